Source: an optimization exercise on an open RTL-to-GDS flow (aim: small area, a short achievable clock period and few clock cycles per item). Production flows keep margins and buffers that such runs may drop.
Where RTL was checked, it was by simulation tests only, not by an equivalence proof against the original.
The runs stand in the order in which they began. Some may have run side by side, so a run need not build on the results above it, and the first need not be the original design.
The series may have gaps, and a smaller design here may also do less where the tests do not look.
Function not checked in runs 4 to 7, 10 to 12, 14 and 15: the RTL went through the layout flow alone.
Power figures rest on the tool's default switching activity, not on a simulated workload.

File: flow/design.v
module ram_sp_rsp #(
  parameter int AW    = 9,
  parameter int DW    = 8,
  parameter int DEPTH = 384,
  parameter int CW    = 16
) (
  input  logic          clk,
  input  logic          reset,
  input  logic          req_valid,
  output logic          req_ready,
  input  logic          req_we,
  input  logic          req_oe,
  input  logic [AW-1:0] req_addr,
  input  logic [DW-1:0] req_wdata,
  output logic          rsp_valid,
  input  logic          rsp_ready,
  output logic [DW-1:0] rsp_rdata,
  output logic          rsp_err,
  output logic [CW-1:0] wr_cnt,
  output logic [CW-1:0] rd_cnt
);
  localparam int IW = (DEPTH > 1) ? $clog2(DEPTH) : 1;
  logic [DW-1:0] r_mem [DEPTH];
  logic [DW-1:0] r_q_data [2];
  logic          r_q_err [2];
  logic          r_wr_ptr;
  logic          r_rd_ptr;
  logic [1:0]    r_count;
  logic [CW-1:0] r_wr_cnt;
  logic [CW-1:0] r_rd_cnt;
  logic          w_ready;
  logic          w_accept;
  logic          w_in_range;
  logic          w_write;
  logic          w_push;
  logic          w_pop;
  logic          w_rsp_valid;
  logic [IW-1:0] w_idx;
  logic [AW:0]   w_addr_ext;
  logic [DW-1:0] w_rd_data;
  assign w_ready     = !reset && (r_count < 2'd2);
  assign w_accept    = req_valid && w_ready;
  assign w_addr_ext  = {1'b0, req_addr};
  assign w_in_range  = w_addr_ext < (AW + 1)'(DEPTH);
  assign w_idx       = req_addr[IW-1:0];
  assign w_write     = w_accept && req_we && w_in_range;
  assign w_push      = w_accept && !req_we && req_oe;
  assign w_rsp_valid = (r_count != 2'd0);
  assign w_pop       = w_rsp_valid && rsp_ready;
  assign w_rd_data   = w_in_range ? r_mem[w_idx] : '0;
  always_ff @(posedge clk) begin
    if (w_write) begin
      r_mem[w_idx] <= req_wdata;
    end
  end
  for (genvar gi = 0; gi < 2; gi++) begin : g_q_entry
    always_ff @(posedge clk) begin
      if (w_push && (r_wr_ptr == 1'(gi))) begin
        r_q_data[gi] <= w_rd_data;
        r_q_err[gi]  <= !w_in_range;
      end
    end
  end
  always_ff @(posedge clk) begin
    if (reset) begin
      r_wr_ptr <= 1'b0;
      r_rd_ptr <= 1'b0;
      r_count  <= 2'd0;
      r_wr_cnt <= '0;
      r_rd_cnt <= '0;
    end else begin
      if (w_push) begin
        r_wr_ptr <= ~r_wr_ptr;
        r_rd_cnt <= r_rd_cnt + 1'b1;
      end
      if (w_pop) begin
        r_rd_ptr <= ~r_rd_ptr;
      end
      if (w_write) begin
        r_wr_cnt <= r_wr_cnt + 1'b1;
      end
      case ({w_push, w_pop})
        2'b10:   r_count <= r_count + 2'd1;
        2'b01:   r_count <= r_count - 2'd1;
        default: r_count <= r_count;
      endcase
    end
  end
  assign req_ready = w_ready;
  assign rsp_valid = w_rsp_valid;
  assign rsp_rdata = w_rsp_valid ? r_q_data[r_rd_ptr] : '0;
  assign rsp_err   = w_rsp_valid ? r_q_err[r_rd_ptr] : 1'b0;
  assign wr_cnt    = r_wr_cnt;
  assign rd_cnt    = r_rd_cnt;
endmodule
File: flow/constraint.sdc
create_clock -name core_clock -period 5.0 [get_ports {clk}]
set_input_delay 1.0000 -clock core_clock [delete_from_list [all_inputs] [get_ports {clk}]]
set_output_delay 1.0000 -clock core_clock [all_outputs]
set_load 0.01 [all_outputs]
File: flow/run.sh
#!/bin/bash
# synth_recipe.tcl (not shown) runs the flow's synth.tcl, then flattens the netlist and writes it again
# the make line also repeats each setting of config.mk as NAME=value (left out here)
make -C /OpenROAD-flow-scripts/flow DESIGN_CONFIG=/design/flow/config.mk WORK_HOME=/design/flow/orfs CLKGATE_MAP_FILE= SYNTH_SCRIPT=/design/flow/synth_recipe.tcl finish
File: flow/config.mk
export PLATFORM = sky130hd
export DESIGN_NAME = ram_sp_rsp
export DESIGN_NICKNAME = ram_sp_rsp
export VERILOG_FILES = /design/flow/design.v
export SDC_FILE = /design/flow/constraint.sdc
export NUM_CORES = 4
export LEC_CHECK = 0
export CAP_MARGIN = 20
export CORE_MARGIN = 2
export CORE_UTILIZATION = 50
export SLEW_MARGIN = 20
==> impl_metrics.yaml, run 1 <==
hold_path:
  min_from: "req_wdata[4]"
  hold_path_end: "r_mem[281][4]"
  hold_path.class: "in2reg"
  min_path_cells: 1
clocking:
  cts.sinks: 3126
  cts_resized: 0
  cts_hold_buf: 0
  htree_num_levels: 5
  cts_buffers: 335
  clk_pin_slew_ps: 60
  cts_tree: "built"
  clk_path_buf_depth: 4
  clock_latency_ps: 960
  cts_setup_buffers: 0
  root_buffer: "clkbuf_16"
setup_path:
  rr_startpoint: "r_mem[331][4]"
  crit_type: "in2reg"
  r2r_setup_slack_ps: 1550
  start_kind: "primary input"
  rr_worst_depth: 7
  cp-end-kind: "flip-flop"
  cp.required_ps: 5780
  cp.arrival_ps: 5070
  path_max_fanout: 13
  r2r-end: "r_q_data[1][4]"
logic_synthesis:
  synth_seq_area_share: 0.770
  synth_edf_count: 3090
  synth_warnings: 3
  syn_area_sq_um: 121000
  avgSynthCellArea_sq_um: 20.8
  synth_flop_cell: "edfxtp_1"
  netlist_instances: 5827
  syn-num-nets: 5853
  ys_types: 75
  async_flop_share: 0
  ys_ff_latch: 3126
global_routing:
  track_usage: 0.268
  grt_max_degree: 157
  grt_pass1_vias: 62300
  gr-total-overflow: 0
  grt_pass1_wl_mm: 465
  antenna_found_initial: 12
outcome:
  status: "no timing/DRC/antenna violations"
layout:
  n_fill_cell: 17600
  areaGrowthSynthToFinish_pct: 16.8
  multi_input_area_sq_um: 26100
  layout.area.seq_sq_um: 93500
  nets: 6779
  fin_cells: 10200
  fin_area_sq_um: 142000
  final_core_util: 0.588
  layout-drive-gt1-share: 0.292
sta:
  period_share: 0.858
  hold_ws_ps: 447
  drv_slew: 0
  hold_viol: 0
  timing.fmax_ghz: 0.233
  layout_min_cycle_time_ps: 4290
  fin_skew_ps: 48.1
  setup_viol: 0
  rsz0062_at_grt: "false"
  slew_headroom: 0.261
  tightestPinTransition_ps: 1090
routing:
  drt-total-wl_mm: 331
  final_antenna_net_count: 0
  drtIter0Drc: 7598
  drc: 0
  via_count: 63000
  first_pass_iters: 5
  via_per_inst: 6.19
  post_drt_wl_per_cell_microns: 32.5
pwr:
  irDropWorstVdd_uv: 288
  leakagePower_uw: 0.0463
  pwr_density_cell_nw_per_um2: 384
placement:
  hpwlAfterDp_mm: 208
  gp_congestion: 0.881
  io_buffers: 65
  post_dp_cell_area_sq_um: 132000
  placedCellCount: 9600
die:
  rows: 180
  die_x_microns: 497
  ios: 66
  initial_core_util: 0.504
  die_y_microns: 497
  die_area_sq_um: 247000
  core_sq_um: 241000
run:
  maxCapViolations: 0
routing by layer:
metal,share of wire,wire [microns],track usage
met2,0.47,156000,0.416
met3,0.088,29200,0.0558
met5,0.000067,22,0
met4,0.028,9400,0.0770
met1,0.41,136000,0.389
critical path, cell delays in order:
cell	delay [ps]
clkdlybuf4s50_1	900
nor3b_2	640
nand2_1	670
a2111oi_0	940
nor4_1	210
a21oi_1	410
nor4_1	120
o211ai_1	150
sequential cells by signal, indices dropped and copies added (netlist names):
signal,flops
r_q_err,2
r_mem,3072
r_rd_cnt,16
r_wr_ptr,1
r_rd_ptr,1
r_count,2
r_q_data,16
r_wr_cnt,16
metrics by stage:
step                      TNS, ps  power (uW)  worst slack (ps)
after detailed placement     -465       32100              -132
final                           0       54400               708
after CTS                       0       54800               892
after floorplan                 0       30700              1250
after global placement      -4620       32000              -488
after global routing            0       55900               673
cell type report:
type                            count  area share
Antenna cell                        5   0.0000882
Clock buffer                      422      0.0622
Clock inverter                    139     0.00751
Inverter                            9    0.000274
Multi-Input combinational cell   2337       0.184
Sequential cell                  3126       0.659
Tap cell                         3185      0.0281
Timing Repair Buffer              944      0.0587
cell families (layout without fill, tap and decap cells):
group,after synthesis,in the layout,synth area share
DFF,3126,3126,0.770
muxes,1042,1042,0.157
and+or+nand+nor,792,792,0.0278
AOI/OAI and AO/OA,470,470,0.0264
buffers and inverters,364,1514,0.0158
xor gates and xnor gates,30,30,0.00216
adders and majority gates,3,3,0.000309
other,0,5,0
power breakdown:
part	leakage [uW]	switching (uW)	internal, uW
registers	0.0280	4.80	28800
logic	0.0134	1750	962
clock network	0.00482	9720	13200
cells in the final DEF, fill, tap and decap left out, types with 10 or more instances in the layout:
master and count:
edfxtp_1 3090, buf_4 798, mux4_2 678, nor2_1 465, mux2i_1 345, clkbuf_16 340
nand2_1 136, a22oi_1 82, o22ai_1 82, clkbuf_1 82, buf_12 81, a21oi_1 72
o21ai_0 65, clkinv_1 63, clkdlybuf4s50_1 51, clkinv_2 45, dfxtp_1 36, nand3_1 35
a221oi_1 35, a211oi_1 33, nand4_1 25, nor2b_1 24, xor2_1 21, nand2_2 17
nor3_1 17, bufinv_16 15, a31oi_1 14, o211ai_1 12, buf_8 11, nand2b_1 10
mux2_2 10, a22o_1 10, a2111oi_0 10
worst max-delay path by stage:
| stage | startpoint | end |
|---|---|---|
| global placement | req_addr[7] | r_q_data[0][4] |
| global route | req_addr[0] | r_q_data[1][4] |
| finish | req_addr[7] | r_q_data[0][3] |
| detailed placement | req_addr[7] | r_q_data[1][3] |
| CTS | req_addr[7] | r_q_data[1][3] |
| floorplan | req_addr[1] | r_mem[130][0] |
synth_stat cells, types with 8 or more instances:
library cell	number	area [sq um]
a211o_1	8	70.1
nand2_1	153	574
edfxtp_1	3090	92800
and2_1	10	62.6
a2111oi_0	10	87.6
o22ai_1	82	513
a221oi_1	35	307
a22o_1	10	87.6
o21ai_0	65	325
dfxtp_1	36	721
mux4_1	9	236
nand4_1	25	156
or3_1	8	50.1
xor2_1	21	184
buf_4	62	465
a31oi_1	14	87.6
buf_6	14	158
a22oi_1	82	616
clkbuf_1	126	473
buf_2	125	626
mux4_2	678	15300
nor3_1	17	85.1
mux2_2	10	113
xnor2_1	9	78.8
nor2_1	468	1760
buf_1	22	82.6
mux2i_1	345	3450
nor2b_1	29	181
nor4_1	8	50.1
o211ai_1	12	90.1
a21oi_1	72	360
nand3_1	35	175
a211oi_1	34	255
nand2b_1	11	68.8
Testbench counts, summed over its fixed seeds: cycles 249,255, items 240,000.
==> run 2: changes to the inputs <==
==> flow/design.v (replaced) <==
module ram_sp_rsp #(
  parameter int AW    = 9,
  parameter int DW    = 8,
  parameter int DEPTH = 384,
  parameter int CW    = 16,
  parameter int RQ    = 4      
) (
  input  logic          clk,
  input  logic          reset,
  input  logic          req_valid,
  output logic          req_ready,
  input  logic          req_we,
  input  logic          req_oe,
  input  logic [AW-1:0] req_addr,
  input  logic [DW-1:0] req_wdata,
  output logic          rsp_valid,
  input  logic          rsp_ready,
  output logic [DW-1:0] rsp_rdata,
  output logic          rsp_err,
  output logic [CW-1:0] wr_cnt,
  output logic [CW-1:0] rd_cnt
);
  localparam int IW  = (DEPTH > 1) ? $clog2(DEPTH) : 1;
  localparam int CAP = RQ + 1;                
  localparam int OW  = $clog2(CAP + 1);
  localparam int PW  = (RQ > 1) ? $clog2(RQ) : 1;
  logic [DW-1:0] r_mem [DEPTH];
  logic          r_v;
  logic          r_we;
  logic          r_oe;
  logic [AW-1:0] r_addr;
  logic [DW-1:0] r_wdata;
  logic          r_rdy;
  logic [OW-1:0] r_out;         
  logic [CW-1:0] r_wr_cnt;
  logic [CW-1:0] r_rd_cnt;
  logic          r_h_v;
  logic [DW-1:0] r_h_d;
  logic          r_h_e;
  logic [DW-1:0] r_q_d [RQ];
  logic          r_q_e [RQ];
  logic [PW-1:0] r_q_wp;
  logic [PW-1:0] r_q_rp;
  logic [OW-1:0] r_q_n;
  logic          w_acc;
  logic          w_acc_wr;
  logic          w_acc_rd;
  logic          w_pop;
  logic          w_s_inr;
  logic          w_s_wr;
  logic          w_s_rd;
  logic [DW-1:0] w_s_d;
  logic [OW-1:0] w_out_nx;
  assign req_ready = r_rdy && !reset;
  assign w_acc     = req_valid && req_ready;
  assign w_acc_wr  = w_acc && req_we && ({1'b0, req_addr} < (AW + 1)'(DEPTH));
  assign w_acc_rd  = w_acc && !req_we && req_oe;
  assign w_pop     = r_h_v && rsp_ready;
  always_ff @(posedge clk) begin
    r_v     <= w_acc;
    r_we    <= req_we;
    r_oe    <= req_oe;
    r_addr  <= req_addr;
    r_wdata <= req_wdata;
  end
  assign w_s_inr = {1'b0, r_addr} < (AW + 1)'(DEPTH);
  assign w_s_wr  = r_v && r_we && w_s_inr;
  assign w_s_rd  = r_v && !r_we && r_oe;
  assign w_s_d   = w_s_inr ? r_mem[r_addr[IW-1:0]] : '0;
  always_ff @(posedge clk) begin
    if (w_s_wr) begin
      r_mem[r_addr[IW-1:0]] <= r_wdata;
    end
  end
  assign w_out_nx = r_out + OW'(w_acc_rd) - OW'(w_pop);
  always_ff @(posedge clk) begin
    if (reset) begin
      r_rdy    <= 1'b1;
      r_out    <= '0;
      r_wr_cnt <= '0;
      r_rd_cnt <= '0;
    end else begin
      r_rdy    <= w_out_nx < OW'(CAP);
      r_out    <= w_out_nx;
      if (w_acc_wr) r_wr_cnt <= r_wr_cnt + 1'b1;
      if (w_acc_rd) r_rd_cnt <= r_rd_cnt + 1'b1;
    end
  end
  always_ff @(posedge clk) begin
    if (reset) begin
      r_h_v  <= 1'b0;
      r_h_d  <= '0;
      r_h_e  <= 1'b0;
      r_q_wp <= '0;
      r_q_rp <= '0;
      r_q_n  <= '0;
    end else begin
      if (!r_h_v || w_pop) begin
        if (r_q_n != '0) begin
          r_h_v  <= 1'b1;
          r_h_d  <= r_q_d[r_q_rp];
          r_h_e  <= r_q_e[r_q_rp];
          r_q_rp <= (r_q_rp == PW'(RQ - 1)) ? '0 : r_q_rp + 1'b1;
          if (!w_s_rd) r_q_n <= r_q_n - 1'b1;
        end else begin
          r_h_v <= w_s_rd;
          r_h_d <= w_s_rd ? w_s_d : '0;
          r_h_e <= w_s_rd && !w_s_inr;
        end
      end else if (w_s_rd) begin
        r_q_n <= r_q_n + 1'b1;
      end
      if (w_s_rd && ((r_h_v && !w_pop) || r_q_n != '0)) begin
        r_q_wp <= (r_q_wp == PW'(RQ - 1)) ? '0 : r_q_wp + 1'b1;
      end
    end
  end
  for (genvar gi = 0; gi < RQ; gi++) begin : g_q
    always_ff @(posedge clk) begin
      if (w_s_rd && ((r_h_v && !w_pop) || r_q_n != '0) && r_q_wp == PW'(gi)) begin
        r_q_d[gi] <= w_s_d;
        r_q_e[gi] <= !w_s_inr;
      end
    end
  end
  assign rsp_valid = r_h_v;
  assign rsp_rdata = r_h_d;
  assign rsp_err   = r_h_e;
  assign wr_cnt    = r_wr_cnt;
  assign rd_cnt    = r_rd_cnt;
endmodule
==> run 2 against run 1 <==
Net effect:
- global-route usage up 0.13 points
- wire length is 2.0% higher
- via count about the same
- register-to-register slack got worse by 1400 ps
- cell count is 3.9% lower
- clock power grew 3%
- setup slack worse by 570 ps
- largest power group unchanged
- highest routed layer unchanged
==> impl_metrics.yaml, run 2 <==
outcome:
  status: "no timing/DRC/antenna violations"
setup_path:
  cp-end-kind: "flip-flop"
  cp.required_ps: 5670
  crit_type: "reg2reg"
  start_kind: "flip-flop"
  cp.arrival_ps: 5530
  rr_worst_depth: 9
  path_max_fanout: 38
placement:
  gp_congestion: 0.882
  io_buffers: 65
  placedCellCount: 9182
  hpwlAfterDp_mm: 209
  post_dp_cell_area_sq_um: 129000
sta:
  period_share: 0.972
  drv_slew: 0
  fin_skew_ps: 66.2
  setup_viol: 0
  tightestPinTransition_ps: 1230
  slew_headroom: 0.177
  rsz0062_at_grt: "false"
  hold_viol: 0
  layout_min_cycle_time_ps: 4860
  tns_ps: 0
  timing.fmax_ghz: 0.206
clocking:
  htree_num_levels: 5
  root_buffer: "clkbuf_16"
  cts_tree: "built"
  cts_hold_buf: 0
  cts.sinks: 3181
  clk_path_buf_depth: 4
  clk_pin_slew_ps: 60
  clock_latency_ps: 990
  cts_buffers: 341
logic_synthesis:
  async_flop_share: 0
  ys_types: 66
  yosysMostFrequentCell: "edfxtp_1"
  synth_warnings: 3
  synth_seq_area_share: 0.772
  yosysTopAreaCell: "edfxtp_1"
  syn-num-nets: 5982
  syn_area_sq_um: 123000
  synth_flop_cell: "edfxtp_1"
  synth_area_leaders: "edfxtp_1 76%, mux4_2 12%, mux2i_1 2.1%, a22oi_1 1.5%, nor2_1 1.5%"
  avgSynthCellArea_sq_um: 20.6
  ys_ff_latch: 3181
  netlist_instances: 5945
  synth_top_area_frac: 0.761
  synth_common_cells: "3108 x edfxtp_1, 678 x mux4_2, 476 x nor2_1, 255 x mux2i_1, 250 x a22oi_1"
  synth_edf_count: 3108
global_routing:
  grt_pass1_vias: 61900
  grt_max_degree: 196
  gr-total-overflow: 0
  grt_pass1_wl_mm: 475
  track_usage: 0.269
  antenna_found_initial: 19
routing:
  via_count: 63000
  post_drt_wl_per_cell_microns: 34.5
  via_per_inst: 6.44
  drtIter0Drc: 9066
  drc: 0
  drt-total-wl_mm: 337
  first_pass_iters: 8
  final_antenna_net_count: 0
die:
  die_x_microns: 499
  ios: 66
  rows: 181
  core_sq_um: 244000
  initial_core_util: 0.504
  die_area_sq_um: 249000
  die_y_microns: 499
layout:
  n_fill_cell: 18000
  layout_commonest_cell: "edfxtp_1"
  fin_area_sq_um: 139000
  layout-drive-gt1-share: 0.231
  final_core_util: 0.571
  areaGrowthSynthToFinish_pct: 13.4
  largest_reg_flops: 3072
  final_cell_mix: "3108 x edfxtp_1, 678 x mux4_2, 474 x nor2_1, 347 x clkbuf_16, 277 x buf_4"
  fin_cells: 9772
  nets: 6361
pwr:
  pwr_density_cell_nw_per_um2: 403
  power_uw: 56100
  irDropWorstVdd_uv: 373
  leakagePower_uw: 0.0437
run:
  maxCapViolations: 0
hold_path:
  hold_path.class: "in2reg"
  min_path_cells: 2
==> run 2: cell types whose count changed in the layout (fill, tap and decap cells not counted), sizes merged, moves of 19 or more <==
cell    delta
dfxtp     +37
a211oi    -27
clkinv    +19
nand3     +43
a22oi    +168
buf      -562
mux2i     -90
o22ai     -64
==> run 2: metrics by stage <==
| step | setup WS (ps) | hold slack [ps] |
|---|---|---|
| floorplan | 1520 | 459 |
| finish | 141 | 444 |
| global route | 221 | 402 |
| CTS | 249 | 380 |
| detailed placement | -31.1 | 492 |
| global placement | 53.0 | 466 |
==> run 2: what timing repair did <==
item                                    CTS  global route
setup buffers                             0             0
gates resized for setup                   1             0
endpoints found under the setup margin    4             0
==> run 2: cell families (layout without fill, tap and decap cells) <==
kind of cell,count (synthesis),count (layout),share of synthesized area
flip-flops,3181,3181,0.772
multiplexers,942,942,0.146
AND/OR/NAND/NOR,881,881,0.0316
AO/OA/AOI/OAI,527,527,0.0309
buffers and inverters,373,994,0.0151
XOR/XNOR,27,27,0.00193
adder cells (fa/ha/maj),14,14,0.00155
other,0,4,0
==> run 2: report_power, final <==
group / switching, uW / internal (uW) / leakage [uW]
logic: 1820 / 1050 / 0.0101
registers: 178 / 29300 / 0.0285
clock network: 10000 / 13700 / 0.00506
total: 12000 / 44100 / 0.0437
==> run 2: layout make-up <==
cell class	count	area [sq um]	share of cell area
sequential	3181	94800	0.681
clock inverter	161	1310	0.00939
tap	3202	4010	0.0288
clock buffer	424	9010	0.0647
multi-input combinational	2391	26200	0.188
antenna	4	10.0	0.0000719
inverter	14	55.1	0.000395
timing repair buffer	395	3760	0.0270
==> run 2: critical path, stage by stage (launching register included) <==
cell	delay [ps]
dfxtp_4	600
buf_4	410
buf_4	590
mux4_2	420
mux2i_1	440
o22ai_1	260
or4_1	540
nor4_1	910
buf_4	260
nand2_1	90
==> run 2: metal layers <==
layer	share of wire	track usage
met1	0.41	0.404
met3	0.093	0.0521
met5	0.00014	0
met2	0.46	0.404
met4	0.032	0.0821
==> run 2: worst paths after layout <==
path                 end  slack, ps   startpoint
min reg2reg  r_rd_cnt[7]        510  r_rd_cnt[7]
max reg2reg  r_q_d[0][7]        140    r_addr[1]
max          r_q_d[0][7]        140    r_addr[1]
min                  r_v        440        reset
Testbench counts for the RTL of run 2, summed over its fixed seeds: cycles 240,126, items 240,000.
==> run 3: changes to the inputs <==
--- a/flow/design.v
+++ b/flow/design.v
@@ -3,7 +3,9 @@
   parameter int DW    = 8,
   parameter int DEPTH = 384,
   parameter int CW    = 16,
-  parameter int RQ    = 4      
+  parameter int RQ    = 4,     
+  parameter int K     = 4,     
+  parameter int NP    = 8      
 ) (
   input  logic          clk,
   input  logic          reset,
@@ -20,11 +22,12 @@
   output logic [CW-1:0] wr_cnt,
   output logic [CW-1:0] rd_cnt
 );
-  localparam int IW  = (DEPTH > 1) ? $clog2(DEPTH) : 1;
+  localparam int KW  = $clog2(K);
+  localparam int NR  = DEPTH / K;             
   localparam int CAP = RQ + 1;                
   localparam int OW  = $clog2(CAP + 1);
   localparam int PW  = (RQ > 1) ? $clog2(RQ) : 1;
-  logic [DW-1:0] r_mem [DEPTH];
+  localparam int NW  = $clog2(NP + 1);
   logic          r_v;
   logic          r_we;
   logic          r_oe;
@@ -34,6 +37,16 @@
   logic [OW-1:0] r_out;         
   logic [CW-1:0] r_wr_cnt;
   logic [CW-1:0] r_rd_cnt;
+  logic [KW-1:0] r_ph;
+  logic [DW-1:0] r_ring [NR][K];
+  logic          r_c_v;
+  logic [AW-1:0] r_c_a;
+  logic [DW-1:0] r_c_d;
+  logic [NP-1:0] r_p_v;
+  logic [NP-1:0] r_p_v2;
+  logic [NP-1:0] w_p_v;
+  logic [AW-1:0] r_p_a [NP];
+  logic [DW-1:0] r_p_d [NP];
   logic          r_h_v;
   logic [DW-1:0] r_h_d;
   logic          r_h_e;
@@ -66,12 +79,111 @@
   assign w_s_inr = {1'b0, r_addr} < (AW + 1)'(DEPTH);
   assign w_s_wr  = r_v && r_we && w_s_inr;
   assign w_s_rd  = r_v && !r_we && r_oe;
-  assign w_s_d   = w_s_inr ? r_mem[r_addr[IW-1:0]] : '0;
-  always_ff @(posedge clk) begin
-    if (w_s_wr) begin
-      r_mem[r_addr[IW-1:0]] <= r_wdata;
-    end
-  end
+  always_ff @(posedge clk) begin
+    r_ph <= r_ph + 1'b1;
+  end
+  for (genvar gr = 0; gr < NR; gr++) begin : g_ring
+    always_ff @(posedge clk) begin
+      r_ring[gr][0] <= (r_c_v && r_c_a[AW-1:KW] == (AW - KW)'(gr)) ? r_c_d : r_ring[gr][K-1];
+      for (int p = 1; p < K; p++) begin
+        r_ring[gr][p] <= r_ring[gr][p-1];
+      end
+    end
+  end
+  logic [KW-1:0] w_el_ph;       
+  logic [NP-1:0] w_m;           
+  logic [NP-1:0] w_el;          
+  logic [NP-1:0] w_sel;         
+  logic [NP-1:0] w_free_sel;    
+  logic          w_any_el;
+  logic          w_s_el;
+  logic          w_m_sel;
+  logic          w_alloc;
+  logic [AW-1:0] w_sel_a;
+  logic [DW-1:0] w_sel_d;
+  logic [NW-1:0] w_p_n;
+  assign w_p_v   = r_p_v & r_p_v2;
+  assign w_el_ph = ~(r_ph + 1'b1);
+  assign w_s_el  = r_addr[KW-1:0] == w_el_ph;
+  always_comb begin
+    w_sel      = '0;
+    w_free_sel = '0;
+    w_sel_a    = '0;
+    w_sel_d    = '0;
+    w_p_n      = '0;
+    for (int i = 0; i < NP; i++) begin
+      w_m[i]  = w_p_v[i] && r_p_a[i] == r_addr;
+      w_el[i] = w_p_v[i] && r_p_a[i][KW-1:0] == w_el_ph;
+      w_p_n   = w_p_n + NW'(w_p_v[i]);
+    end
+    for (int i = NP - 1; i >= 0; i--) begin
+      if (w_el[i])    w_sel      = NP'(1) << i;
+      if (!w_p_v[i])  w_free_sel = NP'(1) << i;
+    end
+    for (int i = 0; i < NP; i++) begin
+      w_sel_a = w_sel_a | (r_p_a[i] & {AW{w_sel[i]}});
+      w_sel_d = w_sel_d | (r_p_d[i] & {DW{w_sel[i]}});
+    end
+  end
+  assign w_any_el = |w_el;
+  assign w_m_sel  = |(w_m & w_sel);
+  assign w_alloc  = w_s_wr && !(|w_m) && (w_any_el || !w_s_el);
+  always_ff @(posedge clk) begin
+    if (w_any_el) begin
+      r_c_v <= 1'b1;
+      r_c_a <= w_sel_a;
+      r_c_d <= (w_s_wr && w_m_sel) ? r_wdata : w_sel_d;
+    end else if (w_s_wr && w_s_el) begin
+      r_c_v <= 1'b1;
+      r_c_a <= r_addr;
+      r_c_d <= r_wdata;
+    end else begin
+      r_c_v <= 1'b0;
+    end
+  end
+  for (genvar gi = 0; gi < NP; gi++) begin : g_pool
+    always_ff @(posedge clk) begin
+      if (w_sel[gi]) begin
+        r_p_v[gi]  <= 1'b0;
+        r_p_v2[gi] <= 1'b0;
+      end else if (w_alloc && w_free_sel[gi]) begin
+        r_p_v[gi]  <= 1'b1;
+        r_p_v2[gi] <= 1'b1;
+      end
+      if (w_alloc && w_free_sel[gi]) begin
+        r_p_a[gi] <= r_addr;
+      end
+      if (w_s_wr && (w_m[gi] || w_free_sel[gi])) begin
+        r_p_d[gi] <= r_wdata;
+      end
+    end
+  end
+  logic [KW-1:0] w_rd_pos;
+  logic [DW-1:0] w_ring_d;
+  logic [DW-1:0] w_fwd_d;
+  logic          w_fwd;
+  logic          w_c_hit;
+  assign w_rd_pos = r_addr[KW-1:0] + r_ph;
+  assign w_c_hit  = r_c_v && r_c_a == r_addr;
+  always_comb begin
+    w_ring_d = '0;
+    for (int r = 0; r < NR; r++) begin
+      for (int p = 0; p < K; p++) begin
+        w_ring_d = w_ring_d | (r_ring[r][p] &
+                   {DW{r_addr[AW-1:KW] == (AW - KW)'(r) && w_rd_pos == KW'(p)}});
+      end
+    end
+    w_fwd_d = r_c_d & {DW{w_c_hit}};
+    for (int i = 0; i < NP; i++) begin
+      w_fwd_d = w_fwd_d | (r_p_d[i] & {DW{w_m[i]}});
+    end
+  end
+  assign w_fwd = w_c_hit || (|w_m);
+  assign w_s_d = !w_s_inr ? '0 : w_fwd ? w_fwd_d : w_ring_d;
+  logic [NW:0]   w_p_nx;
+  logic          w_p_ok;
+  assign w_p_nx = (NW + 1)'(w_p_n) - (NW + 1)'(w_any_el) + (NW + 1)'(w_alloc);
+  assign w_p_ok = w_p_nx + (NW + 1)'(w_acc_wr) < (NW + 1)'(NP);
   assign w_out_nx = r_out + OW'(w_acc_rd) - OW'(w_pop);
   always_ff @(posedge clk) begin
     if (reset) begin
@@ -80,7 +192,7 @@
       r_wr_cnt <= '0;
       r_rd_cnt <= '0;
     end else begin
-      r_rdy    <= w_out_nx < OW'(CAP);
+      r_rdy    <= (w_out_nx < OW'(CAP)) && w_p_ok;
       r_out    <= w_out_nx;
       if (w_acc_wr) r_wr_cnt <= r_wr_cnt + 1'b1;
       if (w_acc_rd) r_rd_cnt <= r_rd_cnt + 1'b1;
==> run 3 against run 2 <==
Net effect:
- the flow now stops in global routing (5_1_grt)
- synthesized cell count rose by 49%
- synthesized area fell by 12%
==> impl_metrics.yaml, run 3 <==
placement:
  pre_cts_ws_ps: -202
  placedCellCount: 12300
  post_dp_cell_area_sq_um: 121000
  gp_congestion: 1.38
  io_buffers: 65
  hpwlAfterDp_mm: 625
logic_synthesis:
  syn_area_sq_um: 108000
  ys_ff_latch: 3345
  synth_flop_cell: "dfxtp_1"
  yosysTopAreaCell: "dfxtp_1"
  async_flop_share: 0
  syn-num-nets: 8928
  synth_top_area_frac: 0.586
  synth_edf_count: 189
  avgSynthCellArea_sq_um: 12.2
  synth_common_cells: "3156 x dfxtp_1, 826 x mux2_2, 510 x nand3_1, 407 x a22oi_1, 381 x nor2_1"
  yosysMostFrequentCell: "dfxtp_1"
  synth_seq_area_share: 0.638
  netlist_instances: 8879
  ys_types: 90
  synth_warnings: 6
  synth_area_leaders: "dfxtp_1 59%, mux2_2 8.6%, edfxtp_1 5.3%, a22oi_1 2.8%, a32oi_1 2.7%"
global_routing:
  gr-total-overflow: 218
  track_usage: 0.824
  grt_pass1_vias: 109000
  grt_max_degree: 96
  grt_pass1_wl_mm: 1200
clocking:
  cts_buffers: 346
  htree_num_levels: 5
  clk_path_buf_depth: 4
  cts.sinks: 3345
  cts_hold_buf: 0
  root_buffer: "clkbuf_16"
die:
  die_y_microns: 469
  rows: 170
  die_x_microns: 469
  initial_core_util: 0.503
  ios: 66
outcome:
  error: "[ERROR GRT-0116] Global routing finished with congestion. Check the congestion regions in the DRC Viewer."
  failing_step: "global routing (5_1_grt)"
  status: "did not finish"
==> run 3: worst max path at each step <==
stage	start	to	depth (start not counted)
2_1_floorplan	r_ph[1]	r_rdy	23
3_3_place_gp	r_ph[0]	r_q_d[3][7]	14
3_5_place_dp	r_ph[0]	r_q_d[1][7]	14
4_1_cts	r_ph[1]	r_q_d[3][1]	11
==> run 3: power by group through the flow <==
stage          sequential [uW]  clock (uW)  combinational, uW
4_1_cts                  29400       27300               4050
2_1_floorplan            29300           0               1950
3_3_place_gp             30000           0               3970
3_5_place_dp             30000           0               4030
==> run 3: what timing repair did <==
action | 4_1_cts
endpoints found under the setup margin | 9
pin swaps | 2
setup buffers | 5
resized for setup | 3
==> run 3: kinds of logic after synthesis <==
| logic type | count (synthesis) | synth area share |
|---|---|---|
| AO/OA/AOI/OAI | 1788 | 0.129 |
| multiplexers | 922 | 0.0952 |
| XOR/XNOR | 124 | 0.0103 |
| adder cells (fa/ha/maj) | 26 | 0.00350 |
| AND/OR/NAND/NOR | 2020 | 0.0978 |
| flip-flops | 3345 | 0.638 |
| buffers and inverters | 654 | 0.0265 |
==> run 3: metrics by stage <==
| step | util | TNS (ps) |
|---|---|---|
| floorplan | - | 0 |
| global placement | 0.564 | -1350 |
| detailed placement | 0.566 | -914 |
| CTS | 0.622 | 0 |
==> run 3: per-layer routing <==
layer	overflow	GRT usage
met1	22	0.854
met2	91	0.898
met3	24	0.758
met4	76	0.743
met5	5	0.619
Testbench counts for the RTL of run 3, summed over its fixed seeds: cycles 240,126, items 240,000.
==> run 4: changes to the inputs <==
--- a/flow/design.v
+++ b/flow/design.v
@@ -165,14 +165,19 @@
   logic          w_c_hit;
   assign w_rd_pos = r_addr[KW-1:0] + r_ph;
   assign w_c_hit  = r_c_v && r_c_a == r_addr;
+  logic [DW-1:0] w_col [K];
+  logic [NR-1:0] w_rsel;
   always_comb begin
-    w_ring_d = '0;
     for (int r = 0; r < NR; r++) begin
-      for (int p = 0; p < K; p++) begin
-        w_ring_d = w_ring_d | (r_ring[r][p] &
-                   {DW{r_addr[AW-1:KW] == (AW - KW)'(r) && w_rd_pos == KW'(p)}});
-      end
-    end
+      w_rsel[r] = r_addr[AW-1:KW] == (AW - KW)'(r);
+    end
+    for (int p = 0; p < K; p++) begin
+      w_col[p] = '0;
+      for (int r = 0; r < NR; r++) begin
+        w_col[p] = w_col[p] | (r_ring[r][p] & {DW{w_rsel[r]}});
+      end
+    end
+    w_ring_d = w_col[w_rd_pos];
     w_fwd_d = r_c_d & {DW{w_c_hit}};
     for (int i = 0; i < NP; i++) begin
       w_fwd_d = w_fwd_d | (r_p_d[i] & {DW{w_m[i]}});
--- a/flow/config.mk
+++ b/flow/config.mk
@@ -5,7 +5,9 @@
 export SDC_FILE = /design/flow/constraint.sdc
 export NUM_CORES = 4
 export LEC_CHECK = 0
+export ABC_CLOCK_PERIOD_IN_PS = 2500
 export CAP_MARGIN = 20
 export CORE_MARGIN = 2
-export CORE_UTILIZATION = 50
+export CORE_UTILIZATION = 35
+export SETUP_SLACK_MARGIN = 2.5
 export SLEW_MARGIN = 20
==> run 4 against run 3 <==
Net effect:
- the run now finishes clean
- synthesized cell count shrank 3.2%
- synthesized area shrank 0.94%
==> impl_metrics.yaml, run 4 <==
layout:
  largest_reg_flops: 3072
  final_core_util: 0.463
  layout.area.seq_sq_um: 69000
  multi_input_area_sq_um: 38700
  layout_commonest_cell: "dfxtp_1"
  areaGrowthSynthToFinish_pct: 31.4
  n_fill_cell: 27200
  layout-drive-gt1-share: 0.346
  nets: 9792
  final_cell_mix: "3107 x dfxtp_1, 899 x buf_4, 880 x mux2_2, 697 x a22oi_1, 374 x clkbuf_16"
logic_synthesis:
  synth_top_area_frac: 0.591
  ys_types: 97
  synth_flop_cell: "dfxtp_1"
  yosysTopAreaCell: "dfxtp_1"
  netlist_instances: 8591
  avgSynthCellArea_sq_um: 12.4
  synth_area_leaders: "dfxtp_1 59%, mux2_2 9.4%, edfxtp_1 5.3%, a22oi_1 5.3%, nand3_1 1.8%"
  ys_ff_latch: 3345
  yosysMostFrequentCell: "dfxtp_1"
  synth_common_cells: "3156 x dfxtp_1, 890 x mux2_2, 750 x a22oi_1, 385 x nand3_1, 312 x nor2_1"
  syn-num-nets: 8640
  synth_warnings: 7
  synth_seq_area_share: 0.644
  synth_edf_count: 189
  async_flop_share: 0
  syn_area_sq_um: 107000
pwr:
  leakagePower_uw: 0.0534
  irDropWorstVdd_uv: 315
  pwr_density_cell_nw_per_um2: 441
setup_path:
  start_kind: "flip-flop"
  crit_top_cell: "buf_4"
  cp.arrival_ps: 5080
  path_max_fanout: 15
  crit_chain: "buf_4, buf_16, buf_4, buf_4, nor2b_2, buf_4, o211ai_1, nand4_1, nor4_1, o2111ai_2, o22ai_2, a2111oi_4, buf_6, nor3_4, nor2_2"
  path_delay_family: "compound AO/OA/AOI/OAI gates"
  max_stage_delay_ps: 770
  cp_slowest_cell: "a2111oi_4"
  critPathBufInv: 6
  crit_type: "reg2reg"
  cp-end-kind: "flip-flop"
  cp.required_ps: 5800
routing:
  drc: 0
  drtIter0Drc: 19600
  via_count: 98500
  m1WireLength_mm: 269
  via_per_inst: 6.95
  wl_met3_mm: 116
  final_antenna_net_count: 0
  post_drt_wl_per_cell_microns: 53.1
  drt-total-wl_mm: 753
  first_pass_iters: 10
  routed.top_layer: "met5"
  wl_met2_mm: 285
clocking:
  cts_tree: "built"
  clock_latency_ps: 1010
  clk_pin_slew_ps: 70
  cts.sinks: 3345
  cts_buffers: 351
  clk_path_buf_depth: 4
  cts_hold_buf: 0
  htree_num_levels: 5
  root_buffer: "clkbuf_16"
die:
  die_x_microns: 557
  ios: 66
  rows: 202
  die_y_microns: 557
  die_area_sq_um: 310000
  initial_core_util: 0.352
  core_sq_um: 303000
placement:
  io_buffers: 65
  pre_cts_ws_ps: -377
  gp_congestion: 1.10
  hpwlAfterDp_mm: 516
sta:
  setup_viol: 0
  rsz0062_at_grt: "true"
  drv_slew: 0
  slew_headroom: 0.125
  layout_min_cycle_time_ps: 4280
  tightestPinTransition_ps: 1300
  fin_skew_ps: 76.8
  period_share: 0.856
  setup_ws_ps: 719
  timing.fmax_ghz: 0.234
  hold_viol: 0
global_routing:
  track_usage: 0.461
  antenna_found_initial: 171
  grt_pass1_wl_mm: 923
  grt_pass1_vias: 86000
  gr-total-overflow: 0
  grt_max_degree: 90
run:
  maxCapViolations: 0
hold_path:
  hold_path.class: "reg2reg"
outcome:
  status: "no timing/DRC/antenna violations"
[run 4: cell count changes after synthesis, moves of 64 or more]
cell / before / now
a22oi_1: 407 / 750
a32o_1: 95 / 22
a32oi_1: 337 / 112
buf_2: 170 / 236
clkbuf_1: 340 / 259
mux2_2: 826 / 890
nand3_1: 510 / 385
nor2_1: 381 / 312
nor4_1: 192 / 65
[run 4: worst reg2reg max path, delay by kind of cell (launching register included)]
family	cells	cell delay (ps)
flops	1	360
buf+inv	6	1440
simple gates	5	940
compound gates	4	1380
[run 4: path summary, 6_finish.rpt]
path | slack (ps) | from | depth (start not counted) | endpoint
setup reg to reg | 720 | r_addr[5] | 15 | r_q_d[3][2]
setup / recovery | 720 | r_addr[5] | 15 | r_q_d[3][2]
hold reg to reg | 290 | r_ring[225][4] | 0 | r_ring[226][4]
hold / removal | 290 | r_ring[225][4] | 0 | r_ring[226][4]
[run 4: layout make-up]
class | instances | share of cell area
Sequential cell | 3345 | 0.491
Inverter | 40 | 0.00114
Clock inverter | 141 | 0.0137
Tap cell | 3978 | 0.0354
Timing Repair Buffer | 1402 | 0.107
Clock buffer | 495 | 0.0723
Antenna cell | 177 | 0.00315
Multi-Input combinational cell | 4603 | 0.276
[run 4: through the flow]
| stage | TNS [ps] | hold WS [ps] | power, uW | instance area [sq um] | std cells |
|---|---|---|---|---|---|
| after global placement | -3340 | 329 | 33400 | 118000 | 12800 |
| after floorplan | 0 | 323 | 30800 | 108000 | 8591 |
| after detailed placement | -2000 | 331 | 33400 | 118000 | 12800 |
| final | 0 | 291 | 61900 | 140000 | 14200 |
| after CTS | 0 | 297 | 60700 | 135000 | 13700 |
| after global routing | 0 | 304 | 62600 | 140000 | 14000 |
[run 4: layer usage]
layer  vias to the layer above  GRT usage
met5                         -    0.00688
met3                      3293      0.217
met4                        81      0.398
met2                     11000      0.604
li1                      34900          -
met1                     49300      0.557
[run 4: power by group]
group	leakage, uW	switching (uW)	internal, uW
Clock	0.00593	12000	15700
Sequential	0.0272	879	27900
Combinational	0.0202	3740	1660
[run 4: kinds of logic after synthesis]
| logic type | Yosys count | synth area share |
|---|---|---|
| compound gates | 1898 | 0.134 |
| fa+ha+maj | 26 | 0.00354 |
| mux | 982 | 0.102 |
| xor+xnor | 122 | 0.0103 |
| buf+inv | 650 | 0.0279 |
| flops | 3345 | 0.644 |
| simple gates | 1568 | 0.0778 |
[run 4: timing repair]
action	CTS	global route
pin swaps	102	213
resized for setup	377	628
setup buffers	228	296
cloned	21	21
endpoints found under the setup margin	746	933
==> run 5: changes to the inputs <==
--- a/flow/config.mk
+++ b/flow/config.mk
@@ -5,9 +5,7 @@
 export SDC_FILE = /design/flow/constraint.sdc
 export NUM_CORES = 4
 export LEC_CHECK = 0
-export ABC_CLOCK_PERIOD_IN_PS = 2500
 export CAP_MARGIN = 20
 export CORE_MARGIN = 2
 export CORE_UTILIZATION = 35
-export SETUP_SLACK_MARGIN = 2.5
 export SLEW_MARGIN = 20
==> run 5 against run 4 <==
Net effect:
- the layout now fails its checks (setup timing)
- non-clock buffer count fell by 521
- worst hold slack improved by 4.5 ps
- largest cell class unchanged
- largest power group unchanged
- via count fell by 5.8%
- utilization decreased by 3.1 points
- setup slack lost 830 ps
==> impl_metrics.yaml, run 5 <==
outcome:
  status: "complete, but fails checks"
  so_faults: "setup timing"
placement:
  hpwlAfterDp_mm: 520
  pre_cts_ws_ps: 246
  placedCellCount: 12800
  io_buffers: 65
  post_dp_cell_area_sq_um: 118000
  gp_congestion: 1.11
setup_path:
  path_max_fanout: 25
  crit_type: "reg2reg"
  start_kind: "flip-flop"
  crit_chain: "buf_4, and3b_4, buf_12, buf_4, nand2_1, o22ai_1, nor4_1, nand4_1, a2111oi_0, buf_4, o21ai_0, nand4b_1, buf_12, a21oi_1"
  cp_slowest_cell: "dfxtp_4"
  max_stage_delay_ps: 720
  r2r-end: "r_q_d[0][7]"
  crit_top_cell: "buf_4"
  rr_worst_depth: 14
  rr_startpoint: "r_addr[6]"
  cp-end-kind: "flip-flop"
  cp.required_ps: 5730
  cp.arrival_ps: 5840
  r2r_setup_slack_ps: -110
hold_path:
  min_path_cells: 0
  min_from: "r_ring[153][6]"
  hold_path.class: "reg2reg"
  hold_path_end: "r_ring[154][6]"
logic_synthesis:
  yosys.area_share.adder: 0.00354
  syn_area_sq_um: 107000
  muxShareOfSynthArea: 0.102
  synth_common_cells: "3156 x dfxtp_1, 890 x mux2_2, 750 x a22oi_1, 385 x nand3_1, 312 x nor2_1"
  netlist_instances: 8591
  yosys.area_share.simple: 0.0778
  synth_top_area_frac: 0.591
  avgSynthCellArea_sq_um: 12.4
  yosysTopAreaCell: "dfxtp_1"
  synth_warnings: 7
  ys_ff_latch: 3345
  async_flop_share: 0
  synth_area_leaders: "dfxtp_1 59%, mux2_2 9.4%, edfxtp_1 5.3%, a22oi_1 5.3%, nand3_1 1.8%"
  synthXorXnorAreaFrac: 0.0103
  synth_flop_cell: "dfxtp_1"
  synth_seq_area_share: 0.644
  synth_compound_area_frac: 0.134
  ys_types: 97
  synth_comb_area_leader: "compound AO/OA/AOI/OAI gates"
  yosysMostFrequentCell: "dfxtp_1"
  syn-num-nets: 8640
  synth_edf_count: 189
pwr:
  p_comb_frac: 0.071
  power_uw: 61100
  leakagePower_uw: 0.0490
  swShare: 0.262
  p_switching_uw: 16000
  p_seq_frac: 0.472
  pwr-share-clk: 0.457
  irDropWorstVdd_uv: 280
  pwr_density_cell_nw_per_um2: 467
  p_int_uw: 45100
sta:
  slew_headroom: 0.0706
  period_share: 1.02
  tightestPinTransition_ps: 1390
  layout_min_cycle_time_ps: 5110
  timing.fmax_ghz: 0.196
  fin_skew_ps: 75.8
  drv_slew: 0
  setup_viol: 8
  rsz0062_at_grt: "false"
  hold_viol: 0
  setup_ws_ps: -110
layout:
  largest_reg_flops: 3072
  nets: 9264
  layout_commonest_cell: "dfxtp_1"
  final_core_util: 0.431
  layout-drive-gt1-share: 0.265
  n_fill_cell: 28100
  areaGrowthSynthToFinish_pct: 22.4
  fin_cells: 13600
  final_cell_mix: "3149 x dfxtp_1, 890 x mux2_2, 750 x a22oi_1, 688 x buf_4, 384 x nand3_1"
  fin_area_sq_um: 131000
routing:
  drc: 0
  final_antenna_net_count: 0
  post_drt_wl_per_cell_microns: 52.3
  via_count: 92800
  drtIter0Drc: 18800
  drt-total-wl_mm: 711
  via_per_inst: 6.82
  first_pass_iters: 9
global_routing:
  grt_max_degree: 97
  gr-total-overflow: 0
  antenna_found_initial: 152
  grt_pass1_vias: 83900
  grt_pass1_wl_mm: 892
  track_usage: 0.443
die:
  die_x_microns: 557
  die_area_sq_um: 310000
  initial_core_util: 0.352
  die_y_microns: 557
  ios: 66
  core_sq_um: 303000
  rows: 202
clocking:
  clk_path_buf_depth: 4
  clk_pin_slew_ps: 60
  cts_resized: 0
  cts.sinks: 3345
  htree_num_levels: 5
  root_buffer: "clkbuf_16"
  cts_hold_buf: 0
  cts_buffers: 351
  cts_tree: "built"
  cts_setup_buffers: 0
  clock_latency_ps: 1010
run:
  maxCapViolations: 0
-- run 5: cell counts after synthesis --
No cell type changed its count.
-- run 5: per-layer routing --
metal | track usage | vias to the layer above | routed length, microns | share of wire
li1 | - | 33700 | - | -
met1 | 0.551 | 46900 | 267000 | 0.38
met2 | 0.576 | 9489 | 269000 | 0.38
met3 | 0.193 | 2632 | 103000 | 0.14
met4 | 0.377 | 86 | 71700 | 0.10
met5 | 0.00359 | - | 852 | 0.0012
-- run 5: worst max path at each step --
| stage | cells past startpoint | from | to | slack, ps |
|---|---|---|---|---|
| 2_1_floorplan | 17 | reset | r_rdy | 610 |
| 3_3_place_gp | 20 | r_p_a[2][1] | r_rdy | 110 |
| 3_5_place_dp | 13 | r_addr[5] | r_q_d[2][1] | 250 |
| 4_1_cts | 13 | r_addr[5] | r_q_d[1][1] | 200 |
| 5_1_grt | 20 | r_p_a[2][1] | r_rdy | 70 |
| 6_report | 14 | r_addr[6] | r_q_d[0][7] | -110 |
-- run 5: cell type report --
class | instances | area [sq um] | area share
Sequential cell | 3345 | 68900 | 0.526
Multi-Input combinational cell | 4596 | 35900 | 0.274
Clock buffer | 504 | 10300 | 0.0786
Timing Repair Buffer | 881 | 8390 | 0.0641
Tap cell | 3978 | 4980 | 0.0380
Clock inverter | 138 | 1940 | 0.0148
Antenna cell | 128 | 320 | 0.00245
Inverter | 40 | 150 | 0.00115
-- run 5: logic make-up after synthesis --
family / after synthesis
flip-flops: 3345
AO/OA/AOI/OAI: 1898
AND/OR/NAND/NOR: 1568
multiplexers: 982
buffers and inverters: 650
XOR/XNOR: 122
adder cells (fa/ha/maj): 26
-- run 5: critical path, delay by kind of cell (launching register included) --
kind	cells	cell delay, ps
compound gates	4	1380
simple gates	5	1370
buf+inv	5	1280
flops	1	720
-- run 5: metrics by stage --
stage	setup TNS [ps]	hold slack, ps
after CTS	0	303
after floorplan	0	323
after global placement	0	327
final	-818	296
after global routing	0	306
after detailed placement	0	329
-- run 5: power groups by stage --
stage	combinational, uW	clock [uW]	sequential (uW)
2_1_floorplan	1890	0	28800
3_5_place_dp	4060	0	29300
5_1_grt	4270	28800	28800
6_report	4360	27900	28800
4_1_cts	4080	27700	28800
3_3_place_gp	4040	0	29300
==> run 6: changes to the inputs <==
--- a/flow/design.v
+++ b/flow/design.v
@@ -3,7 +3,7 @@
   parameter int DW    = 8,
   parameter int DEPTH = 384,
   parameter int CW    = 16,
-  parameter int RQ    = 4,     
+  parameter int RQ    = 5,     
   parameter int K     = 4,     
   parameter int NP    = 8      
 ) (
@@ -62,6 +62,7 @@
   logic          w_s_inr;
   logic          w_s_wr;
   logic          w_s_rd;
+  logic          w_push;
   logic [DW-1:0] w_s_d;
   logic [OW-1:0] w_out_nx;
   assign req_ready = r_rdy && !reset;
@@ -69,12 +70,19 @@
   assign w_acc_wr  = w_acc && req_we && ({1'b0, req_addr} < (AW + 1)'(DEPTH));
   assign w_acc_rd  = w_acc && !req_we && req_oe;
   assign w_pop     = r_h_v && rsp_ready;
+  localparam int RH = (NR + 15) / 16;
+  logic [RH-1:0] r_dec_h;
+  logic [3:0]    r_dec_m;
+  logic [3:0]    r_dec_l;
   always_ff @(posedge clk) begin
     r_v     <= w_acc;
     r_we    <= req_we;
     r_oe    <= req_oe;
     r_addr  <= req_addr;
     r_wdata <= req_wdata;
+    for (int i = 0; i < RH; i++) r_dec_h[i] <= req_addr[AW-1:KW+4] == (AW - KW - 4)'(i);
+    for (int i = 0; i < 4; i++)  r_dec_m[i] <= req_addr[KW+3:KW+2] == 2'(i);
+    for (int i = 0; i < 4; i++)  r_dec_l[i] <= req_addr[KW+1:KW] == 2'(i);
   end
   assign w_s_inr = {1'b0, r_addr} < (AW + 1)'(DEPTH);
   assign w_s_wr  = r_v && r_we && w_s_inr;
@@ -169,7 +177,7 @@
   logic [NR-1:0] w_rsel;
   always_comb begin
     for (int r = 0; r < NR; r++) begin
-      w_rsel[r] = r_addr[AW-1:KW] == (AW - KW)'(r);
+      w_rsel[r] = r_dec_h[r / 16] && r_dec_m[(r / 4) % 4] && r_dec_l[r % 4];
     end
     for (int p = 0; p < K; p++) begin
       w_col[p] = '0;
@@ -177,14 +185,28 @@
         w_col[p] = w_col[p] | (r_ring[r][p] & {DW{w_rsel[r]}});
       end
     end
-    w_ring_d = w_col[w_rd_pos];
     w_fwd_d = r_c_d & {DW{w_c_hit}};
     for (int i = 0; i < NP; i++) begin
       w_fwd_d = w_fwd_d | (r_p_d[i] & {DW{w_m[i]}});
     end
   end
   assign w_fwd = w_c_hit || (|w_m);
-  assign w_s_d = !w_s_inr ? '0 : w_fwd ? w_fwd_d : w_ring_d;
+  logic          r_r_v;
+  logic          r_r_inr;
+  logic          r_r_fwd;
+  logic [KW-1:0] r_r_pos;
+  logic [DW-1:0] r_r_fwd_d;
+  logic [DW-1:0] r_r_col [K];
+  always_ff @(posedge clk) begin
+    r_r_v     <= w_s_rd && !reset;
+    r_r_inr   <= w_s_inr;
+    r_r_fwd   <= w_fwd;
+    r_r_pos   <= w_rd_pos;
+    r_r_fwd_d <= w_fwd_d;
+    for (int p = 0; p < K; p++) r_r_col[p] <= w_col[p];
+  end
+  assign w_ring_d = r_r_col[r_r_pos];
+  assign w_s_d    = !r_r_inr ? '0 : r_r_fwd ? r_r_fwd_d : w_ring_d;
   logic [NW:0]   w_p_nx;
   logic          w_p_ok;
   assign w_p_nx = (NW + 1)'(w_p_n) - (NW + 1)'(w_any_el) + (NW + 1)'(w_alloc);
@@ -203,6 +225,7 @@
       if (w_acc_rd) r_rd_cnt <= r_rd_cnt + 1'b1;
     end
   end
+  assign w_push = r_r_v && !reset;
   always_ff @(posedge clk) begin
     if (reset) begin
       r_h_v  <= 1'b0;
@@ -218,25 +241,25 @@
           r_h_d  <= r_q_d[r_q_rp];
           r_h_e  <= r_q_e[r_q_rp];
           r_q_rp <= (r_q_rp == PW'(RQ - 1)) ? '0 : r_q_rp + 1'b1;
-          if (!w_s_rd) r_q_n <= r_q_n - 1'b1;
+          if (!w_push) r_q_n <= r_q_n - 1'b1;
         end else begin
-          r_h_v <= w_s_rd;
-          r_h_d <= w_s_rd ? w_s_d : '0;
-          r_h_e <= w_s_rd && !w_s_inr;
+          r_h_v <= w_push;
+          r_h_d <= w_push ? w_s_d : '0;
+          r_h_e <= w_push && !r_r_inr;
         end
-      end else if (w_s_rd) begin
+      end else if (w_push) begin
         r_q_n <= r_q_n + 1'b1;
       end
-      if (w_s_rd && ((r_h_v && !w_pop) || r_q_n != '0)) begin
+      if (w_push && ((r_h_v && !w_pop) || r_q_n != '0)) begin
         r_q_wp <= (r_q_wp == PW'(RQ - 1)) ? '0 : r_q_wp + 1'b1;
       end
     end
   end
   for (genvar gi = 0; gi < RQ; gi++) begin : g_q
     always_ff @(posedge clk) begin
-      if (w_s_rd && ((r_h_v && !w_pop) || r_q_n != '0) && r_q_wp == PW'(gi)) begin
+      if (w_push && ((r_h_v && !w_pop) || r_q_n != '0) && r_q_wp == PW'(gi)) begin
         r_q_d[gi] <= w_s_d;
-        r_q_e[gi] <= !w_s_inr;
+        r_q_e[gi] <= !r_r_inr;
       end
     end
   end
--- a/flow/config.mk
+++ b/flow/config.mk
@@ -5,7 +5,9 @@
 export SDC_FILE = /design/flow/constraint.sdc
 export NUM_CORES = 4
 export LEC_CHECK = 0
+export ABC_CLOCK_PERIOD_IN_PS = 2500
 export CAP_MARGIN = 20
 export CORE_MARGIN = 2
 export CORE_UTILIZATION = 35
+export SETUP_SLACK_MARGIN = 2.5
 export SLEW_MARGIN = 20
==> run 6 against run 5 <==
Net effect:
- the run now finishes clean
- fmax up 17%
- highest routed layer unchanged
- combinational power fell by 42%
- critical path depth is 4 higher
- die area shrank 4.1%
- synthesized cell count decreased by 9.5%
- global-route usage decreased by 7.1 points
- power is 4.1% lower
- via count fell by 11%
- count of clock-buffer cells in the layout fell by 16
==> impl_metrics.yaml, run 6 <==
placement:
  io_buffers: 65
  gp_congestion: 1.06
  hpwlAfterDp_mm: 393
global_routing:
  gr-total-overflow: 0
  antenna_found_initial: 80
  grt_pass1_wl_mm: 735
  track_usage: 0.372
  grt_pass1_vias: 75100
  grt_max_degree: 98
layout:
  multi_input_area_sq_um: 33200
  final_cell_mix: "3167 x dfxtp_1, 1153 x a22oi_1, 768 x mux2_2, 530 x buf_4, 358 x clkbuf_16"
  final_core_util: 0.440
  n_fill_cell: 26100
  nets: 8354
  layout.area.seq_sq_um: 70500
  areaGrowthSynthToFinish_pct: 24.9
  layout_commonest_cell: "dfxtp_1"
  largest_reg_flops: 3072
  layout-drive-gt1-share: 0.304
routing:
  final_antenna_net_count: 0
  drt-total-wl_mm: 579
  via_per_inst: 6.54
  via_count: 82200
  post_drt_wl_per_cell_microns: 46.1
  drc: 0
  first_pass_iters: 9
  drtIter0Drc: 14300
clocking:
  cts.sinks: 3415
  cts_buffers: 346
  cts_tree: "built"
  clk_pin_slew_ps: 60
  clock_latency_ps: 940
  root_buffer: "clkbuf_16"
  clk_path_buf_depth: 4
  htree_num_levels: 5
pwr:
  irDropWorstVdd_uv: 328
  p_comb_frac: 0.043
  swShare: 0.235
  p_int_uw: 44800
  pwr_density_cell_nw_per_um2: 458
  leakagePower_uw: 0.0490
  p_seq_frac: 0.493
  pwr-share-clk: 0.464
  p_switching_uw: 13800
logic_synthesis:
  syn-num-nets: 7822
  synth_seq_area_share: 0.686
  yosysMostFrequentCell: "dfxtp_1"
  ys_ff_latch: 3415
  synth_edf_count: 198
  synth_top_area_frac: 0.628
  synth_warnings: 8
  async_flop_share: 0
  ys_types: 62
  synth_flop_cell: "dfxtp_1"
  synth_common_cells: "3217 x dfxtp_1, 1197 x a22oi_1, 768 x mux2_2, 524 x clkbuf_1, 302 x nand4_1"
  avgSynthCellArea_sq_um: 13.2
  synth_area_leaders: "dfxtp_1 63%, a22oi_1 8.8%, mux2_2 8.4%, edfxtp_1 5.8%, clkbuf_1 1.9%"
  yosysTopAreaCell: "dfxtp_1"
  netlist_instances: 7771
  syn_area_sq_um: 102000
setup_path:
  r2r_setup_slack_ps: 630
  cp.arrival_ps: 5090
  path_max_fanout: 2
  cp.required_ps: 5720
  cp-end-kind: "flip-flop"
  crit_type: "reg2reg"
  start_kind: "flip-flop"
run:
  maxCapViolations: 0
sta:
  layout_min_cycle_time_ps: 4370
  tightestPinTransition_ps: 1190
  hold_viol: 0
  drv_slew: 0
  period_share: 0.874
  hold_ws_ps: 269
  setup_viol: 0
  fin_skew_ps: 119
  tns_ps: 0
  rsz0062_at_grt: "true"
  timing.fmax_ghz: 0.229
  slew_headroom: 0.205
die:
  core_sq_um: 291000
  die_x_microns: 545
  die_area_sq_um: 297000
  die_y_microns: 545
  rows: 198
  ios: 66
  initial_core_util: 0.352
hold_path:
  hold_path.class: "reg2reg"
outcome:
  status: "no timing/DRC/antenna violations"
==> run 6: cell count changes after synthesis, moves of 117 or more <==
cell and change:
a22oi_1 +447, clkbuf_1 +265, nand3_1 -225, buf_2 -221
nor2_1 -144, nand4_1 +126, mux2_2 -122, nand2_1 -117
o22ai_1 -117
==> run 6: layer usage <==
metal | up-vias | track usage | part of all wire
li1 | 30400 | - | -
met1 | 41400 | 0.453 | 0.36
met2 | 8018 | 0.498 | 0.39
met3 | 2362 | 0.156 | 0.14
met4 | 56 | 0.323 | 0.10
met5 | - | 0 | 0.0011
==> run 6: per-stage QoR <==
stage	power [uW]	instances	instance area [sq um]	setup slack [ps]
2_1_floorplan	30300	7771	103000	633
3_3_place_gp	31400	11500	109000	349
3_5_place_dp	31400	11500	109000	464
4_1_cts	58200	12400	126000	646
5_1_grt	59700	12500	128000	478
6_report	58600	12600	128000	631
==> run 6: cell type report <==
class | count | area share
Sequential cell | 3415 | 0.550
Timing Repair Buffer | 740 | 0.0566
Antenna cell | 100 | 0.00195
Multi-Input combinational cell | 3767 | 0.259
Clock inverter | 131 | 0.0134
Tap cell | 3900 | 0.0381
Clock buffer | 488 | 0.0790
Inverter | 33 | 0.00106
==> run 6: worst max-delay path: stages, from the launching register on <==
cell,delay (ps)
edfxtp_1,420
xnor2_2,190
mux2i_4,200
a2111o_1,490
nor3b_4,260
and3_4,240
inv_6,40
ha_4,210
fa_1,530
fa_1,440
fa_2,350
inv_1,70
ha_1,220
nand2_1,70
o21bai_1,70
a21oi_2,170
nor2_1,60
a21oi_2,140
o21bai_1,70
==> run 6: worst paths after layout <==
path                               startpoint            end  depth (start not counted)
worst max-delay path              r_p_a[0][1]          r_rdy                         18
worst min-delay path            r_ring[38][1]  r_ring[39][1]                          0
worst max register to register    r_p_a[0][1]          r_rdy                         18
worst min register to register  r_ring[38][1]  r_ring[39][1]                          0
==> run 6: timing repair <==
action / in CTS / in global routing
setup endpoints to repair: 922 / 481
setup buffers: 263 / 75
hold buffers: 0 / 0
pin swaps: 121 / 84
cloned: 14 / 5
resized for setup: 552 / 221
==> run 6: logic make-up (layout without fill, tap and decap cells) <==
kind of cell               after synthesis  count (layout)  share of synthesized area
other                                    0             100                          0
DFF                                   3415            3415                      0.686
buffers and inverters                  603            1392                     0.0224
and+or+nand+nor                       1062            1076                     0.0562
muxes                                  803             803                     0.0890
AOI/OAI and AO/OA                     1735            1735                      0.131
xor gates and xnor gates               125             125                     0.0108
adders and majority gates               28              28                    0.00393
==> run 6: power by group through the flow <==
stage / clock, uW / combinational (uW) / sequential (uW)
floorplan: 0 / 1260 / 29100
finish: 27200 / 2520 / 28900
detailed placement: 0 / 2000 / 29400
global route: 28200 / 2600 / 28900
global placement: 0 / 1970 / 29400
CTS: 27100 / 2300 / 28800
==> run 7: changes to the inputs <==
--- a/flow/design.v
+++ b/flow/design.v
@@ -158,10 +158,10 @@
         r_p_v[gi]  <= 1'b1;
         r_p_v2[gi] <= 1'b1;
       end
-      if (w_alloc && w_free_sel[gi]) begin
+      if (!w_p_v[gi]) begin
         r_p_a[gi] <= r_addr;
       end
-      if (w_s_wr && (w_m[gi] || w_free_sel[gi])) begin
+      if (!w_p_v[gi] || (w_s_wr && w_m[gi])) begin
         r_p_d[gi] <= r_wdata;
       end
     end
@@ -209,8 +209,19 @@
   assign w_s_d    = !r_r_inr ? '0 : r_r_fwd ? r_r_fwd_d : w_ring_d;
   logic [NW:0]   w_p_nx;
   logic          w_p_ok;
-  assign w_p_nx = (NW + 1)'(w_p_n) - (NW + 1)'(w_any_el) + (NW + 1)'(w_alloc);
-  assign w_p_ok = w_p_nx + (NW + 1)'(w_acc_wr) < (NW + 1)'(NP);
+  assign w_p_nx = (NW + 1)'(w_p_n) - (NW + 1)'(w_any_el) + (NW + 1)'(w_s_wr);
+  logic          w_p_ok_wr;
+  logic          w_p_ok_nwr;
+  logic          w_o_ok_up;
+  logic          w_o_ok_hold;
+  logic          w_o_ok;
+  assign w_p_ok_wr   = w_p_nx < (NW + 1)'(NP - 1);
+  assign w_p_ok_nwr  = w_p_nx < (NW + 1)'(NP);
+  assign w_p_ok      = w_acc_wr ? w_p_ok_wr : w_p_ok_nwr;
+  assign w_o_ok_up   = r_out < OW'(CAP - 1);
+  assign w_o_ok_hold = r_out < OW'(CAP);
+  assign w_o_ok      = (w_acc_rd && !w_pop) ? w_o_ok_up :
+                       (!w_acc_rd && w_pop) ? 1'b1 : w_o_ok_hold;
   assign w_out_nx = r_out + OW'(w_acc_rd) - OW'(w_pop);
   always_ff @(posedge clk) begin
     if (reset) begin
@@ -219,7 +230,7 @@
       r_wr_cnt <= '0;
       r_rd_cnt <= '0;
     end else begin
-      r_rdy    <= (w_out_nx < OW'(CAP)) && w_p_ok;
+      r_rdy    <= w_o_ok && w_p_ok;
       r_out    <= w_out_nx;
       if (w_acc_wr) r_wr_cnt <= r_wr_cnt + 1'b1;
       if (w_acc_rd) r_rd_cnt <= r_rd_cnt + 1'b1;
==> run 7 against run 6 <==
Net effect:
- fmax grew 0.50%
- sequential share of layout area grew 1.1 points
- highest routed layer unchanged
- critical path depth is 4 lower
- largest power group unchanged
- cell count is 1.5% lower
- combinational power rose by 79%
- utilization down 0.83 points
- sequential power up 11%
==> impl_metrics.yaml, run 7 <==
pwr:
  leakagePower_uw: 0.0482
  swShare: 0.260
  pwr_density_cell_nw_per_um2: 503
  p_comb_frac: 0.071
  p_seq_frac: 0.507
  pwr-share-clk: 0.422
  p_int_uw: 46800
  irDropWorstVdd_uv: 316
  p_switching_uw: 16400
setup_path:
  crit_type: "reg2reg"
  crit_chain: "xnor2_4, mux2i_4, nor4_4, and3b_2, inv_2, ha_4, fa_1, fa_1, fa_2, fa_1, nor2_2, nand2_1, o32a_1, a31o_2"
  critPathBufInv: 1
  rr_startpoint: "r_p_a[1][1]"
  r2r_setup_slack_ps: 650
  cp_slowest_cell: "fa_1"
  path_delay_family: "adder cells"
  cp.required_ps: 5750
  crit_top_cell: "fa_1"
  start_kind: "flip-flop"
  max_stage_delay_ps: 520
  cp.arrival_ps: 5090
  cp-end-kind: "flip-flop"
  path_max_fanout: 4
  critPathLaunch: "r_p_a[1][1]"
sta:
  layout_min_cycle_time_ps: 4350
  tns_ps: 0
  setup_viol: 0
  tightestPinTransition_ps: 1240
  fin_skew_ps: 125
  drv_slew: 0
  slew_headroom: 0.174
  setup_ws_ps: 653
  timing.fmax_ghz: 0.230
  hold_viol: 0
  period_share: 0.869
  rsz0062_at_grt: "true"
run:
  maxCapViolations: 0
logic_synthesis:
  synth_warnings: 8
  synth_area_leaders: "dfxtp_1 63%, mux2_2 8.6%, a22oi_1 7.9%, edfxtp_1 5.8%, a221oi_1 2.2%"
  syn-num-nets: 7763
  synth_edf_count: 198
  ys_types: 64
  yosysTopAreaCell: "dfxtp_1"
  synth_flop_cell: "dfxtp_1"
  netlist_instances: 7710
  synth_common_cells: "3217 x dfxtp_1, 1083 x a22oi_1, 780 x mux2_2, 517 x clkbuf_1, 293 x nand4_1"
  avgSynthCellArea_sq_um: 13.3
  synth_seq_area_share: 0.686
  ys_ff_latch: 3415
  async_flop_share: 0
  yosysMostFrequentCell: "dfxtp_1"
  syn_area_sq_um: 103000
  synth_top_area_frac: 0.628
placement:
  post_dp_cell_area_sq_um: 109000
  gp_congestion: 1.07
  pre_cts_ws_ps: 239
  io_buffers: 65
  hpwlAfterDp_mm: 376
die:
  core_sq_um: 291000
  ios: 66
  die_y_microns: 545
  initial_core_util: 0.352
  die_area_sq_um: 297000
  rows: 198
  die_x_microns: 545
layout:
  areaGrowthSynthToFinish_pct: 22.5
  largest_reg_flops: 3072
  n_fill_cell: 26400
  final_cell_mix: "3157 x dfxtp_1, 1062 x a22oi_1, 778 x mux2_2, 464 x buf_4, 356 x clkbuf_16"
  layout_commonest_cell: "dfxtp_1"
  nets: 8193
  fin_area_sq_um: 126000
  layout-drive-gt1-share: 0.288
hold_path:
  hold_path.class: "reg2reg"
  min_from: "r_ring[361][1]"
routing:
  drtIter0Drc: 14500
  final_antenna_net_count: 0
  via_per_inst: 6.50
  via_count: 80500
  drc: 0
  drt-total-wl_mm: 553
  first_pass_iters: 10
  post_drt_wl_per_cell_microns: 44.7
global_routing:
  grt.busiest_layer: "met2"
  use_met2: 0.472
  grt_pass1_vias: 74400
  track_usage: 0.355
  grt_use_met1: 0.435
  met3_usage: 0.159
  grt_max_degree: 98
  antenna_found_initial: 72
  grt_pass1_wl_mm: 708
  gr-total-overflow: 0
clocking:
  clk_path_buf_depth: 4
  cts_hold_buf: 0
  clock_latency_ps: 970
  clk_pin_slew_ps: 60
  cts_tree: "built"
  htree_num_levels: 5
  root_buffer: "clkbuf_16"
  cts_buffers: 345
  cts.sinks: 3415
outcome:
  status: "no timing/DRC/antenna violations"
run 7: changes by cell type after synthesis, moves of 15 or more:
| cell | before | now |
|---|---|---|
| a22oi_1 | 1197 | 1083 |
| and3_1 | 130 | 113 |
| a222oi_1 | 9 | 25 |
| a221oi_1 | 207 | 263 |
| o211ai_1 | 16 | 1 |
| nor4_1 | 81 | 66 |
| nand2_1 | 115 | 98 |
| a22o_1 | 207 | 250 |
| a21oi_1 | 42 | 11 |
run 7: cell type report:
type	instances	area, sq um	share of cell area
sequential	3415	70500	0.561
multi-input combinational	3707	32500	0.259
clock buffer	495	10100	0.0806
timing repair buffer	637	5890	0.0469
tap	3900	4880	0.0389
clock inverter	125	1390	0.0110
antenna	73	183	0.00145
inverter	34	128	0.00102
run 7: metal layers:
metal	wire length, microns	vias to the layer above	part of all wire
met4	53100	48	0.096
met5	1350	-	0.0024
met3	81600	2250	0.15
met2	214000	7739	0.39
li1	-	30000	-
met1	203000	40400	0.37
run 7: through the flow:
step                      utilization  hold WS (ps)  instances  power (uW)
after detailed placement        0.374           335      11400       36100
final                           0.431           279      12400       63200
after floorplan                     -           331       7710       33800
after CTS                       0.426           296      12200       62500
after global placement          0.374           332      11400       36100
after global routing            0.431           302      12300       64300
run 7: worst paths after layout:
check	endpoint	depth (start not counted)
setup / recovery	r_rdy	14
hold reg to reg	r_ring[362][1]	0
hold / removal	r_ring[362][1]	0
setup reg to reg	r_rdy	14
run 7: logic make-up (layout without fill, tap and decap cells):
kind of cell	count (synthesis)	count (layout)	synth area share
adder cells (fa/ha/maj)	30	30	0.00425
XOR/XNOR	126	126	0.0108
other	0	73	0
multiplexers	806	806	0.0893
AND/OR/NAND/NOR	1021	1034	0.0544
AO/OA/AOI/OAI	1711	1711	0.133
buffers and inverters	601	1291	0.0225
flip-flops	3415	3415	0.686
run 7: power by group through the flow:
| stage | Sequential [uW] | Combinational, uW | Clock [uW] |
|---|---|---|---|
| 2_1_floorplan | 31300 | 2440 | 0 |
| 3_3_place_gp | 32300 | 3730 | 0 |
| 3_5_place_dp | 32400 | 3740 | 0 |
| 4_1_cts | 31800 | 4210 | 26500 |
| 5_1_grt | 32000 | 4630 | 27600 |
| 6_report | 32000 | 4500 | 26700 |
run 7: timing repair:
action                     4_1_cts  5_1_grt
pin swaps                       99       48
setup buffers                  185       81
hold endpoints to repair         0        0
setup endpoints to repair      751      224
resized for setup              521      150
cloned                          11        4
==> run 8: changes to the inputs <==
==> flow/design.v (replaced) <==
module ram_sp_rsp #(
  parameter int AW    = 9,
  parameter int DW    = 8,
  parameter int DEPTH = 384,
  parameter int CW    = 16,
  parameter int RQ    = 5,     
  parameter int K     = 4,     
  parameter int NP    = 8      
) (
  input  logic          clk,
  input  logic          reset,
  input  logic          req_valid,
  output logic          req_ready,
  input  logic          req_we,
  input  logic          req_oe,
  input  logic [AW-1:0] req_addr,
  input  logic [DW-1:0] req_wdata,
  output logic          rsp_valid,
  input  logic          rsp_ready,
  output logic [DW-1:0] rsp_rdata,
  output logic          rsp_err,
  output logic [CW-1:0] wr_cnt,
  output logic [CW-1:0] rd_cnt
);
  localparam int KW  = 2;                     
  localparam int NR  = DEPTH / K;             
  localparam int RH  = (NR + 15) / 16;        
  localparam int RG  = (NR + 7) / 8;          
  localparam int CAP = RQ + 1;                
  localparam int OW  = $clog2(CAP + 1);
  localparam int PW  = $clog2(RQ);
  localparam int NW  = $clog2(NP + 1);
  logic          r_v;
  logic          r_we;
  logic          r_oe;
  logic          r_inr;
  logic [AW-1:0] r_addr;
  logic [DW-1:0] r_wdata;
  logic [RG-1:0] r_rh;          
  logic [7:0]    r_rl;
  logic          r_s_el;        
  logic          r_h_v;
  logic [DW-1:0] r_h_d;
  logic          r_h_e;
  logic [DW-1:0] r_q_d [RQ];
  logic          r_q_e [RQ];
  logic [PW-1:0] r_q_wp;
  logic [PW-1:0] r_q_rp;
  logic [OW-1:0] r_q_n;
  logic          w_q_wr;
  logic          r_rdy;
  logic [OW-1:0] r_out;         
  logic [CW-1:0] r_wr_cnt;
  logic [CW-1:0] r_rd_cnt;
  logic          w_acc;
  logic          w_inr;
  logic          w_acc_wr;
  logic          w_acc_rd;
  logic          w_pop;
  logic          w_s_wr;
  logic          w_s_rd;
  logic [KW-1:0] r_ph;
  logic [KW-1:0] w_el_nx;       
  logic [KW-1:0] w_el_nx2;      
  logic [DW-1:0] r_ring [NR][K];
  logic          r_c_v;
  logic [DW-1:0] r_c_d;
  logic [RH-1:0] r_c_dh;
  logic [3:0]    r_c_dm;
  logic [3:0]    r_c_dl;
  logic          r_c_from_s;    
  logic [NP-1:0] r_c_sel;       
  logic          r_s_hit;       
  logic [NP-1:0] r_p_v;
  logic [NP-1:0] r_p_v2;
  logic [AW-1:0] r_p_a [NP];
  logic [DW-1:0] r_p_d [NP];
  logic [NP-1:0] r_p_hit;       
  logic [NP-1:0] r_p_elq;       
  assign w_inr     = {1'b0, req_addr} < (AW + 1)'(DEPTH);
  assign req_ready = r_rdy && !reset;
  assign w_acc     = req_valid && req_ready;
  assign w_acc_wr  = w_acc && req_we && w_inr;
  assign w_acc_rd  = w_acc && !req_we && req_oe;
  assign w_pop     = r_h_v && rsp_ready;
  assign w_s_wr    = r_v && r_we && r_inr;
  assign w_s_rd    = r_v && !r_we && r_oe;
  assign w_el_nx   = ~(r_ph + 2'd1);
  assign w_el_nx2  = ~(r_ph + 2'd2);
  logic [NP-1:0] w_p_v;
  logic [AW-1:0] w_p_a_nx [NP];   
  assign w_p_v = r_p_v & r_p_v2;
  always_comb begin
    for (int i = 0; i < NP; i++) begin
      w_p_a_nx[i] = w_p_v[i] ? r_p_a[i] : r_addr;
    end
  end
  always_ff @(posedge clk) begin
    r_v     <= w_acc;
    r_we    <= req_we;
    r_oe    <= req_oe;
    r_inr   <= w_inr;
    r_addr  <= req_addr;
    r_wdata <= req_wdata;
    for (int i = 0; i < RG; i++) r_rh[i] <= req_addr[AW-1:KW+3] == (AW - KW - 3)'(i);
    for (int i = 0; i < 8; i++)  r_rl[i] <= req_addr[KW+2:KW] == 3'(i);
    r_s_el  <= req_addr[KW-1:0] == w_el_nx2;
    r_s_hit <= req_addr == r_addr;
    for (int i = 0; i < NP; i++) begin
      r_p_hit[i] <= req_addr == w_p_a_nx[i];
      r_p_elq[i] <= w_p_a_nx[i][KW-1:0] == w_el_nx2;
    end
  end
  always_ff @(posedge clk) begin
    r_ph <= r_ph + 1'b1;
  end
  for (genvar gr = 0; gr < NR; gr++) begin : g_ring
    always_ff @(posedge clk) begin
      r_ring[gr][0] <= (r_c_v && r_c_dh[gr / 16] && r_c_dm[(gr / 4) % 4] && r_c_dl[gr % 4]) ?
                       r_c_d : r_ring[gr][K-1];
      for (int p = 1; p < K; p++) begin
        r_ring[gr][p] <= r_ring[gr][p-1];
      end
    end
  end
  logic [NP-1:0] w_m;           
  logic [NP-1:0] w_el;          
  logic [NP-1:0] w_sel;         
  logic [NP-1:0] w_free_sel;    
  logic          w_any_el;
  logic          w_m_sel;
  logic          w_alloc;
  logic [AW-1:0] w_sel_a;
  logic [DW-1:0] w_sel_d;
  assign w_m  = w_p_v & r_p_hit;
  assign w_el = w_p_v & r_p_elq;
  always_comb begin
    w_sel      = '0;
    w_free_sel = '0;
    w_sel_a    = '0;
    w_sel_d    = '0;
    for (int i = NP - 1; i >= 0; i--) begin
      if (w_el[i])   w_sel      = NP'(1) << i;
      if (!w_p_v[i]) w_free_sel = NP'(1) << i;
    end
    for (int i = 0; i < NP; i++) begin
      w_sel_a = w_sel_a | (r_p_a[i] & {AW{w_sel[i]}});
      w_sel_d = w_sel_d | (r_p_d[i] & {DW{w_sel[i]}});
    end
  end
  assign w_any_el = |w_el;
  assign w_m_sel  = |(w_m & w_sel);
  assign w_alloc  = w_s_wr && !(|w_m) && (w_any_el || !r_s_el);
  always_ff @(posedge clk) begin
    if (w_any_el) begin
      r_c_v      <= 1'b1;
      r_c_d      <= (w_s_wr && w_m_sel) ? r_wdata : w_sel_d;
      for (int i = 0; i < RH; i++) r_c_dh[i] <= w_sel_a[AW-1:KW+4] == (AW - KW - 4)'(i);
      for (int i = 0; i < 4; i++)  r_c_dm[i] <= w_sel_a[KW+3:KW+2] == 2'(i);
      for (int i = 0; i < 4; i++)  r_c_dl[i] <= w_sel_a[KW+1:KW] == 2'(i);
      r_c_from_s <= 1'b0;
      r_c_sel    <= w_sel;
    end else if (w_s_wr && r_s_el) begin
      r_c_v      <= 1'b1;
      r_c_d      <= r_wdata;
      for (int i = 0; i < RH; i++) r_c_dh[i] <= r_addr[AW-1:KW+4] == (AW - KW - 4)'(i);
      for (int i = 0; i < 4; i++)  r_c_dm[i] <= r_addr[KW+3:KW+2] == 2'(i);
      for (int i = 0; i < 4; i++)  r_c_dl[i] <= r_addr[KW+1:KW] == 2'(i);
      r_c_from_s <= 1'b1;
      r_c_sel    <= '0;
    end else begin
      r_c_v      <= 1'b0;
    end
  end
  for (genvar gi = 0; gi < NP; gi++) begin : g_pool
    always_ff @(posedge clk) begin
      if (w_sel[gi]) begin
        r_p_v[gi]  <= 1'b0;
        r_p_v2[gi] <= 1'b0;
      end else if (w_alloc && w_free_sel[gi]) begin
        r_p_v[gi]  <= 1'b1;
        r_p_v2[gi] <= 1'b1;
      end
      if (!w_p_v[gi]) begin
        r_p_a[gi] <= r_addr;
      end
      if (!w_p_v[gi] || (w_s_wr && w_m[gi])) begin
        r_p_d[gi] <= r_wdata;
      end
    end
  end
  logic [DW-1:0] w_col [K];
  logic [NR-1:0] w_rsel;
  logic          w_c_hit;
  logic          w_fwd;
  logic [DW-1:0] w_fwd_d;
  assign w_c_hit = r_c_v && (r_c_from_s ? r_s_hit : |(r_c_sel & r_p_hit));
  assign w_fwd   = w_c_hit || (|w_m);
  always_comb begin
    for (int r = 0; r < NR; r++) begin
      w_rsel[r] = r_rh[r / 8] && r_rl[r % 8];
    end
    for (int p = 0; p < K; p++) begin
      w_col[p] = '0;
      for (int r = 0; r < NR; r++) begin
        w_col[p] = w_col[p] | (r_ring[r][p] & {DW{w_rsel[r]}});
      end
    end
    w_fwd_d = r_c_d & {DW{w_c_hit}};
    for (int i = 0; i < NP; i++) begin
      w_fwd_d = w_fwd_d | (r_p_d[i] & {DW{w_m[i]}});
    end
  end
  logic          r_r_v;
  logic          r_r_inr;
  logic          r_r_fwd;
  logic [K-1:0]  r_r_pos;       
  logic [DW-1:0] r_r_fwd_d;
  logic [DW-1:0] r_r_col [K];
  logic          w_push;
  logic [DW-1:0] w_s_d;
  always_ff @(posedge clk) begin
    r_r_v     <= w_s_rd && !reset;
    r_r_inr   <= r_inr;
    r_r_fwd   <= w_fwd;
    for (int p = 0; p < K; p++) r_r_pos[p] <= r_addr[KW-1:0] + r_ph == KW'(p);
    r_r_fwd_d <= w_fwd_d;
    for (int p = 0; p < K; p++) r_r_col[p] <= w_col[p];
  end
  always_comb begin
    w_s_d = '0;
    for (int p = 0; p < K; p++) begin
      w_s_d = w_s_d | (r_r_col[p] & {DW{r_r_pos[p]}});
    end
    if (r_r_fwd) w_s_d = r_r_fwd_d;
    if (!r_r_inr) w_s_d = '0;
  end
  assign w_push = r_r_v && !reset;
  logic [NP-1:0] w_srt;
  logic          w_p_ok0;       
  logic          w_p_ok1;       
  logic          w_p_ok;
  logic          w_o_ok;
  always_comb begin
    w_srt = w_p_v;
    for (int k = 0; k < NP; k++) begin
      for (int i = k % 2; i + 1 < NP; i += 2) begin
        {w_srt[i + 1], w_srt[i]} = {w_srt[i + 1] | w_srt[i], w_srt[i + 1] & w_srt[i]};
      end
    end
  end
  always_comb begin
    case ({w_s_wr, w_any_el})
      2'b10:   begin w_p_ok0 = !w_srt[1]; w_p_ok1 = !w_srt[2]; end
      2'b01:   begin w_p_ok0 = 1'b1;      w_p_ok1 = !w_srt[0]; end
      default: begin w_p_ok0 = !w_srt[0]; w_p_ok1 = !w_srt[1]; end
    endcase
  end
  assign w_p_ok = w_acc_wr ? w_p_ok1 : w_p_ok0;
  assign w_o_ok = (w_acc_rd && !w_pop) ? (r_out < OW'(CAP - 1)) :
                  (!w_acc_rd && w_pop) ? 1'b1 : (r_out < OW'(CAP));
  always_ff @(posedge clk) begin
    if (reset) begin
      r_rdy    <= 1'b1;
      r_out    <= '0;
      r_wr_cnt <= '0;
      r_rd_cnt <= '0;
    end else begin
      r_rdy    <= w_o_ok && w_p_ok;
      r_out    <= r_out + OW'(w_acc_rd) - OW'(w_pop);
      if (w_acc_wr) r_wr_cnt <= r_wr_cnt + 1'b1;
      if (w_acc_rd) r_rd_cnt <= r_rd_cnt + 1'b1;
    end
  end
  assign w_q_wr = w_push && ((r_h_v && !w_pop) || r_q_n != '0);
  always_ff @(posedge clk) begin
    if (reset) begin
      r_h_v  <= 1'b0;
      r_h_d  <= '0;
      r_h_e  <= 1'b0;
      r_q_wp <= '0;
      r_q_rp <= '0;
      r_q_n  <= '0;
    end else begin
      if (!r_h_v || w_pop) begin
        if (r_q_n != '0) begin
          r_h_v  <= 1'b1;
          r_h_d  <= r_q_d[r_q_rp];
          r_h_e  <= r_q_e[r_q_rp];
          r_q_rp <= (r_q_rp == PW'(RQ - 1)) ? '0 : r_q_rp + 1'b1;
          if (!w_push) r_q_n <= r_q_n - 1'b1;
        end else begin
          r_h_v <= w_push;
          r_h_d <= w_push ? w_s_d : '0;
          r_h_e <= w_push && !r_r_inr;
        end
      end else if (w_push) begin
        r_q_n <= r_q_n + 1'b1;
      end
      if (w_q_wr) begin
        r_q_wp <= (r_q_wp == PW'(RQ - 1)) ? '0 : r_q_wp + 1'b1;
      end
    end
  end
  for (genvar gi = 0; gi < RQ; gi++) begin : g_q
    always_ff @(posedge clk) begin
      if (w_q_wr && r_q_wp == PW'(gi)) begin
        r_q_d[gi] <= w_s_d;
        r_q_e[gi] <= !r_r_inr;
      end
    end
  end
  assign rsp_valid = r_h_v;
  assign rsp_rdata = r_h_d;
  assign rsp_err   = r_h_e;
  assign wr_cnt    = r_wr_cnt;
  assign rd_cnt    = r_rd_cnt;
endmodule
==> flow/config.mk (replaced) <==
export PLATFORM = sky130hd
export DESIGN_NAME = ram_sp_rsp
export DESIGN_NICKNAME = ram_sp_rsp
export VERILOG_FILES = /design/flow/design.v
export SDC_FILE = /design/flow/constraint.sdc
export NUM_CORES = 4
export LEC_CHECK = 0
export ABC_CLOCK_PERIOD_IN_PS = 2200
export CAP_MARGIN = 20
export CORE_MARGIN = 2
export CORE_UTILIZATION = 35
export CTS_BUF_LIST = sky130_fd_sc_hd__clkbuf_16
export CTS_CLUSTER_DIAMETER = 80
export CTS_CLUSTER_SIZE = 24
export SETUP_SLACK_MARGIN = 2.8
export SLEW_MARGIN = 20
==> run 8 against run 7 <==
Net effect:
- global-route usage is 4.1 points higher
- flip-flop and latch count is 41 higher
- largest cell class unchanged
- synthesized cell count is 6.8% higher
- critical path type unchanged
- still clean
- setup slack better by 1500 ps
- combinational power is 140% higher
- worst hold slack better by 44 ps
==> impl_metrics.yaml, run 8 <==
logic_synthesis:
  yosysMostFrequentCell: "dfxtp_1"
  synth_edf_count: 139
  synth_flop_cell: "dfxtp_1"
  synth_area_leaders: "dfxtp_1 63%, mux2_2 8.8%, a22oi_1 6.3%, edfxtp_1 4.0%, a222oi_1 2.4%"
  avgSynthCellArea_sq_um: 12.8
  syn_area_sq_um: 106000
  synth_top_area_frac: 0.629
  synth_warnings: 9
  async_flop_share: 0
  synth_common_cells: "3317 x dfxtp_1, 885 x a22oi_1, 825 x mux2_2, 383 x clkbuf_1, 250 x a222oi_1"
  syn-num-nets: 8281
  ys_types: 79
  synth_seq_area_share: 0.668
  yosysTopAreaCell: "dfxtp_1"
  ys_ff_latch: 3456
  netlist_instances: 8236
setup_path:
  cp-end-kind: "flip-flop"
  cp.required_ps: 5810
  rr_startpoint: "r_rh[3]"
  cp-endpoint: "r_r_col[0][7]"
  rr_worst_depth: 8
  r2r_setup_slack_ps: 2160
  path_depth: 8
  crit_chain: "buf_12, buf_4, and2_4, buf_4, a222oi_1, nand4_1, nor4_4, nand4_1"
  max_stage_delay_ps: 710
  cp_slowest_cell: "a222oi_1"
  crit_type: "reg2reg"
  critPathBufInv: 3
  start_kind: "flip-flop"
  path_delay_family: "simple AND/OR/NAND/NOR gates"
  cp.arrival_ps: 3660
  critPathLaunch: "r_rh[3]"
  path_max_fanout: 6
  r2r-end: "r_r_col[0][7]"
pwr:
  power_uw: 75400
  pwr_density_cell_nw_per_um2: 594
  pwr-share-clk: 0.218
  leakagePower_uw: 0.0471
  p_int_uw: 49600
  p_switching_uw: 25800
  p_seq_frac: 0.637
  swShare: 0.342
  p_comb_frac: 0.145
  irDropWorstVdd_uv: 346
clocking:
  root_buffer: "clkbuf_16"
  cts_buffers: 176
  clock_latency_ps: 980
  cts_tree: "built"
  cts.sinks: 3456
  clk_pin_slew_ps: 100
  cts_hold_buf: 0
  htree_num_levels: 4
  clk_path_buf_depth: 4
layout:
  layout-drive-gt1-share: 0.287
  areaGrowthSynthToFinish_pct: 20.2
  fin_area_sq_um: 127000
  n_fill_cell: 27400
  layout_commonest_cell: "dfxtp_1"
  largest_reg_flops: 3072
  nets: 8666
  final_cell_mix: "3237 x dfxtp_1, 825 x mux2_2, 807 x a22oi_1, 447 x buf_4, 250 x a222oi_1"
  multi_input_area_sq_um: 35400
  fin_cells: 12800
  layout.area.seq_sq_um: 70800
die:
  initial_core_util: 0.352
  die_x_microns: 553
  die_area_sq_um: 306000
  rows: 201
  core_sq_um: 300000
  die_y_microns: 553
  ios: 66
placement:
  post_dp_cell_area_sq_um: 112000
  gp_congestion: 1.08
  hpwlAfterDp_mm: 405
  placedCellCount: 11900
  io_buffers: 65
sta:
  tns_ps: 0
  timing.fmax_ghz: 0.352
  slew_headroom: 0.161
  layout_min_cycle_time_ps: 2840
  period_share: 0.568
  rsz0062_at_grt: "true"
  hold_viol: 0
  setup_viol: 0
  tightestPinTransition_ps: 1260
  drv_slew: 0
  fin_skew_ps: 69.5
routing:
  first_pass_iters: 10
  post_drt_wl_per_cell_microns: 50.0
  drt-total-wl_mm: 639
  via_count: 88800
  drc: 0
  final_antenna_net_count: 0
  via_per_inst: 6.95
  drtIter0Drc: 18700
global_routing:
  gr-total-overflow: 0
  grt_max_degree: 89
  grt_pass1_wl_mm: 802
  grt_pass1_vias: 78700
  track_usage: 0.395
  antenna_found_initial: 110
hold_path:
  hold_path.class: "reg2reg"
outcome:
  status: "no timing/DRC/antenna violations"
run:
  maxCapViolations: 0
==> run 8: changes by cell type after synthesis, sizes merged, moves of 74 or more <==
cell / change
buf: +201
a222oi: +225
nand4: -207
nand2: +74
and2: +101
clkbuf: -134
dfxtp: +100
o22ai: +199
a22oi: -198
and3: -85
a21oi: +187
a221oi: -111
==> run 8: cell type report <==
class | count | area share
Inverter | 79 | 0.00333
Tap cell | 3958 | 0.0390
Antenna cell | 132 | 0.00260
Multi-Input combinational cell | 4070 | 0.279
Clock buffer | 180 | 0.0355
Sequential cell | 3456 | 0.558
Timing Repair inverter | 1 | 0.0000394
Timing Repair Buffer | 837 | 0.0784
Clock inverter | 67 | 0.00474
==> run 8: stage by stage <==
stage	hold WS [ps]	setup WS, ps	utilization
2_1_floorplan	324	2370	-
6_report	323	2160	0.423
3_3_place_gp	333	1490	0.372
3_5_place_dp	335	1490	0.372
4_1_cts	310	2310	0.412
5_1_grt	316	2290	0.422
==> run 8: worst min path at each step <==
stage	startpoint	to	slack [ps]	depth (start not counted)
after floorplan	r_ring[288][7]	r_ring[289][7]	320	0
after global placement	r_ring[321][7]	r_ring[322][7]	330	0
after detailed placement	r_ring[28][4]	r_ring[29][4]	340	0
after CTS	r_ring[145][7]	r_ring[146][7]	310	0
after global routing	r_ring[145][7]	r_ring[146][7]	320	0
final	r_ring[250][4]	r_ring[251][4]	320	0
==> run 8: cell families (layout without fill, tap and decap cells) <==
kind of cell | count (synthesis) | after routing | share of synthesized area
buffers and inverters | 713 | 1164 | 0.0268
muxes | 851 | 851 | 0.0905
and+or+nand+nor | 968 | 971 | 0.0485
DFF | 3456 | 3456 | 0.668
other | 0 | 132 | 0
adders and majority gates | 24 | 24 | 0.00294
xor gates and xnor gates | 103 | 103 | 0.00854
AOI/OAI and AO/OA | 2121 | 2121 | 0.154
==> run 8: power by group through the flow <==
stage	sequential (uW)	clock [uW]	combinational, uW
after global routing	47900	17200	10900
final	48100	16500	10900
after floorplan	42200	0	5430
after global placement	47400	0	8420
after detailed placement	47400	0	8560
after CTS	46900	16300	9830
==> run 8: worst reg2reg max path: stages, from the launching register on <==
cell and delay (ps):
dfxtp_4 410, buf_12 170, buf_4 160, and2_4 170
buf_4 200, a222oi_1 720, nand4_1 380, nor4_4 280
nand4_1 190
==> run 8: timing repair <==
item                       4_1_cts  5_1_grt
setup buffers                  296      138
gates resized for setup        983      302
hold endpoints to repair         0        0
setup endpoints to repair      884      368
gates cloned                    31       12
pin swaps                      156      161
==> run 8: per-layer routing <==
layer,share of wire,wire [microns],up-vias,track usage
met5,0.0023,1480,-,0.0166
met4,0.10,67000,69,0.326
met3,0.16,103000,2874,0.198
met2,0.38,240000,9829,0.517
met1,0.36,227000,44100,0.477
li1,-,-,31900,-
Testbench counts for the RTL of run 8, summed over its fixed seeds: cycles 240,086, items 240,000.
==> run 9: changes to the inputs <==
==> flow/config.mk (replaced) <==
export PLATFORM = sky130hd
export DESIGN_NAME = ram_sp_rsp
export DESIGN_NICKNAME = ram_sp_rsp
export VERILOG_FILES = /design/flow/design.v
export SDC_FILE = /design/flow/constraint.sdc
export NUM_CORES = 4
export LEC_CHECK = 0
export ABC_CLOCK_PERIOD_IN_PS = 2500
export CAP_MARGIN = 20
export CORE_MARGIN = 2
export CORE_UTILIZATION = 35
export CTS_BUF_LIST = sky130_fd_sc_hd__clkbuf_16
export CTS_CLUSTER_DIAMETER = 80
export CTS_CLUSTER_SIZE = 24
export SETUP_SLACK_MARGIN = 2.5
export SLEW_MARGIN = 20
==> run 9 against run 8 <==
Net effect:
- still clean on timing, DRC and antenna
- combinational power down 6%
- sequential share of layout area grew 1.0 points
- critical path depth shrank 3
- via count down 1.1%
- flip-flop and latch count stayed put
- critical path type unchanged
==> impl_metrics.yaml, run 9 <==
logic_synthesis:
  ys_ff_latch: 3456
  synth_area_leaders: "dfxtp_1 63%, mux2_2 8.8%, a22oi_1 6.3%, edfxtp_1 4.0%, a222oi_1 2.4%"
  syn_area_sq_um: 106000
  async_flop_share: 0
  synth_edf_count: 139
  netlist_instances: 8236
  ys_types: 79
  synth_warnings: 9
  synth_flop_cell: "dfxtp_1"
  yosysTopAreaCell: "dfxtp_1"
  syn-num-nets: 8281
  synth_top_area_frac: 0.629
  avgSynthCellArea_sq_um: 12.8
  synth_seq_area_share: 0.668
  yosysMostFrequentCell: "dfxtp_1"
  synth_common_cells: "3317 x dfxtp_1, 885 x a22oi_1, 825 x mux2_2, 383 x clkbuf_1, 250 x a222oi_1"
clocking:
  cts_tree: "built"
  htree_num_levels: 4
  cts_buffers: 177
  cts.sinks: 3456
  root_buffer: "clkbuf_16"
  clock_latency_ps: 940
  clk_path_buf_depth: 4
  clk_pin_slew_ps: 100
setup_path:
  cp-end-kind: "flip-flop"
  cp-endpoint: "r_q_d[2][0]"
  cp_slowest_cell: "nand3b_1"
  cp.required_ps: 5620
  rr_startpoint: "r_r_pos[3]"
  crit_type: "reg2reg"
  cp.arrival_ps: 3420
  r2r_setup_slack_ps: 2200
  critPathLaunch: "r_r_pos[3]"
  crit_chain: "buf_4, a22oi_2, nand3b_1, nand3_2, inv_1"
  r2r-end: "r_q_d[2][0]"
  path_max_fanout: 5
  max_stage_delay_ps: 860
  start_kind: "flip-flop"
  rr_worst_depth: 5
die:
  die_x_microns: 553
  initial_core_util: 0.352
  rows: 201
  die_y_microns: 553
  ios: 66
  core_sq_um: 300000
  die_area_sq_um: 306000
layout:
  areaGrowthSynthToFinish_pct: 18.0
  final_cell_mix: "3241 x dfxtp_1, 830 x a22oi_1, 825 x mux2_2, 458 x buf_4, 250 x a222oi_1"
  nets: 8596
  layout_commonest_cell: "dfxtp_1"
  fin_area_sq_um: 125000
  layout-drive-gt1-share: 0.268
  largest_reg_flops: 3072
  n_fill_cell: 27700
placement:
  pre_cts_ws_ps: 1460
  hpwlAfterDp_mm: 410
  io_buffers: 65
  post_dp_cell_area_sq_um: 112000
  gp_congestion: 1.06
routing:
  via_count: 87800
  via_per_inst: 6.90
  final_antenna_net_count: 0
  post_drt_wl_per_cell_microns: 49.7
  drt-total-wl_mm: 632
  drtIter0Drc: 17900
  drc: 0
  first_pass_iters: 10
pwr:
  p_comb_frac: 0.137
  p_int_uw: 49400
  pwr_density_cell_nw_per_um2: 598
  p_switching_uw: 25200
  p_seq_frac: 0.641
  swShare: 0.338
  power_uw: 74600
  leakagePower_uw: 0.0462
  irDropWorstVdd_uv: 303
  pwr-share-clk: 0.222
sta:
  drv_slew: 0
  layout_min_cycle_time_ps: 2800
  hold_ws_ps: 326
  setup_ws_ps: 2200
  hold_viol: 0
  fin_skew_ps: 57.5
  setup_viol: 0
  slew_headroom: 0.174
  rsz0062_at_grt: "true"
  period_share: 0.559
  tns_ps: 0
  timing.fmax_ghz: 0.358
  tightestPinTransition_ps: 1240
global_routing:
  track_usage: 0.393
  gr-total-overflow: 0
  grt_max_degree: 97
  grt_pass1_vias: 77500
  grt_pass1_wl_mm: 796
  antenna_found_initial: 129
hold_path:
  hold_path.class: "reg2reg"
run:
  maxCapViolations: 0
outcome:
  status: "no timing/DRC/antenna violations"
[run 9: cell counts after synthesis]
Identical to the previous run, type by type.
[run 9: cell type report]
| cell class | instances | area [sq um] | area share |
|---|---|---|---|
| clock buffer | 180 | 4500 | 0.0361 |
| tap | 3958 | 4950 | 0.0397 |
| clock inverter | 70 | 678 | 0.00544 |
| timing repair buffer | 770 | 8560 | 0.0687 |
| multi-input combinational | 4067 | 34400 | 0.276 |
| antenna | 134 | 335 | 0.00269 |
| sequential | 3456 | 70800 | 0.568 |
| inverter | 79 | 392 | 0.00314 |
[run 9: timing repair]
item                                   in CTS  in global routing
pin swaps                                  86                149
resized for setup                         696                248
setup buffers                             240                123
endpoints found under the hold margin       0                  0
hold buffers                                0                  0
cloned                                     14                 11
setup endpoints to repair                 599                193
[run 9: routing by layer]
| layer | up-vias | wire (microns) | part of all wire | global-route usage |
|---|---|---|---|---|
| li1 | 31700 | - | - | - |
| met1 | 44200 | 230000 | 0.36 | 0.481 |
| met2 | 9127 | 245000 | 0.39 | 0.516 |
| met3 | 2619 | 94800 | 0.15 | 0.185 |
| met4 | 73 | 60700 | 0.096 | 0.330 |
| met5 | - | 1280 | 0.0020 | 0.00234 |
[run 9: worst min path at each step]
| stage | start | endpoint | slack, ps | depth (start not counted) |
|---|---|---|---|---|
| after floorplan | r_ring[288][7] | r_ring[289][7] | 320 | 0 |
| after global placement | r_ring[240][5] | r_ring[241][5] | 330 | 0 |
| after detailed placement | r_ring[288][7] | r_ring[289][7] | 330 | 0 |
| after CTS | r_ring[41][3] | r_ring[42][3] | 330 | 0 |
| after global routing | r_ring[149][1] | r_ring[150][1] | 340 | 0 |
| final | r_ring[185][4] | r_ring[186][4] | 330 | 0 |
[run 9: power groups by stage]
stage / sequential (uW) / combinational [uW] / clock [uW]
final: 47800 / 10200 / 16500
after global routing: 47800 / 10300 / 17300
after CTS: 46700 / 9430 / 16400
after detailed placement: 47300 / 8480 / 0
after global placement: 47300 / 8390 / 0
after floorplan: 42200 / 5420 / 0
[run 9: critical path, delay by kind of cell (launching register included)]
family                 cells  cell delay (ps)
buffers and inverters      2              430
and+or+nand+nor            2             1310
AOI/OAI and AO/OA          1              320
DFF                        1              420
[run 9: metrics by stage]
step | utilization | instances
CTS | 0.406 | 12400
global route | 0.415 | 12600
detailed placement | 0.373 | 11900
global placement | 0.372 | 11900
floorplan | - | 8236
finish | 0.415 | 12700
[run 9: kinds of logic after synthesis]
logic type	Yosys count	synth area share
buffers and inverters	713	0.0268
muxes	851	0.0905
adders and majority gates	24	0.00294
and+or+nand+nor	968	0.0485
xor gates and xnor gates	103	0.00854
AOI/OAI and AO/OA	2121	0.154
DFF	3456	0.668
==> run 10: changes to the inputs <==
--- a/flow/design.v
+++ b/flow/design.v
@@ -24,7 +24,6 @@
 );
   localparam int KW  = 2;                     
   localparam int NR  = DEPTH / K;             
-  localparam int RH  = (NR + 15) / 16;        
   localparam int RG  = (NR + 7) / 8;          
   localparam int CAP = RQ + 1;                
   localparam int OW  = $clog2(CAP + 1);
@@ -65,9 +64,8 @@
   logic [DW-1:0] r_ring [NR][K];
   logic          r_c_v;
   logic [DW-1:0] r_c_d;
-  logic [RH-1:0] r_c_dh;
-  logic [3:0]    r_c_dm;
-  logic [3:0]    r_c_dl;
+  logic [RG-1:0] r_c_rh;        
+  logic [7:0]    r_c_rl;
   logic          r_c_from_s;    
   logic [NP-1:0] r_c_sel;       
   logic          r_s_hit;       
@@ -116,8 +114,7 @@
   end
   for (genvar gr = 0; gr < NR; gr++) begin : g_ring
     always_ff @(posedge clk) begin
-      r_ring[gr][0] <= (r_c_v && r_c_dh[gr / 16] && r_c_dm[(gr / 4) % 4] && r_c_dl[gr % 4]) ?
-                       r_c_d : r_ring[gr][K-1];
+      r_ring[gr][0] <= (r_c_rh[gr / 8] && r_c_rl[gr % 8]) ? r_c_d : r_ring[gr][K-1];
       for (int p = 1; p < K; p++) begin
         r_ring[gr][p] <= r_ring[gr][p-1];
       end
@@ -155,21 +152,20 @@
     if (w_any_el) begin
       r_c_v      <= 1'b1;
       r_c_d      <= (w_s_wr && w_m_sel) ? r_wdata : w_sel_d;
-      for (int i = 0; i < RH; i++) r_c_dh[i] <= w_sel_a[AW-1:KW+4] == (AW - KW - 4)'(i);
-      for (int i = 0; i < 4; i++)  r_c_dm[i] <= w_sel_a[KW+3:KW+2] == 2'(i);
-      for (int i = 0; i < 4; i++)  r_c_dl[i] <= w_sel_a[KW+1:KW] == 2'(i);
+      for (int i = 0; i < RG; i++) r_c_rh[i] <= w_sel_a[AW-1:KW+3] == (AW - KW - 3)'(i);
+      for (int i = 0; i < 8; i++)  r_c_rl[i] <= w_sel_a[KW+2:KW] == 3'(i);
       r_c_from_s <= 1'b0;
       r_c_sel    <= w_sel;
     end else if (w_s_wr && r_s_el) begin
       r_c_v      <= 1'b1;
       r_c_d      <= r_wdata;
-      for (int i = 0; i < RH; i++) r_c_dh[i] <= r_addr[AW-1:KW+4] == (AW - KW - 4)'(i);
-      for (int i = 0; i < 4; i++)  r_c_dm[i] <= r_addr[KW+3:KW+2] == 2'(i);
-      for (int i = 0; i < 4; i++)  r_c_dl[i] <= r_addr[KW+1:KW] == 2'(i);
+      r_c_rh     <= r_rh;
+      r_c_rl     <= r_rl;
       r_c_from_s <= 1'b1;
       r_c_sel    <= '0;
     end else begin
       r_c_v      <= 1'b0;
+      r_c_rh     <= '0;
     end
   end
   for (genvar gi = 0; gi < NP; gi++) begin : g_pool
@@ -213,27 +209,23 @@
   end
   logic          r_r_v;
   logic          r_r_inr;
-  logic          r_r_fwd;
   logic [K-1:0]  r_r_pos;       
-  logic [DW-1:0] r_r_fwd_d;
+  logic [DW-1:0] r_r_fwd_d;     
   logic [DW-1:0] r_r_col [K];
   logic          w_push;
   logic [DW-1:0] w_s_d;
   always_ff @(posedge clk) begin
     r_r_v     <= w_s_rd && !reset;
     r_r_inr   <= r_inr;
-    r_r_fwd   <= w_fwd;
-    for (int p = 0; p < K; p++) r_r_pos[p] <= r_addr[KW-1:0] + r_ph == KW'(p);
-    r_r_fwd_d <= w_fwd_d;
+    for (int p = 0; p < K; p++) r_r_pos[p] <= r_addr[KW-1:0] + r_ph == KW'(p) && !w_fwd && r_inr;
+    r_r_fwd_d <= (w_fwd && r_inr) ? w_fwd_d : '0;
     for (int p = 0; p < K; p++) r_r_col[p] <= w_col[p];
   end
   always_comb begin
-    w_s_d = '0;
+    w_s_d = r_r_fwd_d;
     for (int p = 0; p < K; p++) begin
       w_s_d = w_s_d | (r_r_col[p] & {DW{r_r_pos[p]}});
     end
-    if (r_r_fwd) w_s_d = r_r_fwd_d;
-    if (!r_r_inr) w_s_d = '0;
   end
   assign w_push = r_r_v && !reset;
   logic [NP-1:0] w_srt;
--- a/flow/config.mk
+++ b/flow/config.mk
@@ -8,7 +8,7 @@
 export ABC_CLOCK_PERIOD_IN_PS = 2500
 export CAP_MARGIN = 20
 export CORE_MARGIN = 2
-export CORE_UTILIZATION = 35
+export CORE_UTILIZATION = 42
 export CTS_BUF_LIST = sky130_fd_sc_hd__clkbuf_16
 export CTS_CLUSTER_DIAMETER = 80
 export CTS_CLUSTER_SIZE = 24
==> run 10 against run 9 <==
Net effect:
- design area decreased by 1.7%
- setup slack got worse by 130 ps
- die area is 17% lower
- critical endpoint is now r_ring[316][1]
- cell count decreased by 5.4%
==> impl_metrics.yaml, run 10 <==
logic_synthesis:
  ys_types: 80
  yosysMostFrequentCell: "dfxtp_1"
  synthXorXnorAreaFrac: 0.00904
  yosys.area_share.adder: 0.00284
  yosysTopAreaCell: "dfxtp_1"
  netlist_instances: 8285
  ys_ff_latch: 3461
  synth_top_area_frac: 0.631
  synth_comb_area_leader: "compound AO/OA/AOI/OAI gates"
  synth_warnings: 9
  syn-num-nets: 8330
  synth_common_cells: "3328 x dfxtp_1, 904 x a22oi_1, 825 x mux2_2, 411 x clkbuf_1, 266 x nand2_1"
  async_flop_share: 0
  synth_flop_cell: "dfxtp_1"
  syn_area_sq_um: 106000
  synth_edf_count: 133
  synth_compound_area_frac: 0.156
  avgSynthCellArea_sq_um: 12.7
  synth_area_leaders: "dfxtp_1 63%, mux2_2 8.8%, a22oi_1 6.4%, edfxtp_1 3.8%, a222oi_1 2.3%"
  synth_seq_area_share: 0.669
  muxShareOfSynthArea: 0.0898
  yosys.area_share.simple: 0.0481
clocking:
  cts_hold_buf: 0
  htree_num_levels: 4
  root_buffer: "clkbuf_16"
  cts_buffers: 172
  clk_pin_slew_ps: 100
  clock_latency_ps: 920
  clk_path_buf_depth: 3
  cts_tree: "built"
  cts.sinks: 3461
global_routing:
  antenna_found_initial: 89
  gr-total-overflow: 0
  grt_pass1_vias: 76700
  grt_pass1_wl_mm: 755
  grt_max_degree: 61
  track_usage: 0.445
die:
  die_area_sq_um: 255000
  ios: 66
  die_y_microns: 505
  rows: 184
  initial_core_util: 0.421
  core_sq_um: 251000
  die_x_microns: 505
layout:
  areaGrowthSynthToFinish_pct: 16.1
  fin_area_sq_um: 123000
  nets: 8543
  final_cell_mix: "3259 x dfxtp_1, 879 x a22oi_1, 825 x mux2_2, 387 x buf_4, 244 x a21oi_1"
  layout-drive-gt1-share: 0.251
  layout_commonest_cell: "dfxtp_1"
  largest_reg_flops: 3072
  n_fill_cell: 21900
run:
  maxCapViolations: 0
sta:
  fin_skew_ps: 46.0
  timing.fmax_ghz: 0.342
  hold_viol: 0
  drv_slew: 0
  tns_ps: 0
  slew_headroom: 0.0679
  layout_min_cycle_time_ps: 2920
  setup_viol: 0
  rsz0062_at_grt: "true"
  period_share: 0.585
  tightestPinTransition_ps: 1390
placement:
  hpwlAfterDp_mm: 378
  io_buffers: 65
  post_dp_cell_area_sq_um: 111000
  gp_congestion: 1.06
routing:
  via_per_inst: 7.16
  first_pass_iters: 9
  drc: 0
  post_drt_wl_per_cell_microns: 49.8
  drt-total-wl_mm: 599
  via_count: 86100
  drtIter0Drc: 16900
  final_antenna_net_count: 0
pwr:
  irDropWorstVdd_uv: 429
  pwr_density_cell_nw_per_um2: 536
  leakagePower_uw: 0.0453
setup_path:
  start_kind: "flip-flop"
  path_max_fanout: 12
  cp-end-kind: "flip-flop"
  crit_type: "reg2reg"
  cp.arrival_ps: 3730
  r2r_setup_slack_ps: 2080
  cp.required_ps: 5810
hold_path:
  hold_path.class: "reg2reg"
outcome:
  status: "no timing/DRC/antenna violations"
## run 10: timing repair
| action | CTS | global route |
|---|---|---|
| setup endpoints to repair | 209 | 252 |
| setup buffers | 194 | 116 |
| gates cloned | 25 | 11 |
| hold endpoints to repair | 0 | 0 |
| pin swaps | 70 | 111 |
| gates resized for setup | 537 | 218 |
## run 10: area by class of cell
type	count	area [sq um]	area share
Sequential cell	3461	70800	0.578
Tap cell	3348	4190	0.0342
Inverter	67	352	0.00287
Multi-Input combinational cell	4126	34100	0.278
Antenna cell	106	265	0.00216
Clock inverter	73	676	0.00551
Clock buffer	174	4350	0.0355
Timing Repair Buffer	670	7840	0.0639
## run 10: stage by stage
| stage | power [uW] | hold slack [ps] | setup WS [ps] | util | std cells |
|---|---|---|---|---|---|
| 6_report | 65600 | 321 | 2080 | 0.489 | 12000 |
| 3_5_place_dp | 47900 | 336 | 1120 | 0.441 | 11300 |
| 4_1_cts | 63900 | 334 | 2320 | 0.478 | 11800 |
| 5_1_grt | 66400 | 342 | 2260 | 0.488 | 11900 |
| 3_3_place_gp | 47800 | 332 | 1000 | 0.441 | 11300 |
| 2_1_floorplan | 41900 | 327 | 2210 | - | 8285 |
## run 10: critical path: stages, from the launching register on
cell,delay [ps]
edfxtp_1,1060
nand2_2,1100
mux2_2,620
## run 10: cells by family (layout without fill, tap and decap cells)
| kind of cell | count (synthesis) | in the layout |
|---|---|---|
| fa+ha+maj | 23 | 23 |
| compound gates | 2156 | 2156 |
| buf+inv | 700 | 984 |
| xor+xnor | 109 | 109 |
| flops | 3461 | 3461 |
| mux | 844 | 844 |
| other cells | 0 | 106 |
| simple gates | 992 | 994 |
## run 10: metal layers
| layer | track usage | share of wire |
|---|---|---|
| met1 | 0.552 | 0.36 |
| met2 | 0.596 | 0.39 |
| met3 | 0.195 | 0.15 |
| met4 | 0.346 | 0.097 |
| met5 | 0.00488 | 0.0012 |
## run 10: report_power, final
group / internal [uW] / switching [uW]
Sequential: 34700 / 6110
Combinational: 3210 / 5410
Clock: 6660 / 9520
## run 10: worst paths after layout
check,from,end,cells after the start
hold / removal,r_ring[184][7],r_ring[185][7],0
hold reg to reg,r_ring[184][7],r_ring[185][7],0
setup reg to reg,r_c_rl[7],r_ring[316][1],2
setup / recovery,r_c_rl[7],r_ring[316][1],2
==> run 11: changes to the inputs <==
--- a/flow/config.mk
+++ b/flow/config.mk
@@ -8,7 +8,7 @@
 export ABC_CLOCK_PERIOD_IN_PS = 2500
 export CAP_MARGIN = 20
 export CORE_MARGIN = 2
-export CORE_UTILIZATION = 42
+export CORE_UTILIZATION = 35
 export CTS_BUF_LIST = sky130_fd_sc_hd__clkbuf_16
 export CTS_CLUSTER_DIAMETER = 80
 export CTS_CLUSTER_SIZE = 24
==> run 11 against run 10 <==
Net effect:
- count of clock-buffer cells in the layout up 6
- sequential share of layout area up 0.93 points
- flip-flop and latch count unchanged
- synthesized cell count unchanged
- die area up 20%
- critical endpoint is now r_r_col[2][3]
==> impl_metrics.yaml, run 11 <==
logic_synthesis:
  async_flop_share: 0
  ys_ff_latch: 3461
  avgSynthCellArea_sq_um: 12.7
  synth_warnings: 9
  netlist_instances: 8285
  syn-num-nets: 8330
  synth_seq_area_share: 0.669
  synth_edf_count: 133
  ys_types: 80
  synth_top_area_frac: 0.631
  syn_area_sq_um: 106000
  synth_flop_cell: "dfxtp_1"
  yosysMostFrequentCell: "dfxtp_1"
  synth_area_leaders: "dfxtp_1 63%, mux2_2 8.8%, a22oi_1 6.4%, edfxtp_1 3.8%, a222oi_1 2.3%"
  synth_common_cells: "3328 x dfxtp_1, 904 x a22oi_1, 825 x mux2_2, 411 x clkbuf_1, 266 x nand2_1"
  yosysTopAreaCell: "dfxtp_1"
sta:
  period_share: 0.578
  fin_skew_ps: 92.1
  tns_ps: 0
  timing.fmax_ghz: 0.346
  slew_headroom: 0.0634
  rsz0062_at_grt: "true"
  drv_slew: 0
  setup_viol: 0
  layout_min_cycle_time_ps: 2890
  hold_viol: 0
  tightestPinTransition_ps: 1400
  hold_ws_ps: 291
die:
  ios: 66
  die_y_microns: 553
  die_x_microns: 553
  die_area_sq_um: 306000
  core_sq_um: 300000
  initial_core_util: 0.352
  rows: 201
layout:
  final_core_util: 0.402
  areaGrowthSynthToFinish_pct: 14.2
  layout-drive-gt1-share: 0.232
  n_fill_cell: 27900
  layout.area.seq_sq_um: 70800
  fin_cells: 12500
  multi_input_area_sq_um: 33700
  largest_reg_flops: 3072
  fin_area_sq_um: 121000
  final_cell_mix: "3262 x dfxtp_1, 878 x a22oi_1, 825 x mux2_2, 305 x buf_4, 247 x a21oi_1"
  nets: 8401
  layout_commonest_cell: "dfxtp_1"
setup_path:
  r2r_setup_slack_ps: 2110
  path_max_fanout: 81
  cp.arrival_ps: 3740
  r2r-end: "r_r_col[2][3]"
  cp-end-kind: "flip-flop"
  cp.required_ps: 5850
  rr_worst_depth: 7
  crit_type: "reg2reg"
  rr_startpoint: "r_rh[4]"
  start_kind: "flip-flop"
clocking:
  clk_pin_slew_ps: 120
  cts.sinks: 3461
  htree_num_levels: 4
  cts_tree: "built"
  cts_buffers: 176
  cts_hold_buf: 0
  clock_latency_ps: 950
  root_buffer: "clkbuf_16"
  clk_path_buf_depth: 4
routing:
  via_count: 84400
  drtIter0Drc: 16700
  first_pass_iters: 14
  drt-total-wl_mm: 584
  final_antenna_net_count: 0
  drc: 0
  via_per_inst: 6.77
  post_drt_wl_per_cell_microns: 46.8
global_routing:
  gr-total-overflow: 0
  antenna_found_initial: 90
  grt_pass1_vias: 75900
  track_usage: 0.360
  grt_max_degree: 96
  grt_pass1_wl_mm: 739
hold_path:
  min_from: "r_ring[228][6]"
  min_path_cells: 0
  hold_path.class: "reg2reg"
  hold_path_end: "r_ring[229][6]"
placement:
  post_dp_cell_area_sq_um: 111000
  io_buffers: 65
  hpwlAfterDp_mm: 376
  gp_congestion: 1.04
  placedCellCount: 11900
pwr:
  pwr_density_cell_nw_per_um2: 539
  irDropWorstVdd_uv: 357
  leakagePower_uw: 0.0438
outcome:
  status: "no timing/DRC/antenna violations"
run:
  maxCapViolations: 0
[run 11: cell counts after synthesis]
No cell type changed its count.
[run 11: cells by family after synthesis]
group / count (synthesis) / synth area share
flops: 3461 / 0.669
compound gates: 2156 / 0.156
simple gates: 992 / 0.0481
mux: 844 / 0.0898
buf+inv: 700 / 0.0256
xor+xnor: 109 / 0.00904
fa+ha+maj: 23 / 0.00284
[run 11: cell type report]
cell class,instances,area share
clock buffer,180,0.0373
tap,3958,0.0411
timing repair buffer,524,0.0473
antenna,113,0.00234
multi-input combinational,4126,0.279
clock inverter,44,0.00287
sequential,3461,0.587
inverter,67,0.00273
[run 11: metal layers]
layer | vias up | global-route usage | wire length, microns
li1 | 31300 | - | -
met1 | 42300 | 0.439 | 211000
met2 | 8403 | 0.475 | 224000
met3 | 2388 | 0.172 | 90000
met4 | 80 | 0.294 | 57600
met5 | - | 0.00250 | 890
[run 11: worst max path at each step]
stage / from / end / slack [ps] / cells after the start
after floorplan: reset / r_out[1] / 2210 / 12
after global placement: rsp_ready / r_q_d[4][3] / 1420 / 5
after detailed placement: rsp_ready / r_q_d[4][6] / 1300 / 5
after CTS: r_rh[4] / r_r_col[1][2] / 2320 / 6
after global routing: r_rl[7] / r_r_col[2][2] / 2310 / 7
final: r_rh[4] / r_r_col[2][3] / 2110 / 7
[run 11: worst max-delay path, stage by stage, from the launching register on]
cell	delay (ps)
dfxtp_4	440
buf_16	230
nand3_2	360
nand2_1	130
a221oi_2	260
and3_1	300
nand4_1	210
or4_1	530
[run 11: where the power goes]
group	internal (uW)	switching, uW
logic	3030	5170
registers	34700	6140
clock network	6610	9370
[run 11: what timing repair did]
item	in CTS	in global routing
pin swaps	22	79
setup buffers	124	46
hold endpoints to repair	0	0
gates cloned	11	11
gates resized for setup	403	235
endpoints found under the setup margin	216	189
[run 11: stage by stage]
step	setup slack, ps	total power, uW
finish	2110	65000
global route	2310	65800
CTS	2320	63500
detailed placement	1300	47800
global placement	1420	47800
floorplan	2210	41900
==> run 12: changes to the inputs <==
--- a/flow/design.v
+++ b/flow/design.v
@@ -35,8 +35,7 @@
   logic          r_inr;
   logic [AW-1:0] r_addr;
   logic [DW-1:0] r_wdata;
-  logic [RG-1:0] r_rh;          
-  logic [7:0]    r_rl;
+  logic [NR-1:0] r_rs;          
   logic          r_s_el;        
   logic          r_h_v;
   logic [DW-1:0] r_h_d;
@@ -100,8 +99,7 @@
     r_inr   <= w_inr;
     r_addr  <= req_addr;
     r_wdata <= req_wdata;
-    for (int i = 0; i < RG; i++) r_rh[i] <= req_addr[AW-1:KW+3] == (AW - KW - 3)'(i);
-    for (int i = 0; i < 8; i++)  r_rl[i] <= req_addr[KW+2:KW] == 3'(i);
+    for (int i = 0; i < NR; i++) r_rs[i] <= req_addr[AW-1:KW] == (AW - KW)'(i);
     r_s_el  <= req_addr[KW-1:0] == w_el_nx2;
     r_s_hit <= req_addr == r_addr;
     for (int i = 0; i < NP; i++) begin
@@ -159,8 +157,8 @@
     end else if (w_s_wr && r_s_el) begin
       r_c_v      <= 1'b1;
       r_c_d      <= r_wdata;
-      r_c_rh     <= r_rh;
-      r_c_rl     <= r_rl;
+      for (int i = 0; i < RG; i++) r_c_rh[i] <= r_addr[AW-1:KW+3] == (AW - KW - 3)'(i);
+      for (int i = 0; i < 8; i++)  r_c_rl[i] <= r_addr[KW+2:KW] == 3'(i);
       r_c_from_s <= 1'b1;
       r_c_sel    <= '0;
     end else begin
@@ -186,20 +184,16 @@
     end
   end
   logic [DW-1:0] w_col [K];
-  logic [NR-1:0] w_rsel;
   logic          w_c_hit;
   logic          w_fwd;
   logic [DW-1:0] w_fwd_d;
   assign w_c_hit = r_c_v && (r_c_from_s ? r_s_hit : |(r_c_sel & r_p_hit));
   assign w_fwd   = w_c_hit || (|w_m);
   always_comb begin
-    for (int r = 0; r < NR; r++) begin
-      w_rsel[r] = r_rh[r / 8] && r_rl[r % 8];
-    end
     for (int p = 0; p < K; p++) begin
       w_col[p] = '0;
       for (int r = 0; r < NR; r++) begin
-        w_col[p] = w_col[p] | (r_ring[r][p] & {DW{w_rsel[r]}});
+        w_col[p] = w_col[p] | (r_ring[r][p] & {DW{r_rs[r]}});
       end
     end
     w_fwd_d = r_c_d & {DW{w_c_hit}};
==> run 12 against run 11 <==
Net effect:
- cell count fell by 4.3%
- global-route usage fell by 5.1 points
- setup slack improved by 160 ps
- non-clock buffer count fell by 259
- clock skew rose by 21 ps
- via count fell by 11%
- synthesized area fell by 0.96%
- wire length fell by 17%
==> impl_metrics.yaml, run 12 <==
die:
  die_y_microns: 551
  initial_core_util: 0.352
  core_sq_um: 297000
  die_x_microns: 551
  die_area_sq_um: 303000
  ios: 66
  rows: 200
routing:
  via_count: 75500
  drtIter0Drc: 13400
  drc: 0
  drt-total-wl_mm: 486
  post_drt_wl_per_cell_microns: 40.7
  first_pass_iters: 9
  via_per_inst: 6.32
  final_antenna_net_count: 0
sta:
  setup_viol: 0
  drv_slew: 0
  period_share: 0.545
  rsz0062_at_grt: "true"
  hold_viol: 0
  tightestPinTransition_ps: 1310
  fin_skew_ps: 113
  layout_min_cycle_time_ps: 2730
  tns_ps: 0
  timing.fmax_ghz: 0.367
  slew_headroom: 0.126
global_routing:
  track_usage: 0.309
  met3_usage: 0.115
  grt.busiest_layer: "met2"
  grt_pass1_wl_mm: 635
  use_met2: 0.425
  grt_use_met1: 0.383
  antenna_found_initial: 56
  gr-total-overflow: 0
  grt_max_degree: 98
  grt_pass1_vias: 71000
clocking:
  cts_tree: "built"
  clk_path_buf_depth: 4
  clk_pin_slew_ps: 100
  cts.sinks: 3537
  cts_buffers: 179
  htree_num_levels: 4
  clock_latency_ps: 950
  cts_hold_buf: 0
  root_buffer: "clkbuf_16"
logic_synthesis:
  synth_flop_cell: "dfxtp_1"
  synth_common_cells: "3404 x dfxtp_1, 1150 x a22oi_1, 833 x mux2_2, 451 x clkbuf_1, 302 x nand4_1"
  syn_area_sq_um: 105000
  yosysTopAreaCell: "dfxtp_1"
  syn-num-nets: 7996
  synth_warnings: 9
  avgSynthCellArea_sq_um: 13.2
  ys_types: 63
  yosysMostFrequentCell: "dfxtp_1"
  synth_top_area_frac: 0.651
  synth_edf_count: 133
  netlist_instances: 7951
  synth_area_leaders: "dfxtp_1 65%, mux2_2 9.0%, a22oi_1 8.3%, edfxtp_1 3.8%, a221oi_1 1.9%"
  synth_seq_area_share: 0.690
  async_flop_share: 0
  ys_ff_latch: 3537
placement:
  gp_congestion: 1.04
  io_buffers: 65
  hpwlAfterDp_mm: 318
  post_dp_cell_area_sq_um: 110000
setup_path:
  cp-end-kind: "flip-flop"
  cp-endpoint: "r_r_col[1][1]"
  cp.arrival_ps: 3490
  r2r_setup_slack_ps: 2270
  cp.required_ps: 5760
  critPathLaunch: "r_rs[5]"
  crit_type: "reg2reg"
  start_kind: "flip-flop"
  rr_startpoint: "r_rs[5]"
  r2r-end: "r_r_col[1][1]"
  path_max_fanout: 19
  rr_worst_depth: 5
layout:
  multi_input_area_sq_um: 31000
  layout.area.seq_sq_um: 72400
  final_cell_mix: "3263 x dfxtp_1, 1150 x a22oi_1, 833 x mux2_2, 302 x nand4_1, 230 x a22o_1"
  layout_commonest_cell: "dfxtp_1"
  nets: 7953
  fin_area_sq_um: 116000
  largest_reg_flops: 3072
  n_fill_cell: 27800
  areaGrowthSynthToFinish_pct: 10.7
  layout-drive-gt1-share: 0.198
pwr:
  pwr_density_cell_nw_per_um2: 533
  leakagePower_uw: 0.0434
  irDropWorstVdd_uv: 281
run:
  maxCapViolations: 0
outcome:
  status: "no timing/DRC/antenna violations"
hold_path:
  hold_path.class: "reg2reg"
## run 12: cell count changes after synthesis, moves of 56 or more
cell | previous run | this run
a222oi_1 | 238 | 23
nand4_1 | 79 | 302
nand2_1 | 266 | 202
a21oi_1 | 249 | 37
a22oi_1 | 904 | 1150
o22ai_1 | 171 | 10
dfxtp_1 | 3328 | 3404
a32oi_1 | 66 | 10
a221oi_1 | 130 | 230
and2_1 | 97 | 38
buf_1 | 166 | 36
## run 12: final cells by class
cell class	instances	share of cell area
sequential	3537	0.625
multi-input combinational	3879	0.268
tap	3939	0.0426
clock buffer	181	0.0391
timing repair buffer	265	0.0198
clock inverter	32	0.00251
inverter	45	0.00162
antenna	58	0.00125
timing repair inverter	1	0.0000432
## run 12: routing by layer
metal	wire [microns]	vias up
met2	194000	6337
met1	179000	37900
met4	44700	24
met3	66900	1717
met5	163	-
li1	-	29500
## run 12: cell families (layout without fill, tap and decap cells)
group | Yosys count | after routing | share of synthesized area
other cells | 0 | 58 | 0
buf+inv | 535 | 524 | 0.0192
flops | 3537 | 3537 | 0.690
simple gates | 1100 | 1100 | 0.0545
xor+xnor | 112 | 112 | 0.00938
compound gates | 1794 | 1794 | 0.133
fa+ha+maj | 22 | 22 | 0.00278
mux | 851 | 851 | 0.0914
## run 12: worst max-delay path, stage by stage, from the launching register on
cell	delay, ps
dfxtp_2	690
buf_4	440
a22oi_1	230
nand4_1	200
nor4_1	810
nand3_1	170
## run 12: worst min path at each step
stage	to	startpoint	cells after the start
after CTS	r_ring[274][5]	r_ring[273][5]	0
after global routing	r_ring[274][5]	r_ring[273][5]	0
after floorplan	r_ring[103][7]	r_ring[102][7]	0
final	r_ring[274][5]	r_ring[273][5]	0
after detailed placement	r_ring[9][6]	r_ring[8][6]	0
after global placement	r_ring[350][4]	r_ring[349][4]	0
## run 12: what timing repair did
action                                  4_1_cts  5_1_grt
setup buffers                                17       11
hold endpoints to repair                      0        0
gates cloned                                  0        1
pin swaps                                     4        5
resized for setup                           217       48
endpoints found under the setup margin      126      141
## run 12: report_power, final
part           internal, uW  total (uW)  switching, uW
logic                  2350        6190           3830
clock network          6610       16000           9340
registers             34600       39500           4870
## run 12: metrics by stage
stage               power, uW  utilization  hold slack [ps]  cells  worst slack, ps
floorplan               40800            -              331   7951             2320
global placement        45200        0.370              333  11600             1590
detailed placement      45400        0.370              336  11600             1490
CTS                     60800        0.388              271  11900             2500
global route            62800        0.389              274  11900             2350
finish                  61600        0.390              256  11900             2270
==> run 13: changes to the inputs <==
--- a/flow/design.v
+++ b/flow/design.v
@@ -183,7 +183,7 @@
       end
     end
   end
-  logic [DW-1:0] w_col [K];
+  logic [DW-1:0] w_col [2*K];    
   logic          w_c_hit;
   logic          w_fwd;
   logic [DW-1:0] w_fwd_d;
@@ -191,9 +191,11 @@
   assign w_fwd   = w_c_hit || (|w_m);
   always_comb begin
     for (int p = 0; p < K; p++) begin
-      w_col[p] = '0;
-      for (int r = 0; r < NR; r++) begin
-        w_col[p] = w_col[p] | (r_ring[r][p] & {DW{r_rs[r]}});
+      for (int h = 0; h < 2; h++) begin
+        w_col[2*p+h] = '0;
+        for (int r = h * NR / 2; r < (h + 1) * NR / 2; r++) begin
+          w_col[2*p+h] = w_col[2*p+h] | (r_ring[r][p] & {DW{r_rs[r]}});
+        end
       end
     end
     w_fwd_d = r_c_d & {DW{w_c_hit}};
@@ -205,7 +207,7 @@
   logic          r_r_inr;
   logic [K-1:0]  r_r_pos;       
   logic [DW-1:0] r_r_fwd_d;     
-  logic [DW-1:0] r_r_col [K];
+  logic [DW-1:0] r_r_col [2*K];
   logic          w_push;
   logic [DW-1:0] w_s_d;
   always_ff @(posedge clk) begin
@@ -213,12 +215,12 @@
     r_r_inr   <= r_inr;
     for (int p = 0; p < K; p++) r_r_pos[p] <= r_addr[KW-1:0] + r_ph == KW'(p) && !w_fwd && r_inr;
     r_r_fwd_d <= (w_fwd && r_inr) ? w_fwd_d : '0;
-    for (int p = 0; p < K; p++) r_r_col[p] <= w_col[p];
+    for (int p = 0; p < 2 * K; p++) r_r_col[p] <= w_col[p];
   end
   always_comb begin
     w_s_d = r_r_fwd_d;
     for (int p = 0; p < K; p++) begin
-      w_s_d = w_s_d | (r_r_col[p] & {DW{r_r_pos[p]}});
+      w_s_d = w_s_d | ((r_r_col[2*p] | r_r_col[2*p+1]) & {DW{r_r_pos[p]}});
     end
   end
   assign w_push = r_r_v && !reset;
==> run 13 against run 12 <==
Net effect:
- sequential power is 1% lower
- count of clock-buffer cells in the layout is 4 higher
- clock power hardly changed
- first-iteration DRC count is 27% lower
- combinational power is 6.0% lower
- largest cell class unchanged
- design area is 0.71% higher
==> impl_metrics.yaml, run 13 <==
layout:
  layout-drive-gt1-share: 0.195
  final_cell_mix: "3291 x dfxtp_1, 826 x mux2_2, 650 x a22o_1, 647 x a221oi_1, 295 x a22oi_1"
  n_fill_cell: 28000
  layout_commonest_cell: "dfxtp_1"
  areaGrowthSynthToFinish_pct: 10.3
  largest_reg_flops: 3072
  nets: 7915
  fin_cells: 11900
  fin_area_sq_um: 117000
clocking:
  cts_tree: "built"
  clock_latency_ps: 940
  cts.sinks: 3569
  root_buffer: "clkbuf_16"
  clk_pin_slew_ps: 100
  clk_path_buf_depth: 4
  cts_buffers: 182
  htree_num_levels: 4
pwr:
  irDropWorstVdd_uv: 387
  pwr_density_cell_nw_per_um2: 521
  power_uw: 60800
  leakagePower_uw: 0.0447
die:
  die_y_microns: 553
  ios: 66
  die_x_microns: 553
  core_sq_um: 300000
  initial_core_util: 0.352
  die_area_sq_um: 306000
  rows: 201
sta:
  rsz0062_at_grt: "true"
  setup_viol: 0
  tightestPinTransition_ps: 1280
  layout_min_cycle_time_ps: 2690
  slew_headroom: 0.144
  timing.fmax_ghz: 0.371
  hold_viol: 0
  period_share: 0.539
  tns_ps: 0
  drv_slew: 0
  hold_ws_ps: 305
  fin_skew_ps: 75.8
routing:
  via_count: 70300
  via_per_inst: 5.92
  drtIter0Drc: 9711
  post_drt_wl_per_cell_microns: 32.7
  drt-total-wl_mm: 388
  final_antenna_net_count: 0
  drc: 0
  first_pass_iters: 6
setup_path:
  rr_startpoint: "r_c_rl[0]"
  path_max_fanout: 2
  crit_type: "reg2out"
  rr_worst_depth: 2
  critPathLaunch: "r_rdy"
  cp.arrival_ps: 1690
  r2r-end: "r_ring[64][1]"
  r2r_setup_slack_ps: 2400
  start_kind: "flip-flop"
  cp.required_ps: 4000
  cp-end-kind: "primary output"
placement:
  hpwlAfterDp_mm: 245
  io_buffers: 65
  post_dp_cell_area_sq_um: 111000
  gp_congestion: 0.928
  placedCellCount: 11600
logic_synthesis:
  syn-num-nets: 7917
  synth_seq_area_share: 0.689
  synth_common_cells: "3436 x dfxtp_1, 826 x mux2_2, 650 x a22o_1, 649 x a221oi_1, 425 x clkbuf_1"
  netlist_instances: 7872
  synth_flop_cell: "dfxtp_1"
  avgSynthCellArea_sq_um: 13.4
  synth_area_leaders: "dfxtp_1 65%, mux2_2 8.8%, a22o_1 5.4%, a221oi_1 5.4%, edfxtp_1 3.8%"
  synth_top_area_frac: 0.651
  syn_area_sq_um: 106000
  yosysMostFrequentCell: "dfxtp_1"
  ys_ff_latch: 3569
  synth_edf_count: 133
  async_flop_share: 0
  ys_types: 72
  synth_warnings: 9
  yosysTopAreaCell: "dfxtp_1"
global_routing:
  grt_max_degree: 98
  grt_pass1_wl_mm: 530
  grt_pass1_vias: 68200
  gr-total-overflow: 0
  antenna_found_initial: 35
  track_usage: 0.243
hold_path:
  hold_path.class: "reg2reg"
  min_path_cells: 0
  hold_path_end: "r_ring[59][3]"
  min_from: "r_ring[58][3]"
outcome:
  status: "no timing/DRC/antenna violations"
run:
  maxCapViolations: 0
## run 13: cell count changes in the layout (fill, tap and decap cells not counted), sizes merged, moves of 33 or more
cell and change:
or4 +64, a22o +420, a22oi -854, nand4 -157, a221oi +419, nor4 -58
buf +78, nor3 -38, diode -40, clkdlybuf4s15 -33
## run 13: cell families (layout without fill, tap and decap cells)
logic type | Yosys count | in the layout | synth area share
DFF | 3569 | 3569 | 0.689
buffers and inverters | 551 | 582 | 0.0198
other | 0 | 18 | 0
xor gates and xnor gates | 109 | 109 | 0.00904
adders and majority gates | 23 | 23 | 0.00284
AOI/OAI and AO/OA | 1814 | 1814 | 0.143
and+or+nand+nor | 956 | 956 | 0.0464
muxes | 850 | 850 | 0.0904
## run 13: per-stage QoR
step | utilization | worst slack (ps)
floorplan | - | 2310
global placement | 0.370 | 1040
detailed placement | 0.370 | 1030
CTS | 0.388 | 2270
global route | 0.388 | 2300
finish | 0.389 | 2310
## run 13: what timing repair did
action | in CTS | in global routing
setup buffers | 38 | 8
resized for setup | 263 | 34
setup endpoints to repair | 296 | 141
cloned | 0 | 1
pin swaps | 3 | 3
endpoints found under the hold margin | 0 | 0
hold buffers | 0 | 0
## run 13: cell type report
type / count / area [sq um] / share of cell area
clock inverter: 32 / 302 / 0.00259
timing repair inverter: 1 / 5.00 / 0.0000429
clock buffer: 185 / 4630 / 0.0397
sequential: 3569 / 73000 / 0.626
antenna: 18 / 45.0 / 0.000386
inverter: 56 / 229 / 0.00196
tap: 3958 / 4950 / 0.0425
timing repair buffer: 308 / 2370 / 0.0203
multi-input combinational: 3752 / 31000 / 0.266
## run 13: worst max path at each step
stage	to	slack [ps]	depth (start not counted)
after CTS	req_ready	2270	2
final	req_ready	2310	2
after detailed placement	r_rdy	1030	7
after global routing	req_ready	2300	2
after floorplan	r_out[1]	2310	11
after global placement	r_rdy	1040	7
## run 13: power breakdown
group          switching, uW  internal, uW  leakage (uW)
Clock                   9230          6760       0.00245
Combinational           3510          2310        0.0128
Sequential              4080         34900        0.0294
Total                  16800         44000        0.0447
## run 13: per-layer routing
layer,GRT usage,up-vias,wire [microns]
met5,0,-,94
met4,0.122,14,21900
met3,0.0585,872,39800
met2,0.367,4201,166000
met1,0.322,35800,160000
li1,-,29500,-
## run 13: critical path, cell delays in order (launching register included)
cell and delay, ps:
dfxtp_4 490, nor2b_4 190, buf_6 110
Testbench counts for the RTL of run 13, summed over its fixed seeds: cycles 240,086, items 240,000.
==> run 14: changes to the inputs <==
--- a/flow/design.v
+++ b/flow/design.v
@@ -147,23 +147,19 @@
   assign w_m_sel  = |(w_m & w_sel);
   assign w_alloc  = w_s_wr && !(|w_m) && (w_any_el || !r_s_el);
   always_ff @(posedge clk) begin
+    r_c_sel    <= w_sel;
+    r_c_from_s <= !w_any_el;
     if (w_any_el) begin
-      r_c_v      <= 1'b1;
-      r_c_d      <= (w_s_wr && w_m_sel) ? r_wdata : w_sel_d;
+      r_c_v <= 1'b1;
+      r_c_d <= (w_s_wr && w_m_sel) ? r_wdata : w_sel_d;
       for (int i = 0; i < RG; i++) r_c_rh[i] <= w_sel_a[AW-1:KW+3] == (AW - KW - 3)'(i);
       for (int i = 0; i < 8; i++)  r_c_rl[i] <= w_sel_a[KW+2:KW] == 3'(i);
-      r_c_from_s <= 1'b0;
-      r_c_sel    <= w_sel;
-    end else if (w_s_wr && r_s_el) begin
-      r_c_v      <= 1'b1;
-      r_c_d      <= r_wdata;
-      for (int i = 0; i < RG; i++) r_c_rh[i] <= r_addr[AW-1:KW+3] == (AW - KW - 3)'(i);
-      for (int i = 0; i < 8; i++)  r_c_rl[i] <= r_addr[KW+2:KW] == 3'(i);
-      r_c_from_s <= 1'b1;
-      r_c_sel    <= '0;
     end else begin
-      r_c_v      <= 1'b0;
-      r_c_rh     <= '0;
+      r_c_v <= w_s_wr && r_s_el;
+      r_c_d <= r_wdata;
+      for (int i = 0; i < RG; i++) r_c_rh[i] <= w_s_wr && r_s_el &&
+                                                r_addr[AW-1:KW+3] == (AW - KW - 3)'(i);
+      for (int i = 0; i < 8; i++)  r_c_rl[i] <= r_addr[KW+2:KW] == 3'(i);
     end
   end
   for (genvar gi = 0; gi < NP; gi++) begin : g_pool
==> run 14 against run 13 <==
Net effect:
- sequential share of layout area about the same
- register-to-register slack gained 60 ps
- cell count is 0.32% lower
- first-iteration DRC count up 0.22%
- utilization decreased by 0.097 points
- combinational power shrank 26%
- via count decreased by 0.79%
- synthesized area fell by 0.28%
- design area is 0.33% lower
- power decreased by 6.6%
- flip-flop and latch count is the same
==> impl_metrics.yaml, run 14 <==
pwr:
  leakagePower_uw: 0.0442
  p_int_uw: 41600
  p_seq_frac: 0.642
  p_comb_frac: 0.076
  pwr_density_cell_nw_per_um2: 489
  p_switching_uw: 15200
  irDropWorstVdd_uv: 306
  swShare: 0.267
  pwr-share-clk: 0.282
setup_path:
  crit_chain: "nor2b_4, buf_12, buf_6"
  path_max_fanout: 2
  cp.required_ps: 4000
  max_stage_delay_ps: 450
  start_kind: "flip-flop"
  crit_type: "reg2out"
  path_delay_family: "flip-flops"
  cp.arrival_ps: 1840
  cp_slowest_cell: "dfxtp_4"
  critPathBufInv: 2
  cp-end-kind: "primary output"
sta:
  slew_headroom: 0.160
  drv_slew: 0
  tightestPinTransition_ps: 1260
  layout_min_cycle_time_ps: 2840
  hold_viol: 0
  fin_skew_ps: 93.3
  setup_viol: 0
  rsz0062_at_grt: "true"
  hold_ws_ps: 275
  tns_ps: 0
  timing.fmax_ghz: 0.352
  period_share: 0.569
die:
  core_sq_um: 300000
  die_area_sq_um: 305000
  rows: 201
  die_x_microns: 553
  initial_core_util: 0.351
  ios: 66
  die_y_microns: 553
clocking:
  cts_buffers: 181
  cts.sinks: 3569
  root_buffer: "clkbuf_16"
  cts_hold_buf: 0
  clock_latency_ps: 930
  clk_pin_slew_ps: 90
  cts_tree: "built"
  clk_path_buf_depth: 4
  htree_num_levels: 4
logic_synthesis:
  synth_top_area_frac: 0.657
  synth_area_leaders: "dfxtp_1 66%, mux2_2 8.7%, a221oi_1 5.6%, a22o_1 5.5%, edfxtp_1 3.1%"
  syn_area_sq_um: 105000
  ys_ff_latch: 3569
  synth_edf_count: 109
  yosysMostFrequentCell: "dfxtp_1"
  avgSynthCellArea_sq_um: 13.4
  synth_common_cells: "3460 x dfxtp_1, 817 x mux2_2, 669 x a221oi_1, 658 x a22o_1, 430 x clkbuf_1"
  ys_types: 72
  synth_flop_cell: "dfxtp_1"
  yosysTopAreaCell: "dfxtp_1"
  synth_seq_area_share: 0.688
  netlist_instances: 7861
  syn-num-nets: 7906
  synth_warnings: 9
  async_flop_share: 0
routing:
  drtIter0Drc: 9732
  via_per_inst: 5.89
  first_pass_iters: 9
  final_antenna_net_count: 0
  drc: 0
  post_drt_wl_per_cell_microns: 32.1
  drt-total-wl_mm: 380
  via_count: 69800
layout:
  layout_commonest_cell: "dfxtp_1"
  nets: 7882
  layout-drive-gt1-share: 0.195
  final_cell_mix: "3309 x dfxtp_1, 817 x mux2_2, 664 x a221oi_1, 658 x a22o_1, 277 x a22oi_1"
  largest_reg_flops: 3072
  areaGrowthSynthToFinish_pct: 10.3
placement:
  hpwlAfterDp_mm: 241
  io_buffers: 65
  gp_congestion: 0.948
global_routing:
  track_usage: 0.238
  antenna_found_initial: 22
  gr-total-overflow: 0
  grt_pass1_wl_mm: 521
  grt_pass1_vias: 67800
  grt_max_degree: 85
outcome:
  status: "no timing/DRC/antenna violations"
run:
  maxCapViolations: 0
hold_path:
  hold_path.class: "reg2reg"
[run 14: cell count changes after synthesis, moves of 9 or more]
cell,before,now
buf_1,58,48
a221oi_1,649,669
a221o_1,9,0
mux2i_1,17,27
edfxtp_1,133,109
dfxtp_1,3436,3460
mux2_2,826,817
a31oi_1,26,17
a22oi_1,296,277
[run 14: worst reg2reg max path, stage by stage, from the launching register on]
cell	delay [ps]
dfxtp_1	990
nand2_1	630
buf_4	450
mux2_2	340
[run 14: worst paths after layout]
| kind | slack [ps] | cells after the start | to | start |
|---|---|---|---|---|
| setup / recovery | 2160 | 3 | req_ready | r_rdy |
| hold / removal | 280 | 0 | r_ring[131][2] | r_ring[130][2] |
| setup reg to reg | 2460 | 3 | r_ring[336][1] | r_c_rl[4] |
| hold reg to reg | 280 | 0 | r_ring[131][2] | r_ring[130][2] |
[run 14: cell families (layout without fill, tap and decap cells)]
kind of cell | count (synthesis) | in the layout | share of synthesized area
AO/OA/AOI/OAI | 1801 | 1801 | 0.143
other | 0 | 12 | 0
XOR/XNOR | 114 | 114 | 0.00948
buffers and inverters | 553 | 563 | 0.0200
flip-flops | 3569 | 3569 | 0.688
AND/OR/NAND/NOR | 957 | 957 | 0.0468
multiplexers | 844 | 844 | 0.0899
adder cells (fa/ha/maj) | 23 | 23 | 0.00285
[run 14: cell type report]
class                           count  area, sq um
Fill cell                       28200       184000
Sequential cell                  3569        72800
Multi-Input combinational cell   3739        31000
Tap cell                         3958         4950
Clock buffer                      184         4600
Timing Repair Buffer              283         2210
Clock inverter                     33          340
Inverter                           63          250
Antenna cell                       12         30.0
[run 14: what timing repair did]
action	in CTS	in global routing
gates resized for setup	279	34
setup buffers	31	3
endpoints found under the setup margin	317	107
hold endpoints to repair	0	0
pin swaps	2	4
[run 14: power by group through the flow]
stage / Combinational [uW] / Sequential [uW] / Clock (uW)
global route: 4560 / 36800 / 17100
CTS: 4220 / 36300 / 16100
detailed placement: 4130 / 36800 / 0
finish: 4320 / 36500 / 16000
floorplan: 3160 / 35000 / 0
global placement: 4050 / 36700 / 0
[run 14: per-stage QoR]
step / cells / setup WS (ps) / utilization / power (uW) / area, sq um
floorplan: 7861 / 2320 / - / 38200 / 105000
global placement: 11600 / 1230 / 0.369 / 40800 / 111000
detailed placement: 11600 / 1250 / 0.369 / 41000 / 111000
CTS: 11800 / 2170 / 0.387 / 56600 / 116000
global route: 11800 / 2150 / 0.388 / 58400 / 116000
finish: 11800 / 2160 / 0.388 / 56800 / 116000
[run 14: metal layers]
| metal | GRT usage | part of all wire |
|---|---|---|
| met4 | 0.112 | 0.056 |
| met3 | 0.0594 | 0.11 |
| met5 | 0 | 0.000047 |
| met1 | 0.320 | 0.42 |
| met2 | 0.355 | 0.42 |
==> run 15: changes to the inputs <==
--- a/flow/config.mk
+++ b/flow/config.mk
@@ -12,5 +12,5 @@
 export CTS_BUF_LIST = sky130_fd_sc_hd__clkbuf_16
 export CTS_CLUSTER_DIAMETER = 80
 export CTS_CLUSTER_SIZE = 24
-export SETUP_SLACK_MARGIN = 2.5
+export SETUP_SLACK_MARGIN = 2.65
 export SLEW_MARGIN = 20
==> run 15 against run 14 <==
Net effect:
- synthesized cell count stayed put
- via count rose by 0.56%
- count of clock-buffer cells in the layout increased by 1
- wire length rose by 1.0%
- worst hold slack improved by 52 ps
- global-route usage up 0.21 points
- first-iteration DRC count down 2.9%
- clock power about the same
- register-to-register slack improved by 150 ps
- setup slack lost 23 ps
- critical endpoint unchanged
==> impl_metrics.yaml, run 15 <==
logic_synthesis:
  syn-num-nets: 7906
  avgSynthCellArea_sq_um: 13.4
  yosysTopAreaCell: "dfxtp_1"
  synth_warnings: 9
  synth_flop_cell: "dfxtp_1"
  synth_area_leaders: "dfxtp_1 66%, mux2_2 8.7%, a221oi_1 5.6%, a22o_1 5.5%, edfxtp_1 3.1%"
  async_flop_share: 0
  syn_area_sq_um: 105000
  synth_seq_area_share: 0.688
  synth_common_cells: "3460 x dfxtp_1, 817 x mux2_2, 669 x a221oi_1, 658 x a22o_1, 430 x clkbuf_1"
  netlist_instances: 7861
  synth_top_area_frac: 0.657
  ys_ff_latch: 3569
  yosysMostFrequentCell: "dfxtp_1"
  ys_types: 72
  synth_edf_count: 109
sta:
  layout_min_cycle_time_ps: 2870
  slew_headroom: 0.174
  setup_viol: 0
  tns_ps: 0
  hold_viol: 0
  tightestPinTransition_ps: 1240
  fin_skew_ps: 54.2
  drv_slew: 0
  timing.fmax_ghz: 0.349
  rsz0062_at_grt: "true"
  period_share: 0.574
setup_path:
  start_kind: "flip-flop"
  cp-end-kind: "primary output"
  cp.arrival_ps: 1870
  path_max_fanout: 2
  crit_type: "reg2out"
  cp.required_ps: 4000
clocking:
  cts_buffers: 182
  cts.sinks: 3569
  clock_latency_ps: 910
  htree_num_levels: 4
  root_buffer: "clkbuf_16"
  clk_pin_slew_ps: 90
  cts_tree: "built"
  clk_path_buf_depth: 4
die:
  die_y_microns: 553
  ios: 66
  die_x_microns: 553
  rows: 201
  die_area_sq_um: 305000
  core_sq_um: 300000
  initial_core_util: 0.351
layout:
  n_fill_cell: 28100
  fin_cells: 11900
  nets: 7931
  final_cell_mix: "3302 x dfxtp_1, 817 x mux2_2, 657 x a22o_1, 652 x a221oi_1, 277 x a22oi_1"
  fin_area_sq_um: 117000
  areaGrowthSynthToFinish_pct: 11.1
  layout_commonest_cell: "dfxtp_1"
  largest_reg_flops: 3072
  layout-drive-gt1-share: 0.206
placement:
  io_buffers: 65
  hpwlAfterDp_mm: 244
  post_dp_cell_area_sq_um: 111000
  gp_congestion: 0.940
  placedCellCount: 11600
routing:
  post_drt_wl_per_cell_microns: 32.3
  via_per_inst: 5.90
  drt-total-wl_mm: 384
  drtIter0Drc: 9446
  final_antenna_net_count: 0
  drc: 0
  first_pass_iters: 10
  via_count: 70200
global_routing:
  track_usage: 0.240
  gr-total-overflow: 0
  grt_pass1_vias: 68300
  grt_max_degree: 71
  grt_pass1_wl_mm: 526
  antenna_found_initial: 29
hold_path:
  hold_path.class: "reg2reg"
pwr:
  p_comb_frac: 0.080
  leakagePower_uw: 0.0446
  p_switching_uw: 15300
  swShare: 0.268
  pwr-share-clk: 0.281
  p_int_uw: 41800
  pwr_density_cell_nw_per_um2: 488
  p_seq_frac: 0.639
  irDropWorstVdd_uv: 277
run:
  maxCapViolations: 0
outcome:
  status: "no timing/DRC/antenna violations"
## run 15: worst paths after layout
| check | start | end | slack (ps) | depth (start not counted) |
|---|---|---|---|---|
| max | r_rdy | req_ready | 2130 | 2 |
| min | r_ring[108][2] | r_ring[109][2] | 330 | 0 |
| max reg2reg | r_c_rl[6] | r_ring[376][2] | 2610 | 3 |
| min reg2reg | r_ring[108][2] | r_ring[109][2] | 330 | 0 |
## run 15: timing repair
item,CTS,global route
gates cloned,0,1
setup endpoints to repair,397,204
pin swaps,4,10
setup buffers,45,25
hold endpoints to repair,0,0
gates resized for setup,373,72
hold buffers,0,0
## run 15: kinds of logic after synthesis
| logic type | synth area share |
|---|---|
| AOI/OAI and AO/OA | 0.143 |
| xor gates and xnor gates | 0.00948 |
| adders and majority gates | 0.00285 |
| buffers and inverters | 0.0200 |
| DFF | 0.688 |
| muxes | 0.0899 |
| and+or+nand+nor | 0.0468 |
## run 15: final cells by class
class | count | area (sq um) | area share
sequential | 3569 | 72800 | 0.622
multi-input combinational | 3739 | 31200 | 0.267
tap | 3958 | 4950 | 0.0423
clock buffer | 185 | 4630 | 0.0395
timing repair buffer | 331 | 2820 | 0.0241
clock inverter | 34 | 354 | 0.00302
inverter | 63 | 262 | 0.00223
antenna | 19 | 47.5 | 0.000406
## run 15: power groups by stage
stage	Combinational [uW]	Clock, uW	Sequential, uW
finish	4540	16000	36500
global placement	4050	0	36700
global route	4800	17100	36800
detailed placement	4120	0	36900
floorplan	3160	0	35000
CTS	4280	16100	36300
## run 15: layer usage
layer	part of all wire	GRT usage	vias up
met4	0.059	0.121	22
met3	0.10	0.0631	1008
met1	0.41	0.318	35500
met2	0.42	0.358	4199
met5	0.0011	0.00719	-
li1	-	-	29400
## run 15: critical path, stage by stage (launching register included)
cell and delay [ps]:
dfxtp_4 400, nor2b_4 400, buf_6 160
## run 15: metrics by stage
stage,worst slack [ps],hold WS [ps],power (uW),utilization
after detailed placement,1340,336,41000,0.370
after global routing,2140,319,58700,0.390
final,2130,327,57100,0.391
after global placement,1350,332,40800,0.370
after CTS,2110,320,56700,0.389
after floorplan,2320,331,38200,-
==> run 16: changes to the inputs <==
--- a/flow/design.v
+++ b/flow/design.v
@@ -147,19 +147,23 @@
   assign w_m_sel  = |(w_m & w_sel);
   assign w_alloc  = w_s_wr && !(|w_m) && (w_any_el || !r_s_el);
   always_ff @(posedge clk) begin
-    r_c_sel    <= w_sel;
-    r_c_from_s <= !w_any_el;
     if (w_any_el) begin
-      r_c_v <= 1'b1;
-      r_c_d <= (w_s_wr && w_m_sel) ? r_wdata : w_sel_d;
+      r_c_v      <= 1'b1;
+      r_c_d      <= (w_s_wr && w_m_sel) ? r_wdata : w_sel_d;
       for (int i = 0; i < RG; i++) r_c_rh[i] <= w_sel_a[AW-1:KW+3] == (AW - KW - 3)'(i);
       for (int i = 0; i < 8; i++)  r_c_rl[i] <= w_sel_a[KW+2:KW] == 3'(i);
-    end else begin
-      r_c_v <= w_s_wr && r_s_el;
-      r_c_d <= r_wdata;
-      for (int i = 0; i < RG; i++) r_c_rh[i] <= w_s_wr && r_s_el &&
-                                                r_addr[AW-1:KW+3] == (AW - KW - 3)'(i);
+      r_c_from_s <= 1'b0;
+      r_c_sel    <= w_sel;
+    end else if (w_s_wr && r_s_el) begin
+      r_c_v      <= 1'b1;
+      r_c_d      <= r_wdata;
+      for (int i = 0; i < RG; i++) r_c_rh[i] <= r_addr[AW-1:KW+3] == (AW - KW - 3)'(i);
       for (int i = 0; i < 8; i++)  r_c_rl[i] <= r_addr[KW+2:KW] == 3'(i);
+      r_c_from_s <= 1'b1;
+      r_c_sel    <= '0;
+    end else begin
+      r_c_v      <= 1'b0;
+      r_c_rh     <= '0;
     end
   end
   for (genvar gi = 0; gi < NP; gi++) begin : g_pool
--- a/flow/config.mk
+++ b/flow/config.mk
@@ -5,6 +5,7 @@
 export SDC_FILE = /design/flow/constraint.sdc
 export NUM_CORES = 4
 export LEC_CHECK = 0
+export ABC_AREA = 1
 export ABC_CLOCK_PERIOD_IN_PS = 2500
 export CAP_MARGIN = 20
 export CORE_MARGIN = 2
@@ -12,5 +13,5 @@
 export CTS_BUF_LIST = sky130_fd_sc_hd__clkbuf_16
 export CTS_CLUSTER_DIAMETER = 80
 export CTS_CLUSTER_SIZE = 24
-export SETUP_SLACK_MARGIN = 2.65
+export SETUP_SLACK_MARGIN = 2.5
 export SLEW_MARGIN = 20
==> run 16 against run 15 <==
Net effect:
- count of clock-buffer cells in the layout decreased by 3
- die area increased by 1.2%
- via count increased by 8.7%
- non-clock buffer count decreased by 104
- first-iteration DRC count decreased by 15%
- worst hold slack got worse by 11 ps
- cell count increased by 23%
- critical endpoint is now r_ring[164][7]
- largest cell class unchanged
==> impl_metrics.yaml, run 16 <==
logic_synthesis:
  synth_flop_cell: "dfxtp_1"
  ys_ff_latch: 3569
  synth_top_area_frac: 0.645
  synth_edf_count: 133
  synth_area_leaders: "dfxtp_1 64%, nand2_1 12%, o21ai_0 4.2%, edfxtp_1 3.7%, a22o_1 2.8%"
  syn_area_sq_um: 107000
  ys_types: 58
  synth_common_cells: "3436 x dfxtp_1, 3296 x nand2_1, 906 x o21ai_0, 493 x clkbuf_1, 404 x nand4_1"
  async_flop_share: 0
  synth_seq_area_share: 0.682
  yosysTopAreaCell: "dfxtp_1"
  netlist_instances: 10700
  yosysMostFrequentCell: "dfxtp_1"
  syn-num-nets: 10700
  avgSynthCellArea_sq_um: 9.98
  synth_warnings: 9
setup_path:
  rr_worst_depth: 2
  crit_type: "reg2reg"
  crit_chain: "nand2_1, o21ai_0"
  start_kind: "flip-flop"
  critPathBufInv: 0
  critPathLaunch: "r_c_rl[1]"
  rr_startpoint: "r_c_rl[1]"
  cp.required_ps: 5750
  path_depth: 2
  cp_slowest_cell: "edfxtp_1"
  cp-end-kind: "flip-flop"
  path_delay_family: "flip-flops"
  cp.arrival_ps: 3460
  path_max_fanout: 16
  max_stage_delay_ps: 1150
  r2r-end: "r_ring[164][7]"
  cp-endpoint: "r_ring[164][7]"
  r2r_setup_slack_ps: 2290
routing:
  post_drt_wl_per_cell_microns: 24.2
  final_antenna_net_count: 0
  via_per_inst: 5.23
  m1WireLength_mm: 152
  drtIter0Drc: 8042
  drc: 0
  wl_met3_mm: 25.1
  wl_met2_mm: 157
  drt-total-wl_mm: 353
  first_pass_iters: 6
  via_count: 76300
  routed.top_layer: "met5"
die:
  die_area_sq_um: 309000
  rows: 202
  ios: 66
  core_sq_um: 303000
  initial_core_util: 0.352
  die_y_microns: 556
  die_x_microns: 556
pwr:
  p_comb_frac: 0.074
  p_seq_frac: 0.646
  leakagePower_uw: 0.0447
  swShare: 0.268
  pwr_density_cell_nw_per_um2: 488
  irDropWorstVdd_uv: 321
  power_uw: 57100
  p_switching_uw: 15300
  p_int_uw: 41800
  pwr-share-clk: 0.280
sta:
  drv_slew: 0
  hold_viol: 0
  layout_min_cycle_time_ps: 2710
  tightestPinTransition_ps: 1190
  tns_ps: 0
  slew_headroom: 0.206
  rsz0062_at_grt: "true"
  setup_viol: 0
  timing.fmax_ghz: 0.369
  period_share: 0.542
  fin_skew_ps: 69.8
layout:
  layout_commonest_cell: "dfxtp_1"
  largest_reg_flops: 3072
  n_fill_cell: 29900
  nets: 10600
  final_cell_mix: "3390 x dfxtp_1, 3270 x nand2_1, 900 x o21ai_0, 404 x nand4_1, 336 x a22o_1"
  layout-drive-gt1-share: 0.0555
  areaGrowthSynthToFinish_pct: 9.53
clocking:
  clk_pin_slew_ps: 100
  cts_buffers: 180
  htree_num_levels: 4
  clock_latency_ps: 910
  clk_path_buf_depth: 4
  cts.sinks: 3569
  root_buffer: "clkbuf_16"
  cts_tree: "built"
placement:
  gp_congestion: 0.927
  io_buffers: 65
  hpwlAfterDp_mm: 245
global_routing:
  grt_max_degree: 64
  grt_pass1_wl_mm: 501
  antenna_found_initial: 26
  gr-total-overflow: 0
  grt_pass1_vias: 72000
  track_usage: 0.221
outcome:
  status: "no timing/DRC/antenna violations"
hold_path:
  hold_path.class: "reg2reg"
run:
  maxCapViolations: 0
==> run 16: through the flow <==
step	area [sq um]	instances	setup slack (ps)	utilization	hold WS, ps
after floorplan	107000	10700	2200	-	327
after global placement	111000	14300	1300	0.367	332
after detailed placement	111000	14300	1300	0.367	335
after CTS	116000	14600	2370	0.384	308
after global routing	117000	14600	2380	0.386	326
final	117000	14600	2290	0.386	317
==> run 16: cells by family after synthesis <==
kind of cell,share of synthesized area
AND/OR/NAND/NOR,0.177
flip-flops,0.682
AO/OA/AOI/OAI,0.103
buffers and inverters,0.0276
XOR/XNOR,0.00772
adder cells (fa/ha/maj),0.00272
==> run 16: power groups by stage <==
stage	clock (uW)	combinational (uW)	sequential (uW)
after global placement	0	4060	37300
after global routing	17200	4640	37400
after detailed placement	0	4110	37400
final	16000	4210	36900
after CTS	16200	4120	36800
after floorplan	0	2630	36200
==> run 16: cell type report <==
type | count | area [sq um] | area share
multi-input cells | 6363 | 31300 | 0.268
clock buffers | 182 | 4550 | 0.0390
diodes | 11 | 27.5 | 0.000236
well taps | 3978 | 4980 | 0.0426
repair buffers | 227 | 1880 | 0.0161
flip-flops and latches | 3569 | 72900 | 0.624
inverters | 216 | 841 | 0.00720
clock inverters | 35 | 393 | 0.00336
==> run 16: worst min-delay path by stage <==
stage	slack [ps]	end	cells past startpoint	start
after floorplan	330	r_ring[177][1]	0	r_ring[176][1]
after global routing	330	r_ring[31][0]	0	r_ring[30][0]
final	320	r_ring[133][2]	0	r_ring[132][2]
after detailed placement	330	r_ring[114][4]	0	r_ring[113][4]
after global placement	330	r_ring[178][1]	0	r_ring[177][1]
after CTS	310	r_ring[167][3]	0	r_ring[166][3]
==> run 16: metal layers <==
metal,vias up,track usage
li1,35500,-
met1,37400,0.296
met2,2727,0.351
met3,627,0.0343
met4,22,0.100
met5,-,0
==> run 16: timing repair <==
action,in CTS,in global routing
gates resized for setup,244,98
endpoints found under the setup margin,242,150
hold buffers,0,0
setup buffers,16,12
endpoints found under the hold margin,0,0
pin swaps,4,16
Testbench counts for the RTL of run 16, summed over its fixed seeds: cycles 240,086, items 240,000.
==> run 17: changes to the inputs <==
--- a/flow/config.mk
+++ b/flow/config.mk
@@ -5,11 +5,10 @@
 export SDC_FILE = /design/flow/constraint.sdc
 export NUM_CORES = 4
 export LEC_CHECK = 0
-export ABC_AREA = 1
 export ABC_CLOCK_PERIOD_IN_PS = 2500
 export CAP_MARGIN = 20
 export CORE_MARGIN = 2
-export CORE_UTILIZATION = 35
+export CORE_UTILIZATION = 40
 export CTS_BUF_LIST = sky130_fd_sc_hd__clkbuf_16
 export CTS_CLUSTER_DIAMETER = 80
 export CTS_CLUSTER_SIZE = 24
==> run 17 against run 16 <==
Net effect:
- global-route usage is 5.2 points higher
- register-to-register slack better by 50 ps
- cell count decreased by 22%
- sequential share of layout area grew 0.52 points
- setup slack improved by 47 ps
- power rose by 6.5%
- critical path depth stayed put
- wire length increased by 8.6%
==> impl_metrics.yaml, run 17 <==
placement:
  io_buffers: 65
  gp_congestion: 0.940
  hpwlAfterDp_mm: 241
logic_synthesis:
  synth_flop_cell: "dfxtp_1"
  synth_edf_count: 133
  syn-num-nets: 7917
  synth_seq_area_share: 0.689
  yosysMostFrequentCell: "dfxtp_1"
  netlist_instances: 7872
  avgSynthCellArea_sq_um: 13.4
  async_flop_share: 0
  synth_area_leaders: "dfxtp_1 65%, mux2_2 8.8%, a22o_1 5.4%, a221oi_1 5.4%, edfxtp_1 3.8%"
  ys_ff_latch: 3569
  synth_common_cells: "3436 x dfxtp_1, 826 x mux2_2, 650 x a22o_1, 649 x a221oi_1, 425 x clkbuf_1"
  yosysTopAreaCell: "dfxtp_1"
  syn_area_sq_um: 106000
  synth_warnings: 9
  synth_top_area_frac: 0.651
  ys_types: 72
layout:
  nets: 7911
  final_core_util: 0.442
  areaGrowthSynthToFinish_pct: 9.88
  layout_commonest_cell: "dfxtp_1"
  final_cell_mix: "3295 x dfxtp_1, 826 x mux2_2, 650 x a22o_1, 642 x a221oi_1, 295 x a22oi_1"
  layout-drive-gt1-share: 0.198
  largest_reg_flops: 3072
sta:
  drv_slew: 0
  setup_viol: 0
  tns_ps: 0
  fin_skew_ps: 52.3
  rsz0062_at_grt: "true"
  timing.fmax_ghz: 0.375
  slew_headroom: 0.142
  layout_min_cycle_time_ps: 2660
  tightestPinTransition_ps: 1280
  hold_viol: 0
  period_share: 0.533
  hold_ws_ps: 327
global_routing:
  track_usage: 0.273
  antenna_found_initial: 23
  grt_max_degree: 80
  grt_pass1_vias: 68100
  gr-total-overflow: 0
  grt_pass1_wl_mm: 524
hold_path:
  hold_path.class: "reg2reg"
  min_from: "r_ring[176][5]"
  min_path_cells: 0
  hold_path_end: "r_ring[177][5]"
die:
  ios: 66
  die_y_microns: 518
  die_x_microns: 518
  die_area_sq_um: 268000
  initial_core_util: 0.403
  core_sq_um: 263000
  rows: 188
setup_path:
  cp-end-kind: "flip-flop"
  start_kind: "flip-flop"
  cp.required_ps: 5770
  r2r_setup_slack_ps: 2340
  path_max_fanout: 12
  rr_worst_depth: 2
  r2r-end: "r_ring[188][2]"
  cp.arrival_ps: 3440
  crit_type: "reg2reg"
  rr_startpoint: "r_c_rl[7]"
routing:
  drt-total-wl_mm: 383
  via_per_inst: 6.14
  drc: 0
  post_drt_wl_per_cell_microns: 33.5
  first_pass_iters: 8
  drtIter0Drc: 9724
  via_count: 70200
  final_antenna_net_count: 0
pwr:
  leakagePower_uw: 0.0447
  irDropWorstVdd_uv: 478
  pwr_density_cell_nw_per_um2: 524
clocking:
  root_buffer: "clkbuf_16"
  cts_buffers: 175
  cts.sinks: 3569
  htree_num_levels: 4
  clk_path_buf_depth: 3
  cts_hold_buf: 0
  clk_pin_slew_ps: 100
  clock_latency_ps: 910
  cts_tree: "built"
outcome:
  status: "no timing/DRC/antenna violations"
run:
  maxCapViolations: 0
run 17: changes by cell type after synthesis, moves of 258 or more:
cell      change
a221oi_1    +458
o21ai_0     -860
nand2_1    -3079
a22oi_1     +296
nand4_1     -258
mux2_2      +826
a22o_1      +314
run 17: worst max-delay path by stage:
stage | cells past startpoint | startpoint | slack, ps | endpoint
3_5_place_dp | 7 | req_addr[8] | 1280 | r_rdy
3_3_place_gp | 7 | req_addr[8] | 1270 | r_rdy
5_1_grt | 8 | r_p_v2[4] | 2430 | r_c_rh[0]
2_1_floorplan | 11 | reset | 2310 | r_out[1]
6_report | 2 | r_c_rl[7] | 2340 | r_ring[188][2]
4_1_cts | 2 | r_rdy | 2420 | req_ready
run 17: power breakdown:
| part | leakage, uW | internal (uW) | switching (uW) | total (uW) |
|---|---|---|---|---|
| Clock | 0.00247 | 6680 | 9220 | 15900 |
| Combinational | 0.0129 | 2340 | 3560 | 5900 |
| Sequential | 0.0294 | 34900 | 4080 | 39000 |
run 17: logic make-up after synthesis:
family,count (synthesis),synth area share
mux,850,0.0904
fa+ha+maj,23,0.00284
xor+xnor,109,0.00904
flops,3569,0.689
simple gates,956,0.0464
buf+inv,551,0.0198
compound gates,1814,0.143
run 17: metrics by stage:
stage	setup slack [ps]	area [sq um]	cells	total power, uW
floorplan	2310	106000	7872	41100
global placement	1270	111000	11200	44700
detailed placement	1280	111000	11200	44900
CTS	2420	116000	11400	60400
global route	2430	116000	11400	62500
finish	2340	116000	11400	60800
run 17: area by class of cell:
class                      count  area (sq um)
fill                       23800        146000
inverter                      56           229
clock buffer                 179          4480
antenna                        8          20.0
sequential                  3569         73000
tap                         3515          4400
multi-input combinational   3752         31100
timing repair buffer         312          2390
clock inverter                43           509
run 17: metal layers:
metal	track usage	share of wire	vias up
met3	0.0603	0.099	828
met2	0.400	0.42	4130
met4	0.131	0.054	10
met5	0	0.00020	-
met1	0.381	0.43	35800
li1	-	-	29400
run 17: critical path, cell delays in order, from the launching register on:
cell	delay [ps]
edfxtp_1	940
nand2_1	990
mux2_2	590
run 17: timing repair:
item                                    in CTS  in global routing
gates resized for setup                    271                 46
endpoints found under the setup margin     164                126
pin swaps                                    4                  3
hold endpoints to repair                     0                  0
setup buffers                               33                 11
gates cloned                                 0                  1
==> run 18: changes to the inputs <==
--- a/flow/config.mk
+++ b/flow/config.mk
@@ -8,9 +8,9 @@
 export ABC_CLOCK_PERIOD_IN_PS = 2500
 export CAP_MARGIN = 20
 export CORE_MARGIN = 2
-export CORE_UTILIZATION = 40
+export CORE_UTILIZATION = 35
 export CTS_BUF_LIST = sky130_fd_sc_hd__clkbuf_16
-export CTS_CLUSTER_DIAMETER = 80
-export CTS_CLUSTER_SIZE = 24
+export CTS_CLUSTER_DIAMETER = 60
+export CTS_CLUSTER_SIZE = 20
 export SETUP_SLACK_MARGIN = 2.5
 export SLEW_MARGIN = 20
==> run 18 against run 17 <==
Net effect:
- synthesized area did not move
- critical path type is now reg2out
- largest cell class unchanged
- die area increased by 14%
- count of clock-buffer cells in the layout increased by 42
==> impl_metrics.yaml, run 18 <==
layout:
  fin_cells: 11900
  largest_reg_flops: 3072
  nets: 7950
  final_core_util: 0.393
  layout-drive-gt1-share: 0.201
  layout_commonest_cell: "dfxtp_1"
  final_cell_mix: "3291 x dfxtp_1, 826 x mux2_2, 650 x a22o_1, 645 x a221oi_1, 295 x a22oi_1"
  areaGrowthSynthToFinish_pct: 11.5
clocking:
  clk_path_buf_depth: 4
  htree_num_levels: 4
  cts_tree: "built"
  root_buffer: "clkbuf_16"
  cts_buffers: 219
  cts_hold_buf: 0
  clock_latency_ps: 940
  cts.sinks: 3569
  clk_pin_slew_ps: 80
sta:
  timing.fmax_ghz: 0.374
  setup_viol: 0
  hold_viol: 0
  layout_min_cycle_time_ps: 2670
  tightestPinTransition_ps: 1270
  period_share: 0.535
  tns_ps: 0
  rsz0062_at_grt: "true"
  slew_headroom: 0.154
  drv_slew: 0
  fin_skew_ps: 71.4
  setup_ws_ps: 2330
setup_path:
  path_max_fanout: 2
  crit_type: "reg2out"
  cp_slowest_cell: "dfxtp_4"
  crit_chain: "nor2b_4, buf_6"
  cp.arrival_ps: 1670
  max_stage_delay_ps: 460
  cp.required_ps: 4000
  cp-end-kind: "primary output"
  start_kind: "flip-flop"
routing:
  first_pass_iters: 6
  via_count: 70400
  drtIter0Drc: 9457
  drc: 0
  final_antenna_net_count: 0
  drt-total-wl_mm: 390
  via_per_inst: 5.90
  post_drt_wl_per_cell_microns: 32.7
global_routing:
  track_usage: 0.244
  grt_pass1_wl_mm: 533
  gr-total-overflow: 0
  antenna_found_initial: 32
  grt_max_degree: 98
  grt_pass1_vias: 68600
logic_synthesis:
  syn-num-nets: 7917
  synth_edf_count: 133
  synth_flop_cell: "dfxtp_1"
  ys_types: 72
  avgSynthCellArea_sq_um: 13.4
  yosysMostFrequentCell: "dfxtp_1"
  ys_ff_latch: 3569
  synth_warnings: 9
  synth_seq_area_share: 0.689
  netlist_instances: 7872
  synth_common_cells: "3436 x dfxtp_1, 826 x mux2_2, 650 x a22o_1, 649 x a221oi_1, 425 x clkbuf_1"
  async_flop_share: 0
  yosysTopAreaCell: "dfxtp_1"
  syn_area_sq_um: 106000
  synth_area_leaders: "dfxtp_1 65%, mux2_2 8.8%, a22o_1 5.4%, a221oi_1 5.4%, edfxtp_1 3.8%"
  synth_top_area_frac: 0.651
die:
  ios: 66
  die_x_microns: 553
  die_y_microns: 553
  die_area_sq_um: 306000
  initial_core_util: 0.352
  core_sq_um: 300000
  rows: 201
hold_path:
  hold_path.class: "reg2reg"
run:
  maxCapViolations: 0
pwr:
  leakagePower_uw: 0.0452
  power_uw: 62700
  pwr_density_cell_nw_per_um2: 532
  irDropWorstVdd_uv: 392
placement:
  gp_congestion: 0.928
  hpwlAfterDp_mm: 245
  placedCellCount: 11600
  io_buffers: 65
  pre_cts_ws_ps: 1030
outcome:
  status: "no timing/DRC/antenna violations"
run 18: logic make-up (layout without fill, tap and decap cells):
logic type / Yosys count / after routing / synth area share
other: 0 / 15 / 0
adder cells (fa/ha/maj): 23 / 23 / 0.00284
XOR/XNOR: 109 / 109 / 0.00904
buffers and inverters: 551 / 638 / 0.0198
flip-flops: 3569 / 3569 / 0.689
AO/OA/AOI/OAI: 1814 / 1814 / 0.143
multiplexers: 850 / 850 / 0.0904
AND/OR/NAND/NOR: 956 / 956 / 0.0464
run 18: cell type report:
type	count	area, sq um
Tap cell	3958	4950
Antenna cell	15	37.5
Timing Repair Buffer	307	2380
Clock buffer	221	5530
Clock inverter	54	584
Multi-Input combinational cell	3752	31100
Inverter	56	225
Sequential cell	3569	73000
Fill cell	27900	182000
run 18: worst paths after layout:
kind                         end  slack [ps]  cells past startpoint      startpoint
setup / recovery       req_ready        2330                      2           r_rdy
hold / removal    r_ring[259][6]         300                      0  r_ring[258][6]
setup reg to reg   r_ring[12][2]        2410                      2       r_c_rl[3]
hold reg to reg   r_ring[259][6]         300                      0  r_ring[258][6]
run 18: through the flow:
step                hold WS (ps)  cell area [sq um]
finish                       301             118000
global placement             332             111000
detailed placement           336             111000
global route                 306             118000
CTS                          294             118000
floorplan                    331             106000
run 18: power breakdown:
part           leakage, uW  total [uW]  internal, uW  switching (uW)
clock network      0.00303       17900          8190            9660
registers           0.0294       39000         34900            4090
logic               0.0128        5820          2310            3510
total               0.0452       62700         45400           17300
run 18: routing by layer:
layer / share of wire / vias up / routed length [microns] / track usage
met5: 0.00031 / - / 120 / 0
met4: 0.056 / 16 / 21700 / 0.118
met3: 0.11 / 852 / 41300 / 0.0613
met2: 0.43 / 4191 / 167000 / 0.370
met1: 0.41 / 35800 / 159000 / 0.322
li1: - / 29600 / - / -
run 18: worst max-delay path: cells and delay by family (launching register included):
family,cells,cell delay (ps)
buf+inv,1,110
flops,1,460
simple gates,1,180
run 18: timing repair:
action	CTS	global route
gates cloned	0	0
pin swaps	3	5
resized for setup	262	33
setup buffers	37	7
setup endpoints to repair	298	113
==> run 19: changes to the inputs <==
--- a/flow/config.mk
+++ b/flow/config.mk
@@ -10,7 +10,7 @@
 export CORE_MARGIN = 2
 export CORE_UTILIZATION = 35
 export CTS_BUF_LIST = sky130_fd_sc_hd__clkbuf_16
-export CTS_CLUSTER_DIAMETER = 60
-export CTS_CLUSTER_SIZE = 20
-export SETUP_SLACK_MARGIN = 2.5
+export CTS_CLUSTER_DIAMETER = 80
+export CTS_CLUSTER_SIZE = 24
+export SETUP_SLACK_MARGIN = 2.6
 export SLEW_MARGIN = 20
==> run 19 against run 18 <==
Net effect:
- still clean on timing, DRC and antenna
- count of clock-buffer cells in the layout is 39 lower
- fmax down 4.6%
- register-to-register slack improved by 130 ps
- clock power shrank 12%
- via count decreased by 0.53%
- flip-flop and latch count did not move
- die area unchanged
- largest power group unchanged
==> impl_metrics.yaml, run 19 <==
clocking:
  cts_tree: "built"
  clk_path_buf_depth: 4
  cts_hold_buf: 0
  clock_latency_ps: 880
  cts_buffers: 180
  cts.sinks: 3569
  clk_pin_slew_ps: 90
  htree_num_levels: 4
  root_buffer: "clkbuf_16"
die:
  initial_core_util: 0.352
  ios: 66
  core_sq_um: 300000
  rows: 201
  die_x_microns: 553
  die_y_microns: 553
  die_area_sq_um: 306000
layout:
  layout.area.seq_sq_um: 73000
  nets: 7941
  fin_cells: 11900
  layout-drive-gt1-share: 0.207
  final_cell_mix: "3286 x dfxtp_1, 825 x mux2_2, 650 x a22o_1, 640 x a221oi_1, 296 x a22oi_1"
  multi_input_area_sq_um: 31400
  largest_reg_flops: 3072
  areaGrowthSynthToFinish_pct: 11.1
  layout_commonest_cell: "dfxtp_1"
  n_fill_cell: 28000
  final_core_util: 0.391
hold_path:
  hold_path_end: "r_ring[202][4]"
  hold_path.class: "reg2reg"
  min_path_cells: 0
  min_from: "r_ring[201][4]"
setup_path:
  r2r-end: "r_ring[240][7]"
  crit_chain: "nor2b_4, buf_6"
  r2r_setup_slack_ps: 2540
  crit_type: "reg2out"
  max_stage_delay_ps: 370
  cp-end-kind: "primary output"
  cp.arrival_ps: 1800
  rr_startpoint: "r_c_rl[4]"
  start_kind: "flip-flop"
  path_max_fanout: 2
  critPathLaunch: "r_rdy"
  cp_slowest_cell: "dfxtp_2"
  rr_worst_depth: 2
  cp.required_ps: 4000
sta:
  tightestPinTransition_ps: 1170
  hold_viol: 0
  setup_viol: 0
  rsz0062_at_grt: "true"
  tns_ps: 0
  setup_ws_ps: 2200
  drv_slew: 0
  layout_min_cycle_time_ps: 2800
  timing.fmax_ghz: 0.357
  fin_skew_ps: 47.7
  slew_headroom: 0.217
  period_share: 0.561
routing:
  drt-total-wl_mm: 385
  final_antenna_net_count: 0
  via_per_inst: 5.88
  drc: 0
  post_drt_wl_per_cell_microns: 32.3
  drtIter0Drc: 9464
  first_pass_iters: 9
  via_count: 70000
pwr:
  p_seq_frac: 0.639
  pwr-share-clk: 0.260
  p_int_uw: 44100
  p_comb_frac: 0.101
  p_switching_uw: 16900
  swShare: 0.277
  pwr_density_cell_nw_per_um2: 520
  irDropWorstVdd_uv: 324
  power_uw: 61000
  leakagePower_uw: 0.0450
logic_synthesis:
  ys_ff_latch: 3569
  yosysMostFrequentCell: "dfxtp_1"
  avgSynthCellArea_sq_um: 13.4
  synth_edf_count: 133
  yosysTopAreaCell: "dfxtp_1"
  synth_warnings: 9
  synth_area_leaders: "dfxtp_1 65%, mux2_2 8.8%, a22o_1 5.4%, a221oi_1 5.4%, edfxtp_1 3.8%"
  async_flop_share: 0
  synth_top_area_frac: 0.651
  netlist_instances: 7872
  synth_common_cells: "3436 x dfxtp_1, 826 x mux2_2, 650 x a22o_1, 649 x a221oi_1, 425 x clkbuf_1"
  synth_seq_area_share: 0.689
  syn-num-nets: 7917
  synth_flop_cell: "dfxtp_1"
  ys_types: 72
  syn_area_sq_um: 106000
global_routing:
  grt_pass1_vias: 68200
  grt_pass1_wl_mm: 525
  grt_max_degree: 97
  track_usage: 0.240
  antenna_found_initial: 26
  gr-total-overflow: 0
placement:
  gp_congestion: 0.928
  pre_cts_ws_ps: 908
  hpwlAfterDp_mm: 243
  placedCellCount: 11600
  io_buffers: 65
run:
  maxCapViolations: 0
outcome:
  status: "no timing/DRC/antenna violations"
run 19: cell counts after synthesis:
No cell type changed its count.
run 19: critical path, delay by kind of cell (launching register included):
kind | cells | cell delay (ps)
flip-flops | 1 | 370
AND/OR/NAND/NOR | 1 | 360
buffers and inverters | 1 | 160
run 19: worst max path at each step:
stage / end / cells after the start
floorplan: r_out[1] / 11
global placement: r_rdy / 12
detailed placement: r_rdy / 12
CTS: req_ready / 2
global route: req_ready / 2
finish: req_ready / 2
run 19: cell type report:
class	instances	area share
Clock inverter	32	0.00275
Sequential cell	3569	0.622
Clock buffer	182	0.0388
Timing Repair Buffer	336	0.0245
Timing Repair inverter	1	0.0000426
Inverter	56	0.00195
Multi-Input combinational cell	3752	0.267
Antenna cell	11	0.000235
Tap cell	3958	0.0422
run 19: power by group through the flow:
| stage | combinational [uW] | clock (uW) | sequential, uW |
|---|---|---|---|
| 3_5_place_dp | 5450 | 0 | 39400 |
| 5_1_grt | 6420 | 16900 | 39400 |
| 4_1_cts | 5870 | 15900 | 38800 |
| 2_1_floorplan | 3650 | 0 | 37500 |
| 6_report | 6190 | 15800 | 39000 |
| 3_3_place_gp | 5360 | 0 | 39200 |
run 19: repair_timing:
action	CTS	global route
hold endpoints to repair	0	0
setup endpoints to repair	428	198
gates cloned	1	1
resized for setup	388	65
setup buffers	61	19
pin swaps	11	17
run 19: metrics by stage:
stage          hold WS, ps  cell area, sq um
3_3_place_gp           332            111000
2_1_floorplan          331            106000
4_1_cts                321            117000
3_5_place_dp           336            111000
5_1_grt                334            117000
6_report               326            117000
run 19: cell families (layout without fill, tap and decap cells):
group	Yosys count	in the layout	share of synthesized area
mux	850	850	0.0904
flops	3569	3569	0.689
xor+xnor	109	109	0.00904
fa+ha+maj	23	23	0.00284
other cells	0	11	0
compound gates	1814	1814	0.143
buf+inv	551	607	0.0198
simple gates	956	956	0.0464
run 19: routing by layer:
metal / wire [microns] / share of wire / vias to the layer above / GRT usage
li1: - / - / 29500 / -
met3: 38900 / 0.10 / 1010 / 0.0611
met5: 348 / 0.00090 / - / 0
met2: 165000 / 0.43 / 4021 / 0.363
met4: 22500 / 0.058 / 16 / 0.122
met1: 158000 / 0.41 / 35500 / 0.315

==> re-timing with driven ports <==
How much do the figures lean on ideal ports? The routed layouts below were timed once more, with nothing changed but the port constraints. Step 1 (the two cells are an assumption about what drives the block):
set clk [get_ports {clk}]
set_driving_cell -lib_cell sky130_fd_sc_hd__clkbuf_16 $clk
set_driving_cell -lib_cell sky130_fd_sc_hd__buf_2 [delete_from_list [all_inputs] $clk]
Step 2 also shifts input and output timing later by t, the mid clock arrival at the registers, as if the neighbouring blocks saw the same clock. a / b / c = no drivers / after step 1 / after step 2; a / b = the first two.
| run | t, ns | setup slack, ns | worst hold slack (ns) | worst setup path after step 2 | worst slew at a driven data input, ns |
|---|---|---|---|---|---|
| run 1 | 1.023 | 0.708 / 0.766 / -0.257 | 0.447 / 0.399 / 0.507 | input to register | 0.10 |
| run 2 | 1.038 | 0.141 / 0.141 / 0.141 | 0.444 / 0.376 / 0.505 | register to register | 0.10 |
| run 4 | 1.082 | 0.719 / 0.719 / 0.675 | 0.291 / 0.291 / 0.291 | input to register | 0.09 |
| run 5 | 1.068 | -0.110 / -0.110 / -0.110 | 0.296 / 0.296 / 0.296 | register to register | 0.08 |
| run 6 | 0.996 | 0.631 / 0.631 / 0.619 | 0.269 / 0.269 / 0.269 | input to register | 0.07 |
| run 7 | 1.000 | 0.653 / 0.653 / 0.653 | 0.279 / 0.279 / 0.279 | register to register | 0.10 |
| run 8 | 1.053 | 2.158 / 2.158 / 1.791 | 0.323 / 0.323 / 0.323 | input to register | 0.05 |
| run 9 | 1.014 | 2.204 / 2.204 / 1.678 | 0.326 / 0.326 / 0.326 | input to register | 0.06 |
| run 10 | 1.004 | 2.076 / 2.076 / 1.687 | 0.321 / 0.321 / 0.321 | input to register | 0.04 |
| run 11 | 1.006 | 2.110 / 2.110 / 1.724 | 0.291 / 0.291 / 0.291 | input to register | 0.07 |
| run 12 | 0.990 | 2.273 / 2.273 / 1.659 | 0.256 / 0.256 / 0.256 | input to register | 0.07 |
| run 13 | 0.997 | 2.306 / 2.206 / 1.514 | 0.305 / 0.305 / 0.305 | input to register | 0.28 |
| run 14 | 0.985 | 2.155 / 2.057 / 1.477 | 0.275 / 0.275 / 0.275 | input to register | 0.24 |
| run 15 | 0.979 | 2.132 / 2.032 / 1.710 | 0.327 / 0.327 / 0.327 | input to register | 0.21 |
| run 16 | 0.974 | 2.289 / 2.289 / 1.600 | 0.317 / 0.317 / 0.317 | input to register | 0.18 |
| run 17 | 0.972 | 2.336 / 2.336 / 1.487 | 0.327 / 0.327 / 0.327 | input to register | 0.32 |
| run 18 | 1.006 | 2.326 / 2.228 / 1.518 | 0.301 / 0.301 / 0.301 | input to register | 0.26 |
| run 19 | 0.968 | 2.196 / 2.095 / 1.721 | 0.326 / 0.285 / 0.326 | input to register | 0.25 |
Met with ideal ports but missed after step 2: setup timing in run 1. The setup slack of run 1, which loses most, moves by +0.058 ns with the drivers and by -0.965 ns with both steps.
